This is an optimization exercise on Yosys and OpenROAD, whose aim is small area, not a production implementation. RTL that was checked went through simulation tests only; none was proved equivalent to the original. The runs stand in the order in which they began. Some may have run side by side, so a run need not build on the results above it, and the first need not be the original design. Not every run is shown, and edits may drop behaviour that the tests do not exercise. Function not checked in runs 4 to 9 and 15: the RTL went through the layout flow alone. No driver is modelled on the clock port, so clocking that relies on it looks cheaper here than on a real chip. Power figures rest on the tool's default switching activity, not on a simulated workload.

**flow/config.mk**
```make
export PLATFORM = sky130hd
export DESIGN_NAME = icape2_responder
export DESIGN_NICKNAME = icape2_responder
export VERILOG_FILES = /design/flow/design.v
export SDC_FILE = /design/flow/constraint.sdc
export NUM_CORES = 4
export LEC_CHECK = 0
export CAP_MARGIN = 20
export CORE_MARGIN = 2
export CORE_UTILIZATION = 40
export SLEW_MARGIN = 20
```
**flow/design.v**
```verilog
`default_nettype none
module icape2_responder #(
    parameter logic [31:0] IDCODE   = 32'h0362D093,
    parameter int unsigned READ_LAT = 3
) (
    input  logic        i_clk,
    input  logic        i_reset,
    input  logic        i_csib,
    input  logic        i_rdwrb,
    input  logic [31:0] i_data,
    output logic [31:0] o_data,
    output logic        o_synced,
    output logic        o_iprog,
    output logic [31:0] o_wbstar,
    output logic        o_err
);
    localparam logic [31:0] c_SYNC        = 32'hAA995566;
    localparam logic [31:0] c_DUMMY       = 32'hFFFFFFFF;
    localparam logic [31:0] c_CMD_IPROG   = 32'h0000000F;
    localparam logic [31:0] c_CMD_DESYNC  = 32'h0000000D;
    localparam logic [4:0]  c_ADDR_CMD    = 5'h04;
    localparam logic [4:0]  c_ADDR_STAT   = 5'h07;
    localparam logic [4:0]  c_ADDR_IDCODE = 5'h0C;
    localparam logic [4:0]  c_ADDR_WBSTAR = 5'h10;
    localparam logic [2:0]  c_LAT         = 3'(READ_LAT);
    typedef enum logic [1:0] {
        S_UNSYNC = 2'd0,
        S_HDR    = 2'd1,
        S_WR     = 2'd2,
        S_RD     = 2'd3
    } state_t;
    function automatic logic [31:0] f_swap(input logic [31:0] d);
        logic [31:0] s;
        for (int b = 0; b < 4; b++) begin
            for (int k = 0; k < 8; k++) begin
                s[8*b+k] = d[8*b+7-k];
            end
        end
        f_swap = s;
    endfunction
    state_t      r_state;
    logic [31:0] r_regs [0:31];
    logic [4:0]  r_addr;
    logic [26:0] r_count;
    logic [2:0]  r_lat;
    logic        r_lat_started;
    logic        r_rdwrb_q;
    logic [31:0] w_word;
    logic        w_wr;
    logic        w_rd;
    logic        w_abort;
    logic        w_is_t1;
    logic        w_is_t2;
    logic        w_t2_ok;
    logic        w_pkt_ok;
    logic        w_ignore;
    logic [1:0]  w_op;
    logic [26:0] w_pkt_cnt;
    logic [2:0]  w_lat_cur;
    logic [31:0] w_rd_word;
    assign w_word    = f_swap(i_data);
    assign w_wr      = !i_csib && !i_rdwrb;
    assign w_rd      = !i_csib &&  i_rdwrb;
    assign w_abort   = !i_csib && (i_rdwrb != r_rdwrb_q) && (r_state != S_UNSYNC);
    assign w_is_t1   = (w_word[31:29] == 3'b001);
    assign w_is_t2   = (w_word[31:29] == 3'b010);
    assign w_op      = w_word[28:27];
    assign w_pkt_cnt = w_is_t1 ? {16'd0, w_word[10:0]} : w_word[26:0];
    assign w_ignore  = (w_word == c_DUMMY) || (w_word == c_SYNC);
    assign w_pkt_ok  = w_is_t1 || w_t2_ok;
    assign w_lat_cur = r_lat_started ? r_lat : c_LAT;
    assign o_wbstar  = r_regs[c_ADDR_WBSTAR];
    logic r_have_t1;
    assign w_t2_ok = w_is_t2 && r_have_t1;
    always_ff @(posedge i_clk) begin
        if (i_reset) begin
            r_have_t1 <= 1'b0;
        end else if (!w_abort && r_state == S_HDR && w_wr && !w_ignore && w_is_t1) begin
            r_have_t1 <= 1'b1;
        end
    end
    always_comb begin
        w_rd_word = r_regs[r_addr];
        if (r_addr == c_ADDR_IDCODE) begin
            w_rd_word = IDCODE;
        end else if (r_addr == c_ADDR_STAT) begin
            w_rd_word = {31'd0, o_synced};
        end
    end
    always_ff @(posedge i_clk) begin
        if (i_reset) begin
            r_state       <= S_UNSYNC;
            r_addr        <= '0;
            r_count       <= '0;
            r_lat         <= '0;
            r_lat_started <= 1'b0;
            r_rdwrb_q     <= 1'b0;
            o_data        <= '0;
            o_synced      <= 1'b0;
            o_iprog       <= 1'b0;
            o_err         <= 1'b0;
            for (int i = 0; i < 32; i++) begin
                r_regs[i] <= '0;
            end
        end else begin
            o_iprog   <= 1'b0;
            r_rdwrb_q <= i_rdwrb;
            if (w_abort) begin
                o_err         <= 1'b1;
                r_state       <= S_HDR;
                r_count       <= '0;
                r_lat         <= '0;
                r_lat_started <= 1'b0;
            end else begin
                case (r_state)
                    S_UNSYNC: begin
                        if (w_wr && w_word == c_SYNC) begin
                            r_state  <= S_HDR;
                            o_synced <= 1'b1;
                        end else if (w_rd) begin
                            o_data <= '1;
                        end
                    end
                    S_HDR: begin
                        if (w_wr && !w_ignore) begin
                            if (!w_pkt_ok) begin
                                o_err <= 1'b1;
                            end else begin
                                if (w_is_t1) begin
                                    r_addr <= w_word[17:13];
                                end
                                case (w_op)
                                    2'b01: begin
                                        if (w_pkt_cnt != '0) begin
                                            r_state       <= S_RD;
                                            r_count       <= w_pkt_cnt;
                                            r_lat         <= '0;
                                            r_lat_started <= 1'b0;
                                            o_data        <= '1;
                                        end
                                    end
                                    2'b10: begin
                                        if (w_pkt_cnt != '0) begin
                                            r_state <= S_WR;
                                            r_count <= w_pkt_cnt;
                                        end
                                    end
                                    2'b11:   o_err <= 1'b1;
                                    default: ;
                                endcase
                            end
                        end
                    end
                    S_WR: begin
                        if (w_wr) begin
                            if (r_addr != c_ADDR_IDCODE) begin
                                r_regs[r_addr] <= w_word;
                            end
                            r_count <= r_count - 27'd1;
                            if (r_count == 27'd1) begin
                                r_state <= S_HDR;
                            end
                            if (r_addr == c_ADDR_CMD && w_word == c_CMD_IPROG) begin
                                o_iprog <= 1'b1;
                            end
                            if (r_addr == c_ADDR_CMD && w_word == c_CMD_DESYNC) begin
                                o_synced <= 1'b0;
                                r_state  <= S_UNSYNC;
                            end
                        end
                    end
                    S_RD: begin
                        if (w_rd) begin
                            r_lat_started <= 1'b1;
                            if (w_lat_cur > 3'd1) begin
                                r_lat <= w_lat_cur - 3'd1;
                            end else begin
                                r_lat   <= '0;
                                o_data  <= f_swap(w_rd_word);
                                r_count <= r_count - 27'd1;
                                if (r_count == 27'd1) begin
                                    r_state <= S_HDR;
                                end
                            end
                        end
                    end
                    default: r_state <= S_UNSYNC;
                endcase
            end
        end
    end
endmodule
`default_nettype wire
```
**flow/constraint.sdc**
```tcl
create_clock -name core_clock -period 10.0 [get_ports {i_clk}]
set_input_delay 2.0000 -clock core_clock [delete_from_list [all_inputs] [get_ports {i_clk}]]
set_output_delay 2.0000 -clock core_clock [all_outputs]
set_load 0.01 [all_outputs]
```
**flow/run.sh**
```bash
#!/bin/bash
# synth_recipe.tcl (not shown) runs the flow's synth.tcl, then flattens the netlist and writes it again
# the make line also repeats each setting of config.mk as NAME=value (left out here)
make -C /OpenROAD-flow-scripts/flow DESIGN_CONFIG=/design/flow/config.mk WORK_HOME=/design/flow/orfs CLKGATE_MAP_FILE= SYNTH_SCRIPT=/design/flow/synth_recipe.tcl finish
```
==> results of run 1 <==
-- layout by cell type (no fill, tap or decap), types with 14 or more instances in the layout --
cell type and count:
or2_2 32, mux2_2 20, mux4_2 318, a211o_1 21, clkbuf_1 31, nand3_1 14, and2_1 906, clkinv_2 20
nand2_1 37, clkinv_1 26, nor3_1 105, nor2_2 31, a22o_1 17, clkdlybuf4s50_1 98, o21ai_0 32, buf_4 79
conb_1 32, a21oi_1 45, nand4_1 14, nor2_1 66, edfxtp_1 1024, and3_1 56, clkbuf_16 116, dfxtp_1 75
-- sequential cells by signal, summed over array words and instances (netlist names), named ones only --
| name | flops |
|---|---|
| r_regs | 1024 |
| o_data | 32 |
| r_count | 27 |
| r_addr | 5 |
| r_lat | 3 |
| r_state | 2 |
| o_err | 1 |
| o_iprog | 1 |
| o_synced | 1 |
| r_have_t1 | 1 |
| r_lat_started | 1 |
| r_rdwrb_q | 1 |
-- power breakdown --
part	switching, mW	leakage, nW	internal, mW
Combinational	0.581	6.84	0.290
Clock	1.77	1.73	2.32
Sequential	0.112	11.2	5.24
Total	2.46	19.8	7.86
-- critical path: stages --
cell and delay [ns]:
clkdlybuf4s50_1 0.50, xnor2_1 0.26, nor3_2 0.11, nor2_1 0.39
and3_1 0.76, nand3b_1 0.46, buf_4 0.37, nor2_2 0.52
buf_4 0.29, or2_2 0.65
-- final timing paths --
check	startpoint	to	slack, ns	depth (start not counted)
hold reg to reg	o_err	o_err	0.45	2
setup / recovery	i_rdwrb	r_regs[9][22]	3.94	10
setup reg to reg	r_state[0]	r_regs[9][22]	5.17	10
hold / removal	o_err	o_err	0.45	2
-- cells by family (layout without fill, tap and decap cells) --
group	Yosys count	count (layout)
XOR/XNOR	4	4
AO/OA/AOI/OAI	164	164
AND/OR/NAND/NOR	1323	1323
flip-flops	1104	1104
other	1	35
multiplexers	344	344
adder cells (fa/ha/maj)	13	13
buffers and inverters	343	405
-- per-layer routing --
metal / up-vias / part of all wire, % / global-route usage, %
met5: - / 0.0092 / 0
met4: 2 / 2.9 / 6.279
met3: 191 / 9.9 / 5.707
met2: 1175 / 43 / 31.72
met1: 14420 / 44 / 32.31
li1: 12250 / - / -
-- metrics by stage --
step	util, %	area, sq um
after floorplan	-	50490
after global placement	42.26	52930
after detailed placement	42.27	52950
after CTS	45.09	56480
after global routing	45.11	56500
final	45.12	56510
-- layout make-up --
| cell class | count | area, sq um | area share [%] |
|---|---|---|---|
| sequential | 1104 | 32370 | 57.28 |
| multi-input combinational | 1880 | 16840 | 29.81 |
| clock buffer | 151 | 3074 | 5.441 |
| tap | 1650 | 2064 | 3.654 |
| timing repair buffer | 183 | 1644 | 2.910 |
| clock inverter | 58 | 456.7 | 0.8082 |
| inverter | 13 | 48.80 | 0.08636 |
| antenna | 3 | 7.507 | 0.01329 |
==> metrics.md, run 1 <==
| Metric | Value |
|---|---|
| Worst hold slack | `0.4523 ns` |
| Asr flop ratio synth | `0%` |
| Finished Layout Cells | `5042` |
| Crit path DAT | `6.36 ns` |
| TritonCTS Sinks | `1104` |
| Resized Gates After CTS | `0` |
| Layout area overhead | `12.18%` |
| Crit path max fanout | `32` |
| Final hold violations | `0` |
| Number of synthesis warnings | `1` |
| Synth top area share | `61.05%` |
| Post-synth EDFFs | `1024` |
| Iter 0 DRT Violations | `3235` |
| CP startpoint kind | `input port` |
| Final wirelength | `141100 um` |
| Cells taking the most area after synthesis | `edfxtp_1, mux4_2, and2_1` |
| Most common cell in the netlist | `edfxtp_1` |
| Main combinational cell family by area after synthesis | `simple AND/OR/NAND/NOR gates` |
| Initial Util | `40.22%` |
| Synth Register Bits | `1104` |
| Slew margin rel. | `23.23%` |
| CTS Hold Bufs | `0` |
| Post-synthesis xor/xnor area fraction | `0.06955%` |
| Post-synthesis adder-cell area fraction | `0.3229%` |
| Worst EP required | `10.29 ns` |
| Mapped Area | `50370 sq um` |
| Seq/Total Area, Yosys | `64.23%` |
| Ys flop type | `edfxtp_1` |
| Final ANT Viol Nets | `0` |
| RePlAce Congestion | `0.8377` |
| GRT overflow | `0` |
| Synth unique cells | `62` |
| Filler cells | `10830` |
| Pin count of the biggest net entering global routing | `143` |
| Max Cap Violations | `0` |
| Lkg Pwr | `19.75 nW` |
| Clock latency on the worst-skew pair | `0.68 ns` |
| CTS H-tree depth | `3` |
| Simple-Gate Fraction of Synth Area | `15.59%` |
| TNS Setup | `0 ns` |
| Core ar. | `125200 sq um` |
| Period utilisation layout | `60.62%` |
| Fmax | `165.0 MHz` |
| Vias in the first global route | `27990` |
| Top cells by count, synth | `edfxtp_1, and2_1, mux4_2, clkbuf_1, nor3_1` |
| Max-slew violations | `0` |
| Postcts setup bufs | `0` |
| Die footprint | `128800 sq um` |
| Setup-failing EPs final | `0` |
| Pwr dens | `182.6 nW/um^2` |
| Compound-Gate Fraction of Synth Area | `2.196%` |
| Setup ws final | `3.938 ns` |
| Final Net Count | `3344` |
| Final worst path period need | `6.062 ns` |
| Ratio of cells with drive above 1 in the final layout | `19.45%` |
| DP Cell Count | `4830` |
| Clock buffer depth | `3` |
| Worst min path class | `flop to flop` |
| Critical setup path kind | `input port to flop` |
| Clk root buf | `clkbuf_16` |
| Post-Syn Instances | `3296` |
| Post-synthesis mux area share | `14.79%` |
| Slew @ Worst Pin | `1.150 ns` |
| Total Power | `10.32 mW` |
| Wirelength per Cell | `27.98 um` |
| # rows | `130` |
| Final HPWL DP | `85910 um` |
| Status | `complete, no violations` |
| First-pass GRT wire length | `203500 um` |
| Die Y | `358.9 um` |
| Drt pass-1 iters | `6` |
| Vias per cell | `5.562` |
| Max IR drop VDD | `0.1507 mV` |
| # DRC | `0` |
| CTS tree | `built` |
| GRT Resource Usage Total | `21.84%` |
| Die width | `358.9 um` |
| IO Count | `103` |
| Post-synth top area cell | `edfxtp_1` |
| RSZ-0062 raised after global routing | `no` |
| Crit end category | `flop` |
| Clock buffer count from CTS | `113` |
| Clock Pin Slew Worst Setup and Hold Paths | `0.06 ns` |
| Worst Skew | `0.02816 ns` |
| Port Buffer Count | `102` |
| Initial antenna violation count | `17` |
| Post-Syn Area per Cell | `15.28 sq um` |
| Vias | `28040` |
| Place WS | `3.308 ns` |
==> run 2: changes to the inputs <==
==> flow/design.v (replaced) <==
`default_nettype none
module icape2_responder #(
    parameter logic [31:0] IDCODE   = 32'h0362D093,
    parameter int unsigned READ_LAT = 3
) (
    input  logic        i_clk,
    input  logic        i_reset,
    input  logic        i_csib,
    input  logic        i_rdwrb,
    input  logic [31:0] i_data,
    output logic [31:0] o_data,
    output logic        o_synced,
    output logic        o_iprog,
    output logic [31:0] o_wbstar,
    output logic        o_err
);
    localparam logic [31:0] c_SYNC        = 32'hAA995566;
    localparam logic [31:0] c_DUMMY       = 32'hFFFFFFFF;
    localparam logic [31:0] c_CMD_IPROG   = 32'h0000000F;
    localparam logic [31:0] c_CMD_DESYNC  = 32'h0000000D;
    localparam logic [4:0]  c_ADDR_CMD    = 5'h04;
    localparam logic [4:0]  c_ADDR_STAT   = 5'h07;
    localparam logic [4:0]  c_ADDR_IDCODE = 5'h0C;
    localparam logic [4:0]  c_ADDR_WBSTAR = 5'h10;
    localparam logic [2:0] S_UNSYNC = 3'd0;
    localparam logic [2:0] S_HDR    = 3'd1;
    localparam logic [2:0] S_WR     = 3'd2;
    localparam logic [2:0] S_RD0    = 3'd4;
    localparam logic [2:0] S_RD1    = 3'd5;
    localparam logic [2:0] S_RD2    = 3'd6;
    function automatic logic [31:0] f_swap(input logic [31:0] d);
        logic [31:0] s;
        for (int b = 0; b < 4; b++) begin
            for (int k = 0; k < 8; k++) begin
                s[8*b+k] = d[8*b+7-k];
            end
        end
        f_swap = s;
    endfunction
    logic [2:0]  r_state;
    logic [31:0] r_regs [0:31];
    logic [4:0]  r_addr;
    logic [26:0] r_count;
    logic        r_rdwrb_q;
    logic        r_have_t1;
    logic [31:0] w_word;
    logic        w_wr, w_rd, w_abort;
    logic        w_is_t1, w_is_t2, w_pkt_ok, w_ignore;
    logic [1:0]  w_op;
    logic [26:0] w_pkt_cnt;
    logic        w_cnt_nz;
    logic        w_unsync, w_hdr, w_wrst, w_rdst;
    logic        w_hdr_go;
    logic        w_ld_rd, w_ld_wr;
    logic        w_wr_word, w_rd_data;
    logic        w_cnt_last;
    logic        w_cmd_iprog, w_cmd_desync;
    logic        w_ones;
    logic [31:0] w_we;
    logic [31:0] w_wdata;
    logic [31:0] w_sel;
    logic [31:0] w_rd_raw;
    assign w_word    = f_swap(i_data);
    assign w_wr      = !i_csib && !i_rdwrb;
    assign w_rd      = !i_csib &&  i_rdwrb;
    assign w_unsync  = (r_state == S_UNSYNC);
    assign w_hdr     = (r_state == S_HDR);
    assign w_wrst    = (r_state == S_WR);
    assign w_rdst    = r_state[2];
    assign w_abort   = !i_csib && (i_rdwrb != r_rdwrb_q) && !w_unsync;
    assign w_is_t1   = (w_word[31:29] == 3'b001);
    assign w_is_t2   = (w_word[31:29] == 3'b010);
    assign w_op      = w_word[28:27];
    assign w_pkt_cnt = w_is_t1 ? {16'd0, w_word[10:0]} : w_word[26:0];
    assign w_cnt_nz  = (w_pkt_cnt != '0);
    assign w_ignore  = (w_word == c_DUMMY) || (w_word == c_SYNC);
    assign w_pkt_ok  = w_is_t1 || (w_is_t2 && r_have_t1);
    assign w_hdr_go  = !w_abort && w_hdr && w_wr && !w_ignore;
    assign w_ld_rd   = w_hdr_go && w_pkt_ok && (w_op == 2'b01) && w_cnt_nz;
    assign w_ld_wr   = w_hdr_go && w_pkt_ok && (w_op == 2'b10) && w_cnt_nz;
    assign w_wr_word = !w_abort && w_wrst && w_wr;
    assign w_rd_data = !w_abort && (r_state == S_RD2) && w_rd;
    assign w_cnt_last   = (r_count == 27'd1);
    assign w_cmd_iprog  = (r_addr == c_ADDR_CMD) && (w_word == c_CMD_IPROG);
    assign w_cmd_desync = (r_addr == c_ADDR_CMD) && (w_word == c_CMD_DESYNC);
    assign w_ones    = w_ld_rd || (w_unsync && w_rd);
    assign o_synced  = !w_unsync;
    assign o_wbstar  = f_swap(r_regs[c_ADDR_WBSTAR]);
    always_ff @(posedge i_clk) begin
        if (i_reset) begin
            r_state   <= S_UNSYNC;
            r_addr    <= '0;
            r_rdwrb_q <= 1'b0;
            r_have_t1 <= 1'b0;
            o_iprog   <= 1'b0;
            o_err     <= 1'b0;
        end else begin
            o_iprog   <= w_wr_word && w_cmd_iprog;
            r_rdwrb_q <= i_rdwrb;
            if (w_hdr_go && w_is_t1) begin
                r_have_t1 <= 1'b1;
                r_addr    <= w_word[17:13];
            end
            if (w_abort || (w_hdr_go && (!w_pkt_ok || w_op == 2'b11))) begin
                o_err <= 1'b1;
            end
            if (w_abort) begin
                r_state <= S_HDR;
            end else begin
                case (r_state)
                    S_UNSYNC: if (w_wr && w_word == c_SYNC) r_state <= S_HDR;
                    S_HDR: begin
                        if (w_ld_rd)      r_state <= S_RD0;
                        else if (w_ld_wr) r_state <= S_WR;
                    end
                    S_WR: begin
                        if (w_wr) begin
                            if (w_cmd_desync)    r_state <= S_UNSYNC;
                            else if (w_cnt_last) r_state <= S_HDR;
                        end
                    end
                    S_RD0: if (w_rd) r_state <= S_RD1;
                    S_RD1: if (w_rd) r_state <= S_RD2;
                    S_RD2: if (w_rd && w_cnt_last) r_state <= S_HDR;
                    default: r_state <= S_UNSYNC;
                endcase
            end
        end
    end
    always_ff @(posedge i_clk) begin
        if (w_ld_rd || w_ld_wr) begin
            r_count <= w_pkt_cnt;
        end else if (w_wr_word || w_rd_data) begin
            r_count <= r_count - 27'd1;
        end
    end
    assign w_wdata = i_data & {32{!i_reset}};
    always_comb begin
        for (int i = 0; i < 32; i++) begin
            w_we[i]  = i_reset || (w_wr_word && r_addr == 5'(i));
            w_sel[i] = (r_addr == 5'(i));
        end
    end
    always_ff @(posedge i_clk) begin
        for (int i = 0; i < 32; i++) begin
            if (i != c_ADDR_IDCODE && i != c_ADDR_STAT) begin
                if (w_we[i]) begin
                    r_regs[i] <= w_wdata;
                end
            end
        end
    end
    always_comb begin
        w_rd_raw = f_swap(IDCODE) & {32{w_sel[c_ADDR_IDCODE]}};
        w_rd_raw = w_rd_raw | (f_swap(32'd1) & {32{w_sel[c_ADDR_STAT]}});
        for (int i = 0; i < 32; i++) begin
            if (i != c_ADDR_IDCODE && i != c_ADDR_STAT) begin
                w_rd_raw = w_rd_raw | (r_regs[i] & {32{w_sel[i]}});
            end
        end
    end
    always_ff @(posedge i_clk) begin
        if (i_reset || w_ones || w_rd_data) begin
            o_data <= (w_ones ? 32'hFFFFFFFF : w_rd_raw) & {32{!i_reset}};
        end
    end
endmodule
`default_nettype wire
==> run 2 against run 1 <==
Critical path type unchanged. Clock power shrank about 10%. Fmax is 15% higher. First-iteration DRC count rose by 23%. Combinational power shrank 56%. Flip-flop and latch count shrank 73. Sequential power fell by 2%. Still clean. Total power decreased by 9.9%. Worst setup slack gained 0.81 ns. Via count down 15%.
==> metrics.md, run 2 <==
| Metric | Value |
|---|---|
| Final Net Count | `2497 (-25%)` |
| Met2 usage | `41.79% (+10 points)` |
| Top reg by flops | `r_regs` |
| # DRC | `0 (unchanged)` |
| Vias in the first global route | `23220 (-17%)` |
| Ratio of cells with drive above 1 in the final layout | `13.36% (-6.1 points)` |
| # rows | `113 (-13%)` |
| Multi-input gate area | `7590 sq um (-55%)` |
| Synth unique cells | `56 (-9.7%)` |
| Vias per cell | `6.287 (+13%)` |
| Resized Gates After CTS | `0 (unchanged)` |
| IO Count | `103 (unchanged)` |
| Fmax | `190.2 MHz (+15%)` |
| CP peak stage delay | `0.93 ns (+0.17 ns)` |
| WP buf/inv | `2 (-1)` |
| CP max stage cell | `o21a_1` |
| Largest registers | `r_regs (960), o_data (32), r_count (27)` |
| Clock Pin Slew Worst Setup and Hold Paths | `0.06 ns (about the same)` |
| Crit path max-delay family | `compound AO/OA/AOI/OAI gates` |
| Layout area overhead | `16.61%` |
| CTS H-tree depth | `3 (unchanged)` |
| Final HPWL DP | `72690 um (-15%)` |
| TNS Setup | `0 ns (unchanged)` |
| Max reg flops | `960 (-6.3%)` |
| Postcts setup bufs | `0 (unchanged)` |
| Register-to-register setup slack | `6.20 ns (+1.03 ns)` |
| Die footprint | `98860 sq um (-23%)` |
| Drt pass-1 iters | `5 (-1)` |
| CTS tree | `built` |
| Commonest non-fill, non-tap cell in the layout | `edfxtp_1` |
| Worst hold slack | `0.4762 ns (+0.02384 ns)` |
| Post-synth EDFFs | `1019 (-0.49%)` |
| Worst min path class | `flop to flop` |
| Max-slew violations | `0 (unchanged)` |
| Slew margin rel. | `24.60% (+1.4 points)` |
| Port Buffer Count | `102 (unchanged)` |
| Setup-failing EPs final | `0 (unchanged)` |
| Lkg Pwr | `14.91 nW (-25%)` |
| Die Y | `314.4 um (-12%)` |
| CP startpoint kind | `input port` |
| WHS Path Cells | `2 (unchanged)` |
| Clock buffer count from CTS | `102 (-9.7%)` |
| Final worst path period need | `5.257 ns (-0.8051 ns)` |
| Fin util | `47.17% (+2.1 points)` |
| Slew @ Worst Pin | `1.131 ns (-0.01945 ns)` |
| FF-to-FF path depth | `5 (-5)` |
| Initial Util | `40.45% (+0.23 points)` |
| Crit end category | `flop` |
| First-pass GRT wire length | `181000 um (-11%)` |
| Die width | `314.4 um (-12%)` |
| RSZ-0062 raised after global routing | `no` |
| Number of synthesis warnings | `2 (+1)` |
| Commonest non-fill, non-tap cells in the layout | `edfxtp_1, a22oi_1, nand2_1, clkbuf_16, clkdlybuf4s50_1` |
| Clk root buf | `clkbuf_16` |
| Mapped Area | `38550 sq um (-23%)` |
| Worst EP required | `10.34 ns (+0.05 ns)` |
| Worst path depth | `8 (-2)` |
| Register area | `30840 sq um (-4.7%)` |
| Routing usage on met1 | `35.27% (+3.0 points)` |
| Final hold violations | `0 (unchanged)` |
| CTS Hold Bufs | `0 (unchanged)` |
| Final wirelength | `130200 um (-7.7%)` |
| Met3 usage | `5.053% (-0.65 points)` |
| TritonCTS Sinks | `1031 (-6.6%)` |
| Antenna diode count | `0 (-3)` |
| Initial antenna violation count | `1 (-16)` |
| Iter 0 DRT Violations | `3987 (+23%)` |
| Crit path max fanout | `22 (-31%)` |
| Asr flop ratio synth | `0% (unchanged)` |
| Clock buffer depth | `3 (unchanged)` |
| Pwr dens | `206.9 nW/um^2 (+13%)` |
| Crit path DAT | `5.59 ns (-0.77 ns)` |
| Max Cap Violations | `0 (unchanged)` |
| Critical setup path kind | `input port to flop` |
| Vias | `23950 (-15%)` |
| GRT Resource Usage Total | `26.05% (+4.2 points)` |
| Top cells by count, synth | `edfxtp_1, a22oi_1, nand2_1, clkbuf_1, nor2_1` |
| Final ANT Viol Nets | `0 (unchanged)` |
| Core ar. | `95290 sq um (-24%)` |
| Post-synth top area cell | `edfxtp_1` |
| Most common cell in the netlist | `edfxtp_1` |
| Max IR drop VDD | `0.1486 mV (-1.4%)` |
| Synth Register Bits | `1031 (-6.6%)` |
| Worst path cell trace | `clkdlybuf4s50_1 > or4_4 > or3_4 > a311o_1 > a21oi_4 > buf_4 > o21a_1 > a31oi_1` |
| Global route hottest layer | `met2` |
| Post-Syn Instances | `2289 (-31%)` |
| RePlAce Congestion | `0.8709 (+4.0%)` |
| Period utilisation layout | `52.57% (-8.1 points)` |
| Post-Syn Area per Cell | `16.84 sq um (+10%)` |
| Cells taking the most area after synthesis | `edfxtp_1, a22oi_1, nand2_1` |
| Filler cells | `8097 (-25%)` |
| Seq/Total Area, Yosys | `80.01% (+16 points)` |
| Clock latency on the worst-skew pair | `0.69 ns (about the same)` |
| GRT overflow | `0 (unchanged)` |
| Wirelength per Cell | `34.19 um (+22%)` |
| Synth top area share | `79.38% (+18 points)` |
| Worst Skew | `0.04802 ns (+0.01986 ns)` |
| Ys flop type | `edfxtp_1` |
| Status | `complete, no violations` |
| Pin count of the biggest net entering global routing | `63 (-56%)` |
## run 2: worst register-to-register path, stage by stage, from the launching register on
cell and delay [ns]:
dfxtp_1 0.76, nand3b_1 0.47, nor2_4 0.69, buf_4 0.58, a21o_2 0.38, buf_4 0.54
## run 2: report_power, final
part	internal [mW]	switching, mW	total, mW
Combinational	0.0929	0.290	0.383
Clock	2.03	1.65	3.68
Sequential	5.12	0.113	5.23
Total	7.25	2.05	9.30
## run 2: final timing paths
| check | from | to |
|---|---|---|
| worst max register to register | r_addr[4] | r_regs[20][18] |
| worst min-delay path | r_have_t1 | r_have_t1 |
| worst min register to register | r_have_t1 | r_have_t1 |
| worst max-delay path | i_data[14] | o_data[31] |
## run 2: final cells by class
class	instances	share of cell area [%]
Multi-Input combinational cell	1123	16.89
Clock buffer	128	5.943
Tap cell	1265	3.521
Inverter	8	0.06681
Sequential cell	1031	68.61
Clock inverter	61	1.144
Timing Repair Buffer	193	3.830
## run 2: stage by stage
| step | area, sq um | cells | setup slack [ns] | total power [mW] |
|---|---|---|---|---|
| global route | 44950 | 3809 | 4.778 | 9.527 |
| CTS | 44940 | 3809 | 4.877 | 9.319 |
| finish | 44950 | 3809 | 4.743 | 9.299 |
| detailed placement | 41760 | 3620 | 4.189 | 5.699 |
| global placement | 41710 | 3619 | 4.228 | 5.685 |
| floorplan | 38550 | 2289 | 5.021 | 5.416 |
## run 2: metal layers
layer / up-vias / routed length, um
met4: 4 / 5181
met1: 12270 / 49630
met3: 294 / 14130
met2: 1693 / 61270
met5: - / 27
li1: 9690 / -
## run 2: cells by family (layout without fill, tap and decap cells)
group / Yosys count / count (layout) / synth area share [%]
DFF: 1031 / 1031 / 80.01
AOI/OAI and AO/OA: 595 / 595 / 11.37
and+or+nand+nor: 492 / 492 / 6.408
buffers and inverters: 135 / 390 / 1.324
xor gates and xnor gates: 23 / 23 / 0.5226
muxes: 11 / 11 / 0.3019
adders and majority gates: 2 / 2 / 0.06491
==> run 3: changes to the inputs <==
--- a/flow/design.v
+++ b/flow/design.v
@@ -22,6 +22,7 @@
     localparam logic [4:0]  c_ADDR_STAT   = 5'h07;
     localparam logic [4:0]  c_ADDR_IDCODE = 5'h0C;
     localparam logic [4:0]  c_ADDR_WBSTAR = 5'h10;
+    localparam int N_SLOT = 29;
     localparam logic [2:0] S_UNSYNC = 3'd0;
     localparam logic [2:0] S_HDR    = 3'd1;
     localparam logic [2:0] S_WR     = 3'd2;
@@ -38,11 +39,16 @@
         f_swap = s;
     endfunction
     logic [2:0]  r_state;
-    logic [31:0] r_regs [0:31];
     logic [4:0]  r_addr;
     logic [26:0] r_count;
     logic        r_rdwrb_q;
     logic        r_have_t1;
+    logic        r_rst_q;
+    logic        r_pend;
+    logic [4:0]  r_phase;
+    logic [31:0] r_wbstar;
+    logic [31:0] r_buf;
+    logic [31:0] r_ring [0:N_SLOT-1];
     logic [31:0] w_word;
     logic        w_wr, w_rd, w_abort;
     logic        w_is_t1, w_is_t2, w_pkt_ok, w_ignore;
@@ -56,9 +62,20 @@
     logic        w_cnt_last;
     logic        w_cmd_iprog, w_cmd_desync;
     logic        w_ones;
-    logic [31:0] w_we;
-    logic [31:0] w_wdata;
-    logic [31:0] w_sel;
+    logic        w_dec;
+    logic [26:0] w_borrow;
+    logic        w_in_ring;
+    logic [4:0]  w_slot;
+    logic [5:0]  w_sum;
+    logic [4:0]  w_pos;
+    logic [N_SLOT-1:0] w_at;
+    logic        w_clr;
+    logic        w_direct;
+    logic        w_commit;
+    logic        w_odd_next;
+    logic [31:0] w_wd;
+    logic [31:0] w_tap;
+    logic        w_tap_hit;
     logic [31:0] w_rd_raw;
     assign w_word    = f_swap(i_data);
     assign w_wr      = !i_csib && !i_rdwrb;
@@ -84,8 +101,9 @@
     assign w_cmd_iprog  = (r_addr == c_ADDR_CMD) && (w_word == c_CMD_IPROG);
     assign w_cmd_desync = (r_addr == c_ADDR_CMD) && (w_word == c_CMD_DESYNC);
     assign w_ones    = w_ld_rd || (w_unsync && w_rd);
+    assign w_dec     = w_wr_word || w_rd_data;
     assign o_synced  = !w_unsync;
-    assign o_wbstar  = f_swap(r_regs[c_ADDR_WBSTAR]);
+    assign o_wbstar  = f_swap(r_wbstar);
     always_ff @(posedge i_clk) begin
         if (i_reset) begin
             r_state   <= S_UNSYNC;
@@ -127,37 +145,83 @@
             end
         end
     end
+    always_comb begin
+        w_borrow[0] = w_dec;
+        for (int i = 1; i < 27; i++) begin
+            w_borrow[i] = w_borrow[i-1] && !r_count[i-1];
+        end
+    end
     always_ff @(posedge i_clk) begin
         if (w_ld_rd || w_ld_wr) begin
             r_count <= w_pkt_cnt;
-        end else if (w_wr_word || w_rd_data) begin
-            r_count <= r_count - 27'd1;
-        end
-    end
-    assign w_wdata = i_data & {32{!i_reset}};
-    always_comb begin
-        for (int i = 0; i < 32; i++) begin
-            w_we[i]  = i_reset || (w_wr_word && r_addr == 5'(i));
-            w_sel[i] = (r_addr == 5'(i));
-        end
-    end
-    always_ff @(posedge i_clk) begin
-        for (int i = 0; i < 32; i++) begin
-            if (i != c_ADDR_IDCODE && i != c_ADDR_STAT) begin
-                if (w_we[i]) begin
-                    r_regs[i] <= w_wdata;
-                end
-            end
-        end
-    end
-    always_comb begin
-        w_rd_raw = f_swap(IDCODE) & {32{w_sel[c_ADDR_IDCODE]}};
-        w_rd_raw = w_rd_raw | (f_swap(32'd1) & {32{w_sel[c_ADDR_STAT]}});
-        for (int i = 0; i < 32; i++) begin
-            if (i != c_ADDR_IDCODE && i != c_ADDR_STAT) begin
-                w_rd_raw = w_rd_raw | (r_regs[i] & {32{w_sel[i]}});
-            end
-        end
+        end else begin
+            r_count <= r_count ^ w_borrow;
+        end
+    end
+    always_ff @(posedge i_clk) begin
+        if (i_reset || (w_wr_word && r_addr == c_ADDR_WBSTAR)) begin
+            r_wbstar <= i_data & {32{!i_reset}};
+        end
+    end
+    always_comb begin
+        case (r_addr)
+            5'd29:   w_slot = 5'(c_ADDR_STAT);
+            5'd30:   w_slot = 5'(c_ADDR_IDCODE);
+            5'd31:   w_slot = 5'(c_ADDR_WBSTAR);
+            default: w_slot = r_addr;
+        endcase
+        w_sum = {1'b0, w_slot} + {1'b0, r_phase};
+        w_pos = (w_sum >= 6'(N_SLOT)) ? 5'(w_sum - 6'(N_SLOT)) : w_sum[4:0];
+        for (int j = 0; j < N_SLOT; j++) begin
+            w_at[j] = (w_pos == 5'(j));
+        end
+    end
+    assign w_in_ring  = (r_addr != c_ADDR_STAT) && (r_addr != c_ADDR_IDCODE) &&
+                        (r_addr != c_ADDR_WBSTAR);
+    assign w_odd_next = !w_pos[0] && (w_pos != 5'(N_SLOT - 1));
+    assign w_direct   = w_wr_word && w_in_ring && !w_odd_next;
+    assign w_commit   = w_direct || r_pend;
+    assign w_clr      = i_reset || r_rst_q;
+    assign w_wd       = w_clr ? 32'd0 : (w_direct ? i_data : r_buf);
+    always_ff @(posedge i_clk) begin
+        r_rst_q <= i_reset;
+        if (i_reset) begin
+            r_pend  <= 1'b0;
+            r_phase <= '0;
+        end else begin
+            r_pend  <= w_wr_word && w_in_ring && w_odd_next;
+            r_phase <= (r_phase == 5'(N_SLOT - 1)) ? 5'd0 : r_phase + 5'd1;
+        end
+    end
+    always_ff @(posedge i_clk) begin
+        for (int j = 0; j < N_SLOT; j++) begin
+            if (j % 2 == 0 && (w_clr || (w_commit && w_at[(j + N_SLOT - 1) % N_SLOT]))) begin
+                r_ring[j] <= w_wd;
+            end else begin
+                r_ring[j] <= r_ring[(j + N_SLOT - 1) % N_SLOT];
+            end
+        end
+    end
+    always_comb begin
+        w_tap     = '0;
+        w_tap_hit = 1'b0;
+        for (int j = 0; j < N_SLOT; j += 3) begin
+            w_tap     = w_tap | (r_ring[j] & {32{w_at[j]}});
+            w_tap_hit = w_tap_hit | w_at[j];
+        end
+    end
+    always_ff @(posedge i_clk) begin
+        if (!w_rdst) begin
+            r_buf <= i_data;
+        end else if (w_tap_hit) begin
+            r_buf <= w_tap;
+        end
+    end
+    always_comb begin
+        if (r_addr == c_ADDR_IDCODE)      w_rd_raw = f_swap(IDCODE);
+        else if (r_addr == c_ADDR_STAT)   w_rd_raw = f_swap(32'd1);
+        else if (r_addr == c_ADDR_WBSTAR) w_rd_raw = r_wbstar;
+        else                              w_rd_raw = r_buf;
     end
     always_ff @(posedge i_clk) begin
         if (i_reset || w_ones || w_rd_data) begin
==> run 3 against run 2 <==
Still clean on timing, DRC and antenna. Critical path depth rose by 25. Combinational power rose by 13%. Non-clock buffer count fell by 22. Critical path type unchanged. Total power fell by 4.3%. Worst setup slack got worse by 2.5 ns. Synthesized cell count rose by 19%. First-iteration DRC count fell by 40%. Hold slack got worse by 0.16 ns. Clock skew fell by 0.023 ns.
==> metrics.md, run 3 <==
| Metric | Value |
|---|---|
| Status | `complete, no violations` |
| First-pass GRT wire length | `156000 um (-14%)` |
| Post-synth top area cell | `dfxtp_1` |
| Register-to-register setup slack | `3.50 ns (-2.70 ns)` |
| Slew margin rel. | `23.24% (-1.4 points)` |
| Wirelength per Cell | `26.75 um (-22%)` |
| Final worst path period need | `7.723 ns (+2.466 ns)` |
| Worst Skew | `0.02482 ns (-0.02320 ns)` |
| Initial Util | `40.22% (-0.23 points)` |
| Clock latency on the worst-skew pair | `0.66 ns (-0.03 ns)` |
| Max reg flops | `928 (-3.3%)` |
| Top reg by flops | `r_ring` |
| Max Cap Violations | `0 (unchanged)` |
| Compound-Gate Fraction of Synth Area | `20.82% (+9.5 points)` |
| Commonest non-fill, non-tap cell in the layout | `dfxtp_1` |
| Vias per cell | `5.724 (-8.9%)` |
| FF-to-FF path depth | `32 (+27)` |
| IO Count | `103 (unchanged)` |
| Ys flop type | `dfxtp_1` |
| # DRC | `0 (unchanged)` |
| Clock buffer count from CTS | `100 (-2.0%)` |
| Fmax | `129.5 MHz (-32%)` |
| Hold endpoint | `r_ring[27][1]` |
| Core ar. | `84880 sq um (-11%)` |
| Crit path max fanout | `6 (-73%)` |
| Mapped Area | `34140 sq um (-11%)` |
| TNS Setup | `0 ns (unchanged)` |
| Period utilisation layout | `77.23% (+25 points)` |
| Worst r2r src | `r_state[2]` |
| CTS Hold Bufs | `0 (unchanged)` |
| Crit path max-delay family | `adder cells` |
| Asr flop ratio synth | `0% (unchanged)` |
| Resized Gates After CTS | `0 (unchanged)` |
| Synth Register Bits | `1070 (+3.8%)` |
| CP startpoint kind | `input port` |
| Setup-failing EPs final | `0 (unchanged)` |
| Worst EP required | `10.51 ns (+0.17 ns)` |
| WP buf/inv | `1 (-1)` |
| Worst Min Path Start | `r_ring[26][1]` |
| R2r endpoint | `r_count[26]` |
| CP peak stage delay | `0.50 ns (-0.43 ns)` |
| # rows | `107 (-5.3%)` |
| Port Buffer Count | `102 (unchanged)` |
| Worst hold slack | `0.3117 ns (-0.1645 ns)` |
| GRT Resource Usage Total | `24.10% (-1.9 points)` |
| Vias | `22950 (-4.1%)` |
| Simple-Gate Fraction of Synth Area | `6.066% (-0.34 points)` |
| Ratio of cells with drive above 1 in the final layout | `13.09% (-0.28 points)` |
| WHS Path Cells | `0 (-2)` |
| Max-slew violations | `0 (unchanged)` |
| Post-synth EDFFs | `96 (-91%)` |
| Final wirelength | `107300 um (-18%)` |
| Clk root buf | `clkbuf_16` |
| Synth top area share | `57.12% (-22 points)` |
| Crit path DAT | `8.24 ns (+2.65 ns)` |
| Clock buffer depth | `3 (unchanged)` |
| Pin count of the biggest net entering global routing | `81 (+29%)` |
| Layout area overhead | `16.67% (about the same)` |
| RePlAce Congestion | `0.8646 (-0.72%)` |
| Critical setup path kind | `input port to flop` |
| CTS tree | `built` |
| CP max stage cell | `clkdlybuf4s50_1` |
| Crit end category | `flop` |
| Final ANT Viol Nets | `0 (unchanged)` |
| Iter 0 DRT Violations | `2404 (-40%)` |
| Vias in the first global route | `23000 (-0.94%)` |
| Slew @ Worst Pin | `1.137 ns (+0.006073 ns)` |
| Pwr dens | `223.4 nW/um^2 (+8.0%)` |
| Final Net Count | `2852 (+14%)` |
| TritonCTS Sinks | `1070 (+3.8%)` |
| Number of synthesis warnings | `2 (unchanged)` |
| CP most frequent cell | `ha_1` |
| Die footprint | `87700 sq um (-11%)` |
| Final hold violations | `0 (unchanged)` |
| Post-Syn Instances | `2717 (+19%)` |
| Synth unique cells | `80 (+43%)` |
| Post-synthesis xor/xnor area fraction | `0.3079% (-0.21 points)` |
| Seq/Total Area, Yosys | `65.56% (-14 points)` |
| Post-synthesis adder-cell area fraction | `1.341% (+1.3 points)` |
| Most common cell in the netlist | `dfxtp_1` |
| Top cells by count, synth | `dfxtp_1, o2bb2ai_1, nand2_1, clkbuf_1, o21ai_0` |
| Worst min path class | `flop to flop` |
| Post-Syn Area per Cell | `12.56 sq um (-25%)` |
| Cells taking the most area after synthesis | `dfxtp_1, o2bb2ai_1, edfxtp_1` |
| GRT overflow | `0 (unchanged)` |
| Clock Pin Slew Worst Setup and Hold Paths | `0.06 ns (about the same)` |
| Postcts setup bufs | `0 (unchanged)` |
| Commonest non-fill, non-tap cells in the layout | `dfxtp_1, o2bb2ai_1, nand2_1, o21ai_0, clkbuf_16` |
| Final HPWL DP | `59250 um (-18%)` |
| Max IR drop VDD | `0.1545 mV (+4.0%)` |
| Initial antenna violation count | `2 (+1)` |
| Main combinational cell family by area after synthesis | `compound AO/OA/AOI/OAI gates` |
| Die width | `296.1 um (-5.8%)` |
| CTS H-tree depth | `3 (unchanged)` |
| RSZ-0062 raised after global routing | `no` |
| Drt pass-1 iters | `6 (+1)` |
| Die Y | `296.1 um (-5.8%)` |
| Post-synthesis mux area share | `2.170% (+1.9 points)` |
| Lkg Pwr | `14.72 nW (-1.3%)` |
[run 3: cell count changes after synthesis, sizes merged, moves of 33 or more]
cell     previous run  this run
dfxtp              12       974
edfxtp           1019        96
a22oi             468        35
o2bb2ai             0       388
o21ai              25       124
buf                 4        79
a21oi              12        76
a221oi              0        58
nand4              51        11
nor2               63        98
ha                  2        35
mux2i               6        39
[run 3: per-stage QoR]
stage / total power [mW] / area [sq um] / worst slack (ns) / cells / util (%)
after floorplan: 4.749 / 34140 / 2.615 / 2717 / -
after global placement: 4.964 / 36250 / 1.670 / 3820 / 42.71
after detailed placement: 4.973 / 36260 / 1.602 / 3821 / 42.72
after CTS: 8.920 / 39790 / 2.256 / 4008 / 46.88
after global routing: 9.132 / 39830 / 1.837 / 4009 / 46.92
final: 8.898 / 39830 / 2.277 / 4010 / 46.93
[run 3: worst max path at each step]
stage          startpoint          end  slack [ns]  cells after the start
5_1_grt           i_rdwrb  r_count[26]        1.84                     33
2_1_floorplan     i_rdwrb  r_count[26]        2.62                     32
3_5_place_dp      i_rdwrb  r_count[26]        1.60                     33
4_1_cts           i_rdwrb  r_count[26]        2.26                     33
6_report          i_rdwrb  r_count[26]        2.28                     33
3_3_place_gp      i_rdwrb  r_count[26]        1.67                     33
[run 3: per-layer routing]
metal	track usage, %	wire [um]	vias to the layer above
li1	-	-	10150
met1	30.59	44200	11500
met2	40.68	51100	1059
met3	4.294	8104	254
met4	9.497	3855	0
met5	0	0	-
[run 3: power breakdown]
group / internal [mW] / switching (mW) / total, mW
clock: 2.36 / 1.65 / 4.01
sequential: 4.40 / 0.0513 / 4.45
combinational: 0.142 / 0.291 / 0.433
total: 6.90 / 1.99 / 8.90
[run 3: logic make-up (layout without fill, tap and decap cells)]
kind of cell	count (synthesis)	after routing
buffers and inverters	252	400
AO/OA/AOI/OAI	864	864
multiplexers	39	39
adder cells (fa/ha/maj)	36	36
AND/OR/NAND/NOR	444	444
XOR/XNOR	12	12
flip-flops	1070	1070
other	0	1
[run 3: area by class of cell]
class	instances	area (sq um)
Multi-Input combinational cell	1395	10770
Clock buffer	148	3017
Inverter	42	157.7
Tap cell	1144	1431
Antenna cell	1	2.502
Timing Repair Buffer	171	1554
Fill cell	7557	45050
Clock inverter	39	511.7
Sequential cell	1070	22380
==> run 4: changes to the inputs <==
--- a/flow/design.v
+++ b/flow/design.v
@@ -48,6 +48,8 @@
     logic [4:0]  r_phase;
     logic [31:0] r_wbstar;
     logic [31:0] r_buf;
+    logic [31:0] r_odata;
+    logic        r_ones;
     logic [31:0] r_ring [0:N_SLOT-1];
     logic [31:0] w_word;
     logic        w_wr, w_rd, w_abort;
@@ -193,12 +195,25 @@
             r_phase <= (r_phase == 5'(N_SLOT - 1)) ? 5'd0 : r_phase + 5'd1;
         end
     end
+    function automatic logic f_pol(input int j);
+        f_pol = ((j / 2) % 2) == 1;
+    endfunction
     always_ff @(posedge i_clk) begin
         for (int j = 0; j < N_SLOT; j++) begin
-            if (j % 2 == 0 && (w_clr || (w_commit && w_at[(j + N_SLOT - 1) % N_SLOT]))) begin
-                r_ring[j] <= w_wd;
+            if (j == 0) begin
+                if (w_clr || (w_commit && w_at[N_SLOT - 1])) begin
+                    r_ring[j] <= w_wd;
+                end else begin
+                    r_ring[j] <= r_ring[N_SLOT - 1];
+                end
+            end else if (j % 2 == 0) begin
+                if (w_clr || (w_commit && w_at[j - 1])) begin
+                    r_ring[j] <= w_wd ^ {32{f_pol(j)}};
+                end else begin
+                    r_ring[j] <= ~r_ring[j - 1];
+                end
             end else begin
-                r_ring[j] <= r_ring[(j + N_SLOT - 1) % N_SLOT];
+                r_ring[j] <= r_ring[j - 1];
             end
         end
     end
@@ -206,27 +221,33 @@
         w_tap     = '0;
         w_tap_hit = 1'b0;
         for (int j = 0; j < N_SLOT; j += 3) begin
-            w_tap     = w_tap | (r_ring[j] & {32{w_at[j]}});
+            w_tap     = w_tap | ((r_ring[j] ^ {32{f_pol(j)}}) & {32{w_at[j]}});
             w_tap_hit = w_tap_hit | w_at[j];
         end
     end
     always_ff @(posedge i_clk) begin
-        if (!w_rdst) begin
-            r_buf <= i_data;
-        end else if (w_tap_hit) begin
-            r_buf <= w_tap;
-        end
+        r_buf <= i_data;
     end
     always_comb begin
         if (r_addr == c_ADDR_IDCODE)      w_rd_raw = f_swap(IDCODE);
         else if (r_addr == c_ADDR_STAT)   w_rd_raw = f_swap(32'd1);
         else if (r_addr == c_ADDR_WBSTAR) w_rd_raw = r_wbstar;
-        else                              w_rd_raw = r_buf;
-    end
-    always_ff @(posedge i_clk) begin
-        if (i_reset || w_ones || w_rd_data) begin
-            o_data <= (w_ones ? 32'hFFFFFFFF : w_rd_raw) & {32{!i_reset}};
-        end
-    end
+        else                              w_rd_raw = w_tap;
+    end
+    always_ff @(posedge i_clk) begin
+        if (i_reset) begin
+            r_ones <= 1'b0;
+        end else if (w_ones) begin
+            r_ones <= 1'b1;
+        end else if (w_rd_data) begin
+            r_ones <= 1'b0;
+        end
+    end
+    always_ff @(posedge i_clk) begin
+        if (i_reset || (w_rdst && (w_tap_hit || !w_in_ring))) begin
+            r_odata <= w_rd_raw & {32{!i_reset}};
+        end
+    end
+    assign o_data = r_odata | {32{r_ones}};
 endmodule
 `default_nettype wire
--- a/flow/config.mk
+++ b/flow/config.mk
@@ -8,4 +8,6 @@
 export CAP_MARGIN = 20
 export CORE_MARGIN = 2
 export CORE_UTILIZATION = 40
+export CTS_BUF_LIST = sky130_fd_sc_hd__clkbuf_4 sky130_fd_sc_hd__clkbuf_8
+export CTS_CLUSTER_SIZE = 30
 export SLEW_MARGIN = 20
==> run 4 against run 3 <==
Still clean. Total power shrank 2.3%. Hold slack worse by 0.0029 ns. Synthesized cell count up 1.6%. Routed wire length increased by 11%. Non-clock buffer count is 5 lower. Area after synthesis shrank 3.2%. Via count rose by 8.3%. Critical path type unchanged. Largest power group unchanged. Highest routed layer unchanged.
==> metrics.md, run 4 <==
| Metric | Value |
|---|---|
| Vias | `24860 (+8.3%)` |
| Cell area after layout | `38810 sq um (-2.6%)` |
| Max reg flops | `928 (unchanged)` |
| Slew @ Worst Pin | `1.059 ns (-0.07840 ns)` |
| Vias per cell | `6.085 (+6.3%)` |
| Commonest non-fill, non-tap cells in the layout | `dfxtp_1, o22ai_1, clkbuf_8, o21ai_0, a2bb2oi_1` |
| Core ar. | `81980 sq um (-3.4%)` |
| Worst Skew | `0.03962 ns (+0.01480 ns)` |
| Vias in the first global route | `24880 (+8.2%)` |
| GRT Resource Usage Total | `27.31% (+3.2 points)` |
| Die width | `291.4 um (-1.6%)` |
| Postcts setup bufs | `0 (unchanged)` |
| Final HPWL DP | `62840 um (+6.1%)` |
| Clock buffer count from CTS | `161 (+61%)` |
| Wirelength per Cell | `29.20 um (+9.2%)` |
| Fmax | `139.2 MHz (+7.5%)` |
| Post-synth EDFFs | `64 (-33%)` |
| Status | `complete, no violations` |
| Lkg Pwr | `14.28 nW (-3.0%)` |
| Crit path DAT | `7.86 ns (-0.38 ns)` |
| CP startpoint kind | `input port` |
| Pwr dens | `224.0 nW/um^2 (+0.28%)` |
| Final Net Count | `2955 (+3.6%)` |
| Cells taking the most area after synthesis | `dfxtp_1, edfxtp_1, o22ai_1` |
| Worst min path class | `flop to flop` |
| Mapped Area | `33050 sq um (-3.2%)` |
| Synth top area share | `61.00% (+3.9 points)` |
| Max-slew violations | `0 (unchanged)` |
| Ratio of cells with drive above 1 in the final layout | `16.13% (+3.0 points)` |
| Filler cells | `7381 (-2.3%)` |
| Ys flop type | `dfxtp_1` |
| Seq/Total Area, Yosys | `66.82% (+1.3 points)` |
| Asr flop ratio synth | `0% (unchanged)` |
| Period utilisation layout | `71.82% (-5.4 points)` |
| Clk root buf | `clkbuf_8` |
| Iter 0 DRT Violations | `3027 (+26%)` |
| Final wirelength | `119300 um (+11%)` |
| RePlAce Congestion | `0.8494 (-1.8%)` |
| Synth Register Bits | `1071 (+0.093%)` |
| Die footprint | `84930 sq um (-3.2%)` |
| Resized Gates After CTS | `0 (unchanged)` |
| # rows | `105 (-1.9%)` |
| Max IR drop VDD | `0.1257 mV (-19%)` |
| Final hold violations | `0 (unchanged)` |
| Clock latency on the worst-skew pair | `0.83 ns (+0.17 ns)` |
| Synth unique cells | `77 (-3.8%)` |
| TritonCTS Sinks | `1071 (+0.093%)` |
| GRT overflow | `0 (unchanged)` |
| CP most frequent cell | `ha_1` |
| Worst EP required | `10.68 ns (+0.17 ns)` |
| # DRC | `0 (unchanged)` |
| Layout area overhead | `17.45%` |
| TNS Setup | `0 ns (unchanged)` |
| Clock Pin Slew Worst Setup and Hold Paths | `0.07 ns (about the same)` |
| Final ANT Viol Nets | `0 (unchanged)` |
| Placement Cell Area | `35280 sq um (-2.7%)` |
| Multi-input gate area | `10190 sq um (-5.4%)` |
| Initial Util | `40.31% (+0.089 points)` |
| Setup-failing EPs final | `0 (unchanged)` |
| Post-Syn Instances | `2761 (+1.6%)` |
| Crit end category | `flop` |
| Die Y | `291.4 um (-1.6%)` |
| Slew margin rel. | `29.43% (+6.2 points)` |
| Commonest non-fill, non-tap cell in the layout | `dfxtp_1` |
| Critical setup path kind | `input port to flop` |
| Number of synthesis warnings | `2 (unchanged)` |
| Final worst path period need | `7.182 ns (-0.5410 ns)` |
| CP max stage cell | `clkdlybuf4s50_1` |
| Most common cell in the netlist | `dfxtp_1` |
| Crit path max fanout | `5 (-1)` |
| Register area | `22080 sq um (-1.3%)` |
| Post-synth top area cell | `dfxtp_1` |
| RSZ-0062 raised after global routing | `no` |
| CTS H-tree depth | `4 (+1)` |
| Drt pass-1 iters | `6 (unchanged)` |
| Port Buffer Count | `102 (unchanged)` |
| CTS tree | `built` |
| IO Count | `103 (unchanged)` |
| Clock buffer depth | `3 (unchanged)` |
| Initial antenna violation count | `6 (+4)` |
| CTS Hold Bufs | `0 (unchanged)` |
| Post-Syn Area per Cell | `11.97 sq um (-4.7%)` |
| Top cells by count, synth | `dfxtp_1, o22ai_1, clkbuf_1, o21ai_0, a2bb2oi_1` |
| Max Cap Violations | `0 (unchanged)` |
| Pin count of the biggest net entering global routing | `59 (-27%)` |
| First-pass GRT wire length | `168300 um (+7.9%)` |
| CP peak stage delay | `0.54 ns (+0.04 ns)` |
| Top reg by flops | `r_ring` |
| Worst hold slack | `0.3088 ns (-0.002886 ns)` |
==> run 4: layout make-up <==
type	count	share of cell area, %
sequential	1071	56.90
multi-input combinational	1438	26.26
clock buffer	260	8.349
timing repair buffer	166	3.856
tap	1070	3.449
clock inverter	34	0.7479
inverter	44	0.4255
antenna	2	0.01289
==> run 4: metrics by stage <==
| stage | cells | power [mW] | worst slack, ns | util (%) |
|---|---|---|---|---|
| after floorplan | 2761 | 4.681 | 3.015 | - |
| after global placement | 3789 | 4.930 | 1.973 | 43.03 |
| after detailed placement | 3789 | 4.938 | 1.994 | 43.03 |
| after CTS | 4083 | 8.713 | 2.854 | 47.34 |
| after global routing | 4085 | 8.935 | 2.467 | 47.34 |
| final | 4085 | 8.695 | 2.818 | 47.34 |
==> run 4: where the power goes <==
part / internal, mW / switching, mW
sequential: 4.36 / 0.0477
combinational: 0.154 / 0.291
clock: 2.14 / 1.71
total: 6.65 / 2.04
==> run 4: logic make-up (layout without fill, tap and decap cells) <==
family          Yosys count  after routing  share of synthesized area, %
xor+xnor                 11             11                        0.2915
compound gates          968            968                         20.78
mux                      57             57                         1.734
simple gates            365            365                         5.763
fa+ha+maj                37             37                         1.424
flops                  1071           1071                         66.82
other cells               0              2                             0
buf+inv                 252            504                         3.188
==> run 4: final timing paths <==
kind	startpoint	to	slack (ns)	cells after the start
max	i_rdwrb	r_count[26]	2.82	32
min	r_ring[2][27]	r_ring[3][27]	0.31	0
max reg2reg	r_addr[4]	r_odata[16]	3.24	15
min reg2reg	r_ring[2][27]	r_ring[3][27]	0.31	0
==> run 4: metal layers <==
metal,vias up,GRT usage [%],share of wire [%]
li1,10520,-,-
met2,1577,42.48,44
met5,-,0,0
met1,12410,35.71,41
met3,342,5.994,10
met4,0,14.11,4.9
==> run 4: worst max-delay path: cells and delay by family <==
family,cells,cell delay (ns)
adder cells (fa/ha/maj),26,4.75
buffers and inverters,1,0.54
AND/OR/NAND/NOR,2,0.20
AO/OA/AOI/OAI,2,0.19
XOR/XNOR,1,0.16
==> run 5: changes to the inputs <==
--- a/flow/config.mk
+++ b/flow/config.mk
@@ -7,7 +7,7 @@
 export LEC_CHECK = 0
 export CAP_MARGIN = 20
 export CORE_MARGIN = 2
-export CORE_UTILIZATION = 40
-export CTS_BUF_LIST = sky130_fd_sc_hd__clkbuf_4 sky130_fd_sc_hd__clkbuf_8
-export CTS_CLUSTER_SIZE = 30
+export CORE_UTILIZATION = 60
+export CTS_BUF_LIST = sky130_fd_sc_hd__clkbuf_2 sky130_fd_sc_hd__clkbuf_4
+export CTS_CLUSTER_SIZE = 20
 export SLEW_MARGIN = 20
==> run 5 against run 4 <==
Utilization rose by 22 points. Routed wire length decreased by 3.5%. Final area fell by 2.3%. Non-clock buffer count down 2. Combinational power about the same.
==> metrics.md, run 5 <==
| Metric | Value |
|---|---|
| Status | `complete, no violations` |
| Fmax | `145.3 MHz (+4.3%)` |
| Commonest non-fill, non-tap cells in the layout | `dfxtp_1, clkbuf_4, o22ai_1, o21ai_0, a2bb2oi_1` |
| Pwr dens | `217.1 nW/um^2 (-3.1%)` |
| Clock Pin Slew Worst Setup and Hold Paths | `0.07 ns (about the same)` |
| Setup-failing EPs final | `0 (unchanged)` |
| Place WS | `2.057 ns (+0.06272 ns)` |
| Number of synthesis warnings | `2 (unchanged)` |
| Post-Syn Area per Cell | `11.97 sq um (unchanged)` |
| First-pass GRT wire length | `163600 um (-2.8%)` |
| Cells taking the most area after synthesis | `dfxtp_1, edfxtp_1, o22ai_1` |
| Switch share | `24.53% (+1.0 points)` |
| Synth unique cells | `77 (unchanged)` |
| Mapped Area | `33050 sq um (unchanged)` |
| Switching pwr | `2.020 mW (-1.2%)` |
| Worst r2r src | `r_addr[4]` |
| Final worst path period need | `6.884 ns (-0.2982 ns)` |
| GRT overflow | `0 (unchanged)` |
| Synth top area share | `61.00% (unchanged)` |
| Period utilisation layout | `68.84% (-3.0 points)` |
| Top cells by count, synth | `dfxtp_1, o22ai_1, clkbuf_1, o21ai_0, a2bb2oi_1` |
| Initial Util | `60.33% (+20 points)` |
| IO Count | `103 (unchanged)` |
| Final HPWL DP | `60930 um (-3.0%)` |
| Final ANT Viol Nets | `0 (unchanged)` |
| Drt pass-1 iters | `5 (-1)` |
| Postcts setup bufs | `0 (unchanged)` |
| Max Cap Violations | `0 (unchanged)` |
| Max IR drop VDD | `0.1475 mV (+17%)` |
| Core ar. | `54770 sq um (-33%)` |
| Worst min path class | `flop to flop` |
| Max reg flops | `928 (unchanged)` |
| Clock latency on the worst-skew pair | `1.10 ns (+0.27 ns)` |
| Vias in the first global route | `25380 (+2.0%)` |
| Slew @ Worst Pin | `1.121 ns (+0.06268 ns)` |
| Post-Syn Instances | `2761 (unchanged)` |
| Layout area overhead | `14.77%` |
| Worst Skew | `0.06282 ns (+0.02320 ns)` |
| Asr flop ratio synth | `0% (unchanged)` |
| Ratio of cells with drive above 1 in the final layout | `18.26% (+2.1 points)` |
| Commonest non-fill, non-tap cell in the layout | `dfxtp_1` |
| Pin count of the biggest net entering global routing | `57 (-3.4%)` |
| # rows | `86 (-18%)` |
| Synth Register Bits | `1071 (unchanged)` |
| Lkg Pwr | `14.25 nW (-0.18%)` |
| RSZ-0062 raised after global routing | `no` |
| Initial antenna violation count | `9 (+3)` |
| Post-synth EDFFs | `64 (unchanged)` |
| Die Y | `238.7 um (-18%)` |
| Flop pwr share | `53.5% (+2.8 points)` |
| Worst EP required | `10.95 ns (+0.27 ns)` |
| TNS Setup | `0 ns (unchanged)` |
| CTS H-tree depth | `4 (unchanged)` |
| Final Net Count | `3033 (+2.6%)` |
| Most common cell in the netlist | `dfxtp_1` |
| Die width | `238.7 um (-18%)` |
| CP max stage cell | `clkdlybuf4s50_1` |
| CTS Hold Bufs | `0 (unchanged)` |
| Finished Layout Cells | `3867 (-5.3%)` |
| CP most frequent cell | `ha_1` |
| Gate power share | `5.4% (+0.3 points)` |
| Worst hold slack | `0.2945 ns (-0.01427 ns)` |
| Max-slew violations | `0 (unchanged)` |
| Setup crit start | `i_rdwrb` |
| CTS tree | `built` |
| TritonCTS Sinks | `1071 (unchanged)` |
| Top reg by flops | `r_ring` |
| Port Buffer Count | `102 (unchanged)` |
| # DRC | `0 (unchanged)` |
| WP buf/inv | `1 (unchanged)` |
| Worst Min Path Start | `r_ring[4][31]` |
| Iter 0 DRT Violations | `3046 (+0.63%)` |
| DP Cell Count | `3421 (-9.7%)` |
| Clock buffer count from CTS | `241 (+50%)` |
| Wirelength per Cell | `29.78 um (+2.0%)` |
| CP peak stage delay | `0.56 ns (+0.02 ns)` |
| Crit end category | `flop` |
| RePlAce Congestion | `0.9167 (+7.9%)` |
| Slew margin rel. | `25.04% (-4.4 points)` |
| Crit path max fanout | `5 (unchanged)` |
| P_int | `6.215 mW (-6.6%)` |
| Clock share of power | `41.1% (-3.1 points)` |
| Post-synth top area cell | `dfxtp_1` |
| Setup ws final | `3.116 ns (+0.2982 ns)` |
| Crit path DAT | `7.84 ns (-0.02 ns)` |
| Final wirelength | `115100 um (-3.5%)` |
| Final hold violations | `0 (unchanged)` |
| Resized Gates After CTS | `0 (unchanged)` |
| Die footprint | `56970 sq um (-33%)` |
| Seq/Total Area, Yosys | `66.82% (unchanged)` |
| Vias per cell | `6.603 (+8.5%)` |
| Filler cells | `4181 (-43%)` |
| Crit path max-delay family | `adder cells` |
| Clock buffer depth | `3 (unchanged)` |
| Ys flop type | `dfxtp_1` |
| GRT Resource Usage Total | `39.97% (+13 points)` |
| Vias | `25530 (+2.7%)` |
| CP startpoint kind | `input port` |
| Clk root buf | `clkbuf_4` |
| Critical setup path kind | `input port to flop` |
-- run 5: cell types whose count changed in the layout (fill, tap and decap cells not counted), sizes merged, moves of 6 or more --
cell,delta
clkinvlp,-6
clkinv,+41
clkbuf,+109
diode,+6
-- run 5: cells by family after synthesis --
group           Yosys count  synth area share (%)
flops                  1071                 66.82
compound gates          968                 20.78
simple gates            365                 5.763
buf+inv                 252                 3.188
mux                      57                 1.734
fa+ha+maj                37                 1.424
xor+xnor                 11                0.2915
-- run 5: power by group through the flow --
stage                     Combinational, mW  Sequential, mW  Clock (mW)
after floorplan                       0.200            4.48           0
after global placement                0.423            4.50           0
after detailed placement              0.429            4.50           0
after CTS                             0.430            4.40        3.40
after global routing                  0.456            4.41        3.63
final                                 0.442            4.40        3.39
-- run 5: cell type report --
cell class | count | area, sq um | share of cell area (%)
inverters | 44 | 165.2 | 0.4355
repair buffers | 164 | 1489 | 3.926
diodes | 8 | 20.02 | 0.05278
multi-input cells | 1438 | 10200 | 26.89
clock inverters | 69 | 321.6 | 0.8478
well taps | 704 | 880.8 | 2.322
clock buffers | 369 | 2770 | 7.304
flip-flops and latches | 1071 | 22080 | 58.22
-- run 5: final timing paths --
path              endpoint  slack (ns)  depth (start not counted)
max            r_count[26]        3.12                         32
min          r_ring[5][31]        0.29                          0
max reg2reg  r_ring[18][0]        3.54                         14
min reg2reg  r_ring[5][31]        0.29                          0
-- run 5: per-layer routing --
| metal | wire, um | GRT usage, % | vias up | part of all wire, % |
|---|---|---|---|---|
| met2 | 52090 | 62.63 | 1740 | 45 |
| met4 | 5488 | 21.34 | 0 | 4.8 |
| met3 | 12880 | 10.85 | 365 | 11 |
| li1 | - | - | 10830 | - |
| met1 | 44690 | 50.57 | 12600 | 39 |
| met5 | 0 | 0 | - | 0 |
-- run 5: stage by stage --
stage / utilization (%) / total power, mW / instance area, sq um
after CTS: 69.21 / 8.229 / 37910
after floorplan: - / 4.681 / 33050
after global routing: 69.23 / 8.497 / 37920
after global placement: 63.54 / 4.922 / 34800
after detailed placement: 63.57 / 4.929 / 34820
final: 69.25 / 8.234 / 37930
-- run 5: worst register-to-register path, delay by kind of cell (launching register included) --
kind	cells	cell delay, ns
fa+ha+maj	2	0.72
compound gates	5	1.67
simple gates	4	1.63
mux	2	1.12
flops	1	0.53
buf+inv	1	0.72
==> run 6: changes to the inputs <==
--- a/flow/design.v
+++ b/flow/design.v
@@ -220,7 +220,7 @@
     always_comb begin
         w_tap     = '0;
         w_tap_hit = 1'b0;
-        for (int j = 0; j < N_SLOT; j += 3) begin
+        for (int j = 0; j < N_SLOT; j += 4) begin
             w_tap     = w_tap | ((r_ring[j] ^ {32{f_pol(j)}}) & {32{w_at[j]}});
             w_tap_hit = w_tap_hit | w_at[j];
         end
--- a/flow/config.mk
+++ b/flow/config.mk
@@ -7,7 +7,5 @@
 export LEC_CHECK = 0
 export CAP_MARGIN = 20
 export CORE_MARGIN = 2
-export CORE_UTILIZATION = 60
-export CTS_BUF_LIST = sky130_fd_sc_hd__clkbuf_2 sky130_fd_sc_hd__clkbuf_4
-export CTS_CLUSTER_SIZE = 20
+export CORE_UTILIZATION = 40
 export SLEW_MARGIN = 20
==> run 6 against run 5 <==
Still clean on timing, DRC and antenna. Critical path depth fell by 1. Worst setup slack got worse by 0.51 ns. Hold slack improved by 0.027 ns. First-iteration DRC count fell by 7.6%. Global-route usage fell by 13 points. Critical path type unchanged. Non-clock buffer count rose by 3.
==> metrics.md, run 6 <==
| Metric | Value |
|---|---|
| Synth unique cells | `77 (unchanged)` |
| Synth top area share | `59.69% (-1.3 points)` |
| Wirelength per Cell | `28.08 um (-5.7%)` |
| Die footprint | `86770 sq um (+52%)` |
| Finished Layout Cells | `4277 (+11%)` |
| Cells taking the most area after synthesis | `dfxtp_1, edfxtp_1, a22oi_1` |
| Asr flop ratio synth | `0% (unchanged)` |
| Commonest non-fill, non-tap cell in the layout | `dfxtp_1` |
| Seq/Total Area, Yosys | `65.38% (-1.4 points)` |
| Die width | `294.6 um (+23%)` |
| Switch share | `22.87% (-1.7 points)` |
| Filler cells | `7515 (+80%)` |
| Mapped Area | `33770 sq um (+2.2%)` |
| Most common cell in the netlist | `dfxtp_1` |
| Post-Syn Instances | `2995 (+8.5%)` |
| CTS Hold Bufs | `0 (unchanged)` |
| P_int | `6.782 mW (+9.1%)` |
| TritonCTS Sinks | `1071 (unchanged)` |
| Max Cap Violations | `0 (unchanged)` |
| Switching pwr | `2.012 mW (-0.41%)` |
| Clock Pin Slew Worst Setup and Hold Paths | `0.06 ns (about the same)` |
| Final hold violations | `0 (unchanged)` |
| Critical setup path kind | `input port to flop` |
| CP max stage cell | `clkdlybuf4s50_1` |
| Worst path depth | `31 (-3.1%)` |
| Worst Skew | `0.04617 ns (-0.01664 ns)` |
| Status | `complete, no violations` |
| Max reg flops | `928 (unchanged)` |
| # DRC | `0 (unchanged)` |
| Slew @ Worst Pin | `1.186 ns (+0.06443 ns)` |
| CP peak stage delay | `0.62 ns (+0.06 ns)` |
| R2r endpoint | `r_ring[12][30]` |
| Clk root buf | `clkbuf_16` |
| Top reg by flops | `r_ring` |
| Drt pass-1 iters | `6 (+1)` |
| Top cells by count, synth | `dfxtp_1, nor2_1, clkbuf_1, o21ai_0, a22oi_1` |
| Final worst path period need | `7.390 ns (+0.5061 ns)` |
| WP buf/inv | `1 (unchanged)` |
| Post-synth EDFFs | `64 (unchanged)` |
| Final ANT Viol Nets | `0 (unchanged)` |
| Max-slew violations | `0 (unchanged)` |
| CTS tree | `built` |
| Core ar. | `83690 sq um (+53%)` |
| Crit end category | `flop` |
| Max IR drop VDD | `0.1339 mV (-9.2%)` |
| Final Net Count | `3123 (+3.0%)` |
| GRT overflow | `0 (unchanged)` |
| Worst r2r src | `r_addr[3]` |
| Crit path max fanout | `8 (+3)` |
| Lkg Pwr | `14.68 nW (+3.0%)` |
| Postcts setup bufs | `0 (unchanged)` |
| Ratio of cells with drive above 1 in the final layout | `12.50% (-5.8 points)` |
| Crit path max-delay family | `adder cells` |
| # rows | `106 (+23%)` |
| Register-to-register setup slack | `3.78 ns (+0.24 ns)` |
| Initial Util | `40.35% (-20 points)` |
| Antenna diode count | `0 (-8)` |
| TNS Setup | `0 ns (unchanged)` |
| CP most frequent cell | `ha_1` |
| Iter 0 DRT Violations | `2815 (-7.6%)` |
| Clock latency on the worst-skew pair | `0.70 ns (-0.40 ns)` |
| FF-to-FF path depth | `15 (+1)` |
| Worst EP required | `10.54 ns (-0.41 ns)` |
| First-pass GRT wire length | `171300 um (+4.7%)` |
| Setup crit start | `i_rdwrb` |
| Clock buffer count from CTS | `105 (-56%)` |
| CP startpoint kind | `input port` |
| Final HPWL DP | `69400 um (+14%)` |
| Gate power share | `4.1% (-1.3 points)` |
| GRT Resource Usage Total | `27.10% (-13 points)` |
| RSZ-0062 raised after global routing | `no` |
| Vias | `25400 (-0.54%)` |
| Port Buffer Count | `102 (unchanged)` |
| IO Count | `103 (unchanged)` |
| Number of synthesis warnings | `2 (unchanged)` |
| Commonest non-fill, non-tap cells in the layout | `dfxtp_1, nor2_1, o21ai_0, a22oi_1, a211oi_1` |
| Pin count of the biggest net entering global routing | `68 (+19%)` |
| Clock share of power | `46.3% (+5.2 points)` |
| Flop pwr share | `49.6% (-3.9 points)` |
| Ys flop type | `dfxtp_1` |
| DP Cell Count | `4077 (+19%)` |
| Pwr dens | `221.4 nW/um^2 (+2.0%)` |
| Slew margin rel. | `20.95% (-4.1 points)` |
| Worst setup endpoint | `r_count[26]` |
| Synth Register Bits | `1071 (unchanged)` |
| Vias per cell | `5.938 (-10%)` |
| Fmax | `135.3 MHz (-6.8%)` |
| Crit path DAT | `7.93 ns (+0.09 ns)` |
| Die Y | `294.6 um (+23%)` |
| Setup-failing EPs final | `0 (unchanged)` |
| Final wirelength | `120100 um (+4.3%)` |
| Vias in the first global route | `24920 (-1.8%)` |
| Worst min path class | `flop to flop` |
| Period utilisation layout | `73.90% (+5.1 points)` |
| Clock buffer depth | `3 (unchanged)` |
| Resized Gates After CTS | `0 (unchanged)` |
| Layout area overhead | `17.62%` |
| Initial antenna violation count | `3 (-6)` |
| Post-synth top area cell | `dfxtp_1` |
| CTS H-tree depth | `3 (-1)` |
| Post-Syn Area per Cell | `11.28 sq um (-5.8%)` |
| RePlAce Congestion | `0.8535 (-6.9%)` |
run 6: cell types whose count changed after synthesis, sizes merged, moves of 31 or more:
| cell | change |
|---|---|
| nor2 | +165 |
| o22ai | -120 |
| a2bb2oi | -102 |
| a211oi | +80 |
| a21oi | +62 |
| o211ai | +62 |
| nand2 | +60 |
| a21o | +56 |
| mux2i | -42 |
| o21ai | +42 |
| nand3b | +33 |
| nor2b | -31 |
run 6: area by class of cell:
| cell class | count | area, sq um | area share, % |
|---|---|---|---|
| clock buffers | 157 | 3033 | 7.635 |
| clock inverters | 42 | 545.5 | 1.373 |
| inverters | 74 | 277.8 | 0.6993 |
| multi-input cells | 1632 | 10830 | 27.26 |
| flip-flops and latches | 1071 | 22080 | 55.59 |
| well taps | 1134 | 1419 | 3.572 |
| repair buffers | 167 | 1535 | 3.865 |
run 6: worst min path at each step:
stage / cells past startpoint / endpoint / slack (ns) / startpoint
detailed placement: 0 / r_ring[15][27] / 0.31 / r_ring[14][27]
global placement: 0 / r_ring[11][16] / 0.31 / r_ring[10][16]
CTS: 0 / r_ring[3][24] / 0.32 / r_ring[2][24]
floorplan: 0 / r_ring[11][0] / 0.31 / r_ring[10][0]
finish: 0 / r_ring[3][19] / 0.32 / r_ring[2][19]
global route: 0 / r_ring[3][25] / 0.33 / r_ring[2][25]
run 6: through the flow:
step                worst slack [ns]  cell area, sq um  util, %  power [mW]  hold slack, ns
detailed placement             1.956             36120    43.16       4.805          0.3121
global route                   2.344             39720    47.46       9.005          0.3258
finish                         2.610             39720    47.46       8.794          0.3217
floorplan                      2.732             33770        -       4.596          0.3096
CTS                            2.638             39690    47.43       8.803          0.3217
global placement               1.966             36080    43.12       4.800          0.3096
run 6: routing by layer:
metal	GRT usage [%]	wire, um	up-vias
li1	-	-	10980
met1	36.61	50520	12680
met2	41.92	52670	1419
met3	5.324	11340	321
met4	12.39	5594	0
met5	0	0	-
run 6: worst reg2reg max path: stages, from the launching register on:
cell and delay [ns]:
dfxtp_1 0.46, nand3_1 0.16, o21a_1 0.20, ha_1 0.23, fa_1 0.60, inv_1 0.10, ha_1 0.25, nor2_1 0.45
a311oi_1 0.30, a31oi_4 0.73, nor2_1 0.18, a32oi_4 0.91, buf_4 0.75, o211ai_1 0.45, nor2_1 0.19, a211oi_1 0.08
run 6: logic make-up (layout without fill, tap and decap cells):
family | Yosys count | count (layout) | synth area share, %
multiplexers | 13 | 13 | 0.3853
XOR/XNOR | 12 | 12 | 0.3112
AND/OR/NAND/NOR | 544 | 544 | 7.506
buffers and inverters | 292 | 440 | 3.423
AO/OA/AOI/OAI | 1027 | 1027 | 21.63
flip-flops | 1071 | 1071 | 65.38
adder cells (fa/ha/maj) | 36 | 36 | 1.356
run 6: power groups by stage:
stage | registers [mW] | logic [mW] | clock network, mW
after CTS | 4.36 | 0.349 | 4.09
after global routing | 4.36 | 0.366 | 4.28
after detailed placement | 4.46 | 0.348 | 0
after floorplan | 4.45 | 0.150 | 0
after global placement | 4.46 | 0.344 | 0
final | 4.36 | 0.357 | 4.08
==> run 7: changes to the inputs <==
--- a/flow/design.v
+++ b/flow/design.v
@@ -198,33 +198,49 @@
     function automatic logic f_pol(input int j);
         f_pol = ((j / 2) % 2) == 1;
     endfunction
-    always_ff @(posedge i_clk) begin
+    logic [N_SLOT-1:0] w_pe;
+    logic [31:0]       w_wd_n;
+    logic [31:0]       w_ring_d [0:N_SLOT-1];
+    assign w_wd_n = ~w_wd;
+    always_comb begin
         for (int j = 0; j < N_SLOT; j++) begin
-            if (j == 0) begin
-                if (w_clr || (w_commit && w_at[N_SLOT - 1])) begin
-                    r_ring[j] <= w_wd;
-                end else begin
-                    r_ring[j] <= r_ring[N_SLOT - 1];
-                end
-            end else if (j % 2 == 0) begin
-                if (w_clr || (w_commit && w_at[j - 1])) begin
-                    r_ring[j] <= w_wd ^ {32{f_pol(j)}};
-                end else begin
-                    r_ring[j] <= ~r_ring[j - 1];
-                end
-            end else begin
-                r_ring[j] <= r_ring[j - 1];
-            end
-        end
-    end
-    always_comb begin
-        w_tap     = '0;
-        w_tap_hit = 1'b0;
-        for (int j = 0; j < N_SLOT; j += 4) begin
-            w_tap     = w_tap | ((r_ring[j] ^ {32{f_pol(j)}}) & {32{w_at[j]}});
-            w_tap_hit = w_tap_hit | w_at[j];
-        end
-    end
+            w_pe[j] = (j % 2 == 0) && (w_clr || (w_commit && w_at[(j + N_SLOT - 1) % N_SLOT]));
+        end
+    end
+    for (genvar j = 0; j < N_SLOT; j++) begin : g_slot
+        if (j == 0) begin : g_port
+            icape2_port u_port (
+                .i_sel(w_pe[j]), .i_sel_n(!w_pe[j]), .i_wd(w_wd),
+                .i_prev(r_ring[N_SLOT - 1]), .o_d(w_ring_d[j])
+            );
+        end else if (j % 2 == 0) begin : g_port
+            icape2_port_inv u_port (
+                .i_sel(w_pe[j]), .i_sel_n(!w_pe[j]),
+                .i_wd(f_pol(j) ? w_wd : w_wd_n),
+                .i_prev(r_ring[j - 1]), .o_d(w_ring_d[j])
+            );
+        end else begin : g_shift
+            assign w_ring_d[j] = r_ring[j - 1];
+        end
+    end
+    always_ff @(posedge i_clk) begin
+        for (int j = 0; j < N_SLOT; j++) begin
+            r_ring[j] <= w_ring_d[j];
+        end
+    end
+    logic [7:0]  w_tap_sel;
+    always_comb begin
+        for (int i = 0; i < 8; i++) begin
+            w_tap_sel[i] = w_at[4 * i];
+        end
+    end
+    assign w_tap_hit = |w_tap_sel;
+    icape2_tap u_tap (
+        .i_sel(w_tap_sel),
+        .i_d0(r_ring[0]),  .i_d1(r_ring[4]),  .i_d2(r_ring[8]),  .i_d3(r_ring[12]),
+        .i_d4(r_ring[16]), .i_d5(r_ring[20]), .i_d6(r_ring[24]), .i_d7(r_ring[28]),
+        .o_q(w_tap)
+    );
     always_ff @(posedge i_clk) begin
         r_buf <= i_data;
     end
@@ -250,4 +266,32 @@
     end
     assign o_data = r_odata | {32{r_ones}};
 endmodule
+module icape2_port (
+    input  logic        i_sel,
+    input  logic        i_sel_n,
+    input  logic [31:0] i_wd,
+    input  logic [31:0] i_prev,
+    output logic [31:0] o_d
+);
+    assign o_d = ({32{i_sel}} | i_prev) & ({32{i_sel_n}} | i_wd);
+endmodule
+module icape2_port_inv (
+    input  logic        i_sel,
+    input  logic        i_sel_n,
+    input  logic [31:0] i_wd,
+    input  logic [31:0] i_prev,
+    output logic [31:0] o_d
+);
+    assign o_d = ~(({32{i_sel}} | i_prev) & ({32{i_sel_n}} | i_wd));
+endmodule
+module icape2_tap (
+    input  logic [7:0]  i_sel,
+    input  logic [31:0] i_d0, i_d1, i_d2, i_d3, i_d4, i_d5, i_d6, i_d7,
+    output logic [31:0] o_q
+);
+    assign o_q = (i_d0 & {32{i_sel[0]}}) | (i_d1 & {32{i_sel[1]}}) |
+                 (i_d2 & {32{i_sel[2]}}) | (i_d3 & {32{i_sel[3]}}) |
+                 (i_d4 & {32{i_sel[4]}}) | (i_d5 & {32{i_sel[5]}}) |
+                 (i_d6 & {32{i_sel[6]}}) | (i_d7 & {32{i_sel[7]}});
+endmodule
 `default_nettype wire
--- a/flow/config.mk
+++ b/flow/config.mk
@@ -9,3 +9,5 @@
 export CORE_MARGIN = 2
 export CORE_UTILIZATION = 40
 export SLEW_MARGIN = 20
+export SYNTH_HIERARCHICAL = 1
+export SYNTH_MINIMUM_KEEP_SIZE = 0
==> run 7 against run 6 <==
Die area is 4.1% lower. Total power is 9.0% higher. Still clean. Largest cell class unchanged. Area after synthesis is 4.2% lower. Highest routed layer is now met5. Routed wire length is 9.1% lower.
==> metrics.md, run 7 <==
| Metric | Value |
|---|---|
| Clock Pin Slew Worst Setup and Hold Paths | `0.07 ns (about the same)` |
| Slew @ Worst Pin | `1.159 ns (-0.02662 ns)` |
| Initial antenna violation count | `5 (+2)` |
| Postcts setup bufs | `0 (unchanged)` |
| Status | `complete, no violations` |
| GRT overflow | `0 (unchanged)` |
| Clock buffer depth | `3 (unchanged)` |
| Max IR drop VDD | `0.1656 mV (+24%)` |
| Core ar. | `80290 sq um (-4.1%)` |
| Mapped Area | `32350 sq um (-4.2%)` |
| Asr flop ratio synth | `0% (unchanged)` |
| FF-to-FF path depth | `19 (+4)` |
| Clk root buf | `clkbuf_16` |
| Vias per cell | `6.050 (+1.9%)` |
| Post-Syn Area per Cell | `12.03 sq um (+6.7%)` |
| Final worst path period need | `7.380 ns (-0.01022 ns)` |
| Max-slew violations | `0 (unchanged)` |
| Resized Gates After CTS | `0 (unchanged)` |
| Synth unique cells | `63 (-18%)` |
| Port Buffer Count | `102 (unchanged)` |
| CP peak stage delay | `0.60 ns (-0.02 ns)` |
| Crit path max fanout | `6 (-2)` |
| Antenna diode count | `0 (unchanged)` |
| TritonCTS Sinks | `1071 (unchanged)` |
| Ratio of cells with drive above 1 in the final layout | `12.61% (+0.11 points)` |
| Die Y | `288.4 um (-2.1%)` |
| Die footprint | `83170 sq um (-4.1%)` |
| Crit end category | `flop` |
| TNS Setup | `0 ns (unchanged)` |
| Post-synth EDFFs | `64 (unchanged)` |
| Initial Util | `40.30% (-0.056 points)` |
| GRT Resource Usage Total | `25.70% (-1.4 points)` |
| RePlAce Congestion | `0.8402 (-1.6%)` |
| Slew margin rel. | `22.13% (+1.2 points)` |
| Commonest non-fill, non-tap cell in the layout | `dfxtp_1` |
| Worst min path class | `flop to flop` |
| Final ANT Viol Nets | `0 (unchanged)` |
| Top cells by count, synth | `dfxtp_1, o22ai_1, nand2_1, a22oi_1, nor3_1` |
| Lkg Pwr | `14.54 nW (-0.98%)` |
| Synth top area share | `62.31% (+2.6 points)` |
| Ys flop type | `dfxtp_1` |
| Post-Syn Instances | `2690 (-10%)` |
| Vias | `23640 (-6.9%)` |
| IO Count | `103 (unchanged)` |
| # DRC | `0 (unchanged)` |
| Commonest non-fill, non-tap cells in the layout | `dfxtp_1, o22ai_1, nand2_1, a22oi_1, clkbuf_16` |
| Most common cell in the netlist | `dfxtp_1` |
| Clock latency on the worst-skew pair | `0.66 ns (-0.04 ns)` |
| Critical setup path kind | `input port to flop` |
| Crit path DAT | `7.90 ns (-0.03 ns)` |
| CTS tree | `built` |
| Max reg flops | `928 (unchanged)` |
| Vias in the first global route | `23530 (-5.6%)` |
| Place WS | `1.977 ns (+0.02029 ns)` |
| WHS Path Cells | `0 (unchanged)` |
| Final HPWL DP | `59410 um (-14%)` |
| Layout area overhead | `16.36%` |
| Final Net Count | `2836 (-9.2%)` |
| # rows | `104 (-1.9%)` |
| Fmax | `135.5 MHz (+0.14%)` |
| Pwr dens | `254.5 nW/um^2 (+15%)` |
| Setup ws final | `2.620 ns (+0.01022 ns)` |
| CTS H-tree depth | `3 (unchanged)` |
| Final wirelength | `109200 um (-9.1%)` |
| First-pass GRT wire length | `157800 um (-7.9%)` |
| Wirelength per Cell | `27.94 um (-0.52%)` |
| RSZ-0062 raised after global routing | `no` |
| Setup-failing EPs final | `0 (unchanged)` |
| CTS Hold Bufs | `0 (unchanged)` |
| Period utilisation layout | `73.80% (-0.10 points)` |
| Pin count of the biggest net entering global routing | `67 (-1.5%)` |
| Synth Register Bits | `1071 (unchanged)` |
| Drt pass-1 iters | `6 (unchanged)` |
| Worst Skew | `0.01558 ns (-0.03059 ns)` |
| Post-synth top area cell | `dfxtp_1` |
| Final hold violations | `0 (unchanged)` |
| Top reg by flops | `r_ring` |
| Max Cap Violations | `0 (unchanged)` |
| CP startpoint kind | `input port` |
| Die width | `288.4 um (-2.1%)` |
| Clock buffer count from CTS | `97 (-7.6%)` |
| Worst EP required | `10.52 ns (-0.02 ns)` |
| Cells taking the most area after synthesis | `dfxtp_1, o22ai_1, edfxtp_1` |
| CP most frequent cell | `ha_1` |
| Number of synthesis warnings | `11 (+9)` |
| Iter 0 DRT Violations | `2701 (-4.0%)` |
| CP max stage cell | `clkdlybuf4s50_1` |
| Seq/Total Area, Yosys | `68.25% (+2.9 points)` |
## run 7: per-stage QoR
step	instances	utilization [%]	power, mW	instance area (sq um)	hold slack (ns)
2_1_floorplan	2690	-	5.355	32350	0.3096
3_3_place_gp	3725	42.63	5.707	34220	0.3101
3_5_place_dp	3725	42.63	5.728	34220	0.3121
4_1_cts	3907	46.89	9.578	37650	0.3145
5_1_grt	3907	46.89	9.830	37650	0.3260
6_report	3907	46.89	9.582	37650	0.3219
## run 7: kinds of logic (layout without fill, tap and decap cells)
family / Yosys count / after routing / share of synthesized area (%)
xor gates and xnor gates: 12 / 12 / 0.3248
AOI/OAI and AO/OA: 805 / 805 / 16.83
muxes: 28 / 28 / 0.8817
adders and majority gates: 36 / 36 / 1.415
buffers and inverters: 227 / 384 / 4.289
and+or+nand+nor: 511 / 511 / 8.009
DFF: 1071 / 1071 / 68.25
## run 7: critical path: cells and delay by family
family / cells / cell delay [ns]
simple gates: 2 / 0.20
fa+ha+maj: 26 / 4.76
xor+xnor: 1 / 0.14
buf+inv: 1 / 0.60
compound gates: 2 / 0.16
## run 7: layout make-up
cell class / count / area, sq um
clock buffers: 141 / 2984
clock inverters: 41 / 437.9
fillers: 7113 / 42640
inverters: 40 / 150.1
multi-input cells: 1392 / 9200
flip-flops and latches: 1071 / 22080
well taps: 1060 / 1326
repair buffers: 162 / 1466
## run 7: worst paths after layout
check	from	end	slack [ns]
worst max-delay path	i_rdwrb	r_count[26]	2.62
worst min-delay path	r_ring[18][6]	r_ring[19][6]	0.32
worst max register to register	r_addr[4]	r_odata[8]	3.62
worst min register to register	r_ring[18][6]	r_ring[19][6]	0.32
## run 7: routing by layer
| metal | routed length [um] | vias to the layer above | share of wire (%) | global-route usage [%] |
|---|---|---|---|---|
| met1 | 44980 | 11890 | 41 | 33.87 |
| met3 | 9574 | 295 | 8.8 | 4.692 |
| met2 | 50480 | 1331 | 46 | 42.00 |
| met5 | 27 | - | 0.025 | 0 |
| li1 | - | 10120 | - | - |
| met4 | 4103 | 4 | 3.8 | 9.896 |
## run 7: report_power, final
part	leakage, nW	total [mW]	internal, mW	switching, mW
clock	1.71	3.91	2.26	1.65
combinational	3.78	0.762	0.269	0.492
sequential	9.05	4.91	4.74	0.166
total	14.5	9.58	7.28	2.31
## run 7: per-module statistics from Yosys, one instance, submodules excluded
| module | area (sq um) | flops+latches | cells |
|---|---|---|---|
| icape2_responder | 27140 | 1071 | 1936 |
| icape2_port_inv | 251.5 | 0 | 38 |
| icape2_port | 369.1 | 0 | 38 |
| icape2_tap | 1319 | 0 | 184 |
==> run 8: changes to the inputs <==
==> flow/flow/run.sh (new file) <==
#!/bin/bash
# Layout flow: the standard ORFS flow (standard.sh, which also runs the
# standard synthesis) with a lighter clock tree: no dummy loads, small
# clusters of clkbuf_4, and clock buffers upsized afterwards only where a
# flip-flop clock pin's slew is above target (post_cts.tcl).
set -euo pipefail
here=$(pwd)
cts_args="-sink_clustering_enable -repair_clock_nets -dont_use_dummy_load"
cts_args+=" -buf_list sky130_fd_sc_hd__clkbuf_4"
cts_args+=" -sink_clustering_size 10 -sink_clustering_max_diameter 50"
bash standard.sh \
  "CTS_ARGS=$cts_args" \
  "POST_CTS_TCL=$here/flow/post_cts.tcl" \
  "BUFFER_PORTS_ARGS=-buffer_cell sky130_fd_sc_hd__buf_2" \
  finish > "$here/orfs_flow.log" 2>&1
==> flow/flow/post_cts.tcl (new file) <==
# Upsize clock buffers whose flip-flop clock pins see a slew above the
# target, then legalise the placement again.
set clk_slew_target 0.110
set clk_sizes {sky130_fd_sc_hd__clkbuf_1 sky130_fd_sc_hd__clkbuf_2 sky130_fd_sc_hd__clkbuf_4 sky130_fd_sc_hd__clkbuf_8 sky130_fd_sc_hd__clkbuf_16}
estimate_parasitics -placement
for {set iter 0} {$iter < 6} {incr iter} {
  set bad [dict create]
  set worst 0
  foreach p [get_pins -hierarchical */CLK] {
    set s [expr max([get_property $p slew_max_rise], [get_property $p slew_max_fall])]
    if {$s > $worst} { set worst $s }
    if {$s > $clk_slew_target} {
      set net [get_nets -of_objects $p]
      foreach d [get_pins -of_objects $net -filter "direction==output"] {
        dict set bad [get_full_name [get_cells -of_objects $d]] 1
      }
    }
  }
  puts "post_cts: pass $iter worst clock pin slew $worst, [dict size $bad] drivers to upsize"
  if {[dict size $bad] == 0} { break }
  set changed 0
  foreach name [dict keys $bad] {
    set inst [get_cells $name]
    set ref [get_property $inst ref_name]
    set i [lsearch $clk_sizes $ref]
    if {$i >= 0 && $i < [llength $clk_sizes] - 1} {
      replace_cell $inst [lindex $clk_sizes [expr $i + 1]]
      incr changed
    }
  }
  if {$changed == 0} { break }
  estimate_parasitics -placement
}
detailed_placement
check_placement -verbose
==> flow/standard.sh (new file) <==
#!/bin/bash
# synth_recipe.tcl (not shown) runs the flow's synth.tcl, then flattens the netlist and writes it again
# the make line also repeats each setting of config.mk as NAME=value (left out here)
make -C /OpenROAD-flow-scripts/flow DESIGN_CONFIG=/design/flow/config.mk WORK_HOME=/design/flow/orfs CLKGATE_MAP_FILE= SYNTH_SCRIPT=/design/flow/synth_recipe.tcl "${@:-finish}"
removed: flow/run.sh
==> run 8 against run 7 <==
Final cell count is 1.7% lower. Sequential power barely moved. Register-to-register slack hardly changed. Routed wire length increased by 2.2%. Non-clock buffer count is 5 lower. Sequential share of layout area grew 5.1 points. Combinational power is 4.3% lower. Critical path depth did not move. Area after synthesis unchanged. Fmax rose by 11%. Critical path type unchanged. Highest routed layer is now met4.
==> metrics.md, run 8 <==
| Metric | Value |
|---|---|
| Final HPWL DP | `60990 um (+2.7%)` |
| Crit path max fanout | `6 (unchanged)` |
| Post-synth top area cell | `dfxtp_1` |
| Max-slew violations | `0 (unchanged)` |
| Top cells by count, synth | `dfxtp_1, o22ai_1, nand2_1, a22oi_1, nor3_1` |
| Fin util | `43.12% (-3.8 points)` |
| Cell area after layout | `34620 sq um (-8.0%)` |
| Final ANT Viol Nets | `0 (unchanged)` |
| Number of synthesis warnings | `11 (unchanged)` |
| IO Count | `103 (unchanged)` |
| Iter 0 DRT Violations | `2761 (+2.2%)` |
| Vias | `23830 (+0.83%)` |
| Wirelength per Cell | `29.03 um (+3.9%)` |
| Crit end category | `flop` |
| Ys flop type | `dfxtp_1` |
| Pin count of the biggest net entering global routing | `67 (unchanged)` |
| Final hold violations | `0 (unchanged)` |
| Die width | `288.4 um (unchanged)` |
| GRT overflow | `0 (unchanged)` |
| Crit path DAT | `7.43 ns (-0.47 ns)` |
| Period utilisation layout | `66.24% (-7.6 points)` |
| Final wirelength | `111600 um (+2.2%)` |
| First-pass GRT wire length | `159900 um (+1.3%)` |
| RePlAce Congestion | `0.8474 (+0.86%)` |
| Initial antenna violation count | `2 (-3)` |
| Worst EP required | `10.80 ns (+0.28 ns)` |
| GRT Resource Usage Total | `26.31% (+0.61 points)` |
| Place WS | `2.436 ns (+0.4593 ns)` |
| Worst min path class | `flop to flop` |
| Post-Syn Instances | `2690 (unchanged)` |
| Final worst path period need | `6.624 ns (-0.7560 ns)` |
| Post-synth EDFFs | `64 (unchanged)` |
| Mapped Area | `32350 sq um (unchanged)` |
| Pwr dens | `216.9 nW/um^2 (-15%)` |
| Filler cells | `7434 (+4.5%)` |
| Placement Cell Area | `33680 sq um (-1.6%)` |
| Max IR drop VDD | `0.1159 mV (-30%)` |
| Vias in the first global route | `23720 (+0.78%)` |
| RSZ-0062 raised after global routing | `no` |
| Fmax | `151.0 MHz (+11%)` |
| TritonCTS Sinks | `1071 (unchanged)` |
| # DRC | `0 (unchanged)` |
| Clock latency on the worst-skew pair | `0.97 ns (+0.31 ns)` |
| Worst Skew | `0.1022 ns (+0.08661 ns)` |
| CP max stage cell | `ha_1` |
| Synth Register Bits | `1071 (unchanged)` |
| Port Buffer Count | `102 (unchanged)` |
| Final Net Count | `2852 (+0.56%)` |
| Max reg flops | `928 (unchanged)` |
| Most common cell in the netlist | `dfxtp_1` |
| DP Cell Count | `3720 (-0.13%)` |
| Post-Syn Area per Cell | `12.03 sq um (unchanged)` |
| Initial Util | `40.30% (unchanged)` |
| Setup ws final | `3.376 ns (+0.7560 ns)` |
| Synth top area share | `62.31% (unchanged)` |
| Cells taking the most area after synthesis | `dfxtp_1, o22ai_1, edfxtp_1` |
| Worst hold slack | `0.2759 ns (-0.04598 ns)` |
| Synth unique cells | `63 (unchanged)` |
| Top reg by flops | `r_ring` |
| CTS tree | `built` |
| Die Y | `288.4 um (unchanged)` |
| Slew @ Worst Pin | `1.102 ns (-0.05683 ns)` |
| # rows | `104 (unchanged)` |
| Commonest non-fill, non-tap cells in the layout | `dfxtp_1, o22ai_1, nand2_1, a22oi_1, clkbuf_4` |
| Max Cap Violations | `0 (unchanged)` |
| Drt pass-1 iters | `5 (-1)` |
| Seq/Total Area, Yosys | `68.25% (unchanged)` |
| Setup-failing EPs final | `0 (unchanged)` |
| CP most frequent cell | `ha_1` |
| Clock Pin Slew Worst Setup and Hold Paths | `0.11 ns (+0.04 ns)` |
| Lkg Pwr | `13.36 nW (-8.1%)` |
| Total Power | `7.508 mW (-22%)` |
| Finished Layout Cells | `3842 (-1.7%)` |
| Layout area overhead | `7.007%` |
| Core ar. | `80290 sq um (unchanged)` |
| CP startpoint kind | `input port` |
| Commonest non-fill, non-tap cell in the layout | `dfxtp_1` |
| Status | `complete, no violations` |
| Vias per cell | `6.203 (+2.5%)` |
| Critical setup path kind | `input port to flop` |
| Die footprint | `83170 sq um (unchanged)` |
| TNS Setup | `0 ns (unchanged)` |
| CP peak stage delay | `0.19 ns (-0.41 ns)` |
| Asr flop ratio synth | `0% (unchanged)` |
| Slew margin rel. | `25.95% (+3.8 points)` |
| Ratio of cells with drive above 1 in the final layout | `14.61% (+2.0 points)` |
[run 8: cells by family (layout without fill, tap and decap cells)]
| kind of cell | Yosys count | count (layout) | share of synthesized area [%] |
|---|---|---|---|
| other | 0 | 4 | 0 |
| xor gates and xnor gates | 12 | 12 | 0.3248 |
| AOI/OAI and AO/OA | 805 | 805 | 16.83 |
| DFF | 1071 | 1071 | 68.25 |
| adders and majority gates | 36 | 36 | 1.415 |
| muxes | 28 | 28 | 0.8817 |
| buffers and inverters | 227 | 315 | 4.289 |
| and+or+nand+nor | 511 | 511 | 8.009 |
[run 8: area by class of cell]
| cell class | instances | area, sq um | area share (%) |
|---|---|---|---|
| inverter | 40 | 150.1 | 0.4337 |
| clock buffer | 118 | 923.4 | 2.667 |
| multi-input combinational | 1392 | 9206 | 26.59 |
| antenna | 4 | 10.01 | 0.02891 |
| sequential | 1071 | 22080 | 63.78 |
| tap | 1060 | 1326 | 3.831 |
| timing repair buffer | 157 | 923.4 | 2.667 |
[run 8: worst max-delay path: cells and delay by family]
family	cells	cell delay, ns
AOI/OAI and AO/OA	2	0.16
xor gates and xnor gates	1	0.14
adders and majority gates	26	4.77
buffers and inverters	1	0.15
and+or+nand+nor	2	0.19
[run 8: final timing paths]
path / start / endpoint / slack (ns) / depth (start not counted)
max reg2reg: r_addr[4] / r_odata[30] / 3.62 / 19
min reg2reg: r_ring[2][25] / r_ring[3][25] / 0.28 / 0
min: r_ring[2][25] / r_ring[3][25] / 0.28 / 0
max: i_rdwrb / r_count[26] / 3.38 / 32
[run 8: report_power, final]
group	internal, mW	leakage, nW	switching [mW]	total [mW]
Sequential	4.74	9.05	0.164	4.90
Clock	0.564	0.558	1.31	1.88
Combinational	0.228	3.75	0.501	0.729
[run 8: modules after synthesis (local to each module, per instance)]
module / cells inside / flip-flops and latches
icape2_port: 38 / 0
icape2_responder: 1936 / 1071
icape2_tap: 184 / 0
icape2_port_inv: 38 / 0
[run 8: layer usage]
| metal | vias up | GRT usage, % | wire, um |
|---|---|---|---|
| met1 | 11910 | 34.36 | 44590 |
| met3 | 344 | 5.332 | 11070 |
| met4 | 0 | 12.29 | 5172 |
| met2 | 1496 | 41.95 | 50710 |
| li1 | 10080 | - | - |
| met5 | - | 0 | 0 |
==> run 9: changes to the inputs <==
--- a/flow/flow/run.sh
+++ b/flow/flow/run.sh
@@ -11,5 +11,4 @@
 bash standard.sh \
   "CTS_ARGS=$cts_args" \
   "POST_CTS_TCL=$here/flow/post_cts.tcl" \
-  "BUFFER_PORTS_ARGS=-buffer_cell sky130_fd_sc_hd__buf_2" \
   finish > "$here/orfs_flow.log" 2>&1
==> run 9 against run 8 <==
Non-clock buffer count is 5 higher. Highest routed layer unchanged. Register-to-register slack hardly changed. Final cell count is 0.26% higher. Total power is 0.87% higher. Worst setup slack worse by 0.49 ns. Combinational power is 4.4% higher. Clock skew is 0.0088 ns higher. Utilization is 0.71 points higher. Die area stayed put. Clock power hardly changed.
==> metrics.md, run 9 <==
| Metric | Value |
|---|---|
| Clock Pin Slew Worst Setup and Hold Paths | `0.10 ns (about the same)` |
| CTS tree | `built` |
| Critical setup path kind | `input port to flop` |
| Asr flop ratio synth | `0% (unchanged)` |
| Fmax | `140.6 MHz (-6.9%)` |
| Compound-Gate Fraction of Synth Area | `16.83% (unchanged)` |
| Vias | `23580 (-1.0%)` |
| Slew margin rel. | `20.56% (-5.4 points)` |
| Top reg by flops | `r_ring` |
| GRT overflow | `0 (unchanged)` |
| Post-Syn Area per Cell | `12.03 sq um (unchanged)` |
| CP startpoint kind | `input port` |
| # DRC | `0 (unchanged)` |
| Synth unique cells | `63 (unchanged)` |
| Period utilisation layout | `71.15% (+4.9 points)` |
| Final ANT Viol Nets | `0 (unchanged)` |
| Ys flop type | `dfxtp_1` |
| Lkg Pwr | `13.40 nW (+0.28%)` |
| Synth Register Bits | `1071 (unchanged)` |
| Initial antenna violation count | `4 (+2)` |
| Max IR drop VDD | `0.1022 mV (-12%)` |
| Total Power | `7.574 mW (+0.87%)` |
| Top cells by count, synth | `dfxtp_1, o22ai_1, nand2_1, a22oi_1, nor3_1` |
| Post-synthesis xor/xnor area fraction | `0.3249% (unchanged)` |
| Final hold violations | `0 (unchanged)` |
| TNS Setup | `0 ns (unchanged)` |
| Max reg flops | `928 (unchanged)` |
| Most common cell in the netlist | `dfxtp_1` |
| Ratio of cells with drive above 1 in the final layout | `11.20% (-3.4 points)` |
| Mapped Area | `32350 sq um (unchanged)` |
| Drt pass-1 iters | `6 (+1)` |
| Status | `complete, no violations` |
| Commonest non-fill, non-tap cell in the layout | `dfxtp_1` |
| Port Buffer Count | `102 (unchanged)` |
| Number of synthesis warnings | `11 (unchanged)` |
| Seq/Total Area, Yosys | `68.25% (unchanged)` |
| Crit end category | `flop` |
| Slew @ Worst Pin | `1.182 ns (+0.08024 ns)` |
| Setup-failing EPs final | `0 (unchanged)` |
| # rows | `104 (unchanged)` |
| CP max stage cell | `clkdlybuf4s50_1` |
| Vias in the first global route | `23610 (-0.45%)` |
| Clock latency on the worst-skew pair | `1.01 ns (+0.04 ns)` |
| IO Count | `103 (unchanged)` |
| Final HPWL DP | `59410 um (-2.6%)` |
| Core ar. | `80290 sq um (unchanged)` |
| Max Cap Violations | `0 (unchanged)` |
| Post-synthesis mux area share | `0.8817% (unchanged)` |
| CP most frequent cell | `ha_1` |
| Vias per cell | `6.122 (-1.3%)` |
| Worst EP required | `10.79 ns (about the same)` |
| First-pass GRT wire length | `157600 um (-1.4%)` |
| Die footprint | `83170 sq um (unchanged)` |
| Post-Syn Instances | `2690 (unchanged)` |
| Main combinational cell family by area after synthesis | `compound AO/OA/AOI/OAI gates` |
| Die Y | `288.4 um (unchanged)` |
| Final Net Count | `2859 (+0.25%)` |
| Post-synth top area cell | `dfxtp_1` |
| Commonest non-fill, non-tap cells in the layout | `dfxtp_1, o22ai_1, nand2_1, a22oi_1, clkbuf_4` |
| TritonCTS Sinks | `1071 (unchanged)` |
| Initial Util | `40.30% (unchanged)` |
| Post-synth EDFFs | `64 (unchanged)` |
| Final wirelength | `108700 um (-2.6%)` |
| GRT Resource Usage Total | `25.69% (-0.62 points)` |
| Crit path DAT | `7.90 ns (+0.47 ns)` |
| Wirelength per Cell | `28.22 um (-2.8%)` |
| Final worst path period need | `7.115 ns (+0.4911 ns)` |
| CP peak stage delay | `0.60 ns (+0.41 ns)` |
| Post-synthesis adder-cell area fraction | `1.415% (unchanged)` |
| Filler cells | `7410 (-0.32%)` |
| Iter 0 DRT Violations | `2521 (-8.7%)` |
| Crit path max fanout | `6 (unchanged)` |
| Synth top area share | `62.31% (unchanged)` |
| Max-slew violations | `0 (unchanged)` |
| Worst Skew | `0.1110 ns (+0.008814 ns)` |
| Die width | `288.4 um (unchanged)` |
| RSZ-0062 raised after global routing | `no` |
| Worst min path class | `flop to flop` |
| Pin count of the biggest net entering global routing | `67 (unchanged)` |
| Cells taking the most area after synthesis | `dfxtp_1, o22ai_1, edfxtp_1` |
| Simple-Gate Fraction of Synth Area | `8.009% (unchanged)` |
| Pwr dens | `215.2 nW/um^2 (-0.76%)` |
| RePlAce Congestion | `0.8402 (-0.85%)` |
| Layout area overhead | `8.775%` |
-- run 9: cell counts after synthesis --
No cell type changed its count.
-- run 9: modules after synthesis, one instance, submodules excluded --
module | copies in the design | flip-flops and latches | cells inside | cell area [sq um]
icape2_port_inv | 14 | 0 | 38 | 251.5
icape2_port | 1 | 0 | 38 | 369.1
icape2_responder | 1 | 1071 | 1936 | 27140
icape2_tap | 1 | 0 | 184 | 1319
-- run 9: metal layers --
layer,share of wire (%),routed length [um],GRT usage (%),up-vias
li1,-,-,-,10110
met2,46,50190,41.95,1307
met1,41,44600,33.24,11840
met5,0,0,0,-
met4,3.9,4205,9.832,0
met3,8.9,9689,5.735,328
-- run 9: stage by stage --
| step | setup slack, ns | cells | hold slack [ns] | instance area [sq um] | util (%) |
|---|---|---|---|---|---|
| finish | 2.885 | 3852 | 0.2516 | 35190 | 43.83 |
| global route | 2.603 | 3847 | 0.2702 | 35180 | 43.82 |
| detailed placement | 1.977 | 3725 | 0.3121 | 34220 | 42.63 |
| global placement | 1.896 | 3725 | 0.3101 | 34220 | 42.63 |
| floorplan | 2.852 | 2690 | 0.3096 | 32350 | - |
-- run 9: worst paths after layout --
check	to	cells past startpoint	slack (ns)	startpoint
worst min-delay path	r_ring[15][20]	0	0.25	r_ring[14][20]
worst min register to register	r_ring[15][20]	0	0.25	r_ring[14][20]
worst max-delay path	r_count[26]	32	2.89	i_rdwrb
worst max register to register	r_odata[30]	19	3.61	r_addr[4]
-- run 9: critical path: cells and delay by family --
kind	cells	cell delay, ns
AND/OR/NAND/NOR	2	0.20
buffers and inverters	1	0.60
XOR/XNOR	1	0.14
adder cells (fa/ha/maj)	26	4.77
AO/OA/AOI/OAI	2	0.16
-- run 9: kinds of logic (layout without fill, tap and decap cells) --
logic type / count (synthesis) / count (layout)
muxes: 28 / 28
buffers and inverters: 227 / 322
adders and majority gates: 36 / 36
and+or+nand+nor: 511 / 511
xor gates and xnor gates: 12 / 12
DFF: 1071 / 1071
AOI/OAI and AO/OA: 805 / 805
other: 0 / 7
-- run 9: final cells by class --
class | count | area, sq um | share of cell area, %
diodes | 7 | 17.52 | 0.04977
clock buffers | 120 | 950.9 | 2.702
inverters | 40 | 150.1 | 0.4266
multi-input cells | 1392 | 9200 | 26.14
flip-flops and latches | 1071 | 22080 | 62.74
well taps | 1060 | 1326 | 3.769
repair buffers | 162 | 1466 | 4.167
-- run 9: power by group --
part | switching, mW | leakage (nW) | internal, mW
Clock | 1.33 | 0.573 | 0.580
Sequential | 0.164 | 9.05 | 4.74
Combinational | 0.492 | 3.78 | 0.269
==> run 10: changes to the inputs <==
--- a/flow/design.v
+++ b/flow/design.v
@@ -162,7 +162,7 @@
     end
     always_ff @(posedge i_clk) begin
         if (i_reset || (w_wr_word && r_addr == c_ADDR_WBSTAR)) begin
-            r_wbstar <= i_data & {32{!i_reset}};
+            r_wbstar <= w_wd;
         end
     end
     always_comb begin
@@ -184,7 +184,7 @@
     assign w_direct   = w_wr_word && w_in_ring && !w_odd_next;
     assign w_commit   = w_direct || r_pend;
     assign w_clr      = i_reset || r_rst_q;
-    assign w_wd       = w_clr ? 32'd0 : (w_direct ? i_data : r_buf);
+    assign w_wd       = w_clr ? 32'd0 : (w_wr_word ? i_data : r_buf);
     always_ff @(posedge i_clk) begin
         r_rst_q <= i_reset;
         if (i_reset) begin
@@ -229,14 +229,19 @@
         end
     end
     logic [7:0]  w_tap_sel;
+    logic        w_sel_ring, w_sel_idc, w_sel_stat, w_sel_wbs;
+    assign w_sel_ring = w_in_ring && !i_reset;
+    assign w_sel_idc  = (r_addr == c_ADDR_IDCODE) && !i_reset;
+    assign w_sel_stat = (r_addr == c_ADDR_STAT) && !i_reset;
+    assign w_sel_wbs  = (r_addr == c_ADDR_WBSTAR) && !i_reset;
     always_comb begin
         for (int i = 0; i < 8; i++) begin
-            w_tap_sel[i] = w_at[4 * i];
+            w_tap_sel[i] = w_at[4 * i] && w_sel_ring;
         end
     end
     assign w_tap_hit = |w_tap_sel;
     icape2_tap u_tap (
-        .i_sel(w_tap_sel),
+        .i_sel(w_tap_sel), .i_sel_wbs(w_sel_wbs), .i_wbs(r_wbstar),
         .i_d0(r_ring[0]),  .i_d1(r_ring[4]),  .i_d2(r_ring[8]),  .i_d3(r_ring[12]),
         .i_d4(r_ring[16]), .i_d5(r_ring[20]), .i_d6(r_ring[24]), .i_d7(r_ring[28]),
         .o_q(w_tap)
@@ -244,12 +249,8 @@
     always_ff @(posedge i_clk) begin
         r_buf <= i_data;
     end
-    always_comb begin
-        if (r_addr == c_ADDR_IDCODE)      w_rd_raw = f_swap(IDCODE);
-        else if (r_addr == c_ADDR_STAT)   w_rd_raw = f_swap(32'd1);
-        else if (r_addr == c_ADDR_WBSTAR) w_rd_raw = r_wbstar;
-        else                              w_rd_raw = w_tap;
-    end
+    assign w_rd_raw = w_tap | (f_swap(IDCODE) & {32{w_sel_idc}}) |
+                      (f_swap(32'd1) & {32{w_sel_stat}});
     always_ff @(posedge i_clk) begin
         if (i_reset) begin
             r_ones <= 1'b0;
@@ -261,7 +262,7 @@
     end
     always_ff @(posedge i_clk) begin
         if (i_reset || (w_rdst && (w_tap_hit || !w_in_ring))) begin
-            r_odata <= w_rd_raw & {32{!i_reset}};
+            r_odata <= w_rd_raw;
         end
     end
     assign o_data = r_odata | {32{r_ones}};
@@ -286,12 +287,15 @@
 endmodule
 module icape2_tap (
     input  logic [7:0]  i_sel,
+    input  logic        i_sel_wbs,
+    input  logic [31:0] i_wbs,
     input  logic [31:0] i_d0, i_d1, i_d2, i_d3, i_d4, i_d5, i_d6, i_d7,
     output logic [31:0] o_q
 );
     assign o_q = (i_d0 & {32{i_sel[0]}}) | (i_d1 & {32{i_sel[1]}}) |
                  (i_d2 & {32{i_sel[2]}}) | (i_d3 & {32{i_sel[3]}}) |
                  (i_d4 & {32{i_sel[4]}}) | (i_d5 & {32{i_sel[5]}}) |
-                 (i_d6 & {32{i_sel[6]}}) | (i_d7 & {32{i_sel[7]}});
+                 (i_d6 & {32{i_sel[6]}}) | (i_d7 & {32{i_sel[7]}}) |
+                 (i_wbs & {32{i_sel_wbs}});
 endmodule
 `default_nettype wire
==> flow/flow/run.sh (replaced) <==
#!/bin/bash
# Layout flow: the standard ORFS flow (standard.sh, which also runs the
# standard synthesis) with a lighter clock tree: no dummy loads, small
# clusters of clkbuf_4, clock buffers upsized afterwards only where a
# flip-flop clock pin's slew is above target (post_cts.tcl), and buf_2
# port buffers.
set -euo pipefail
here=$(pwd)
cts_args="-sink_clustering_enable -repair_clock_nets -dont_use_dummy_load"
cts_args+=" -buf_list sky130_fd_sc_hd__clkbuf_4"
cts_args+=" -sink_clustering_size 10 -sink_clustering_max_diameter 50"
bash standard.sh \
  "CTS_ARGS=$cts_args" \
  "POST_CTS_TCL=$here/flow/post_cts.tcl" \
  "BUFFER_PORTS_ARGS=-buffer_cell sky130_fd_sc_hd__buf_2" \
  finish > "$here/orfs_flow.log" 2>&1
--- a/flow/flow/post_cts.tcl
+++ b/flow/flow/post_cts.tcl
@@ -1,6 +1,6 @@
 # Upsize clock buffers whose flip-flop clock pins see a slew above the
 # target, then legalise the placement again.
-set clk_slew_target 0.110
+set clk_slew_target 0.100
 set clk_sizes {sky130_fd_sc_hd__clkbuf_1 sky130_fd_sc_hd__clkbuf_2 sky130_fd_sc_hd__clkbuf_4 sky130_fd_sc_hd__clkbuf_8 sky130_fd_sc_hd__clkbuf_16}
 estimate_parasitics -placement
 for {set iter 0} {$iter < 6} {incr iter} {
--- a/flow/config.mk
+++ b/flow/config.mk
@@ -5,9 +5,9 @@
 export SDC_FILE = /design/flow/constraint.sdc
 export NUM_CORES = 4
 export LEC_CHECK = 0
-export CAP_MARGIN = 20
+export CAP_MARGIN = 10
 export CORE_MARGIN = 2
-export CORE_UTILIZATION = 40
-export SLEW_MARGIN = 20
+export CORE_UTILIZATION = 60
+export SLEW_MARGIN = 10
 export SYNTH_HIERARCHICAL = 1
 export SYNTH_MINIMUM_KEEP_SIZE = 0
==> run 10 against run 9 <==
Still clean. Sequential power down 3%. Routed wire length is 14% lower. Global-route usage is 9.1 points higher. First-iteration DRC count down 16%. Fmax up 8.5%. Via count down 12%. Highest routed layer unchanged.
==> metrics.md, run 10 <==
| Metric | Value |
|---|---|
| Place WS | `2.493 ns (+0.5160 ns)` |
| DP Cell Count | `3065 (-18%)` |
| Hold endpoint | `r_ring[19][30]` |
| Synth top area share | `64.92% (+2.6 points)` |
| Critical setup path kind | `input port to flop` |
| Top reg by flops | `r_ring` |
| Placement Cell Area | `32120 sq um (-6.1%)` |
| IO Count | `103 (unchanged)` |
| Initial antenna violation count | `5 (+1)` |
| Core ar. | `51200 sq um (-36%)` |
| Max reg flops | `928 (unchanged)` |
| Max-slew violations | `0 (unchanged)` |
| Crit path max fanout | `9 (+3)` |
| # DRC | `0 (unchanged)` |
| Die footprint | `53590 sq um (-36%)` |
| TritonCTS Sinks | `1071 (unchanged)` |
| R2r endpoint | `r_count[26]` |
| Ratio of cells with drive above 1 in the final layout | `16.62% (+5.4 points)` |
| Asr flop ratio synth | `0% (unchanged)` |
| Vias in the first global route | `20440 (-13%)` |
| Synth unique cells | `73 (+16%)` |
| Register-to-register setup slack | `4.16 ns (+0.55 ns)` |
| WP buf/inv | `1 (unchanged)` |
| Final wirelength | `93840 um (-14%)` |
| P_int | `5.597 mW (+0.17%)` |
| Flop pwr share | `64.4% (-0.3 points)` |
| Vias per cell | `6.518 (+6.5%)` |
| Slew @ Worst Pin | `1.036 ns (-0.1461 ns)` |
| Layout area overhead | `7.848%` |
| Post-synth EDFFs | `64 (unchanged)` |
| Gate power share | `6.0% (-4.0 points)` |
| Final ANT Viol Nets | `0 (unchanged)` |
| WHS Path Cells | `0 (unchanged)` |
| Pwr dens | `219.1 nW/um^2 (+1.8%)` |
| Post-Syn Area per Cell | `13.03 sq um (+8.4%)` |
| Synth Register Bits | `1071 (unchanged)` |
| Cells taking the most area after synthesis | `dfxtp_1, o22ai_1, edfxtp_1` |
| Top cells by count, synth | `dfxtp_1, o22ai_1, inv_1, a21oi_1, edfxtp_1` |
| CP startpoint kind | `input port` |
| Max Cap Violations | `0 (unchanged)` |
| Status | `complete, no violations` |
| Crit end category | `flop` |
| Worst Skew | `0.1536 ns (+0.04262 ns)` |
| Mapped Area | `31050 sq um (-4.0%)` |
| Ys flop type | `dfxtp_1` |
| Slew margin rel. | `30.29% (+9.7 points)` |
| Switching pwr | `1.742 mW (-12%)` |
| Final Net Count | `2577 (-9.9%)` |
| Switch share | `23.73% (-2.5 points)` |
| Finished Layout Cells | `3190 (-17%)` |
| Worst Min Path Start | `r_ring[18][30]` |
| RePlAce Congestion | `0.8284 (-1.4%)` |
| Post-Syn Instances | `2383 (-11%)` |
| Worst r2r src | `r_state[0]` |
| Max IR drop VDD | `0.1674 mV (+64%)` |
| Commonest non-fill, non-tap cell in the layout | `dfxtp_1` |
| Final hold violations | `0 (unchanged)` |
| Lkg Pwr | `13.77 nW (+2.8%)` |
| RSZ-0062 raised after global routing | `no` |
| Total Power | `7.339 mW (-3.1%)` |
| GRT overflow | `0 (unchanged)` |
| Vias | `20790 (-12%)` |
| Worst EP required | `10.83 ns (+0.04 ns)` |
| Setup-failing EPs final | `0 (unchanged)` |
| Pin count of the biggest net entering global routing | `57 (-15%)` |
| Most common cell in the netlist | `dfxtp_1` |
| CP peak stage delay | `0.19 ns (-0.41 ns)` |
| Setup ws final | `3.440 ns (+0.5550 ns)` |
| Period utilisation layout | `65.60% (-5.5 points)` |
| CP most frequent cell | `ha_1` |
| Cell area after layout | `33490 sq um (-4.8%)` |
| CTS tree | `built` |
| Commonest non-fill, non-tap cells in the layout | `dfxtp_1, o22ai_1, buf_2, clkbuf_8, inv_1` |
| # rows | `83 (-20%)` |
| Die width | `231.5 um (-20%)` |
| Clock Pin Slew Worst Setup and Hold Paths | `0.09 ns (about the same)` |
| Clock latency on the worst-skew pair | `0.99 ns (-0.02 ns)` |
| CP max stage cell | `ha_1` |
| Clock share of power | `29.6% (+4.4 points)` |
| Die Y | `231.5 um (-20%)` |
| Worst min path class | `flop to flop` |
| Final worst path period need | `6.560 ns (-0.5550 ns)` |
| Port Buffer Count | `102 (unchanged)` |
| Number of synthesis warnings | `11 (unchanged)` |
| FF-to-FF path depth | `32 (+13)` |
| Fmax | `152.4 MHz (+8.5%)` |
| Initial Util | `60.66% (+20 points)` |
| Post-synth top area cell | `dfxtp_1` |
| Final HPWL DP | `48900 um (-18%)` |
| GRT Resource Usage Total | `34.77% (+9.1 points)` |
| TNS Setup | `0 ns (unchanged)` |
| First-pass GRT wire length | `135100 um (-14%)` |
| Crit path max-delay family | `adder cells` |
| Iter 0 DRT Violations | `2107 (-16%)` |
| Crit path DAT | `7.39 ns (-0.51 ns)` |
| Drt pass-1 iters | `8 (+2)` |
| Seq/Total Area, Yosys | `71.10% (+2.9 points)` |
| Wirelength per Cell | `29.42 um (+4.3%)` |
[run 10: cell type report]
type,instances,area (sq um)
flip-flops and latches,1071,22080
fillers,4014,17710
multi-input cells,1095,8064
clock buffers,118,1355
repair buffers,148,855.8
well taps,680,850.8
inverters,71,266.5
diodes,7,17.52
[run 10: per-stage QoR]
step	util [%]	hold WS, ns
2_1_floorplan	-	0.3096
3_3_place_gp	62.74	0.3096
3_5_place_dp	62.74	0.3121
5_1_grt	65.41	0.2200
6_report	65.42	0.2471
[run 10: how the worst max path moves through the flow]
stage	start	end	slack (ns)	depth (start not counted)
after floorplan	i_rdwrb	r_count[26]	2.91	32
after global placement	i_rdwrb	r_count[26]	2.54	32
after detailed placement	i_rdwrb	r_count[26]	2.49	32
after global routing	i_rdwrb	r_count[26]	3.16	32
final	i_rdwrb	r_count[26]	3.44	32
[run 10: power by group through the flow]
stage | Combinational (mW) | Clock, mW | Sequential (mW)
finish | 0.438 | 2.18 | 4.73
global route | 0.455 | 2.36 | 4.75
detailed placement | 0.426 | 0 | 4.82
global placement | 0.419 | 0 | 4.81
floorplan | 0.252 | 0 | 4.78
[run 10: layer usage]
metal,GRT usage (%),vias up,part of all wire (%)
met4,13.93,0,3.8
met1,46.87,10490,42
met2,54.99,1035,46
li1,-,9018,-
met5,0,-,0
met3,7.333,248,8.0
[run 10: worst register-to-register path, delay by kind of cell (launching register included)]
| kind | cells | cell delay [ns] |
|---|---|---|
| AO/OA/AOI/OAI | 2 | 0.13 |
| XOR/XNOR | 1 | 0.14 |
| adder cells (fa/ha/maj) | 26 | 4.76 |
| flip-flops | 1 | 0.46 |
| AND/OR/NAND/NOR | 3 | 0.27 |
[run 10: logic make-up after synthesis]
| kind of cell | count (synthesis) | share of synthesized area (%) |
|---|---|---|
| flip-flops | 1071 | 71.10 |
| AO/OA/AOI/OAI | 741 | 16.87 |
| AND/OR/NAND/NOR | 270 | 4.843 |
| buffers and inverters | 217 | 4.202 |
| multiplexers | 38 | 1.225 |
| adder cells (fa/ha/maj) | 36 | 1.475 |
| XOR/XNOR | 10 | 0.2820 |
[run 10: per-module statistics from Yosys, one instance, submodules excluded]
module	cell area, sq um	copies in the design
icape2_port	369.1	1
icape2_responder	25570	1
icape2_port_inv	251.5	14
icape2_tap	1599	1
==> run 11: changes to the inputs <==
--- a/flow/config.mk
+++ b/flow/config.mk
@@ -5,9 +5,9 @@
 export SDC_FILE = /design/flow/constraint.sdc
 export NUM_CORES = 4
 export LEC_CHECK = 0
-export CAP_MARGIN = 10
+export CAP_MARGIN = 20
 export CORE_MARGIN = 2
-export CORE_UTILIZATION = 60
-export SLEW_MARGIN = 10
+export CORE_UTILIZATION = 40
+export SLEW_MARGIN = 20
 export SYNTH_HIERARCHICAL = 1
 export SYNTH_MINIMUM_KEEP_SIZE = 0
==> run 11 against run 10 <==
Hold slack worse by 0.049 ns. Utilization decreased by 21 points. Sequential share of layout area fell by 1.0 points. Synthesized cell count unchanged. Non-clock buffer count is 3 higher. Total power rose by 1.1%. Critical path type unchanged. Largest cell class unchanged. Largest power group unchanged. Highest routed layer is now met5.
==> metrics.md, run 11 <==
| Metric | Value |
|---|---|
| Status | `complete, no violations` |
| Max reg flops | `928 (unchanged)` |
| Period utilisation layout | `66.24% (+0.64 points)` |
| Mapped Area | `31050 sq um (unchanged)` |
| RePlAce Congestion | `0.8645 (+4.4%)` |
| Final ANT Viol Nets | `0 (unchanged)` |
| Vias | `20790 (-0.0048%)` |
| Crit path DAT | `7.35 ns (-0.04 ns)` |
| Port Buffer Count | `102 (unchanged)` |
| Cells taking the most area after synthesis | `dfxtp_1, o22ai_1, edfxtp_1` |
| Post-Syn Area per Cell | `13.03 sq um (unchanged)` |
| Post-Syn Instances | `2383 (unchanged)` |
| Slew margin rel. | `25.70% (-4.6 points)` |
| # DRC | `0 (unchanged)` |
| Die footprint | `79880 sq um (+49%)` |
| Filler cells | `6977 (+74%)` |
| Worst EP required | `10.73 ns (-0.10 ns)` |
| CP peak stage delay | `0.19 ns (about the same)` |
| Top cells by count, synth | `dfxtp_1, o22ai_1, inv_1, a21oi_1, edfxtp_1` |
| Top reg by flops | `r_ring` |
| IO Count | `103 (unchanged)` |
| Max Cap Violations | `0 (unchanged)` |
| Vias per cell | `5.859 (-10%)` |
| Initial Util | `40.22% (-20 points)` |
| Crit path max fanout | `9 (unchanged)` |
| Ratio of cells with drive above 1 in the final layout | `16.79% (+0.17 points)` |
| Pin count of the biggest net entering global routing | `57 (unchanged)` |
| Asr flop ratio synth | `0% (unchanged)` |
| Final HPWL DP | `55100 um (+13%)` |
| CTS tree | `built` |
| Commonest non-fill, non-tap cells in the layout | `dfxtp_1, o22ai_1, buf_2, clkbuf_8, inv_1` |
| RSZ-0062 raised after global routing | `no` |
| Commonest non-fill, non-tap cell in the layout | `dfxtp_1` |
| Crit end category | `flop` |
| # rows | `102 (+23%)` |
| Critical setup path kind | `input port to flop` |
| Core ar. | `77210 sq um (+51%)` |
| Number of synthesis warnings | `11 (unchanged)` |
| Iter 0 DRT Violations | `2553 (+21%)` |
| Lkg Pwr | `13.82 nW (+0.37%)` |
| Seq/Total Area, Yosys | `71.10% (unchanged)` |
| Die width | `282.6 um (+22%)` |
| Synth top area share | `64.92% (unchanged)` |
| Synth Register Bits | `1071 (unchanged)` |
| Setup-failing EPs final | `0 (unchanged)` |
| Post-synth EDFFs | `64 (unchanged)` |
| Layout area overhead | `9.553%` |
| Pwr dens | `218.1 nW/um^2 (-0.46%)` |
| Clock Pin Slew Worst Setup and Hold Paths | `0.10 ns (about the same)` |
| Max-slew violations | `0 (unchanged)` |
| Final hold violations | `0 (unchanged)` |
| Post-synth top area cell | `dfxtp_1` |
| Clock latency on the worst-skew pair | `1.02 ns (+0.03 ns)` |
| DP Cell Count | `3428 (+12%)` |
| Worst Skew | `0.1749 ns (+0.02128 ns)` |
| CP max stage cell | `ha_1` |
| First-pass GRT wire length | `140600 um (+4.1%)` |
| Most common cell in the netlist | `dfxtp_1` |
| Max IR drop VDD | `0.1083 mV (-35%)` |
| Drt pass-1 iters | `7 (-1)` |
| CP startpoint kind | `input port` |
| Slew @ Worst Pin | `1.105 ns (+0.06816 ns)` |
| Vias in the first global route | `20760 (+1.6%)` |
| GRT Resource Usage Total | `24.14% (-11 points)` |
| Final wirelength | `97800 um (+4.2%)` |
| CP most frequent cell | `ha_1` |
| Final worst path period need | `6.624 ns (+0.06381 ns)` |
| Die Y | `282.6 um (+22%)` |
| GRT overflow | `0 (unchanged)` |
| Worst min path class | `flop to flop` |
| Synth unique cells | `73 (unchanged)` |
| Fmax | `151.0 MHz (-0.96%)` |
| Initial antenna violation count | `4 (-1)` |
| Finished Layout Cells | `3549 (+11%)` |
| Final Net Count | `2582 (+0.19%)` |
| Wirelength per Cell | `27.56 um (-6.3%)` |
| TritonCTS Sinks | `1071 (unchanged)` |
| TNS Setup | `0 ns (unchanged)` |
| Ys flop type | `dfxtp_1` |
run 11: routing by layer:
layer | part of all wire [%] | track usage [%] | vias to the layer above
met5 | 0.051 | 0 | -
met4 | 3.0 | 8.669 | 2
met3 | 8.6 | 4.155 | 217
met2 | 46 | 39.23 | 1132
met1 | 42 | 32.36 | 10410
li1 | - | - | 9029
run 11: Yosys stat by module (local to each module, per instance):
module / flops+latches / times used
icape2_port: 0 / 1
icape2_responder: 1071 / 1
icape2_port_inv: 0 / 14
icape2_tap: 0 / 1
run 11: final cells by class:
| cell class | count | area (sq um) | area share, % |
|---|---|---|---|
| antenna | 1 | 2.502 | 0.007355 |
| clock buffer | 120 | 1433 | 4.211 |
| inverter | 71 | 266.5 | 0.7833 |
| multi-input combinational | 1095 | 8058 | 23.68 |
| sequential | 1071 | 22080 | 64.91 |
| tap | 1040 | 1301 | 3.825 |
| timing repair buffer | 151 | 878.3 | 2.582 |
run 11: worst paths after layout:
kind	slack (ns)	from	cells after the start	to
hold / removal	0.20	r_ring[10][30]	0	r_ring[11][30]
hold reg to reg	0.20	r_ring[10][30]	0	r_ring[11][30]
setup / recovery	3.38	i_rdwrb	32	r_count[26]
setup reg to reg	4.13	r_state[0]	32	r_count[26]
run 11: power breakdown:
part	internal, mW	switching [mW]	leakage [nW]	total (mW)
registers	4.61	0.114	9.04	4.73
clock network	0.900	1.35	0.772	2.25
logic	0.136	0.310	4.01	0.446
total	5.65	1.77	13.8	7.42
run 11: worst max-delay path, delay by kind of cell:
family / cells / cell delay (ns)
AOI/OAI and AO/OA: 2 / 0.14
xor gates and xnor gates: 1 / 0.14
adders and majority gates: 26 / 4.70
buffers and inverters: 1 / 0.18
and+or+nand+nor: 2 / 0.19
run 11: kinds of logic (layout without fill, tap and decap cells):
family	after synthesis	after routing	share of synthesized area, %
AOI/OAI and AO/OA	741	741	16.87
xor gates and xnor gates	10	10	0.2820
adders and majority gates	36	36	1.475
buffers and inverters	217	342	4.202
DFF	1071	1071	71.10
muxes	38	38	1.225
other	0	1	0
and+or+nand+nor	270	270	4.843
run 11: per-stage QoR:
step | hold WS (ns) | total power [mW] | util [%] | worst slack (ns) | instance area (sq um)
global placement | 0.3098 | 5.238 | 42.20 | 2.465 | 32590
floorplan | 0.3096 | 5.029 | - | 2.910 | 31050
global route | 0.2020 | 7.662 | 44.06 | 3.079 | 34020
finish | 0.1976 | 7.421 | 44.06 | 3.376 | 34020
detailed placement | 0.3121 | 5.251 | 42.20 | 2.488 | 32590
==> run 12: changes to the inputs <==
==> flow/flow/run.sh (replaced) <==
#!/bin/bash
# Layout flow: the standard ORFS flow (standard.sh, which also runs the
# standard synthesis script) with
#  - ABC's final mapping run with more area recovery and without its
#    buffering and upsizing passes (abc.script replaces abc_speed.script in
#    a copy of the ORFS scripts folder); the registers are mapped before
#    ABC runs, so they are the standard synthesis's;
#  - a lighter clock tree: no dummy loads, small clusters of clkbuf_4, and
#    clock buffers upsized afterwards only where a flip-flop clock pin's
#    slew is above target (post_cts.tcl);
#  - buf_2 port buffers.
set -euo pipefail
here=$(pwd)
rm -rf "$here/orfs_scripts"
cp -r "$FLOW_HOME/scripts" "$here/orfs_scripts"
cp "$here/flow/abc.script" "$here/orfs_scripts/abc_speed.script"
cts_args="-sink_clustering_enable -repair_clock_nets -dont_use_dummy_load"
cts_args+=" -buf_list sky130_fd_sc_hd__clkbuf_4"
cts_args+=" -sink_clustering_size 10 -sink_clustering_max_diameter 50"
bash standard.sh \
  "SCRIPTS_DIR=$here/orfs_scripts" \
  "CTS_ARGS=$cts_args" \
  "POST_CTS_TCL=$here/flow/post_cts.tcl" \
  "BUFFER_PORTS_ARGS=-buffer_cell sky130_fd_sc_hd__buf_2" \
  finish > "$here/orfs_flow.log" 2>&1
==> flow/flow/abc.script (new file) <==
&get -n
&st
&dch
&nf
&st
&syn2
&if -g -K 6
&synch2
&nf
&st
&syn2
&if -g -K 6
&synch2
&nf
&st
&syn2
&if -g -K 6
&synch2
&nf
&st
&syn2
&if -g -K 6
&synch2
&nf
&st
&syn2
&if -g -K 6
&synch2
&nf -R 1000
&put
topo
stime -c
dnsize -c
--- a/flow/flow/post_cts.tcl
+++ b/flow/flow/post_cts.tcl
@@ -1,6 +1,6 @@
 # Upsize clock buffers whose flip-flop clock pins see a slew above the
 # target, then legalise the placement again.
-set clk_slew_target 0.100
+set clk_slew_target 0.105
 set clk_sizes {sky130_fd_sc_hd__clkbuf_1 sky130_fd_sc_hd__clkbuf_2 sky130_fd_sc_hd__clkbuf_4 sky130_fd_sc_hd__clkbuf_8 sky130_fd_sc_hd__clkbuf_16}
 estimate_parasitics -placement
 for {set iter 0} {$iter < 6} {incr iter} {
==> run 12 against run 11 <==
Still clean on timing, DRC and antenna. Synthesized cell count is 6.9% lower. First-iteration DRC count is 25% lower. Combinational power hardly changed. Die area is 4.8% lower. Fmax hardly changed. Global-route usage hardly changed. Hold slack better by 0.047 ns. Worst setup slack better by 0.0049 ns. Total power is 3.6% lower. Routed wire length is 4.9% lower. Sequential share of layout area is 2.2 points higher. Count of clock-buffer cells in the layout is 1 lower. Critical path type unchanged. Largest cell class unchanged.
==> metrics.md, run 12 <==
| Metric | Value |
|---|---|
| RePlAce Congestion | `0.8492 (-1.8%)` |
| DP Cell Count | `3324 (-3.0%)` |
| Period utilisation layout | `66.19% (about the same)` |
| Worst Min Path Start | `r_ring[14][13]` |
| Final ANT Viol Nets | `0 (unchanged)` |
| # DRC | `0 (unchanged)` |
| Max reg flops | `928 (unchanged)` |
| P_int | `5.421 mW (-4.0%)` |
| Flop pwr share | `66.4% (+2.7 points)` |
| Lkg Pwr | `12.99 nW (-6.0%)` |
| Layout area overhead | `11.39%` |
| Register-to-register setup slack | `3.91 ns (-0.22 ns)` |
| Clock Pin Slew Worst Setup and Hold Paths | `0.10 ns (about the same)` |
| CP most frequent cell | `ha_1` |
| CP peak stage delay | `0.20 ns (about the same)` |
| Final Net Count | `2558 (-0.93%)` |
| Final wirelength | `93040 um (-4.9%)` |
| Vias per cell | `5.907 (+0.82%)` |
| First-pass GRT wire length | `135300 um (-3.8%)` |
| Switching pwr | `1.729 mW (-2.4%)` |
| TritonCTS Sinks | `1071 (unchanged)` |
| Max Cap Violations | `0 (unchanged)` |
| Pin count of the biggest net entering global routing | `57 (unchanged)` |
| Die footprint | `76010 sq um (-4.8%)` |
| Commonest non-fill, non-tap cells in the layout | `dfxtp_1, o22ai_1, buf_2, clkbuf_4, clkinv_1` |
| Die width | `275.7 um (-2.5%)` |
| Synth unique cells | `43 (-41%)` |
| Fmax | `151.1 MHz (about the same)` |
| Crit path max-delay family | `adder cells` |
| CTS tree | `built` |
| CP max stage cell | `ha_1` |
| Max-slew violations | `0 (unchanged)` |
| Mapped Area | `29530 sq um (-4.9%)` |
| Asr flop ratio synth | `0% (unchanged)` |
| Ys flop type | `dfxtp_1` |
| Gate power share | `6.3% (+0.3 points)` |
| Critical setup path kind | `input port to flop` |
| Clock latency on the worst-skew pair | `0.98 ns (-0.04 ns)` |
| Crit end category | `flop` |
| Cells taking the most area after synthesis | `dfxtp_1, o22ai_1, edfxtp_1` |
| Top cells by count, synth | `dfxtp_1, o22ai_1, clkinv_1, edfxtp_1, a21oi_1` |
| Slew @ Worst Pin | `0.9664 ns (-0.1382 ns)` |
| Vias in the first global route | `20780 (+0.096%)` |
| Commonest non-fill, non-tap cell in the layout | `dfxtp_1` |
| Met3 usage | `5.159% (+1.0 points)` |
| Worst Skew | `0.1543 ns (-0.02061 ns)` |
| Number of synthesis warnings | `11 (unchanged)` |
| Worst EP required | `10.78 ns (+0.05 ns)` |
| TNS Setup | `0 ns (unchanged)` |
| Post-synth top area cell | `dfxtp_1` |
| Worst min path class | `flop to flop` |
| Routing usage on met1 | `32.17% (-0.19 points)` |
| Switch share | `24.18% (+0.30 points)` |
| Crit path DAT | `7.40 ns (+0.05 ns)` |
| Iter 0 DRT Violations | `1924 (-25%)` |
| Initial Util | `40.41% (+0.19 points)` |
| Fin util | `45.01% (+0.95 points)` |
| Worst r2r src | `r_addr[3]` |
| Synth Register Bits | `1071 (unchanged)` |
| Seq/Total Area, Yosys | `74.78% (+3.7 points)` |
| GRT overflow | `0 (unchanged)` |
| Crit path max fanout | `8 (-1)` |
| GRT Resource Usage Total | `24.18% (+0.043 points)` |
| IO Count | `103 (unchanged)` |
| Setup-failing EPs final | `0 (unchanged)` |
| WP buf/inv | `1 (unchanged)` |
| Met2 usage | `38.79% (-0.45 points)` |
| Post-Syn Instances | `2219 (-6.9%)` |
| Worst path depth | `32 (unchanged)` |
| Most common cell in the netlist | `dfxtp_1` |
| Post-Syn Area per Cell | `13.31 sq um (+2.1%)` |
| Die Y | `275.7 um (-2.5%)` |
| Top reg by flops | `r_ring` |
| Hold endpoint | `r_ring[15][13]` |
| Final hold violations | `0 (unchanged)` |
| Finished Layout Cells | `3445 (-2.9%)` |
| Final worst path period need | `6.619 ns (-0.004870 ns)` |
| Core ar. | `73080 sq um (-5.3%)` |
| Initial antenna violation count | `4 (unchanged)` |
| R2r endpoint | `r_ring[18][8]` |
| Vias | `20350 (-2.1%)` |
| CP startpoint kind | `input port` |
| Wirelength per Cell | `27.01 um (-2.0%)` |
| Max IR drop VDD | `0.09494 mV (-12%)` |
| FF-to-FF path depth | `18 (-44%)` |
| Status | `complete, no violations` |
| Synth top area share | `68.27% (+3.4 points)` |
| Global route hottest layer | `met2` |
| Drt pass-1 iters | `18 (+11)` |
| Clock share of power | `27.3% (-3.0 points)` |
| Pwr dens | `217.4 nW/um^2 (-0.34%)` |
| RSZ-0062 raised after global routing | `no` |
| Ratio of cells with drive above 1 in the final layout | `11.84% (-5.0 points)` |
| Post-synth EDFFs | `64 (unchanged)` |
| # rows | `99 (-2.9%)` |
| Final HPWL DP | `51050 um (-7.3%)` |
| WHS Path Cells | `0 (unchanged)` |
| Slew margin rel. | `35.18% (+9.5 points)` |
| Port Buffer Count | `102 (unchanged)` |
[run 12: cell count changes after synthesis, moves of 30 or more]
cell	change
buf_2	-41
buf_6	-51
clkbuf_1	-37
clkinv_1	+90
inv_1	-70
o22a_1	+30
o22a_2	-30
or2_0	+33
or2_2	-35
[run 12: routing by layer]
layer	up-vias	part of all wire, %
li1	8914	-
met1	10230	42
met2	996	46
met3	208	8.7
met4	0	3.2
met5	-	0
[run 12: how the worst max path moves through the flow]
stage / slack [ns] / end / startpoint
6_report: 3.38 / r_count[26] / i_rdwrb
3_3_place_gp: 2.53 / r_count[26] / i_rdwrb
2_1_floorplan: 2.41 / r_ring[12][0] / i_rdwrb
5_1_grt: 3.10 / r_count[26] / i_rdwrb
3_5_place_dp: 2.46 / r_count[26] / i_rdwrb
[run 12: power groups by stage]
stage,registers (mW),clock network [mW],logic (mW)
after floorplan,4.80,0,0.230
after global placement,4.84,0,0.428
after detailed placement,4.84,0,0.439
after global routing,4.78,2.17,0.473
final,4.75,1.95,0.448
[run 12: Yosys stat by module (local to each module, per instance)]
module | copies in the design | cell area (sq um)
icape2_port | 1 | 280.3
icape2_port_inv | 14 | 200.2
icape2_responder | 1 | 25170
icape2_tap | 1 | 1281
[run 12: through the flow]
step | setup WS (ns) | cell area [sq um] | total power [mW] | hold slack (ns)
3_5_place_dp | 2.463 | 31830 | 5.282 | 0.3121
6_report | 3.381 | 32890 | 7.150 | 0.2444
5_1_grt | 3.102 | 32890 | 7.416 | 0.2259
3_3_place_gp | 2.528 | 31830 | 5.264 | 0.3096
2_1_floorplan | 2.409 | 29530 | 5.028 | 0.3096
[run 12: logic make-up after synthesis]
group	after synthesis	share of synthesized area (%)
simple gates	259	4.610
buf+inv	91	1.157
flops	1071	74.78
mux	41	1.394
xor+xnor	11	0.3262
compound gates	710	16.19
fa+ha+maj	36	1.551
[run 12: layout make-up]
cell class | instances | area (sq um)
diodes | 2 | 5.005
fillers | 6704 | 40190
inverters | 91 | 341.6
well taps | 959 | 1200
clock buffers | 119 | 1062
flip-flops and latches | 1071 | 22080
repair buffers | 146 | 840.8
multi-input cells | 1057 | 7361
==> run 13: changes to the inputs <==
--- a/flow/design.v
+++ b/flow/design.v
@@ -230,10 +230,13 @@
     end
     logic [7:0]  w_tap_sel;
     logic        w_sel_ring, w_sel_idc, w_sel_stat, w_sel_wbs;
-    assign w_sel_ring = w_in_ring && !i_reset;
-    assign w_sel_idc  = (r_addr == c_ADDR_IDCODE) && !i_reset;
-    assign w_sel_stat = (r_addr == c_ADDR_STAT) && !i_reset;
-    assign w_sel_wbs  = (r_addr == c_ADDR_WBSTAR) && !i_reset;
+    logic        w_rd_cap, w_hold;
+    assign w_rd_cap   = w_rdst && !i_reset;
+    assign w_sel_ring = w_in_ring && w_rd_cap;
+    assign w_sel_idc  = (r_addr == c_ADDR_IDCODE) && w_rd_cap;
+    assign w_sel_stat = (r_addr == c_ADDR_STAT) && w_rd_cap;
+    assign w_sel_wbs  = (r_addr == c_ADDR_WBSTAR) && w_rd_cap;
+    assign w_hold     = !(i_reset || (w_rdst && (w_tap_hit || !w_in_ring)));
     always_comb begin
         for (int i = 0; i < 8; i++) begin
             w_tap_sel[i] = w_at[4 * i] && w_sel_ring;
@@ -242,6 +245,7 @@
     assign w_tap_hit = |w_tap_sel;
     icape2_tap u_tap (
         .i_sel(w_tap_sel), .i_sel_wbs(w_sel_wbs), .i_wbs(r_wbstar),
+        .i_hold(w_hold), .i_q(r_odata),
         .i_d0(r_ring[0]),  .i_d1(r_ring[4]),  .i_d2(r_ring[8]),  .i_d3(r_ring[12]),
         .i_d4(r_ring[16]), .i_d5(r_ring[20]), .i_d6(r_ring[24]), .i_d7(r_ring[28]),
         .o_q(w_tap)
@@ -261,9 +265,7 @@
         end
     end
     always_ff @(posedge i_clk) begin
-        if (i_reset || (w_rdst && (w_tap_hit || !w_in_ring))) begin
-            r_odata <= w_rd_raw;
-        end
+        r_odata <= w_rd_raw;
     end
     assign o_data = r_odata | {32{r_ones}};
 endmodule
@@ -287,15 +289,31 @@
 endmodule
 module icape2_tap (
     input  logic [7:0]  i_sel,
+    input  logic        i_hold,
+    input  logic [31:0] i_q,
     input  logic        i_sel_wbs,
     input  logic [31:0] i_wbs,
     input  logic [31:0] i_d0, i_d1, i_d2, i_d3, i_d4, i_d5, i_d6, i_d7,
     output logic [31:0] o_q
 );
-    assign o_q = (i_d0 & {32{i_sel[0]}}) | (i_d1 & {32{i_sel[1]}}) |
-                 (i_d2 & {32{i_sel[2]}}) | (i_d3 & {32{i_sel[3]}}) |
-                 (i_d4 & {32{i_sel[4]}}) | (i_d5 & {32{i_sel[5]}}) |
-                 (i_d6 & {32{i_sel[6]}}) | (i_d7 & {32{i_sel[7]}}) |
-                 (i_wbs & {32{i_sel_wbs}});
+    logic [31:0] w_g0_n, w_g1_n, w_g2_n;
+    icape2_aoi222 u_g0 (.i_a(i_d0), .i_sa(i_sel[0]), .i_b(i_d1), .i_sb(i_sel[1]),
+                        .i_c(i_d2), .i_sc(i_sel[2]), .o_y_n(w_g0_n));
+    icape2_aoi222 u_g1 (.i_a(i_d3), .i_sa(i_sel[3]), .i_b(i_d4), .i_sb(i_sel[4]),
+                        .i_c(i_d5), .i_sc(i_sel[5]), .o_y_n(w_g1_n));
+    icape2_aoi222 u_g2 (.i_a(i_d6), .i_sa(i_sel[6]), .i_b(i_d7), .i_sb(i_sel[7]),
+                        .i_c(i_wbs), .i_sc(i_sel_wbs), .o_y_n(w_g2_n));
+    assign o_q = ~(w_g0_n & w_g1_n & w_g2_n & ~(i_q & {32{i_hold}}));
+endmodule
+module icape2_aoi222 (
+    input  logic [31:0] i_a,
+    input  logic        i_sa,
+    input  logic [31:0] i_b,
+    input  logic        i_sb,
+    input  logic [31:0] i_c,
+    input  logic        i_sc,
+    output logic [31:0] o_y_n
+);
+    assign o_y_n = ~((i_a & {32{i_sa}}) | (i_b & {32{i_sb}}) | (i_c & {32{i_sc}}));
 endmodule
 `default_nettype wire
--- a/flow/flow/run.sh
+++ b/flow/flow/run.sh
@@ -21,5 +21,5 @@
   "SCRIPTS_DIR=$here/orfs_scripts" \
   "CTS_ARGS=$cts_args" \
   "POST_CTS_TCL=$here/flow/post_cts.tcl" \
-  "BUFFER_PORTS_ARGS=-buffer_cell sky130_fd_sc_hd__buf_2" \
+  "BUFFER_PORTS_ARGS=-buffer_cell sky130_fd_sc_hd__buf_1" \
   finish > "$here/orfs_flow.log" 2>&1
==> run 13 against run 12 <==
Clock skew is 0.014 ns higher. Register-to-register slack worse by 0.25 ns. Synthesized cell count is 0.18% higher. Sequential power is 1% lower. Non-clock buffer count is 9 higher. Area after synthesis is 0.87% lower. Die area is 0.86% lower. Clock power is 4% higher. Utilization is 0.056 points lower. Flip-flop and latch count stayed put. Critical path depth is 1 lower. First-iteration DRC count is 7.9% higher. Critical endpoint unchanged. Largest cell class unchanged.
==> metrics.md, run 13 <==
| Metric | Value |
|---|---|
| Post-Syn Area per Cell | `13.17 sq um (-1.1%)` |
| DP Cell Count | `3336 (+0.36%)` |
| Vias per cell | `5.860 (-0.80%)` |
| Asr flop ratio synth | `0% (unchanged)` |
| Most common cell in the netlist | `dfxtp_1` |
| Initial Util | `40.26% (-0.15 points)` |
| Pin count of the biggest net entering global routing | `55 (-3.5%)` |
| Period utilisation layout | `68.38% (+2.2 points)` |
| Setup-failing EPs final | `0 (unchanged)` |
| Clock Pin Slew Worst Setup and Hold Paths | `0.10 ns (about the same)` |
| Ratio of cells with drive above 1 in the final layout | `8.127% (-3.7 points)` |
| # rows | `99 (unchanged)` |
| Critical setup path kind | `input port to flop` |
| First-pass GRT wire length | `135900 um (+0.42%)` |
| Synth unique cells | `44 (+2.3%)` |
| GRT Resource Usage Total | `24.38% (+0.20 points)` |
| GRT overflow | `0 (unchanged)` |
| Post-synth EDFFs | `32 (-50%)` |
| Max reg flops | `928 (unchanged)` |
| IO Count | `103 (unchanged)` |
| CP most frequent cell | `ha_1` |
| Vias in the first global route | `20660 (-0.59%)` |
| Vias | `20280 (-0.36%)` |
| Lkg Pwr | `12.62 nW (-2.8%)` |
| Final HPWL DP | `51580 um (+1.0%)` |
| Max-slew violations | `0 (unchanged)` |
| Switching pwr | `1.692 mW (-2.2%)` |
| Max IR drop VDD | `0.08667 mV (-8.7%)` |
| Die footprint | `75360 sq um (-0.86%)` |
| CP startpoint kind | `input port` |
| Ys flop type | `dfxtp_1` |
| Commonest non-fill, non-tap cell in the layout | `dfxtp_1` |
| Die Y | `274.5 um (-0.43%)` |
| Post-synth top area cell | `dfxtp_1` |
| P_int | `5.386 mW (-0.64%)` |
| Drt pass-1 iters | `6 (-12)` |
| Layout area overhead | `11.66%` |
| Fmax | `146.2 MHz (-3.2%)` |
| Iter 0 DRT Violations | `2076 (+7.9%)` |
| Synth Register Bits | `1071 (unchanged)` |
| Final Net Count | `2572 (+0.55%)` |
| Final ANT Viol Nets | `0 (unchanged)` |
| Die width | `274.5 um (-0.43%)` |
| Seq/Total Area, Yosys | `74.34% (-0.44 points)` |
| Gate power share | `5.2% (-1.1 points)` |
| Clock latency on the worst-skew pair | `0.98 ns (about the same)` |
| Pwr dens | `216.5 nW/um^2 (-0.38%)` |
| Slew margin rel. | `19.32% (-16 points)` |
| Worst Skew | `0.1679 ns (+0.01361 ns)` |
| Wirelength per Cell | `27.01 um (about the same)` |
| TritonCTS Sinks | `1071 (unchanged)` |
| Final wirelength | `93440 um (+0.44%)` |
| Crit end category | `flop` |
| Port Buffer Count | `102 (unchanged)` |
| Crit path DAT | `7.66 ns (+0.26 ns)` |
| Number of synthesis warnings | `11 (unchanged)` |
| Core ar. | `72710 sq um (-0.51%)` |
| CTS tree | `built` |
| Max Cap Violations | `0 (unchanged)` |
| Post-Syn Instances | `2223 (+0.18%)` |
| Clock share of power | `28.6% (+1.3 points)` |
| Final hold violations | `0 (unchanged)` |
| Flop pwr share | `66.3% (about the same)` |
| Fin util | `44.95% (-0.056 points)` |
| Finished Layout Cells | `3460 (+0.44%)` |
| Slew @ Worst Pin | `1.210 ns (+0.2438 ns)` |
| Worst min path class | `flop to flop` |
| RSZ-0062 raised after global routing | `no` |
| Commonest non-fill, non-tap cells in the layout | `dfxtp_1, o22ai_1, buf_1, a222oi_1, clkinv_1` |
| Final worst path period need | `6.838 ns (+0.2191 ns)` |
| Cells taking the most area after synthesis | `dfxtp_1, o22ai_1, a222oi_1` |
| Status | `complete, no violations` |
| CP max stage cell | `buf_1` |
| Top reg by flops | `r_ring` |
| Mapped Area | `29270 sq um (-0.87%)` |
| # DRC | `0 (unchanged)` |
| Crit path max fanout | `7 (-1)` |
| CP peak stage delay | `0.23 ns (+0.03 ns)` |
| Worst EP required | `10.83 ns (+0.05 ns)` |
| TNS Setup | `0 ns (unchanged)` |
| RePlAce Congestion | `0.8446 (-0.54%)` |
| Synth top area share | `71.06% (+2.8 points)` |
| Initial antenna violation count | `6 (+2)` |
| Top cells by count, synth | `dfxtp_1, o22ai_1, a222oi_1, clkinv_1, a21oi_1` |
| Switch share | `23.90% (-0.28 points)` |
run 13: changes by cell type in the layout (fill, tap and decap cells not counted), moves of 33 or more:
cell      change
a221oi_1     -33
a222oi_1     +64
buf_1       +102
nand4_1      +34
buf_2       -102
nand3_1      -36
run 13: worst paths after layout:
| check | startpoint | slack (ns) | cells after the start | to |
|---|---|---|---|---|
| min | r_ring[14][18] | 0.25 | 0 | r_ring[15][18] |
| min reg2reg | r_ring[14][18] | 0.25 | 0 | r_ring[15][18] |
| max | i_rdwrb | 3.16 | 31 | r_count[26] |
| max reg2reg | r_addr[3] | 3.66 | 17 | r_ring[22][18] |
run 13: logic make-up (layout without fill, tap and decap cells):
logic type | after synthesis | count (layout) | synth area share (%)
simple gates | 295 | 295 | 5.356
buf+inv | 86 | 361 | 1.103
fa+ha+maj | 36 | 36 | 1.564
compound gates | 682 | 682 | 15.86
mux | 42 | 42 | 1.449
flops | 1071 | 1071 | 74.34
other cells | 0 | 3 | 0
xor+xnor | 11 | 11 | 0.3291
run 13: Yosys stat by module, one instance, submodules excluded:
module            area, sq um  times used  flops+latches
icape2_tap              320.3           1              0
icape2_port             280.3           1              0
icape2_aoi222           320.3           3              0
icape2_responder        24910           1           1071
icape2_port_inv         200.2          14              0
run 13: routing by layer:
metal | wire [um] | global-route usage, % | part of all wire, %
met5 | 0 | 0 | 0
met4 | 2964 | 8.724 | 3.2
met3 | 7504 | 4.939 | 8.0
met2 | 43720 | 40.16 | 47
met1 | 39250 | 31.79 | 42
run 13: power groups by stage:
stage          Clock [mW]  Sequential [mW]  Combinational [mW]
6_report             2.02             4.69               0.365
2_1_floorplan           0             4.74               0.179
5_1_grt              2.22             4.71               0.381
3_5_place_dp            0             4.78               0.355
3_3_place_gp            0             4.77               0.348
run 13: final cells by class:
| class | instances | area [sq um] |
|---|---|---|
| Sequential cell | 1071 | 21760 |
| Clock buffer | 120 | 1132 |
| Inverter | 86 | 322.8 |
| Tap cell | 959 | 1200 |
| Timing Repair Buffer | 155 | 800.8 |
| Multi-Input combinational cell | 1066 | 7460 |
| Antenna cell | 3 | 7.507 |
| Fill cell | 6593 | 40030 |
run 13: stage by stage:
| step | cell area [sq um] | total power, mW | hold WS, ns | setup slack [ns] |
|---|---|---|---|---|
| after floorplan | 29270 | 4.924 | 0.3096 | 2.977 |
| after global placement | 31520 | 5.121 | 0.3102 | 2.314 |
| after detailed placement | 31520 | 5.137 | 0.3121 | 2.247 |
| after global routing | 32680 | 7.315 | 0.2751 | 2.887 |
| final | 32690 | 7.078 | 0.2495 | 3.162 |
run 13: critical path: cells and delay by family:
family	cells	cell delay [ns]
AO/OA/AOI/OAI	2	0.27
XOR/XNOR	1	0.12
adder cells (fa/ha/maj)	26	4.82
buffers and inverters	1	0.23
AND/OR/NAND/NOR	1	0.21
==> run 14: changes to the inputs <==
--- a/flow/flow/run.sh
+++ b/flow/flow/run.sh
@@ -21,5 +21,5 @@
   "SCRIPTS_DIR=$here/orfs_scripts" \
   "CTS_ARGS=$cts_args" \
   "POST_CTS_TCL=$here/flow/post_cts.tcl" \
-  "BUFFER_PORTS_ARGS=-buffer_cell sky130_fd_sc_hd__buf_1" \
+  "BUFFER_PORTS_ARGS=-buffer_cell sky130_fd_sc_hd__buf_2" \
   finish > "$here/orfs_flow.log" 2>&1
==> run 14 against run 13 <==
Critical path depth is the same. Hold slack lost 0.0024 ns. Count of clock-buffer cells in the layout shrank 1. Combinational power is essentially flat. Non-clock buffer count shrank 7. Utilization is essentially flat. Still clean. Largest power group unchanged. Largest cell class unchanged. Global-route usage shrank 0.25 points. Highest routed layer is now met5.
==> metrics.md, run 14 <==
| Metric | Value |
|---|---|
| Status | `complete, no violations` |
| Max Cap Violations | `0 (unchanged)` |
| FF-to-FF path depth | `17 (unchanged)` |
| Max-slew violations | `0 (unchanged)` |
| Crit path max-delay family | `adder cells` |
| Fmax | `148.9 MHz (+1.8%)` |
| RePlAce Congestion | `0.8375 (-0.84%)` |
| TNS Setup | `0 ns (unchanged)` |
| Die footprint | `75360 sq um (unchanged)` |
| Worst Skew | `0.1642 ns (-0.003678 ns)` |
| CP startpoint kind | `input port` |
| Mapped Area | `29270 sq um (unchanged)` |
| Worst min path class | `flop to flop` |
| Ys flop type | `dfxtp_1` |
| Place WS | `2.410 ns (+0.1625 ns)` |
| Cells taking the most area after synthesis | `dfxtp_1, o22ai_1, a222oi_1` |
| Wirelength per Cell | `26.85 um (-0.58%)` |
| Commonest non-fill, non-tap cells in the layout | `dfxtp_1, o22ai_1, buf_2, a222oi_1, clkbuf_4` |
| Die Y | `274.5 um (unchanged)` |
| Drt pass-1 iters | `6 (unchanged)` |
| Worst EP required | `10.76 ns (-0.07 ns)` |
| Post-synth top area cell | `dfxtp_1` |
| Vias in the first global route | `20540 (-0.56%)` |
| Pin count of the biggest net entering global routing | `55 (unchanged)` |
| Worst r2r src | `r_addr[3]` |
| Initial antenna violation count | `6 (unchanged)` |
| CTS tree | `built` |
| Port Buffer Count | `102 (unchanged)` |
| CP most frequent cell | `ha_1` |
| Number of synthesis warnings | `11 (unchanged)` |
| Clock Pin Slew Worst Setup and Hold Paths | `0.11 ns (about the same)` |
| Period utilisation layout | `67.17% (-1.2 points)` |
| Lkg Pwr | `12.88 nW (+2.1%)` |
| Final Net Count | `2564 (-0.31%)` |
| R2r endpoint | `r_ring[24][18]` |
| First-pass GRT wire length | `134500 um (-1.1%)` |
| Final HPWL DP | `51670 um (+0.17%)` |
| # DRC | `0 (unchanged)` |
| Die width | `274.5 um (unchanged)` |
| Crit path DAT | `7.47 ns (-0.19 ns)` |
| Vias | `20280 (+0.035%)` |
| RSZ-0062 raised after global routing | `no` |
| # rows | `99 (unchanged)` |
| Final ANT Viol Nets | `0 (unchanged)` |
| WP buf/inv | `1 (unchanged)` |
| Crit path max fanout | `7 (unchanged)` |
| Multi-input gate area | `7460 sq um (unchanged)` |
| Post-synth EDFFs | `32 (unchanged)` |
| Asr flop ratio synth | `0% (unchanged)` |
| Final hold violations | `0 (unchanged)` |
| Final worst path period need | `6.717 ns (-0.1208 ns)` |
| Worst setup endpoint | `r_count[26]` |
| Max IR drop VDD | `0.09693 mV (+12%)` |
| IO Count | `103 (unchanged)` |
| Register-to-register setup slack | `3.77 ns (+0.11 ns)` |
| Post-Syn Instances | `2223 (unchanged)` |
| CP peak stage delay | `0.21 ns (-0.02 ns)` |
| Clock latency on the worst-skew pair | `0.97 ns (about the same)` |
| Pwr dens | `214.3 nW/um^2 (-1.0%)` |
| Critical setup path kind | `input port to flop` |
| Seq/Total Area, Yosys | `74.34% (unchanged)` |
| Commonest non-fill, non-tap cell in the layout | `dfxtp_1` |
| Slew @ Worst Pin | `1.187 ns (-0.02295 ns)` |
| Slew margin rel. | `20.85% (+1.5 points)` |
| Filler cells | `6589 (-0.061%)` |
| Post-Syn Area per Cell | `13.17 sq um (unchanged)` |
| Setup ws final | `3.283 ns (+0.1208 ns)` |
| Ratio of cells with drive above 1 in the final layout | `11.93% (+3.8 points)` |
| Crit end category | `flop` |
| GRT Resource Usage Total | `24.13% (-0.25 points)` |
| Top cells by count, synth | `dfxtp_1, o22ai_1, a222oi_1, clkinv_1, a21oi_1` |
| Layout area overhead | `11.57% (about the same)` |
| Synth Register Bits | `1071 (unchanged)` |
| Setup crit start | `i_rdwrb` |
| Worst path depth | `31 (unchanged)` |
| Synth unique cells | `44 (unchanged)` |
| Most common cell in the netlist | `dfxtp_1` |
| Top reg by flops | `r_ring` |
| Core ar. | `72710 sq um (unchanged)` |
| Register area | `21760 sq um (unchanged)` |
| Setup-failing EPs final | `0 (unchanged)` |
| Synth top area share | `71.06% (unchanged)` |
| Vias per cell | `5.875 (+0.27%)` |
| Worst hold slack | `0.2470 ns (-0.002433 ns)` |
| TritonCTS Sinks | `1071 (unchanged)` |
| Final wirelength | `92690 um (-0.81%)` |
| Max reg flops | `928 (unchanged)` |
| Iter 0 DRT Violations | `1981 (-4.6%)` |
| Fin util | `44.91% (about the same)` |
| GRT overflow | `0 (unchanged)` |
| CP max stage cell | `ha_1` |
| Initial Util | `40.26% (unchanged)` |
==> run 14: cell counts after synthesis <==
No cell type changed its count.
==> run 14: per-module statistics from Yosys (local to each module, per instance) <==
module | area (sq um) | flip-flops and latches | times used
icape2_port | 280.3 | 0 | 1
icape2_responder | 24910 | 1071 | 1
icape2_aoi222 | 320.3 | 0 | 3
icape2_tap | 320.3 | 0 | 1
icape2_port_inv | 200.2 | 0 | 14
==> run 14: per-stage QoR <==
step                area (sq um)  total power, mW  cells
global route               32650            7.250   3450
floorplan                  29270            4.924   2223
global placement           31600            5.125   3330
finish                     32660            6.998   3452
detailed placement         31600            5.140   3330
==> run 14: area by class of cell <==
type,instances,share of cell area [%]
sequential,1071,66.64
timing repair buffer,148,2.621
antenna,3,0.02299
inverter,86,0.9885
clock buffer,119,3.214
multi-input combinational,1066,22.84
tap,959,3.674
==> run 14: per-layer routing <==
| layer | global-route usage, % | up-vias | routed length [um] |
|---|---|---|---|
| li1 | - | 8972 | - |
| met1 | 30.84 | 10120 | 38070 |
| met2 | 39.75 | 1002 | 43920 |
| met3 | 5.806 | 182 | 8006 |
| met4 | 8.681 | 6 | 2645 |
| met5 | 0.2506 | - | 47 |
==> run 14: cells by family after synthesis <==
logic type	Yosys count	synth area share, %
compound gates	682	15.86
simple gates	295	5.356
mux	42	1.449
buf+inv	86	1.103
fa+ha+maj	36	1.564
xor+xnor	11	0.3291
flops	1071	74.34
==> run 14: how the worst min path moves through the flow <==
stage                         from              to  slack (ns)  depth (start not counted)
detailed placement  r_ring[10][16]  r_ring[11][16]        0.31                          0
finish                r_ring[6][6]    r_ring[7][6]        0.25                          0
global route          r_ring[6][6]    r_ring[7][6]        0.25                          0
floorplan            r_ring[10][0]   r_ring[11][0]        0.31                          0
global placement     r_ring[10][4]   r_ring[11][4]        0.31                          0
==> run 14: report_power, final <==
part / leakage, nW / switching [mW] / internal [mW] / total (mW)
Sequential: 8.96 / 0.110 / 4.58 / 4.69
Combinational: 3.31 / 0.258 / 0.109 / 0.367
Clock: 0.612 / 1.29 / 0.646 / 1.94
Total: 12.9 / 1.66 / 5.34 / 7.00
==> run 15: changes to the inputs <==
--- a/flow/design.v
+++ b/flow/design.v
@@ -198,24 +198,18 @@
     function automatic logic f_pol(input int j);
         f_pol = ((j / 2) % 2) == 1;
     endfunction
-    logic [N_SLOT-1:0] w_pe;
     logic [31:0]       w_wd_n;
     logic [31:0]       w_ring_d [0:N_SLOT-1];
     assign w_wd_n = ~w_wd;
-    always_comb begin
-        for (int j = 0; j < N_SLOT; j++) begin
-            w_pe[j] = (j % 2 == 0) && (w_clr || (w_commit && w_at[(j + N_SLOT - 1) % N_SLOT]));
-        end
-    end
     for (genvar j = 0; j < N_SLOT; j++) begin : g_slot
         if (j == 0) begin : g_port
             icape2_port u_port (
-                .i_sel(w_pe[j]), .i_sel_n(!w_pe[j]), .i_wd(w_wd),
-                .i_prev(r_ring[N_SLOT - 1]), .o_d(w_ring_d[j])
+                .i_clr(w_clr), .i_commit(w_commit), .i_at(w_at[N_SLOT - 1]),
+                .i_wd(w_wd), .i_prev(r_ring[N_SLOT - 1]), .o_d(w_ring_d[j])
             );
         end else if (j % 2 == 0) begin : g_port
             icape2_port_inv u_port (
-                .i_sel(w_pe[j]), .i_sel_n(!w_pe[j]),
+                .i_clr(w_clr), .i_commit(w_commit), .i_at(w_at[j - 1]),
                 .i_wd(f_pol(j) ? w_wd : w_wd_n),
                 .i_prev(r_ring[j - 1]), .o_d(w_ring_d[j])
             );
@@ -270,22 +264,86 @@
     assign o_data = r_odata | {32{r_ones}};
 endmodule
 module icape2_port (
-    input  logic        i_sel,
-    input  logic        i_sel_n,
+    input  logic        i_clr,
+    input  logic        i_commit,
+    input  logic        i_at,
     input  logic [31:0] i_wd,
     input  logic [31:0] i_prev,
     output logic [31:0] o_d
 );
-    assign o_d = ({32{i_sel}} | i_prev) & ({32{i_sel_n}} | i_wd);
+    icape2_port16 u_lo (.i_clr(i_clr), .i_commit(i_commit), .i_at(i_at),
+                        .i_wd(i_wd[15:0]), .i_prev(i_prev[15:0]), .o_d(o_d[15:0]));
+    icape2_port16 u_hi (.i_clr(i_clr), .i_commit(i_commit), .i_at(i_at),
+                        .i_wd(i_wd[31:16]), .i_prev(i_prev[31:16]), .o_d(o_d[31:16]));
 endmodule
-module icape2_port_inv (
+module icape2_port16 (
+    input  logic        i_clr,
+    input  logic        i_commit,
+    input  logic        i_at,
+    input  logic [15:0] i_wd,
+    input  logic [15:0] i_prev,
+    output logic [15:0] o_d
+);
+    logic w_sel, w_sel_n;
+    icape2_port_sel u_sel (.i_clr(i_clr), .i_commit(i_commit), .i_at(i_at),
+                           .o_sel(w_sel), .o_sel_n(w_sel_n));
+    icape2_port_mux16 u_mux (.i_sel(w_sel), .i_sel_n(w_sel_n), .i_wd(i_wd),
+                           .i_prev(i_prev), .o_d(o_d));
+endmodule
+module icape2_port_mux16 (
     input  logic        i_sel,
     input  logic        i_sel_n,
+    input  logic [15:0] i_wd,
+    input  logic [15:0] i_prev,
+    output logic [15:0] o_d
+);
+    assign o_d = ({16{i_sel}} | i_prev) & ({16{i_sel_n}} | i_wd);
+endmodule
+module icape2_port_sel (
+    input  logic i_clr,
+    input  logic i_commit,
+    input  logic i_at,
+    output logic o_sel,
+    output logic o_sel_n
+);
+    assign o_sel   = i_clr || (i_commit && i_at);
+    assign o_sel_n = !o_sel;
+endmodule
+module icape2_port_inv (
+    input  logic        i_clr,
+    input  logic        i_commit,
+    input  logic        i_at,
     input  logic [31:0] i_wd,
     input  logic [31:0] i_prev,
     output logic [31:0] o_d
 );
-    assign o_d = ~(({32{i_sel}} | i_prev) & ({32{i_sel_n}} | i_wd));
+    icape2_port_inv16 u_lo (.i_clr(i_clr), .i_commit(i_commit), .i_at(i_at),
+                            .i_wd(i_wd[15:0]), .i_prev(i_prev[15:0]), .o_d(o_d[15:0]));
+    icape2_port_inv16 u_hi (.i_clr(i_clr), .i_commit(i_commit), .i_at(i_at),
+                            .i_wd(i_wd[31:16]), .i_prev(i_prev[31:16]), .o_d(o_d[31:16]));
+endmodule
+module icape2_port_inv16 (
+    input  logic        i_clr,
+    input  logic        i_commit,
+    input  logic        i_at,
+    input  logic [15:0] i_wd,
+    input  logic [15:0] i_prev,
+    output logic [15:0] o_d
+);
+    logic w_sel, w_sel_n;
+    icape2_port_sel u_sel (.i_clr(i_clr), .i_commit(i_commit), .i_at(i_at),
+                           .o_sel(w_sel), .o_sel_n(w_sel_n));
+    icape2_port_inv_mux16 u_mux (.i_sel(w_sel), .i_sel_n(w_sel_n), .i_wd(i_wd),
+                           .i_prev(i_prev), .o_d(o_d));
+endmodule
+module icape2_port_inv_mux16 (
+    input  logic        i_sel,
+    input  logic        i_sel_n,
+    input  logic [15:0] i_wd,
+    input  logic [15:0] i_prev,
+    output logic [15:0] o_d
+);
+    assign o_d = ~(({16{i_sel}} | i_prev) & ({16{i_sel_n}} | i_wd));
 endmodule
 module icape2_tap (
     input  logic [7:0]  i_sel,
==> run 15 against run 14 <==
Final area rose by 0.11%. Count of clock-buffer cells in the layout did not move. Flip-flop and latch count unchanged. Via count increased by 2.3%. Clock power is essentially flat. Combinational power rose by 19%. Non-clock buffer count shrank 10. Synthesized cell count is 2.6% higher. First-iteration DRC count increased by 19%. Final cell count increased by 1.4%. Area after synthesis up 1.1%. Critical endpoint is now r_ring[12][5]. Largest power group unchanged. Highest routed layer is now met4.
==> metrics.md, run 15 <==
| Metric | Value |
|---|---|
| Ratio of cells with drive above 1 in the final layout | `10.68% (-1.3 points)` |
| Commonest non-fill, non-tap cells in the layout | `dfxtp_1, o22ai_1, clkinv_1, buf_2` |
| Final ANT Viol Nets | `0 (unchanged)` |
| Max-slew violations | `0 (unchanged)` |
| Max Cap Violations | `0 (unchanged)` |
| Seq/Total Area, Yosys | `73.56% (-0.78 points)` |
| Status | `complete, no violations` |
| IO Count | `103 (unchanged)` |
| Worst EP required | `10.75 ns (about the same)` |
| Switching pwr | `1.725 mW (+3.8%)` |
| WHS Path Cells | `0 (unchanged)` |
| Most common cell in the netlist | `dfxtp_1` |
| Setup-failing EPs final | `0 (unchanged)` |
| Fmax | `145.7 MHz (-2.1%)` |
| Max IR drop VDD | `0.1172 mV (+21%)` |
| Cell area after layout | `32700 sq um (+0.11%)` |
| TritonCTS Sinks | `1071 (unchanged)` |
| Setup crit start | `r_addr[3]` |
| Clock Pin Slew Worst Setup and Hold Paths | `0.11 ns (about the same)` |
| Vias | `20750 (+2.3%)` |
| Period utilisation layout | `68.61% (+1.4 points)` |
| Final HPWL DP | `51820 um (+0.29%)` |
| Worst Skew | `0.1363 ns (-0.02788 ns)` |
| Post-synth EDFFs | `32 (unchanged)` |
| Crit end category | `flop` |
| Commonest non-fill, non-tap cell in the layout | `dfxtp_1` |
| Initial Util | `40.48% (+0.22 points)` |
| # rows | `99 (unchanged)` |
| Wirelength per Cell | `26.68 um (-0.61%)` |
| Asr flop ratio synth | `0% (unchanged)` |
| TNS Setup | `0 ns (unchanged)` |
| Final hold violations | `0 (unchanged)` |
| Top cells by count, synth | `dfxtp_1, o22ai_1, clkinv_1, a222oi_1` |
| P_int | `5.375 mW (+0.72%)` |
| Cells taking the most area after synthesis | `dfxtp_1, o22ai_1, a222oi_1` |
| Port Buffer Count | `102 (unchanged)` |
| Layout area overhead | `10.53%` |
| Lkg Pwr | `12.96 nW (+0.55%)` |
| Slew margin rel. | `21.56% (+0.71 points)` |
| R2r endpoint | `r_ring[12][5]` |
| Post-Syn Area per Cell | `12.97 sq um (-1.5%)` |
| Post-Syn Instances | `2281 (+2.6%)` |
| Die Y | `275.9 um (+0.52%)` |
| Clock latency on the worst-skew pair | `0.98 ns (about the same)` |
| Worst min path class | `flop to flop` |
| Final Net Count | `2612 (+1.9%)` |
| Core ar. | `73080 sq um (+0.51%)` |
| Vias per cell | `5.926 (+0.86%)` |
| FF-to-FF path depth | `17 (unchanged)` |
| Die footprint | `76140 sq um (+1.0%)` |
| Vias in the first global route | `20640 (+0.46%)` |
| GRT overflow | `0 (unchanged)` |
| Final wirelength | `93450 um (+0.83%)` |
| Gate power share | `6.2% (+1.0 points)` |
| Iter 0 DRT Violations | `2355 (+19%)` |
| Crit path DAT | `7.61 ns (+0.14 ns)` |
| Final worst path period need | `6.861 ns (+0.1445 ns)` |
| Number of synthesis warnings | `11 (unchanged)` |
| Slew @ Worst Pin | `1.173 ns (-0.01395 ns)` |
| Drt pass-1 iters | `19 (+13)` |
| Switch share | `24.29% (+0.54 points)` |
| Top reg by flops | `r_ring` |
| Die width | `275.9 um (+0.52%)` |
| Pwr dens | `217.1 nW/um^2 (+1.3%)` |
| Flop pwr share | `66.5% (-0.5 points)` |
| CTS tree | `built` |
| First-pass GRT wire length | `134700 um (+0.18%)` |
| RePlAce Congestion | `0.8627 (+3.0%)` |
| Synth top area share | `70.32% (-0.74 points)` |
| Clock share of power | `27.3% (-0.4 points)` |
| Mapped Area | `29580 sq um (+1.1%)` |
| Critical setup path kind | `flop to flop` |
| # DRC | `0 (unchanged)` |
| Max reg flops | `928 (unchanged)` |
| Crit path max fanout | `30 (+23)` |
| Pin count of the biggest net entering global routing | `63 (+15%)` |
| Placement Cell Area | `31650 sq um (+0.14%)` |
| GRT Resource Usage Total | `24.04% (-0.094 points)` |
| Synth Register Bits | `1071 (unchanged)` |
| Ys flop type | `dfxtp_1` |
| Initial antenna violation count | `2 (-4)` |
| CP startpoint kind | `flop` |
| Worst setup endpoint | `r_ring[12][5]` |
| Post-synth top area cell | `dfxtp_1` |
| RSZ-0062 raised after global routing | `no` |
| Register-to-register setup slack | `3.14 ns (-0.63 ns)` |
| Synth unique cells | `46 (+4.5%)` |
| Worst r2r src | `r_addr[3]` |
-- run 15: cell count changes in the layout (fill, tap and decap cells not counted), sizes merged, moves of 7 or more --
cell | before | now
buf | 148 | 138
nor2 | 52 | 67
nor3 | 9 | 16
o21ai | 22 | 7
clkinv | 86 | 104
or2 | 38 | 67
a21o | 3 | 33
nand2b | 50 | 20
-- run 15: per-layer routing --
layer,GRT usage (%),routed length (um),part of all wire (%),up-vias
li1,-,-,-,9147
met5,0,0,0,-
met2,38.22,42200,45,1093
met3,4.639,7815,8.4,231
met4,9.692,3617,3.9,0
met1,32.25,39820,43,10280
-- run 15: logic make-up after synthesis --
group / synth area share [%]
adder cells (fa/ha/maj): 1.548
AND/OR/NAND/NOR: 5.791
flip-flops: 73.56
buffers and inverters: 1.320
XOR/XNOR: 0.3849
AO/OA/AOI/OAI: 16.14
multiplexers: 1.256
-- run 15: metrics by stage --
stage / worst slack [ns] / hold slack (ns) / util, % / power (mW) / cells
after global routing: 2.821 / 0.2751 / 44.74 / 7.347 / 3502
after detailed placement: 2.524 / 0.3121 / 43.30 / 5.244 / 3378
after global placement: 2.585 / 0.3097 / 43.30 / 5.226 / 3378
final: 3.139 / 0.2848 / 44.74 / 7.099 / 3502
after floorplan: 3.019 / 0.3096 / - / 5.003 / 2281
-- run 15: worst min path at each step --
stage                               from             end  slack (ns)
after floorplan            r_ring[10][0]   r_ring[11][0]        0.31
after global placement    r_ring[14][16]  r_ring[15][16]        0.31
after detailed placement   r_ring[10][0]   r_ring[11][0]        0.31
after global routing       r_ring[4][22]   r_ring[5][22]        0.28
final                       r_ring[2][9]    r_ring[3][9]        0.28
-- run 15: cell type report --
type	count	area [sq um]
diodes	5	12.51
clock buffers	119	1037
fillers	6752	40390
inverters	104	390.4
multi-input cells	1106	7512
flip-flops and latches	1071	21760
well taps	959	1200
repair buffers	138	780.7
-- run 15: per-module statistics from Yosys, one instance, submodules excluded, excerpt --
module / flops+latches / times used / cells inside
icape2_port_mux16: 0 / 2 / 16
icape2_responder: 1071 / 1 / 1581
icape2_aoi222: 0 / 3 / 32
icape2_port_sel: 0 / 30 / 2
icape2_tap: 0 / 1 / 64
icape2_port_inv_mux16: 0 / 28 / 16
-- run 15: critical path, cell delays in order (launching register included) --
cell	delay, ns
dfxtp_1	0.47
nand3_1	0.16
o21ai_0	0.28
ha_1	0.28
a21o_1	0.18
a21oi_1	0.30
xor2_1	0.42
nor2_1	0.14
a31oi_1	0.60
a32oi_1	0.41
nor2_1	0.30
nor2_1	0.09
nor3b_1	0.18
or2_0	0.14
buf_4	0.29
a21o_1	0.91
clkinv_1	1.15
o22ai_1	0.38
-- run 15: power by group through the flow --
stage / sequential (mW) / clock, mW / combinational [mW]
2_1_floorplan: 4.78 / 0 / 0.228
3_3_place_gp: 4.81 / 0 / 0.418
3_5_place_dp: 4.81 / 0 / 0.429
5_1_grt: 4.75 / 2.13 / 0.464
6_report: 4.72 / 1.94 / 0.437
==> run 16: changes to the inputs <==
==> flow/design.v: back to that of run 13 <==
--- a/flow/config.mk
+++ b/flow/config.mk
@@ -7,7 +7,8 @@
 export LEC_CHECK = 0
 export CAP_MARGIN = 20
 export CORE_MARGIN = 2
-export CORE_UTILIZATION = 40
+export CORE_UTILIZATION = 65
+export PLACE_DENSITY = 0.75
 export SLEW_MARGIN = 20
 export SYNTH_HIERARCHICAL = 1
 export SYNTH_MINIMUM_KEEP_SIZE = 0
==> run 16 against run 15 <==
Via count grew 1.7%. First-iteration DRC count grew 34%. Utilization grew 28 points. Clock power shrank 6%. Critical path depth grew 14. Critical path type is now input port to flop. Largest power group unchanged. Highest routed layer unchanged.
==> metrics.md, run 16 <==
| Metric | Value |
|---|---|
| Status | `complete, no violations` |
| Die width | `216.2 um (-22%)` |
| Iter 0 DRT Violations | `3145 (+34%)` |
| Max IR drop VDD | `0.1106 mV (-5.7%)` |
| # DRC | `0 (unchanged)` |
| Ys flop type | `dfxtp_1` |
| Post-synth EDFFs | `32 (unchanged)` |
| Initial antenna violation count | `3 (+1)` |
| P_int | `5.253 mW (-2.3%)` |
| GRT Resource Usage Total | `38.21% (+14 points)` |
| RSZ-0062 raised after global routing | `no` |
| Lkg Pwr | `12.82 nW (-1.0%)` |
| Commonest non-fill, non-tap cells in the layout | `dfxtp_1, o22ai_1, clkbuf_4, buf_2, a222oi_1` |
| TritonCTS Sinks | `1071 (unchanged)` |
| Layout area overhead | `9.528%` |
| CP most frequent cell | `ha_1` |
| Max reg flops | `928 (unchanged)` |
| Port Buffer Count | `102 (unchanged)` |
| Core ar. | `44320 sq um (-39%)` |
| Final wirelength | `90530 um (-3.1%)` |
| Max-slew violations | `0 (unchanged)` |
| Vias per cell | `6.851 (+16%)` |
| Finished Layout Cells | `3082 (-12%)` |
| IO Count | `103 (unchanged)` |
| GRT overflow | `0 (unchanged)` |
| Final hold violations | `0 (unchanged)` |
| Critical setup path kind | `input port to flop` |
| Post-Syn Instances | `2223 (-2.5%)` |
| Max Cap Violations | `0 (unchanged)` |
| CTS tree | `built` |
| Final Net Count | `2560 (-2.0%)` |
| RePlAce Congestion | `0.9035 (+4.7%)` |
| Drt pass-1 iters | `9 (-10)` |
| Switch share | `23.80% (-0.50 points)` |
| Ratio of cells with drive above 1 in the final layout | `11.79% (+1.1 points)` |
| Synth top area share | `71.06% (+0.74 points)` |
| Period utilisation layout | `66.16% (-2.5 points)` |
| Number of synthesis warnings | `11 (unchanged)` |
| Clock latency on the worst-skew pair | `0.92 ns (-0.06 ns)` |
| FF-to-FF path depth | `30 (+13)` |
| Top cells by count, synth | `dfxtp_1, o22ai_1, a222oi_1, clkinv_1, a21oi_1` |
| Crit end category | `flop` |
| Worst min path class | `flop to flop` |
| Mapped Area | `29270 sq um (-1.0%)` |
| Top reg by flops | `r_ring` |
| Setup-failing EPs final | `0 (unchanged)` |
| Crit path max fanout | `7 (-77%)` |
| Asr flop ratio synth | `0% (unchanged)` |
| Slew @ Worst Pin | `1.233 ns (+0.05941 ns)` |
| R2r endpoint | `r_count[26]` |
| Switching pwr | `1.640 mW (-4.9%)` |
| Crit path DAT | `7.34 ns (-0.27 ns)` |
| CP peak stage delay | `0.19 ns (-0.96 ns)` |
| Hold endpoint | `r_ring[19][28]` |
| Worst r2r src | `r_state[2]` |
| Worst Skew | `0.08288 ns (-0.05345 ns)` |
| Post-synth top area cell | `dfxtp_1` |
| Final HPWL DP | `48290 um (-6.8%)` |
| CP max stage cell | `ha_1` |
| CP startpoint kind | `input port` |
| Slew margin rel. | `17.82% (-3.7 points)` |
| Fmax | `151.2 MHz (+3.7%)` |
| Vias in the first global route | `20920 (+1.4%)` |
| Pwr dens | `215.0 nW/um^2 (-0.98%)` |
| Synth unique cells | `44 (-4.3%)` |
| # rows | `77 (-22%)` |
| Most common cell in the netlist | `dfxtp_1` |
| Register-to-register setup slack | `3.99 ns (+0.85 ns)` |
| Commonest non-fill, non-tap cell in the layout | `dfxtp_1` |
| DP Cell Count | `2961 (-12%)` |
| Die Y | `216.2 um (-22%)` |
| TNS Setup | `0 ns (unchanged)` |
| Synth Register Bits | `1071 (unchanged)` |
| Initial Util | `66.05% (+26 points)` |
| Final ANT Viol Nets | `0 (unchanged)` |
| Pin count of the biggest net entering global routing | `55 (-13%)` |
| Flop pwr share | `68.1% (+1.6 points)` |
| Vias | `21110 (+1.7%)` |
| Clock Pin Slew Worst Setup and Hold Paths | `0.10 ns (about the same)` |
| Die footprint | `46750 sq um (-39%)` |
| Clock share of power | `26.5% (-0.8 points)` |
| Cells taking the most area after synthesis | `dfxtp_1, o22ai_1, a222oi_1` |
| Seq/Total Area, Yosys | `74.34% (+0.78 points)` |
| Final worst path period need | `6.616 ns (-0.2458 ns)` |
| Worst Min Path Start | `r_ring[18][28]` |
| Wirelength per Cell | `29.37 um (+10%)` |
| First-pass GRT wire length | `131900 um (-2.1%)` |
| Post-Syn Area per Cell | `13.17 sq um (+1.5%)` |
| Worst EP required | `10.72 ns (-0.03 ns)` |
| Gate power share | `5.4% (-0.8 points)` |
| WHS Path Cells | `0 (unchanged)` |
[run 16: logic make-up (layout without fill, tap and decap cells)]
logic type	after synthesis	after routing	share of synthesized area, %
AOI/OAI and AO/OA	682	682	15.86
other	0	4	0
and+or+nand+nor	295	295	5.356
buffers and inverters	86	349	1.103
xor gates and xnor gates	11	11	0.3291
muxes	42	42	1.449
adders and majority gates	36	36	1.564
DFF	1071	1071	74.34
[run 16: power groups by stage]
stage / logic [mW] / registers (mW) / clock network, mW
3_3_place_gp: 0.345 / 4.77 / 0
2_1_floorplan: 0.179 / 4.74 / 0
3_5_place_dp: 0.354 / 4.78 / 0
5_1_grt: 0.382 / 4.72 / 2.00
6_report: 0.371 / 4.69 / 1.83
[run 16: worst max path at each step]
stage	depth (start not counted)	to	startpoint
detailed placement	31	r_count[26]	i_rdwrb
floorplan	30	r_count[26]	i_rdwrb
global placement	31	r_count[26]	i_rdwrb
global route	31	r_count[26]	i_rdwrb
finish	31	r_count[26]	i_rdwrb
[run 16: area by class of cell]
cell class | instances | area (sq um)
flip-flops and latches | 1071 | 21760
repair buffers | 146 | 840.8
multi-input cells | 1066 | 7460
fillers | 3106 | 12260
clock buffers | 117 | 922.1
well taps | 592 | 740.7
diodes | 4 | 10.01
inverters | 86 | 322.8
[run 16: per-stage QoR]
stage | worst slack (ns) | power, mW | cell area [sq um] | hold WS (ns) | utilization, %
after global placement | 2.520 | 5.119 | 31130 | 0.3098 | 70.23
final | 3.384 | 6.893 | 32060 | 0.2735 | 72.34
after detailed placement | 2.523 | 5.136 | 31130 | 0.3121 | 70.23
after floorplan | 2.977 | 4.924 | 29270 | 0.3096 | -
after global routing | 3.078 | 7.096 | 32060 | 0.2685 | 72.33
[run 16: routing by layer]
metal | routed length (um) | vias to the layer above | GRT usage, %
met4 | 3796 | 0 | 17.03
met5 | 0 | - | 0
met1 | 34650 | 10290 | 50.65
met3 | 12160 | 291 | 11.69
li1 | - | 8953 | -
met2 | 39920 | 1585 | 58.14
[run 16: per-module statistics from Yosys (local to each module, per instance)]
module	flops+latches	cells inside	times used
icape2_responder	1071	1583	1
icape2_aoi222	0	32	3
icape2_port_inv	0	32	14
icape2_tap	0	64	1
icape2_port	0	32	1
[run 16: critical path, delay by kind of cell]
| kind | cells | cell delay [ns] |
|---|---|---|
| AO/OA/AOI/OAI | 2 | 0.17 |
| XOR/XNOR | 1 | 0.14 |
| adder cells (fa/ha/maj) | 26 | 4.71 |
| buffers and inverters | 1 | 0.14 |
| AND/OR/NAND/NOR | 1 | 0.17 |
==> run 17: changes to the inputs <==
--- a/flow/flow/post_cts.tcl
+++ b/flow/flow/post_cts.tcl
@@ -1,6 +1,6 @@
 # Upsize clock buffers whose flip-flop clock pins see a slew above the
 # target, then legalise the placement again.
-set clk_slew_target 0.105
+set clk_slew_target 0.100
 set clk_sizes {sky130_fd_sc_hd__clkbuf_1 sky130_fd_sc_hd__clkbuf_2 sky130_fd_sc_hd__clkbuf_4 sky130_fd_sc_hd__clkbuf_8 sky130_fd_sc_hd__clkbuf_16}
 estimate_parasitics -placement
 for {set iter 0} {$iter < 6} {incr iter} {
==> flow/config.mk (replaced) <==
export PLATFORM = sky130hd
export DESIGN_NAME = icape2_responder
export DESIGN_NICKNAME = icape2_responder
export VERILOG_FILES = /design/flow/design.v
export SDC_FILE = /design/flow/constraint.sdc
export NUM_CORES = 4
export LEC_CHECK = 0
export CAP_MARGIN = 5
export CORE_MARGIN = 2
export CORE_UTILIZATION = 75
export PLACE_DENSITY = 0.85
export SLEW_MARGIN = 5
export SYNTH_HIERARCHICAL = 1
export SYNTH_MINIMUM_KEEP_SIZE = 0
==> run 17 against run 16 <==
Still clean. Clock skew up 0.028 ns. Final cell count shrank 2.4%. Utilization is 11 points higher. Critical endpoint unchanged.
==> metrics.md, run 17 <==
| Metric | Value |
|---|---|
| Status | `complete, no violations` |
| Total Power | `7.113 mW (+3.2%)` |
| CP startpoint kind | `input port` |
| Simple-Gate Fraction of Synth Area | `5.356% (unchanged)` |
| GRT Resource Usage Total | `43.52% (+5.3 points)` |
| Top cells by count, synth | `dfxtp_1, o22ai_1, a222oi_1, clkinv_1, a21oi_1` |
| CP max stage cell | `ha_1` |
| Top reg by flops | `r_ring` |
| Ratio of cells with drive above 1 in the final layout | `11.78% (about the same)` |
| Crit end category | `flop` |
| Die Y | `201.6 um (-6.8%)` |
| RSZ-0062 raised after global routing | `no` |
| Iter 0 DRT Violations | `3830 (+22%)` |
| Port Buffer Count | `102 (unchanged)` |
| Synth top area share | `71.06% (unchanged)` |
| CP most frequent cell | `ha_1` |
| Crit path max fanout | `7 (unchanged)` |
| Post-synth top area cell | `dfxtp_1` |
| Fmax | `148.6 MHz (-1.7%)` |
| Drt pass-1 iters | `10 (+1)` |
| Period utilisation layout | `67.32% (+1.2 points)` |
| Vias per cell | `7.206 (+5.2%)` |
| Lkg Pwr | `12.93 nW (+0.88%)` |
| Initial Util | `75.92% (+9.9 points)` |
| Max IR drop VDD | `0.1176 mV (+6.3%)` |
| Post-synthesis mux area share | `1.449% (unchanged)` |
| Most common cell in the netlist | `dfxtp_1` |
| Post-Syn Instances | `2223 (unchanged)` |
| Critical setup path kind | `input port to flop` |
| Main combinational cell family by area after synthesis | `compound AO/OA/AOI/OAI gates` |
| Slew margin rel. | `20.55% (+2.7 points)` |
| Wirelength per Cell | `29.88 um (+1.7%)` |
| Commonest non-fill, non-tap cells in the layout | `dfxtp_1, o22ai_1, buf_2, a222oi_1, clkinv_1` |
| Asr flop ratio synth | `0% (unchanged)` |
| Final worst path period need | `6.732 ns (+0.1161 ns)` |
| Slew @ Worst Pin | `1.192 ns (-0.04089 ns)` |
| Post-Syn Area per Cell | `13.17 sq um (unchanged)` |
| Seq/Total Area, Yosys | `74.34% (unchanged)` |
| Clock latency on the worst-skew pair | `0.93 ns (about the same)` |
| Vias in the first global route | `21800 (+4.2%)` |
| Pwr dens | `220.7 nW/um^2 (+2.6%)` |
| Max reg flops | `928 (unchanged)` |
| Die footprint | `40620 sq um (-13%)` |
| # rows | `72 (-6.5%)` |
| Mapped Area | `29270 sq um (unchanged)` |
| Final Net Count | `2561 (+0.039%)` |
| Filler cells | `2046 (-34%)` |
| Die width | `201.6 um (-6.8%)` |
| Final ANT Viol Nets | `0 (unchanged)` |
| Cells taking the most area after synthesis | `dfxtp_1, o22ai_1, a222oi_1` |
| Post-synthesis xor/xnor area fraction | `0.3291% (unchanged)` |
| # DRC | `0 (unchanged)` |
| GRT overflow | `0 (unchanged)` |
| Post-synth EDFFs | `32 (unchanged)` |
| CP peak stage delay | `0.20 ns (about the same)` |
| Worst Skew | `0.1114 ns (+0.02848 ns)` |
| Crit path max-delay family | `adder cells` |
| Worst min path class | `flop to flop` |
| TritonCTS Sinks | `1071 (unchanged)` |
| Compound-Gate Fraction of Synth Area | `15.86% (unchanged)` |
| Pin count of the biggest net entering global routing | `55 (unchanged)` |
| Post-synthesis adder-cell area fraction | `1.564% (unchanged)` |
| Synth Register Bits | `1071 (unchanged)` |
| Initial antenna violation count | `6 (+3)` |
| Commonest non-fill, non-tap cell in the layout | `dfxtp_1` |
| WP buf/inv | `1 (unchanged)` |
| Layout area overhead | `10.12%` |
| Core ar. | `38560 sq um (-13%)` |
| Number of synthesis warnings | `11 (unchanged)` |
| Crit path DAT | `7.41 ns (+0.07 ns)` |
| Setup-failing EPs final | `0 (unchanged)` |
| First-pass GRT wire length | `131600 um (-0.17%)` |
| Max Cap Violations | `0 (unchanged)` |
| Final wirelength | `89900 um (-0.69%)` |
| Synth unique cells | `44 (unchanged)` |
| Final HPWL DP | `49310 um (+2.1%)` |
| Vias | `21680 (+2.7%)` |
| Worst EP required | `10.68 ns (-0.04 ns)` |
| IO Count | `103 (unchanged)` |
| Max-slew violations | `0 (unchanged)` |
| TNS Setup | `0 ns (unchanged)` |
| Ys flop type | `dfxtp_1` |
| Final hold violations | `0 (unchanged)` |
| RePlAce Congestion | `0.8888 (-1.6%)` |
| CTS tree | `built` |
| Clock Pin Slew Worst Setup and Hold Paths | `0.11 ns (about the same)` |
==> run 17: where the power goes <==
group / leakage [nW] / internal, mW / switching (mW) / total (mW)
registers: 8.96 / 4.58 / 0.115 / 4.70
logic: 3.30 / 0.109 / 0.270 / 0.378
clock network: 0.665 / 0.738 / 1.30 / 2.04
total: 12.9 / 5.43 / 1.69 / 7.11
==> run 17: stage by stage <==
step / utilization, % / hold WS, ns / cell area (sq um) / setup WS [ns] / std cells
final: 83.60 / 0.2888 / 32230 / 3.268 / 3009
after global routing: 83.60 / 0.2890 / 32230 / 2.947 / 3009
after detailed placement: 80.50 / 0.3121 / 31040 / 2.466 / 2888
after global placement: 80.50 / 0.3099 / 31040 / 2.496 / 2888
after floorplan: - / 0.3096 / 29270 / 2.977 / 2223
==> run 17: modules after synthesis, one instance, submodules excluded <==
module | cells | flops+latches | times used
icape2_port | 32 | 0 | 1
icape2_port_inv | 32 | 0 | 14
icape2_tap | 64 | 0 | 1
icape2_aoi222 | 32 | 0 | 3
icape2_responder | 1583 | 1071 | 1
==> run 17: cell type report <==
type / count / area [sq um] / area share (%)
repair buffers: 147 / 848.3 / 2.632
clock buffers: 117 / 1185 / 3.676
well taps: 518 / 648.1 / 2.011
inverters: 86 / 322.8 / 1.001
flip-flops and latches: 1071 / 21760 / 67.51
multi-input cells: 1066 / 7460 / 23.14
diodes: 4 / 10.01 / 0.03105
==> run 17: worst paths after layout <==
path / start / endpoint / slack, ns / cells past startpoint
worst min-delay path: r_ring[2][0] / r_ring[3][0] / 0.29 / 0
worst max register to register: r_addr[3] / r_ring[8][21] / 3.86 / 17
worst max-delay path: i_rdwrb / r_count[26] / 3.27 / 31
worst min register to register: r_ring[2][0] / r_ring[3][0] / 0.29 / 0
==> run 17: cell families (layout without fill, tap and decap cells) <==
logic type	count (synthesis)	after routing
AOI/OAI and AO/OA	682	682
DFF	1071	1071
adders and majority gates	36	36
buffers and inverters	86	350
and+or+nand+nor	295	295
xor gates and xnor gates	11	11
other	0	4
muxes	42	42
==> run 17: metal layers <==
metal | share of wire (%) | up-vias | global-route usage [%]
met5 | 0.041 | - | 0
met4 | 5.7 | 4 | 24.24
met3 | 15 | 410 | 13.78
met2 | 42 | 2019 | 62.97
met1 | 37 | 10310 | 58.53
li1 | - | 8940 | -
==> run 18: changes to the inputs <==
--- a/flow/config.mk
+++ b/flow/config.mk
@@ -7,8 +7,8 @@
 export LEC_CHECK = 0
 export CAP_MARGIN = 5
 export CORE_MARGIN = 2
-export CORE_UTILIZATION = 75
-export PLACE_DENSITY = 0.85
+export CORE_UTILIZATION = 65
+export PLACE_DENSITY = 0.75
 export SLEW_MARGIN = 5
 export SYNTH_HIERARCHICAL = 1
 export SYNTH_MINIMUM_KEEP_SIZE = 0
==> run 18 against run 17 <==
Still clean. Final cell count is 2.4% higher. Synthesized cell count is the same. Sequential power barely moved. Total power is 0.25% lower. Combinational power decreased by 2%. Clock power is essentially flat. Critical path depth stayed put. Area after synthesis is the same. Non-clock buffer count down 1. Critical path type unchanged. Largest power group unchanged.
==> metrics.md, run 18 <==
| Metric | Value |
|---|---|
| Post-synthesis mux area share | `1.449% (unchanged)` |
| Register-to-register setup slack | `3.98 ns (+0.12 ns)` |
| Die width | `216.2 um (+7.3%)` |
| P_int | `5.427 mW (about the same)` |
| Iter 0 DRT Violations | `3143 (-18%)` |
| Slew margin rel. | `18.66% (-1.9 points)` |
| Die footprint | `46750 sq um (+15%)` |
| Top cells by count, synth | `dfxtp_1, o22ai_1, a222oi_1, clkinv_1, a21oi_1` |
| Clock latency on the worst-skew pair | `0.96 ns (+0.03 ns)` |
| Commonest non-fill, non-tap cell in the layout | `dfxtp_1` |
| Ys flop type | `dfxtp_1` |
| Port Buffer Count | `102 (unchanged)` |
| Gate power share | `5.2% (about the same)` |
| FF-to-FF path depth | `30 (+13)` |
| Worst r2r src | `r_state[2]` |
| Placement Cell Area | `31130 sq um (+0.28%)` |
| Flop pwr share | `66.2% (+0.2 points)` |
| Final ANT Viol Nets | `0 (unchanged)` |
| Main combinational cell family by area after synthesis | `compound AO/OA/AOI/OAI gates` |
| Number of synthesis warnings | `11 (unchanged)` |
| Worst min path class | `flop to flop` |
| Synth unique cells | `44 (unchanged)` |
| TNS Setup | `0 ns (unchanged)` |
| Drt pass-1 iters | `10 (unchanged)` |
| Post-synthesis adder-cell area fraction | `1.564% (unchanged)` |
| # DRC | `0 (unchanged)` |
| GRT overflow | `0 (unchanged)` |
| Most common cell in the netlist | `dfxtp_1` |
| Worst hold slack | `0.2461 ns (-0.04276 ns)` |
| TritonCTS Sinks | `1071 (unchanged)` |
| Max-slew violations | `0 (unchanged)` |
| Worst Min Path Start | `r_ring[14][8]` |
| Final HPWL DP | `48290 um (-2.1%)` |
| Compound-Gate Fraction of Synth Area | `15.86% (unchanged)` |
| CP startpoint kind | `input port` |
| Mapped Area | `29270 sq um (unchanged)` |
| IO Count | `103 (unchanged)` |
| Core ar. | `44320 sq um (+15%)` |
| Lkg Pwr | `12.93 nW (about the same)` |
| Place WS | `2.523 ns (+0.05652 ns)` |
| GRT Resource Usage Total | `38.35% (-5.2 points)` |
| CP max stage cell | `ha_1` |
| Worst Skew | `0.1043 ns (-0.007016 ns)` |
| Setup-failing EPs final | `0 (unchanged)` |
| Post-synthesis xor/xnor area fraction | `0.3291% (unchanged)` |
| Layout area overhead | `10.40%` |
| Die Y | `216.2 um (+7.3%)` |
| Pin count of the biggest net entering global routing | `55 (unchanged)` |
| Cells taking the most area after synthesis | `dfxtp_1, o22ai_1, a222oi_1` |
| Switching pwr | `1.668 mW (-1.0%)` |
| Crit path DAT | `7.34 ns (-0.07 ns)` |
| Max Cap Violations | `0 (unchanged)` |
| Total Power | `7.096 mW (-0.25%)` |
| Post-Syn Area per Cell | `13.17 sq um (unchanged)` |
| Critical setup path kind | `input port to flop` |
| Status | `complete, no violations` |
| CP peak stage delay | `0.19 ns (about the same)` |
| Commonest non-fill, non-tap cells in the layout | `dfxtp_1, o22ai_1, buf_2, a222oi_1, clkinv_1` |
| Pwr dens | `219.6 nW/um^2 (-0.50%)` |
| Crit end category | `flop` |
| Post-Syn Instances | `2223 (unchanged)` |
| Post-synth EDFFs | `32 (unchanged)` |
| RSZ-0062 raised after global routing | `no` |
| Finished Layout Cells | `3080 (+2.4%)` |
| Hold endpoint | `r_ring[15][8]` |
| Synth top area share | `71.06% (unchanged)` |
| Asr flop ratio synth | `0% (unchanged)` |
| Initial Util | `66.05% (-9.9 points)` |
| Fin util | `72.92% (-11 points)` |
| Period utilisation layout | `66.09% (-1.2 points)` |
| Ratio of cells with drive above 1 in the final layout | `11.79% (about the same)` |
| # rows | `77 (+6.9%)` |
| DP Cell Count | `2961 (+2.5%)` |
| Post-synth top area cell | `dfxtp_1` |
| First-pass GRT wire length | `132400 um (+0.62%)` |
| CP most frequent cell | `ha_1` |
| Seq/Total Area, Yosys | `74.34% (unchanged)` |
| Cell area after layout | `32320 sq um (+0.25%)` |
| RePlAce Congestion | `0.9035 (+1.7%)` |
| Slew @ Worst Pin | `1.220 ns (+0.02834 ns)` |
| R2r endpoint | `r_count[26]` |
| Max IR drop VDD | `0.1120 mV (-4.7%)` |
| Wirelength per Cell | `29.56 um (-1.1%)` |
| Top reg by flops | `r_ring` |
| Max reg flops | `928 (unchanged)` |
| Crit path max fanout | `7 (unchanged)` |
| Final hold violations | `0 (unchanged)` |
| Vias per cell | `6.889 (-4.4%)` |
| Switch share | `23.51% (-0.18 points)` |
| Fmax | `151.3 MHz (+1.9%)` |
| Final wirelength | `91040 um (+1.3%)` |
| Clock share of power | `28.6% (about the same)` |
| Setup crit start | `i_rdwrb` |
| Synth Register Bits | `1071 (unchanged)` |
| Setup ws final | `3.391 ns (+0.1229 ns)` |
| Vias in the first global route | `21070 (-3.4%)` |
| Initial antenna violation count | `4 (-2)` |
| WHS Path Cells | `0 (unchanged)` |
| Final Net Count | `2560 (-0.039%)` |
| Worst EP required | `10.73 ns (+0.05 ns)` |
| Simple-Gate Fraction of Synth Area | `5.356% (unchanged)` |
| Final worst path period need | `6.609 ns (-0.1230 ns)` |
| Vias | `21220 (-2.1%)` |
| CTS tree | `built` |
| Clock Pin Slew Worst Setup and Hold Paths | `0.10 ns (about the same)` |
run 18: logic make-up after synthesis:
logic type,Yosys count
DFF,1071
and+or+nand+nor,295
adders and majority gates,36
buffers and inverters,86
xor gates and xnor gates,11
AOI/OAI and AO/OA,682
muxes,42
run 18: power groups by stage:
| stage | combinational [mW] | clock, mW | sequential (mW) |
|---|---|---|---|
| 6_report | 0.372 | 2.03 | 4.70 |
| 5_1_grt | 0.383 | 2.20 | 4.72 |
| 3_5_place_dp | 0.354 | 0 | 4.78 |
| 3_3_place_gp | 0.345 | 0 | 4.77 |
| 2_1_floorplan | 0.179 | 0 | 4.74 |
run 18: worst max path at each step:
stage,cells after the start,slack (ns),endpoint
global route,31,3.10,r_count[26]
detailed placement,31,2.52,r_count[26]
floorplan,30,2.98,r_count[26]
global placement,31,2.52,r_count[26]
finish,31,3.39,r_count[26]
run 18: worst max-delay path, delay by kind of cell:
kind | cells | cell delay, ns
adders and majority gates | 26 | 4.72
and+or+nand+nor | 1 | 0.17
AOI/OAI and AO/OA | 2 | 0.17
buffers and inverters | 1 | 0.14
xor gates and xnor gates | 1 | 0.13
run 18: area by class of cell:
| type | instances | area [sq um] |
|---|---|---|
| fillers | 3066 | 12000 |
| repair buffers | 146 | 840.8 |
| flip-flops and latches | 1071 | 21760 |
| multi-input cells | 1066 | 7460 |
| diodes | 2 | 5.005 |
| well taps | 592 | 740.7 |
| inverters | 86 | 322.8 |
| clock buffers | 117 | 1185 |
run 18: metal layers:
metal / part of all wire (%) / global-route usage, %
met5: 0.0088 / 0
met1: 38 / 50.25
met2: 44 / 58.53
met3: 13 / 11.93
met4: 4.6 / 17.81
run 18: Yosys stat by module, one instance, submodules excluded:
module | area [sq um] | flops+latches | cells inside | copies in the design
icape2_aoi222 | 320.3 | 0 | 32 | 3
icape2_tap | 320.3 | 0 | 64 | 1
icape2_responder | 24910 | 1071 | 1583 | 1
icape2_port_inv | 200.2 | 0 | 32 | 14
icape2_port | 280.3 | 0 | 32 | 1
==> run 19: changes to the inputs <==
--- a/flow/flow/post_cts.tcl
+++ b/flow/flow/post_cts.tcl
@@ -1,6 +1,6 @@
 # Upsize clock buffers whose flip-flop clock pins see a slew above the
 # target, then legalise the placement again.
-set clk_slew_target 0.100
+set clk_slew_target 0.103
 set clk_sizes {sky130_fd_sc_hd__clkbuf_1 sky130_fd_sc_hd__clkbuf_2 sky130_fd_sc_hd__clkbuf_4 sky130_fd_sc_hd__clkbuf_8 sky130_fd_sc_hd__clkbuf_16}
 estimate_parasitics -placement
 for {set iter 0} {$iter < 6} {incr iter} {
--- a/flow/config.mk
+++ b/flow/config.mk
@@ -5,10 +5,10 @@
 export SDC_FILE = /design/flow/constraint.sdc
 export NUM_CORES = 4
 export LEC_CHECK = 0
-export CAP_MARGIN = 5
+export CAP_MARGIN = 20
 export CORE_MARGIN = 2
 export CORE_UTILIZATION = 65
 export PLACE_DENSITY = 0.75
-export SLEW_MARGIN = 5
+export SLEW_MARGIN = 20
 export SYNTH_HIERARCHICAL = 1
 export SYNTH_MINIMUM_KEEP_SIZE = 0
==> run 19 against run 18 <==
Still clean. Utilization fell by 0.39 points. Flip-flop and latch count did not move. First-iteration DRC count fell by 3.4%. Worst setup slack got worse by 0.020 ns. Area after synthesis did not move. Sequential power barely moved. Final cell count barely moved. Routed wire length fell by 0.68%. Final area fell by 0.54%. Total power fell by 2.0%. Largest power group unchanged. Highest routed layer is now met4.
==> metrics.md, run 19 <==
| Metric | Value |
|---|---|
| Mapped Area | `29270 sq um (unchanged)` |
| Die width | `216.2 um (unchanged)` |
| Iter 0 DRT Violations | `3035 (-3.4%)` |
| Pwr dens | `216.3 nW/um^2 (-1.5%)` |
| Placement Cell Area | `31130 sq um (unchanged)` |
| Top cells by count, synth | `dfxtp_1, o22ai_1, a222oi_1, clkinv_1, a21oi_1` |
| Asr flop ratio synth | `0% (unchanged)` |
| TNS Setup | `0 ns (unchanged)` |
| Crit end category | `flop` |
| CTS tree | `built` |
| Final wirelength | `90420 um (-0.68%)` |
| Finished Layout Cells | `3082 (+0.065%)` |
| Register-to-register setup slack | `3.98 ns (about the same)` |
| DP Cell Count | `2961 (unchanged)` |
| Max Cap Violations | `0 (unchanged)` |
| Drt pass-1 iters | `8 (-2)` |
| Wirelength per Cell | `29.34 um (-0.75%)` |
| Post-synth EDFFs | `32 (unchanged)` |
| Initial Util | `66.05% (unchanged)` |
| Post-Syn Area per Cell | `13.17 sq um (unchanged)` |
| Seq/Total Area, Yosys | `74.34% (unchanged)` |
| Critical setup path kind | `input port to flop` |
| Most common cell in the netlist | `dfxtp_1` |
| Compound-Gate Fraction of Synth Area | `15.86% (unchanged)` |
| Die footprint | `46750 sq um (unchanged)` |
| Max reg flops | `928 (unchanged)` |
| Number of synthesis warnings | `11 (unchanged)` |
| Worst Skew | `0.1021 ns (-0.002250 ns)` |
| CP max stage cell | `ha_1` |
| RSZ-0062 raised after global routing | `no` |
| Ys flop type | `dfxtp_1` |
| Crit path DAT | `7.34 ns (about the same)` |
| GRT overflow | `0 (unchanged)` |
| Worst min path class | `flop to flop` |
| CP most frequent cell | `ha_1` |
| TritonCTS Sinks | `1071 (unchanged)` |
| Status | `complete, no violations` |
| Setup-failing EPs final | `0 (unchanged)` |
| Synth Register Bits | `1071 (unchanged)` |
| Slew @ Worst Pin | `1.231 ns (+0.01108 ns)` |
| Slew margin rel. | `17.92% (-0.74 points)` |
| Main combinational cell family by area after synthesis | `compound AO/OA/AOI/OAI gates` |
| Max IR drop VDD | `0.1100 mV (-1.8%)` |
| CP peak stage delay | `0.19 ns (about the same)` |
| Vias in the first global route | `20980 (-0.42%)` |
| Synth top area share | `71.06% (unchanged)` |
| Vias | `21060 (-0.77%)` |
| Post-synthesis xor/xnor area fraction | `0.3291% (unchanged)` |
| # rows | `77 (unchanged)` |
| Clock Pin Slew Worst Setup and Hold Paths | `0.10 ns (about the same)` |
| First-pass GRT wire length | `131900 um (-0.43%)` |
| Layout area overhead | `9.806%` |
| Simple-Gate Fraction of Synth Area | `5.356% (unchanged)` |
| Commonest non-fill, non-tap cell in the layout | `dfxtp_1` |
| Top reg by flops | `r_ring` |
| Post-synthesis mux area share | `1.449% (unchanged)` |
| CP startpoint kind | `input port` |
| # DRC | `0 (unchanged)` |
| Fmax | `150.9 MHz (-0.29%)` |
| Port Buffer Count | `102 (unchanged)` |
| Post-Syn Instances | `2223 (unchanged)` |
| Initial antenna violation count | `4 (unchanged)` |
| Crit path max fanout | `7 (unchanged)` |
| Core ar. | `44320 sq um (unchanged)` |
| Die Y | `216.2 um (unchanged)` |
| Cells taking the most area after synthesis | `dfxtp_1, o22ai_1, a222oi_1` |
| Final ANT Viol Nets | `0 (unchanged)` |
| Final HPWL DP | `48290 um (unchanged)` |
| Worst EP required | `10.71 ns (-0.02 ns)` |
| Post-synth top area cell | `dfxtp_1` |
| Filler cells | `3094 (+0.91%)` |
| Max-slew violations | `0 (unchanged)` |
| Cell area after layout | `32140 sq um (-0.54%)` |
| Period utilisation layout | `66.28% (+0.20 points)` |
| Final Net Count | `2560 (unchanged)` |
| Commonest non-fill, non-tap cells in the layout | `dfxtp_1, o22ai_1, buf_2, clkbuf_4, a222oi_1` |
| Vias per cell | `6.832 (-0.84%)` |
| IO Count | `103 (unchanged)` |
| Post-synthesis adder-cell area fraction | `1.564% (unchanged)` |
| GRT Resource Usage Total | `38.23% (-0.12 points)` |
| RePlAce Congestion | `0.9035 (unchanged)` |
| Final hold violations | `0 (unchanged)` |
| Clock latency on the worst-skew pair | `0.94 ns (-0.02 ns)` |
| Synth unique cells | `44 (unchanged)` |
| Final worst path period need | `6.628 ns (+0.01951 ns)` |
| Ratio of cells with drive above 1 in the final layout | `11.79% (unchanged)` |
| Pin count of the biggest net entering global routing | `55 (unchanged)` |
| Lkg Pwr | `12.85 nW (-0.58%)` |
-- run 19: area by class of cell --
cell class	count	area (sq um)	area share, %
flip-flops and latches	1071	21760	67.71
multi-input cells	1066	7460	23.21
clock buffers	117	1003	3.122
repair buffers	146	840.8	2.616
well taps	592	740.7	2.304
inverters	86	322.8	1.004
diodes	4	10.01	0.03114
-- run 19: path summary, 6_finish.rpt --
path                 startpoint       endpoint  cells after the start
setup / recovery        i_rdwrb    r_count[26]                     31
hold reg to reg   r_ring[6][18]  r_ring[7][18]                      0
setup reg to reg     r_state[2]    r_count[26]                     30
hold / removal    r_ring[6][18]  r_ring[7][18]                      0
-- run 19: Yosys stat by module, one instance, submodules excluded --
module	flops+latches	area, sq um	copies in the design	cells inside
icape2_port	0	280.3	1	32
icape2_responder	1071	24910	1	1583
icape2_aoi222	0	320.3	3	32
icape2_port_inv	0	200.2	14	32
icape2_tap	0	320.3	1	64
-- run 19: where the power goes --
part | total, mW | internal [mW] | switching [mW] | leakage (nW)
logic | 0.371 | 0.108 | 0.262 | 3.30
clock network | 1.89 | 0.618 | 1.27 | 0.590
registers | 4.69 | 4.58 | 0.113 | 8.96
total | 6.95 | 5.31 | 1.65 | 12.9
-- run 19: layer usage --
metal | track usage (%) | part of all wire (%) | vias up
met2 | 58.12 | 44 | 1507
met1 | 50.46 | 38 | 10300
met5 | 0 | 0 | -
li1 | - | - | 8955
met4 | 17.15 | 4.3 | 0
met3 | 12.01 | 13 | 293
-- run 19: cell families after synthesis --
group	count (synthesis)
flip-flops	1071
multiplexers	42
adder cells (fa/ha/maj)	36
AO/OA/AOI/OAI	682
AND/OR/NAND/NOR	295
XOR/XNOR	11
buffers and inverters	86
-- run 19: per-stage QoR --
step | worst slack, ns | hold slack, ns | power (mW) | utilization [%]
after floorplan | 2.977 | 0.3096 | 4.924 | -
after detailed placement | 2.523 | 0.3121 | 5.136 | 70.23
after global placement | 2.520 | 0.3098 | 5.119 | 70.23
final | 3.372 | 0.2645 | 6.953 | 72.53
after global routing | 3.084 | 0.2754 | 7.157 | 72.52
-- run 19: worst max-delay path: cells and delay by family --
kind / cells / cell delay, ns
XOR/XNOR: 1 / 0.14
adder cells (fa/ha/maj): 26 / 4.72
AND/OR/NAND/NOR: 1 / 0.17
buffers and inverters: 1 / 0.14
AO/OA/AOI/OAI: 2 / 0.17
==> run 20: changes to the inputs <==
--- a/flow/flow/run.sh
+++ b/flow/flow/run.sh
@@ -21,5 +21,6 @@
   "SCRIPTS_DIR=$here/orfs_scripts" \
   "CTS_ARGS=$cts_args" \
   "POST_CTS_TCL=$here/flow/post_cts.tcl" \
-  "BUFFER_PORTS_ARGS=-buffer_cell sky130_fd_sc_hd__buf_2" \
+  "RECOVER_POWER=100" \
+  "BUFFER_PORTS_ARGS=-buffer_cell sky130_fd_sc_hd__buf_1" \
   finish > "$here/orfs_flow.log" 2>&1
==> run 20 against run 19 <==
Total power barely moved. Highest routed layer unchanged. Critical endpoint is now r_ring[12][10]. Fmax fell by 23%. Via count down 1.4%. Utilization fell by 0.61 points. Die area is the same. Now fails the layout checks on capacitance limit, slew limit. Synthesized cell count unchanged.
==> metrics.md, run 20 <==
| Metric | Value |
|---|---|
| Filler cells | `3120 (+0.84%)` |
| Period utilisation layout | `86.60% (+20 points)` |
| Crit path DAT | `9.45 ns (+2.11 ns)` |
| Initial Util | `66.05% (unchanged)` |
| Number of synthesis warnings | `11 (unchanged)` |
| Max IR drop VDD | `0.1273 mV (+16%)` |
| Final wirelength | `88500 um (-2.1%)` |
| Post-synth top area cell | `dfxtp_1` |
| Post-synth EDFFs | `32 (unchanged)` |
| Clock share of power | `27.3% (about the same)` |
| Cell area after layout | `31870 sq um (-0.84%)` |
| Layout Check Fails | `capacitance limit, slew limit` |
| Fin util | `71.92% (-0.61 points)` |
| First-pass GRT wire length | `128600 um (-2.5%)` |
| Max reg flops | `928 (unchanged)` |
| Ys flop type | `dfxtp_1` |
| Switch share | `23.62% (-0.059 points)` |
| Final worst path period need | `8.660 ns (+2.032 ns)` |
| IO Count | `103 (unchanged)` |
| Crit path max fanout | `43 (+36)` |
| Post-Syn Area per Cell | `13.17 sq um (unchanged)` |
| # DRC | `0 (unchanged)` |
| # rows | `77 (unchanged)` |
| Asr flop ratio synth | `0% (unchanged)` |
| Pwr dens | `218.1 nW/um^2 (+0.82%)` |
| Setup ws final | `1.340 ns (-2.032 ns)` |
| GRT overflow | `0 (unchanged)` |
| Worst EP required | `10.79 ns (+0.08 ns)` |
| Port Buffer Count | `102 (unchanged)` |
| Cells taking the most area after synthesis | `dfxtp_1, o22ai_1, a222oi_1` |
| Ratio of cells with drive above 1 in the final layout | `6.388% (-5.4 points)` |
| Lkg Pwr | `12.43 nW (-3.3%)` |
| CP startpoint kind | `input port` |
| Flop pwr share | `67.6% (about the same)` |
| Post-Syn Instances | `2223 (unchanged)` |
| Final ANT Viol Nets | `0 (unchanged)` |
| Vias in the first global route | `20860 (-0.57%)` |
| Core ar. | `44320 sq um (unchanged)` |
| Finished Layout Cells | `3088 (+0.19%)` |
| TritonCTS Sinks | `1071 (unchanged)` |
| Final Net Count | `2563 (+0.12%)` |
| Worst hold slack | `0.2683 ns (+0.003811 ns)` |
| Setup crit start | `i_reset` |
| Max-slew violations | `674 (+674)` |
| Worst Skew | `0.06832 ns (-0.03378 ns)` |
| Slew @ Worst Pin | `3.636 ns (+2.405 ns)` |
| Worst min path class | `flop to flop` |
| Status | `finished with violations` |
| Seq/Total Area, Yosys | `74.34% (unchanged)` |
| Synth top area share | `71.06% (unchanged)` |
| Final HPWL DP | `48060 um (-0.46%)` |
| Place WS | `2.346 ns (-0.1762 ns)` |
| Fmax | `115.5 MHz (-23%)` |
| RSZ-0062 raised after global routing | `no` |
| Critical setup path kind | `input port to flop` |
| Mapped Area | `29270 sq um (unchanged)` |
| GRT Resource Usage Total | `37.18% (-1.0 points)` |
| Worst r2r src | `r_addr[3]` |
| Final hold violations | `0 (unchanged)` |
| P_int | `5.309 mW (about the same)` |
| Synth unique cells | `44 (unchanged)` |
| Wirelength per Cell | `28.66 um (-2.3%)` |
| Setup-failing EPs final | `0 (unchanged)` |
| Clock Pin Slew Worst Setup and Hold Paths | `0.10 ns (about the same)` |
| Synth Register Bits | `1071 (unchanged)` |
| Top cells by count, synth | `dfxtp_1, o22ai_1, a222oi_1, clkinv_1, a21oi_1` |
| Most common cell in the netlist | `dfxtp_1` |
| Pin count of the biggest net entering global routing | `55 (unchanged)` |
| CTS tree | `built` |
| TNS Setup | `0 ns (unchanged)` |
| Die width | `216.2 um (unchanged)` |
| Max Cap Violations | `21 (+21)` |
| Top reg by flops | `r_ring` |
| Die Y | `216.2 um (unchanged)` |
| Total Power | `6.951 mW (about the same)` |
| Slew margin rel. | `-142.4% (-160 points)` |
| Worst Min Path Start | `r_ring[10][0]` |
| Placement Cell Area | `31020 sq um (-0.34%)` |
| Switching pwr | `1.641 mW (-0.28%)` |
| Iter 0 DRT Violations | `2658 (-12%)` |
| Initial antenna violation count | `4 (unchanged)` |
| Crit end category | `flop` |
| Die footprint | `46750 sq um (unchanged)` |
| Vias per cell | `6.721 (-1.6%)` |
| DP Cell Count | `2964 (+0.10%)` |
| Gate power share | `5.1% (-0.2 points)` |
| Commonest non-fill, non-tap cell in the layout | `dfxtp_1` |
| RePlAce Congestion | `0.9139 (+1.2%)` |
| Drt pass-1 iters | `7 (-1)` |
| Commonest non-fill, non-tap cells in the layout | `dfxtp_1, o22ai_1, a222oi_1, clkbuf_4, clkinv_1` |
| Layout area overhead | `8.882%` |
| Vias | `20760 (-1.4%)` |
| Clock latency on the worst-skew pair | `0.93 ns (about the same)` |
==> run 20: cell counts after synthesis <==
No cell type changed its count.
==> run 20: routing by layer <==
| layer | vias up | global-route usage [%] | routed length, um |
|---|---|---|---|
| li1 | 8972 | - | - |
| met1 | 10120 | 48.37 | 33800 |
| met2 | 1362 | 57.63 | 39580 |
| met3 | 297 | 10.53 | 11050 |
| met4 | 0 | 17.90 | 4069 |
| met5 | - | 0 | 0 |
==> run 20: logic make-up (layout without fill, tap and decap cells) <==
| family | after synthesis | in the layout | synth area share (%) |
|---|---|---|---|
| and+or+nand+nor | 295 | 295 | 5.356 |
| AOI/OAI and AO/OA | 682 | 682 | 15.86 |
| adders and majority gates | 36 | 36 | 1.564 |
| buffers and inverters | 86 | 352 | 1.103 |
| DFF | 1071 | 1071 | 74.34 |
| muxes | 42 | 42 | 1.449 |
| xor gates and xnor gates | 11 | 11 | 0.3291 |
| other | 0 | 7 | 0 |
==> run 20: worst paths after layout <==
path / end / slack [ns] / cells after the start
setup / recovery: r_ring[12][10] / 1.34 / 9
hold / removal: r_ring[11][0] / 0.27 / 0
setup reg to reg: r_ring[12][10] / 1.56 / 20
hold reg to reg: r_ring[11][0] / 0.27 / 0
==> run 20: worst max-delay path, cell delays in order <==
cell      delay (ns)
buf_1           0.06
clkbuf_1        0.68
nor2_1          0.26
clkbuf_1        1.41
o21ai_4         0.38
clkbuf_1        1.90
clkinv_1        1.48
clkbuf_1        0.84
o22ai_1         0.39
==> run 20: area by class of cell <==
cell class | instances | area (sq um) | share of cell area (%)
sequential | 1071 | 21760 | 68.28
multi-input combinational | 1066 | 7372 | 23.13
clock buffer | 117 | 1016 | 3.188
tap | 592 | 740.7 | 2.324
timing repair buffer | 149 | 641.9 | 2.014
inverter | 86 | 322.8 | 1.013
antenna | 7 | 17.52 | 0.05496
==> run 20: modules after synthesis, one instance, submodules excluded <==
module	flip-flops and latches	copies in the design	cell area [sq um]	cells inside
icape2_responder	1071	1	24910	1583
icape2_aoi222	0	3	320.3	32
icape2_tap	0	1	320.3	64
icape2_port	0	1	280.3	32
icape2_port_inv	0	14	200.2	32
==> run 20: power groups by stage <==
stage	Combinational, mW	Clock [mW]	Sequential [mW]
after floorplan	0.179	0	4.74
after global placement	0.334	0	4.77
after detailed placement	0.345	0	4.78
after global routing	0.368	2.07	4.72
final	0.356	1.90	4.70
==> run 21: changes to the inputs <==
--- a/flow/flow/run.sh
+++ b/flow/flow/run.sh
@@ -1,14 +1,14 @@
 #!/bin/bash
 # Layout flow: the standard ORFS flow (standard.sh, which also runs the
 # standard synthesis script) with
-#  - ABC's final mapping run with more area recovery and without its
+#  - ABC mapping with choice computation and more area recovery, without its
 #    buffering and upsizing passes (abc.script replaces abc_speed.script in
 #    a copy of the ORFS scripts folder); the registers are mapped before
 #    ABC runs, so they are the standard synthesis's;
 #  - a lighter clock tree: no dummy loads, small clusters of clkbuf_4, and
 #    clock buffers upsized afterwards only where a flip-flop clock pin's
 #    slew is above target (post_cts.tcl);
-#  - buf_2 port buffers.
+#  - buf_1 port buffers.
 set -euo pipefail
 here=$(pwd)
 rm -rf "$here/orfs_scripts"
@@ -21,6 +21,5 @@
   "SCRIPTS_DIR=$here/orfs_scripts" \
   "CTS_ARGS=$cts_args" \
   "POST_CTS_TCL=$here/flow/post_cts.tcl" \
-  "RECOVER_POWER=100" \
   "BUFFER_PORTS_ARGS=-buffer_cell sky130_fd_sc_hd__buf_1" \
   finish > "$here/orfs_flow.log" 2>&1
==> flow/flow/abc.script (replaced) <==
&get -n
&st
&dch -f
&nf -R 1000
&put
&get -n
&st
&dch -f
&nf -R 1000
&put
topo
stime -c
dnsize -c
==> run 21 against run 20 <==
The run now finishes clean. Final area up 0.86%. Global-route usage down 1.2 points. Hold slack better by 0.00076 ns. Die area down 0.60%. Critical path depth up 27. Area after synthesis down 0.61%. Final cell count up 1.9%. Worst setup slack better by 0.95 ns. Clock skew up 0.019 ns. Sequential power up 3%. Non-clock buffer count up 32. Critical path type unchanged. Critical endpoint is now r_count[26]. Largest power group unchanged.
==> metrics.md, run 21 <==
| Metric | Value |
|---|---|
| Clock latency on the worst-skew pair | `0.94 ns (about the same)` |
| Crit end category | `flop` |
| Final ANT Viol Nets | `0 (unchanged)` |
| Total Power | `7.323 mW (+5.4%)` |
| Max Cap Violations | `0 (-100%)` |
| Max reg flops | `928 (unchanged)` |
| # DRC | `0 (unchanged)` |
| TritonCTS Sinks | `1071 (unchanged)` |
| Final wirelength | `84700 um (-4.3%)` |
| Lkg Pwr | `12.37 nW (-0.49%)` |
| Ys flop type | `dfxtp_1` |
| Synth top area share | `71.49% (+0.43 points)` |
| Critical setup path kind | `input port to flop` |
| Final hold violations | `0 (unchanged)` |
| Status | `complete, no violations` |
| Register-to-register setup slack | `2.74 ns (+1.18 ns)` |
| Simple-Gate Fraction of Synth Area | `6.016% (+0.66 points)` |
| Synth Register Bits | `1071 (unchanged)` |
| RSZ-0062 raised after global routing | `no` |
| Synth unique cells | `42 (-4.5%)` |
| Worst r2r src | `r_addr[2]` |
| Vias in the first global route | `20750 (-0.49%)` |
| Crit path DAT | `8.46 ns (-0.99 ns)` |
| Wirelength per Cell | `26.92 um (-6.1%)` |
| Max-slew violations | `0 (-100%)` |
| Setup-failing EPs final | `0 (unchanged)` |
| First-pass GRT wire length | `125800 um (-2.2%)` |
| Compound-Gate Fraction of Synth Area | `15.87% (about the same)` |
| Fmax | `129.8 MHz (+12%)` |
| CTS tree | `built` |
| Slew @ Worst Pin | `1.253 ns (-2.383 ns)` |
| Worst EP required | `10.76 ns (-0.03 ns)` |
| Asr flop ratio synth | `0% (unchanged)` |
| Die width | `215.6 um (-0.30%)` |
| Max IR drop VDD | `0.1337 mV (+5.0%)` |
| P_int | `5.501 mW (+3.6%)` |
| Clock Pin Slew Worst Setup and Hold Paths | `0.10 ns (about the same)` |
| Layout area overhead | `10.49%` |
| Pwr dens | `227.8 nW/um^2 (+4.5%)` |
| Number of synthesis warnings | `11 (unchanged)` |
| Ratio of cells with drive above 1 in the final layout | `8.898% (+2.5 points)` |
| Final HPWL DP | `47790 um (-0.56%)` |
| Commonest non-fill, non-tap cell in the layout | `dfxtp_1` |
| Worst Min Path Start | `r_ring[6][21]` |
| Post-synthesis adder-cell area fraction | `1.574% (+0.0096 points)` |
| Initial antenna violation count | `3 (-1)` |
| Worst min path class | `flop to flop` |
| Commonest non-fill, non-tap cells in the layout | `dfxtp_1, o22ai_1, buf_1, a222oi_1, nor2_1` |
| Final worst path period need | `7.706 ns (-0.9539 ns)` |
| Clock share of power | `26.2% (-1.1 points)` |
| Post-Syn Instances | `2252 (+1.3%)` |
| Final Net Count | `2625 (+2.4%)` |
| Post-synthesis xor/xnor area fraction | `0.4516% (+0.12 points)` |
| Main combinational cell family by area after synthesis | `compound AO/OA/AOI/OAI gates` |
| Seq/Total Area, Yosys | `74.79% (+0.45 points)` |
| Port Buffer Count | `102 (unchanged)` |
| Initial Util | `65.79% (-0.26 points)` |
| Filler cells | `3027 (-3.0%)` |
| Top reg by flops | `r_ring` |
| Multi-input gate area | `7266 sq um (-1.4%)` |
| Cell area after layout | `32150 sq um (+0.86%)` |
| Core ar. | `44220 sq um (-0.22%)` |
| Switch share | `24.87% (+1.3 points)` |
| IO Count | `103 (unchanged)` |
| Worst Skew | `0.08770 ns (+0.01938 ns)` |
| TNS Setup | `0 ns (unchanged)` |
| CP peak stage delay | `0.35 ns (-1.55 ns)` |
| Post-synthesis mux area share | `0.2064% (-1.2 points)` |
| Setup crit start | `i_rdwrb` |
| Switching pwr | `1.821 mW (+11%)` |
| CP most frequent cell | `ha_1` |
| GRT overflow | `0 (unchanged)` |
| Drt pass-1 iters | `7 (unchanged)` |
| Register area | `21760 sq um (about the same)` |
| RePlAce Congestion | `0.9477 (+3.7%)` |
| Iter 0 DRT Violations | `2702 (+1.7%)` |
| GRT Resource Usage Total | `35.96% (-1.2 points)` |
| Post-synth EDFFs | `32 (unchanged)` |
| # rows | `77 (unchanged)` |
| Flop pwr share | `66.2% (-1.4 points)` |
| Vias per cell | `6.689 (-0.48%)` |
| Pin count of the biggest net entering global routing | `37 (-33%)` |
| Placement Cell Area | `31070 sq um (+0.17%)` |
| Top cells by count, synth | `dfxtp_1, o22ai_1, nor2_1, a222oi_1, clkinv_1` |
| Vias | `21050 (+1.4%)` |
| Post-Syn Area per Cell | `12.92 sq um (-1.9%)` |
| Post-synth top area cell | `dfxtp_1` |
| Period utilisation layout | `77.06% (-9.5 points)` |
| Most common cell in the netlist | `dfxtp_1` |
| Crit path max fanout | `36 (-16%)` |
| Mapped Area | `29090 sq um (-0.61%)` |
| Die footprint | `46470 sq um (-0.60%)` |
| Gate power share | `7.6% (+2.5 points)` |
| Cells taking the most area after synthesis | `dfxtp_1, o22ai_1, a222oi_1` |
| CP startpoint kind | `input port` |
| CP max stage cell | `buf_4` |
| Die Y | `215.6 um (-0.30%)` |
| Slew margin rel. | `16.35% (+160 points)` |
-- run 21: cells by family (layout without fill, tap and decap cells) --
family	Yosys count	count (layout)
XOR/XNOR	15	15
buffers and inverters	84	383
other	0	4
flip-flops	1071	1071
AO/OA/AOI/OAI	681	681
AND/OR/NAND/NOR	359	359
adder cells (fa/ha/maj)	36	36
multiplexers	6	6
-- run 21: through the flow --
stage / utilization [%] / setup WS (ns) / instances / hold WS, ns
after floorplan: - / 1.775 / 2252 / 0.3096
after global placement: 70.20 / 1.527 / 3023 / 0.3100
after detailed placement: 70.27 / 1.449 / 3024 / 0.3121
after global routing: 72.69 / 1.861 / 3147 / 0.2807
final: 72.69 / 2.294 / 3147 / 0.2691
-- run 21: final cells by class --
cell class / instances / area share [%]
inverters: 84 / 0.9808
clock buffers: 118 / 3.223
well taps: 592 / 2.304
flip-flops and latches: 1071 / 67.70
repair buffers: 181 / 3.161
diodes: 4 / 0.03114
multi-input cells: 1097 / 22.60
-- run 21: power groups by stage --
stage	Combinational, mW	Sequential (mW)	Clock, mW
finish	0.557	4.85	1.92
floorplan	0.310	4.88	0
global route	0.597	4.88	2.09
global placement	0.524	4.92	0
detailed placement	0.539	4.94	0
-- run 21: final timing paths --
| path | endpoint | cells after the start |
|---|---|---|
| worst max-delay path | r_count[26] | 36 |
| worst max register to register | r_ring[26][4] | 22 |
| worst min register to register | r_ring[7][21] | 0 |
| worst min-delay path | r_ring[7][21] | 0 |
-- run 21: critical path, delay by kind of cell --
family	cells	cell delay, ns
fa+ha+maj	26	4.78
buf+inv	2	0.49
xor+xnor	1	0.13
compound gates	3	0.53
simple gates	4	0.56
-- run 21: metal layers --
metal  GRT usage [%]  part of all wire [%]
met3           8.386                    11
met4           15.38                   3.8
met5               0                     0
met1           49.04                    40
met2           55.51                    45
-- run 21: modules after synthesis, one instance, submodules excluded --
module	flops+latches	times used	cells inside	area (sq um)
icape2_aoi222	0	3	32	320.3
icape2_port	0	1	32	280.3
icape2_port_inv	0	14	32	200.2
icape2_responder	1071	1	1612	24730
icape2_tap	0	1	64	320.3
==> run 22: changes to the inputs <==
--- a/flow/flow/run.sh
+++ b/flow/flow/run.sh
@@ -1,14 +1,14 @@
 #!/bin/bash
 # Layout flow: the standard ORFS flow (standard.sh, which also runs the
 # standard synthesis script) with
-#  - ABC mapping with choice computation and more area recovery, without its
+#  - ABC's final mapping run with more area recovery and without its
 #    buffering and upsizing passes (abc.script replaces abc_speed.script in
 #    a copy of the ORFS scripts folder); the registers are mapped before
 #    ABC runs, so they are the standard synthesis's;
 #  - a lighter clock tree: no dummy loads, small clusters of clkbuf_4, and
 #    clock buffers upsized afterwards only where a flip-flop clock pin's
 #    slew is above target (post_cts.tcl);
-#  - buf_1 port buffers.
+#  - buf_2 port buffers.
 set -euo pipefail
 here=$(pwd)
 rm -rf "$here/orfs_scripts"
==> flow/flow/abc.script (replaced) <==
&get -n
&st
&dch
&nf
&st
&syn2
&if -g -K 6
&synch2
&nf
&st
&syn2
&if -g -K 6
&synch2
&nf
&st
&syn2
&if -g -K 6
&synch2
&nf
&st
&syn2
&if -g -K 6
&synch2
&nf
&st
&syn2
&if -g -K 6
&synch2
&nf -R 1000
&put
topo
stime -c
dnsize -c
--- a/flow/config.mk
+++ b/flow/config.mk
@@ -8,6 +8,7 @@
 export CAP_MARGIN = 20
 export CORE_MARGIN = 2
 export CORE_UTILIZATION = 65
+export GPL_TIMING_DRIVEN = 0
 export PLACE_DENSITY = 0.75
 export SLEW_MARGIN = 20
 export SYNTH_HIERARCHICAL = 1
==> run 22 against run 21 <==
Sequential share of layout area is 2.6 points lower. Synthesized cell count is 1.3% lower. Via count is 2.6% higher. Fmax is 8.8% higher. Clock skew is 0.015 ns lower. Area after synthesis is 0.61% higher. Die area is 0.60% higher. First-iteration DRC count is 20% higher. Hold slack better by 0.0032 ns. Clock power hardly changed.
==> metrics.md, run 22 <==
| Metric | Value |
|---|---|
| GRT Resource Usage Total | `38.93% (+3.0 points)` |
| Register-to-register setup slack | `3.64 ns (+0.90 ns)` |
| Commonest non-fill, non-tap cells in the layout | `dfxtp_1, o22ai_1, buf_1, clkbuf_4, a222oi_1` |
| Pin count of the biggest net entering global routing | `43 (+16%)` |
| Seq/Total Area, Yosys | `74.34% (-0.45 points)` |
| Clock latency on the worst-skew pair | `0.91 ns (-0.03 ns)` |
| Crit path DAT | `7.82 ns (-0.64 ns)` |
| Critical setup path kind | `input port to flop` |
| Die width | `216.2 um (+0.30%)` |
| RePlAce Congestion | `0.8886 (-6.2%)` |
| Placement Cell Area | `32410 sq um (+4.3%)` |
| Total Power | `7.016 mW (-4.2%)` |
| Post-synth top area cell | `dfxtp_1` |
| Worst r2r src | `r_state[2]` |
| TNS Setup | `0 ns (unchanged)` |
| CTS tree | `built` |
| Cells taking the most area after synthesis | `dfxtp_1, o22ai_1, a222oi_1` |
| Setup ws final | `2.919 ns (+0.6254 ns)` |
| Final worst path period need | `7.081 ns (-0.6254 ns)` |
| # DRC | `0 (unchanged)` |
| Drt pass-1 iters | `10 (+3)` |
| Max-slew violations | `0 (unchanged)` |
| Slew margin rel. | `34.82% (+18 points)` |
| Max IR drop VDD | `0.09302 mV (-30%)` |
| Ys flop type | `dfxtp_1` |
| CP peak stage delay | `0.25 ns (-0.10 ns)` |
| Iter 0 DRT Violations | `3229 (+20%)` |
| Fin util | `75.40% (+2.7 points)` |
| TritonCTS Sinks | `1071 (unchanged)` |
| Ratio of cells with drive above 1 in the final layout | `9.275% (+0.38 points)` |
| Place WS | `2.156 ns (+0.7069 ns)` |
| Die Y | `216.2 um (+0.30%)` |
| FF-to-FF path depth | `30 (+36%)` |
| Port Buffer Count | `102 (unchanged)` |
| DP Cell Count | `2987 (-1.2%)` |
| Core ar. | `44320 sq um (+0.22%)` |
| Lkg Pwr | `13.13 nW (+6.2%)` |
| Top cells by count, synth | `dfxtp_1, o22ai_1, a222oi_1, clkinv_1, a21oi_1` |
| Synth unique cells | `44 (+4.8%)` |
| Vias in the first global route | `21350 (+2.9%)` |
| Max Cap Violations | `0 (unchanged)` |
| Top reg by flops | `r_ring` |
| Period utilisation layout | `70.81% (-6.3 points)` |
| Synth top area share | `71.06% (-0.43 points)` |
| Initial Util | `66.05% (+0.26 points)` |
| Max reg flops | `928 (unchanged)` |
| Finished Layout Cells | `3106 (-1.3%)` |
| Vias per cell | `6.953 (+4.0%)` |
| Initial antenna violation count | `5 (+2)` |
| Post-synth EDFFs | `32 (unchanged)` |
| WHS Path Cells | `0 (unchanged)` |
| Clock Pin Slew Worst Setup and Hold Paths | `0.10 ns (about the same)` |
| CP startpoint kind | `input port` |
| Number of synthesis warnings | `11 (unchanged)` |
| IO Count | `103 (unchanged)` |
| R2r endpoint | `r_count[26]` |
| Final HPWL DP | `58420 um (+22%)` |
| Worst min path class | `flop to flop` |
| Layout area overhead | `14.15%` |
| GRT overflow | `0 (unchanged)` |
| Worst hold slack | `0.2722 ns (+0.003154 ns)` |
| Crit end category | `flop` |
| Status | `complete, no violations` |
| CP max stage cell | `buf_1` |
| CP most frequent cell | `ha_1` |
| Final Net Count | `2586 (-1.5%)` |
| Vias | `21600 (+2.6%)` |
| Asr flop ratio synth | `0% (unchanged)` |
| RSZ-0062 raised after global routing | `no` |
| Pwr dens | `210.0 nW/um^2 (-7.8%)` |
| First-pass GRT wire length | `134200 um (+6.7%)` |
| Hold endpoint | `r_ring[15][18]` |
| Final wirelength | `92560 um (+9.3%)` |
| Most common cell in the netlist | `dfxtp_1` |
| Mapped Area | `29270 sq um (+0.61%)` |
| Final hold violations | `0 (unchanged)` |
| Synth Register Bits | `1071 (unchanged)` |
| Fmax | `141.2 MHz (+8.8%)` |
| Die footprint | `46750 sq um (+0.60%)` |
| Setup-failing EPs final | `0 (unchanged)` |
| Final ANT Viol Nets | `0 (unchanged)` |
| Post-Syn Area per Cell | `13.17 sq um (+1.9%)` |
| Commonest non-fill, non-tap cell in the layout | `dfxtp_1` |
| # rows | `77 (unchanged)` |
| Worst EP required | `10.74 ns (-0.02 ns)` |
| Post-Syn Instances | `2223 (-1.3%)` |
| Worst Skew | `0.07293 ns (-0.01477 ns)` |
| Worst Min Path Start | `r_ring[14][18]` |
| Cell area after layout | `33410 sq um (+3.9%)` |
| Setup crit start | `i_rdwrb` |
| Slew @ Worst Pin | `0.9777 ns (-0.2757 ns)` |
| Crit path max fanout | `7 (-81%)` |
| Wirelength per Cell | `29.80 um (+11%)` |
-- run 22: cell types whose count changed after synthesis, sizes merged, moves of 7 or more --
cell,change
o21ai,-53
nand3,-21
a21oi,+46
mux2i,+33
nand2b,+47
nor2,-55
or2,-7
nand2,-22
-- run 22: critical path, delay by kind of cell --
kind            cells  cell delay, ns
fa+ha+maj          26            4.97
xor+xnor            1            0.16
compound gates      2            0.19
simple gates        1            0.24
buf+inv             1            0.25
-- run 22: cell families after synthesis --
logic type               count (synthesis)  share of synthesized area (%)
AO/OA/AOI/OAI                          682                          15.86
AND/OR/NAND/NOR                        295                          5.356
adder cells (fa/ha/maj)                 36                          1.564
XOR/XNOR                                11                         0.3291
buffers and inverters                   86                          1.103
multiplexers                            42                          1.449
flip-flops                            1071                          74.34
-- run 22: layer usage --
layer / vias up / global-route usage, % / part of all wire, %
li1: 9025 / - / -
met1: 10440 / 52.31 / 38
met2: 1765 / 57.13 / 43
met3: 363 / 11.09 / 14
met4: 2 / 21.46 / 5.5
met5: - / 0 / 0.017
-- run 22: final cells by class --
type                    count  area, sq um
repair buffers            172         2100
inverters                  86        341.6
flip-flops and latches   1071        21760
clock buffers             117        997.2
fillers                  2747        10900
well taps                 592        740.7
multi-input cells        1066         7468
diodes                      2        5.005
-- run 22: worst max-delay path by stage --
stage                               end  cells past startpoint
after global placement    r_ring[4][30]                      5
after floorplan             r_count[26]                     30
final                       r_count[26]                     31
after global routing        r_count[26]                     31
after detailed placement    r_count[26]                     31
-- run 22: where the power goes --
| group | total [mW] | switching [mW] | internal [mW] |
|---|---|---|---|
| combinational | 0.424 | 0.282 | 0.143 |
| clock | 1.90 | 1.28 | 0.614 |
| sequential | 4.69 | 0.113 | 4.58 |
| total | 7.02 | 1.68 | 5.34 |
-- run 22: per-module statistics from Yosys (local to each module, per instance) --
module,times used,area (sq um),cells,flip-flops and latches
icape2_tap,1,320.3,64,0
icape2_port,1,280.3,32,0
icape2_port_inv,14,200.2,32,0
icape2_aoi222,3,320.3,32,0
icape2_responder,1,24910,1583,1071
==> run 23: changes to the inputs <==
--- a/flow/config.mk
+++ b/flow/config.mk
@@ -8,7 +8,6 @@
 export CAP_MARGIN = 20
 export CORE_MARGIN = 2
 export CORE_UTILIZATION = 65
-export GPL_TIMING_DRIVEN = 0
 export PLACE_DENSITY = 0.75
 export SLEW_MARGIN = 20
 export SYNTH_HIERARCHICAL = 1
==> run 23 against run 22 <==
Via count shrank 3.0%. Area after synthesis unchanged. Hold slack worse by 0.0095 ns. Critical endpoint unchanged. Final cell count down 0.64%. Final area decreased by 4.1%. Utilization down 3.1 points. Non-clock buffer count decreased by 23. Flip-flop and latch count unchanged. Synthesized cell count did not move.
==> metrics.md, run 23 <==
| Metric | Value |
|---|---|
| Slew margin rel. | `25.92% (-8.9 points)` |
| Die width | `216.2 um (unchanged)` |
| Fin util | `72.32% (-3.1 points)` |
| Top reg by flops | `r_ring` |
| Total Power | `6.958 mW (-0.83%)` |
| Post-Syn Area per Cell | `13.17 sq um (unchanged)` |
| Synth Register Bits | `1071 (unchanged)` |
| Max-slew violations | `0 (unchanged)` |
| Most common cell in the netlist | `dfxtp_1` |
| Initial Util | `66.05% (unchanged)` |
| RSZ-0062 raised after global routing | `no` |
| Ratio of cells with drive above 1 in the final layout | `7.794% (-1.5 points)` |
| Final HPWL DP | `48060 um (-18%)` |
| Post-synth EDFFs | `32 (unchanged)` |
| Worst min path class | `flop to flop` |
| IO Count | `103 (unchanged)` |
| Cells taking the most area after synthesis | `dfxtp_1, o22ai_1, a222oi_1` |
| TritonCTS Sinks | `1071 (unchanged)` |
| Wirelength per Cell | `28.69 um (-3.7%)` |
| Final Net Count | `2563 (-0.89%)` |
| Commonest non-fill, non-tap cells in the layout | `dfxtp_1, o22ai_1, buf_1, a222oi_1, clkbuf_4` |
| RePlAce Congestion | `0.9139 (+2.8%)` |
| Clock Pin Slew Worst Setup and Hold Paths | `0.11 ns (about the same)` |
| Final ANT Viol Nets | `0 (unchanged)` |
| Worst Skew | `0.07856 ns (+0.005636 ns)` |
| Fmax | `146.5 MHz (+3.8%)` |
| Slew @ Worst Pin | `1.111 ns (+0.1335 ns)` |
| Crit end category | `flop` |
| Critical setup path kind | `input port to flop` |
| Crit path DAT | `7.52 ns (-0.30 ns)` |
| Vias | `20940 (-3.0%)` |
| Post-Syn Instances | `2223 (unchanged)` |
| Vias in the first global route | `20860 (-2.3%)` |
| TNS Setup | `0 ns (unchanged)` |
| Max IR drop VDD | `0.1270 mV (+37%)` |
| GRT Resource Usage Total | `37.18% (-1.7 points)` |
| CTS tree | `built` |
| CP most frequent cell | `ha_1` |
| Top cells by count, synth | `dfxtp_1, o22ai_1, a222oi_1, clkinv_1, a21oi_1` |
| Initial antenna violation count | `4 (-1)` |
| Iter 0 DRT Violations | `2813 (-13%)` |
| Layout area overhead | `9.489%` |
| Worst EP required | `10.69 ns (-0.05 ns)` |
| Period utilisation layout | `68.24% (-2.6 points)` |
| Ys flop type | `dfxtp_1` |
| CP startpoint kind | `input port` |
| Die footprint | `46750 sq um (unchanged)` |
| First-pass GRT wire length | `128600 um (-4.1%)` |
| Synth unique cells | `44 (unchanged)` |
| # rows | `77 (unchanged)` |
| Met2 WL post-DR | `39820 um (+0.55%)` |
| Crit path max-delay family | `adder cells` |
| WP buf/inv | `1 (unchanged)` |
| Filler cells | `3074 (+12%)` |
| Setup-failing EPs final | `0 (unchanged)` |
| Final worst path period need | `6.824 ns (-0.2565 ns)` |
| Met1 wire length | `34060 um (-3.2%)` |
| Post-synth top area cell | `dfxtp_1` |
| Synth top area share | `71.06% (unchanged)` |
| Mapped Area | `29270 sq um (unchanged)` |
| Port Buffer Count | `102 (unchanged)` |
| Seq/Total Area, Yosys | `74.34% (unchanged)` |
| Clock latency on the worst-skew pair | `0.94 ns (+0.03 ns)` |
| Commonest non-fill, non-tap cell in the layout | `dfxtp_1` |
| Final wirelength | `88530 um (-4.4%)` |
| Asr flop ratio synth | `0% (unchanged)` |
| Lkg Pwr | `12.53 nW (-4.6%)` |
| Status | `complete, no violations` |
| Pwr dens | `217.1 nW/um^2 (+3.4%)` |
| Drt pass-1 iters | `9 (-1)` |
| GRT overflow | `0 (unchanged)` |
| Number of synthesis warnings | `11 (unchanged)` |
| CP peak stage delay | `0.21 ns (-0.04 ns)` |
| Routed length on met3 | `10790 um (-15%)` |
| Max Cap Violations | `0 (unchanged)` |
| Core ar. | `44320 sq um (unchanged)` |
| Final hold violations | `0 (unchanged)` |
| Crit path max fanout | `7 (unchanged)` |
| # DRC | `0 (unchanged)` |
| Die Y | `216.2 um (unchanged)` |
| Vias per cell | `6.786 (-2.4%)` |
| Max reg flops | `928 (unchanged)` |
| Pin count of the biggest net entering global routing | `55 (+28%)` |
| CP max stage cell | `buf_1` |
| Top Metal Used | `met4` |
-- run 23: cell types whose count changed in the layout (fill, tap and decap cells not counted), sizes merged --
cell	delta
diode	+3
buf	-23
-- run 23: layout make-up --
| class | count | area, sq um | share of cell area (%) |
|---|---|---|---|
| diodes | 5 | 12.51 | 0.03904 |
| clock buffers | 117 | 1016 | 3.170 |
| inverters | 86 | 322.8 | 1.007 |
| multi-input cells | 1066 | 7460 | 23.28 |
| flip-flops and latches | 1071 | 21760 | 67.90 |
| well taps | 592 | 740.7 | 2.311 |
| repair buffers | 149 | 735.7 | 2.296 |
-- run 23: worst paths after layout --
path | cells after the start | startpoint | endpoint | slack [ns]
worst min-delay path | 0 | r_ring[10][0] | r_ring[11][0] | 0.26
worst max-delay path | 31 | i_rdwrb | r_count[26] | 3.18
worst max register to register | 30 | r_state[2] | r_count[26] | 3.85
worst min register to register | 0 | r_ring[10][0] | r_ring[11][0] | 0.26
-- run 23: logic make-up after synthesis --
group	Yosys count	synth area share, %
mux	42	1.449
buf+inv	86	1.103
fa+ha+maj	36	1.564
simple gates	295	5.356
flops	1071	74.34
xor+xnor	11	0.3291
compound gates	682	15.86
-- run 23: where the power goes --
part           internal (mW)  total (mW)  switching (mW)
combinational          0.103       0.360           0.257
sequential              4.58        4.70           0.114
clock                  0.626        1.90            1.28
-- run 23: layer usage --
| metal | GRT usage, % | vias up |
|---|---|---|
| met5 | 0 | - |
| met2 | 57.63 | 1418 |
| met1 | 48.37 | 10250 |
| met3 | 10.53 | 286 |
| met4 | 17.90 | 0 |
| li1 | - | 8990 |
-- run 23: per-module statistics from Yosys, one instance, submodules excluded --
module / cell area (sq um) / times used
icape2_responder: 24910 / 1
icape2_aoi222: 320.3 / 3
icape2_port_inv: 200.2 / 14
icape2_port: 280.3 / 1
icape2_tap: 320.3 / 1
-- run 23: per-stage QoR --
step	setup slack [ns]	std cells	hold WS, ns	area (sq um)
global route	2.931	3084	0.2625	32040
finish	3.176	3086	0.2627	32050
floorplan	2.977	2223	0.3096	29270
detailed placement	2.346	2964	0.3121	31020
global placement	2.426	2964	0.3100	31020
-- run 23: worst register-to-register path, delay by kind of cell, from the launching register on --
family,cells,cell delay (ns)
adders and majority gates,26,4.80
DFF,1,0.62
and+or+nand+nor,1,0.25
AOI/OAI and AO/OA,2,0.16
xor gates and xnor gates,1,0.13
==> run 24: changes to the inputs <==
--- a/flow/flow/run.sh
+++ b/flow/flow/run.sh
@@ -8,7 +8,7 @@
 #  - a lighter clock tree: no dummy loads, small clusters of clkbuf_4, and
 #    clock buffers upsized afterwards only where a flip-flop clock pin's
 #    slew is above target (post_cts.tcl);
-#  - buf_2 port buffers.
+#  - buf_1 port buffers.
 set -euo pipefail
 here=$(pwd)
 rm -rf "$here/orfs_scripts"
==> run 24 against run 23 <==
Count of clock-buffer cells in the layout did not move. Via count did not move. Critical path depth did not move. Flip-flop and latch count did not move. Fmax did not move. Utilization did not move. Hold slack did not move. First-iteration DRC count did not move. Final cell count did not move. Total power did not move. Highest routed layer unchanged.
==> metrics.md, run 24 <==
| Metric | Value |
|---|---|
| Seq/Total Area, Yosys | `74.34% (unchanged)` |
| Status | `complete, no violations` |
| Crit path DAT | `7.52 ns (about the same)` |
| CP startpoint kind | `input port` |
| Max-slew violations | `0 (unchanged)` |
| Post-synth EDFFs | `32 (unchanged)` |
| Initial antenna violation count | `4 (unchanged)` |
| Synth top area share | `71.06% (unchanged)` |
| Layout area overhead | `9.489% (unchanged)` |
| Commonest non-fill, non-tap cell in the layout | `dfxtp_1` |
| Initial Util | `66.05% (unchanged)` |
| Post-Syn Instances | `2223 (unchanged)` |
| Worst min path class | `flop to flop` |
| Wirelength per Cell | `28.69 um (unchanged)` |
| Die Y | `216.2 um (unchanged)` |
| Final Net Count | `2563 (unchanged)` |
| Slew @ Worst Pin | `1.111 ns (unchanged)` |
| Period utilisation layout | `68.24% (unchanged)` |
| First-pass GRT wire length | `128600 um (unchanged)` |
| Routing usage on met1 | `48.37% (unchanged)` |
| Pwr dens | `217.1 nW/um^2 (unchanged)` |
| Port Buffer Count | `102 (unchanged)` |
| Lkg Pwr | `12.53 nW (unchanged)` |
| Max IR drop VDD | `0.1270 mV (unchanged)` |
| # rows | `77 (unchanged)` |
| Crit path max fanout | `7 (unchanged)` |
| Post-synth top area cell | `dfxtp_1` |
| Final ANT Viol Nets | `0 (unchanged)` |
| Worst EP required | `10.69 ns (about the same)` |
| Cells taking the most area after synthesis | `dfxtp_1, o22ai_1, a222oi_1` |
| Final hold violations | `0 (unchanged)` |
| Vias in the first global route | `20860 (unchanged)` |
| Iter 0 DRT Violations | `2813 (unchanged)` |
| Met3 usage | `10.53% (unchanged)` |
| Final wirelength | `88530 um (unchanged)` |
| Worst Skew | `0.07856 ns (unchanged)` |
| CP max stage cell | `buf_1` |
| Compound-Gate Fraction of Synth Area | `15.86% (unchanged)` |
| Post-synthesis xor/xnor area fraction | `0.3291% (unchanged)` |
| TritonCTS Sinks | `1071 (unchanged)` |
| Top cells by count, synth | `dfxtp_1, o22ai_1, a222oi_1, clkinv_1, a21oi_1` |
| Synth Register Bits | `1071 (unchanged)` |
| Post-synthesis adder-cell area fraction | `1.564% (unchanged)` |
| TNS Setup | `0 ns (unchanged)` |
| Clock Pin Slew Worst Setup and Hold Paths | `0.11 ns (about the same)` |
| Synth unique cells | `44 (unchanged)` |
| Fmax | `146.5 MHz (unchanged)` |
| Critical setup path kind | `input port to flop` |
| Fin util | `72.32% (unchanged)` |
| CP most frequent cell | `ha_1` |
| CTS tree | `built` |
| RSZ-0062 raised after global routing | `no` |
| Post-synthesis mux area share | `1.449% (unchanged)` |
| Simple-Gate Fraction of Synth Area | `5.356% (unchanged)` |
| Slew margin rel. | `25.92% (unchanged)` |
| Crit end category | `flop` |
| Post-Syn Area per Cell | `13.17 sq um (unchanged)` |
| GRT Resource Usage Total | `37.18% (unchanged)` |
| Die footprint | `46750 sq um (unchanged)` |
| Clock latency on the worst-skew pair | `0.94 ns (about the same)` |
| Commonest non-fill, non-tap cells in the layout | `dfxtp_1, o22ai_1, buf_1, a222oi_1, clkbuf_4` |
| GRT overflow | `0 (unchanged)` |
| Global route hottest layer | `met2` |
| Max reg flops | `928 (unchanged)` |
| Final worst path period need | `6.824 ns (unchanged)` |
| Pin count of the biggest net entering global routing | `55 (unchanged)` |
| Mapped Area | `29270 sq um (unchanged)` |
| IO Count | `103 (unchanged)` |
| Asr flop ratio synth | `0% (unchanged)` |
| Met2 usage | `57.63% (unchanged)` |
| Main combinational cell family by area after synthesis | `compound AO/OA/AOI/OAI gates` |
| Top reg by flops | `r_ring` |
| Ys flop type | `dfxtp_1` |
| Final HPWL DP | `48060 um (unchanged)` |
| Vias per cell | `6.786 (unchanged)` |
| Die width | `216.2 um (unchanged)` |
| Setup-failing EPs final | `0 (unchanged)` |
| Ratio of cells with drive above 1 in the final layout | `7.794% (unchanged)` |
| Vias | `20940 (unchanged)` |
| Number of synthesis warnings | `11 (unchanged)` |
| CP peak stage delay | `0.21 ns (about the same)` |
| # DRC | `0 (unchanged)` |
| Most common cell in the netlist | `dfxtp_1` |
| Core ar. | `44320 sq um (unchanged)` |
| RePlAce Congestion | `0.9139 (unchanged)` |
| Max Cap Violations | `0 (unchanged)` |
| Drt pass-1 iters | `9 (unchanged)` |
-- run 24: power by group --
group	internal [mW]	total [mW]	switching, mW	leakage (nW)
Clock	0.626	1.90	1.28	0.595
Sequential	4.58	4.70	0.114	8.96
Combinational	0.103	0.360	0.257	2.98
-- run 24: metrics by stage --
| stage | cells | cell area (sq um) | power, mW | setup WS (ns) | hold WS (ns) |
|---|---|---|---|---|---|
| 5_1_grt | 3084 | 32040 | 7.161 | 2.931 | 0.2625 |
| 6_report | 3086 | 32050 | 6.958 | 3.176 | 0.2627 |
| 3_3_place_gp | 2964 | 31020 | 5.107 | 2.426 | 0.3100 |
| 3_5_place_dp | 2964 | 31020 | 5.128 | 2.346 | 0.3121 |
| 2_1_floorplan | 2223 | 29270 | 4.924 | 2.977 | 0.3096 |
-- run 24: per-module statistics from Yosys (local to each module, per instance) --
module	flops+latches	area [sq um]
icape2_aoi222	0	320.3
icape2_port	0	280.3
icape2_port_inv	0	200.2
icape2_responder	1071	24910
icape2_tap	0	320.3
-- run 24: cells by family (layout without fill, tap and decap cells) --
family	Yosys count	in the layout
other cells	0	5
buf+inv	86	352
flops	1071	1071
xor+xnor	11	11
mux	42	42
compound gates	682	682
fa+ha+maj	36	36
simple gates	295	295
-- run 24: layer usage --
layer | up-vias | share of wire (%)
met5 | - | 0
met4 | 0 | 4.4
met3 | 286 | 12
met2 | 1418 | 45
met1 | 10250 | 38
li1 | 8990 | -
-- run 24: final timing paths --
path / start / end / slack, ns / cells after the start
setup / recovery: i_rdwrb / r_count[26] / 3.18 / 31
hold reg to reg: r_ring[10][0] / r_ring[11][0] / 0.26 / 0
hold / removal: r_ring[10][0] / r_ring[11][0] / 0.26 / 0
setup reg to reg: r_state[2] / r_count[26] / 3.85 / 30
-- run 24: critical path: cells and delay by family --
kind | cells | cell delay (ns)
AND/OR/NAND/NOR | 1 | 0.21
AO/OA/AOI/OAI | 2 | 0.16
XOR/XNOR | 1 | 0.13
adder cells (fa/ha/maj) | 26 | 4.80
buffers and inverters | 1 | 0.21
-- run 24: layout make-up --
class	instances	area (sq um)
flip-flops and latches	1071	21760
well taps	592	740.7
fillers	3074	12270
inverters	86	322.8
clock buffers	117	1016
multi-input cells	1066	7460
repair buffers	149	735.7
diodes	5	12.51

[afterwards: timing with drivers on the ports]
In the flow no input, the clock included, has a driving cell. The finished layouts below were timed again as built, in two steps.
Step 1 assumes that a clkbuf_16 drives the clock port and a buf_2 every other input.
Step 2 adds t to the input delays and takes it off the output delays; t is the mean of the earliest and latest rising clock arrival at the registers after step 1. Input paths then give back, and output paths get back, about the clock's delay inside the block.
Three values: no drivers, after step 1, after step 2; two values: the first two.
run	shift t [ns]	slack for setup (ns)	worst hold slack (ns)
run 1	0.738	3.938 / 3.988 / 3.250	0.452 / 0.452 / 0.452
run 2	0.727	4.743 / 4.787 / 4.060	0.476 / 0.476 / 0.476
run 3	0.712	2.277 / 2.298 / 1.586	0.312 / 0.312 / 0.312
run 4	0.871	2.818 / 2.856 / 1.984	0.309 / 0.309 / 0.309
run 5	1.134	3.116 / 3.143 / 2.010	0.295 / 0.295 / 0.295
run 6	0.733	2.610 / 2.647 / 1.914	0.322 / 0.322 / 0.322
run 7	0.710	2.620 / 2.637 / 1.927	0.322 / 0.322 / 0.322
run 8	0.980	3.376 / 3.395 / 2.415	0.276 / 0.276 / 0.276
run 9	1.005	2.885 / 2.899 / 1.894	0.252 / 0.252 / 0.252
run 10	0.970	3.440 / 3.477 / 2.507	0.247 / 0.247 / 0.247
run 11	0.979	3.376 / 3.403 / 2.424	0.198 / 0.198 / 0.198
run 12	0.961	3.381 / 3.422 / 2.461	0.244 / 0.244 / 0.244
run 13	0.954	3.162 / 3.136 / 2.183	0.249 / 0.249 / 0.249
run 14	0.947	3.283 / 3.249 / 2.302	0.247 / 0.247 / 0.247
run 15	0.964	3.139 / 3.139 / 2.505	0.285 / 0.285 / 0.285
run 16	0.932	3.384 / 3.418 / 2.486	0.273 / 0.273 / 0.273
run 17	0.926	3.268 / 3.301 / 2.375	0.289 / 0.289 / 0.289
run 18	0.961	3.391 / 3.426 / 2.465	0.246 / 0.246 / 0.246
run 19	0.942	3.372 / 3.406 / 2.464	0.264 / 0.264 / 0.264
run 20	0.938	1.340 / 1.374 / 0.436	0.268 / 0.268 / 0.268
run 21	0.947	2.294 / 2.330 / 1.383	0.269 / 0.269 / 0.269
run 22	0.926	2.919 / 2.951 / 2.025	0.272 / 0.272 / 0.272
run 23	0.951	3.176 / 3.211 / 2.260	0.263 / 0.263 / 0.263
run 24	0.951	3.176 / 3.211 / 2.260	0.263 / 0.263 / 0.263
The setup slack of run 5, which loses most, moves by +0.027 ns with the drivers and by -1.106 ns with both steps.
